What follows belongs to an exercise in optimizing a design on an open flow for small area and a short achievable clock period; a production flow would make more cautious choices. Where RTL was checked, it was by simulation tests only, not by an equivalence proof against the original. Order is by start time. A run may have started before the one above it ended, and the first run may already hold edits. Some runs may be left out. An edit can pass the tests and still lose a function that they never use. No functional check of the RTL was part of runs 2 to 6, 12, 13, 15, 16 and 20. Power is estimated from default activity; no workload was simulated.

[design/flow/design.v]
`timescale 1ns/1ps
package fano_pkg;
    localparam int WIN_LEN  = 64;   
    localparam int CODE_MEM = 24;   
    typedef logic [1:0] branch_t;
    typedef logic [CODE_MEM-1:0] history_t;
    typedef logic signed [5:0]  bm_t;            
    typedef logic signed [15:0] path_metric_t;   
    typedef logic [6:0]         ptr_t;           
    localparam history_t PARITY_TAPS = 24'h9A5C37;
    localparam bm_t          MATCH_GAIN    = 6'sd1;
    localparam bm_t          MISMATCH_COST = 6'sd9;
    localparam path_metric_t DELTA_T       = 16'sd4;
    localparam path_metric_t NORM_LEVEL    = 16'sd256;   
    localparam ptr_t         PTR_MAX       = ptr_t'(WIN_LEN - CODE_MEM);
    typedef enum logic [2:0] {
        ST_INIT,
        ST_IDLE,
        ST_METRIC,
        ST_FORWARD,
        ST_BACKWARD
    } fano_state_t;
    typedef struct packed {
        branch_t  rx;
        history_t history;
        logic     worse;
    } node_view_t;
    typedef struct packed {
        branch_t exp0;
        branch_t exp1;
    } branch_pair_t;
    typedef struct packed {
        logic fwd;
        logic back;
        logic invert_flag;
        logic clear_flag;
    } move_cmd_t;
endpackage
`timescale 1ns/1ps
module branch_encoder (
    input  logic         clk,
    input  logic         nlocal_rst,
    input  logic         i_start,
    input  fano_pkg::history_t     i_history,
    output logic         o_vld,
    output fano_pkg::branch_pair_t o_pair
);
    logic tap_parity;
    assign tap_parity = ^(i_history & fano_pkg::PARITY_TAPS);
    always_ff @(posedge clk) begin
        if (!nlocal_rst) begin
            o_vld <= 1'b0;
        end else begin
            o_vld <= i_start;
        end
    end
    always_ff @(posedge clk) begin
        if (i_start) begin
            o_pair.exp0 <= {1'b0, tap_parity};
            o_pair.exp1 <= {1'b1, ~tap_parity};   
        end
    end
endmodule
`timescale 1ns/1ps
module branch_metric (
    input  logic         clk,
    input  logic         nlocal_rst,
    input  logic         i_vld,
    input  fano_pkg::branch_pair_t i_pair,
    input  fano_pkg::branch_t      i_rx,
    input  logic         i_worse,
    output logic         o_vld,
    output fano_pkg::bm_t          o_metric,
    output logic         o_sym
);
    fano_pkg::bm_t  score0;
    fano_pkg::bm_t  score1;
    logic pick1;
    function automatic fano_pkg::bm_t bit_score(logic expected, logic received);
        if (expected == received) bit_score = fano_pkg::MATCH_GAIN;
        else bit_score = -fano_pkg::MISMATCH_COST;
    endfunction
    assign score0 = bit_score(i_pair.exp0[1], i_rx[1]) + bit_score(i_pair.exp0[0], i_rx[0]);
    assign score1 = bit_score(i_pair.exp1[1], i_rx[1]) + bit_score(i_pair.exp1[0], i_rx[0]);
    assign pick1 = (score1 > score0) ^ i_worse;
    always_ff @(posedge clk) begin
        if (!nlocal_rst) begin
            o_vld <= 1'b0;
        end else begin
            o_vld <= i_vld;
        end
    end
    always_ff @(posedge clk) begin
        if (i_vld) begin
            o_metric <= pick1 ? score1 : score0;
            o_sym    <= pick1;
        end
    end
endmodule
`timescale 1ns/1ps
module path_memory (
    input  logic       clk,
    input  logic       nlocal_rst,
    input  logic       i_vld,
    input  fano_pkg::branch_t    i_branch,
    input  fano_pkg::move_cmd_t  i_move,
    input  logic       i_dec_sym,
    output fano_pkg::node_view_t o_fwd_view,
    output fano_pkg::node_view_t o_back_view,
    output logic       o_pointer_nonzero,
    output logic       o_worse_here,
    output logic       o_vld,
    output logic       o_dec_sym
);
    logic [fano_pkg::WIN_LEN-1:0] rx_d_q;      
    logic [fano_pkg::WIN_LEN-1:0] rx_p_q;      
    logic [fano_pkg::WIN_LEN-1:0] dec_q;
    logic [fano_pkg::WIN_LEN-1:0] worse_q;
    logic [fano_pkg::WIN_LEN-1:0] dec_n;
    logic [fano_pkg::WIN_LEN-1:0] worse_n;
    logic [fano_pkg::WIN_LEN-1:0] node_mask;
    logic [fano_pkg::WIN_LEN-1:0] fwd_hist;
    logic [fano_pkg::WIN_LEN-1:0] back_hist;
    fano_pkg::ptr_t               pointer_q;   
    fano_pkg::ptr_t               pointer_n;
    fano_pkg::ptr_t               fwd_idx;
    fano_pkg::ptr_t               node;
    function automatic logic bit_at(logic [fano_pkg::WIN_LEN-1:0] vec, fano_pkg::ptr_t idx);
        logic [fano_pkg::WIN_LEN-1:0] shifted;
        shifted = vec >> idx;
        bit_at = shifted[0];
    endfunction
    assign fwd_idx   = pointer_q - 1'b1;
    assign fwd_hist  = dec_q >> pointer_q;
    assign back_hist = dec_q >> (pointer_q + 1'b1);
    assign o_fwd_view.rx       = {bit_at(rx_d_q, fwd_idx), bit_at(rx_p_q, fwd_idx)};
    assign o_fwd_view.history  = fwd_hist[fano_pkg::CODE_MEM-1:0];
    assign o_fwd_view.worse    = bit_at(worse_q, fwd_idx);
    assign o_back_view.rx      = {bit_at(rx_d_q, pointer_q), bit_at(rx_p_q, pointer_q)};
    assign o_back_view.history = back_hist[fano_pkg::CODE_MEM-1:0];
    assign o_back_view.worse   = bit_at(worse_q, pointer_q);
    assign o_pointer_nonzero = (pointer_q != '0);
    assign o_worse_here      = o_fwd_view.worse;
    always_comb begin
        pointer_n = pointer_q;
        if (i_vld && (pointer_n < fano_pkg::PTR_MAX)) pointer_n = pointer_n + 1'b1;
        if (i_move.back && (pointer_n < fano_pkg::PTR_MAX)) pointer_n = pointer_n + 1'b1;
        if (i_move.fwd && (pointer_n != '0)) pointer_n = pointer_n - 1'b1;
    end
    always_comb begin
        dec_n   = dec_q;
        worse_n = worse_q;
        node    = fwd_idx;
        if (i_vld) begin
            dec_n   = {dec_q[fano_pkg::WIN_LEN-2:0], 1'b0};
            worse_n = {worse_q[fano_pkg::WIN_LEN-2:0], 1'b0};
            node    = pointer_q;   
        end
        node_mask = {{(fano_pkg::WIN_LEN-1){1'b0}}, 1'b1} << node;
        if (i_move.fwd) begin
            dec_n   = i_dec_sym ? (dec_n | node_mask) : (dec_n & ~node_mask);
            worse_n = worse_n & ~(node_mask >> 1);   
        end
        if (i_move.invert_flag) worse_n = worse_n | node_mask;
        if (i_move.clear_flag) worse_n = worse_n & ~node_mask;
    end
    always_ff @(posedge clk) begin
        if (!nlocal_rst) begin
            pointer_q <= '0;
            dec_q     <= '0;
            worse_q   <= '0;
            o_vld     <= 1'b0;
        end else begin
            pointer_q <= pointer_n;
            dec_q     <= dec_n;
            worse_q   <= worse_n;
            o_vld     <= i_vld;
        end
    end
    always_ff @(posedge clk) begin
        if (i_vld) begin
            rx_d_q    <= {rx_d_q[fano_pkg::WIN_LEN-2:0], i_branch[1]};
            rx_p_q    <= {rx_p_q[fano_pkg::WIN_LEN-2:0], i_branch[0]};
            o_dec_sym <= dec_q[fano_pkg::WIN_LEN-1];   
        end
    end
endmodule
`timescale 1ns/1ps
module fano_ctrl (
    input  logic      clk,
    input  logic      nlocal_rst,
    input  logic      i_shift,
    input  logic      i_pointer_nonzero,
    input  logic      i_worse_here,
    input  logic      i_fwd_metric_vld,
    input  fano_pkg::bm_t       i_fwd_metric,
    input  logic      i_back_metric_vld,
    input  fano_pkg::bm_t       i_back_metric,
    output logic      o_calc_fwd,
    output logic      o_calc_back,
    output fano_pkg::move_cmd_t o_move
);
    fano_pkg::fano_state_t  state_q;
    fano_pkg::fano_state_t  state_n;
    fano_pkg::path_metric_t t_q;       
    fano_pkg::path_metric_t mc_q;      
    fano_pkg::path_metric_t mp_q;      
    fano_pkg::path_metric_t ms_q;      
    fano_pkg::path_metric_t t_plus;
    logic         ms_vld_q;
    logic         mp_vld_q;
    logic         calc_back_q;
    logic         norm_en_q;
    logic [7:0]   fwd_cnt_q;   
    logic         t_up;
    logic         t_down;
    logic         metric_norm;
    logic         ms_ge_t;
    logic         mp_ge_t;
    assign t_plus      = t_q + fano_pkg::DELTA_T;
    assign ms_ge_t     = (ms_q >= t_q);
    assign mp_ge_t     = (mp_q >= t_q);
    assign o_calc_back = calc_back_q;   
    always_comb begin
        state_n     = state_q;
        o_calc_fwd  = 1'b0;
        o_move      = '0;
        t_up        = 1'b0;
        t_down      = 1'b0;
        metric_norm = 1'b0;
        case (state_q)
            fano_pkg::ST_INIT: begin
                if (i_shift) state_n = fano_pkg::ST_IDLE;   
            end
            fano_pkg::ST_IDLE: begin
                if (norm_en_q && (t_q == fano_pkg::NORM_LEVEL)) metric_norm = 1'b1;
                if (i_pointer_nonzero) begin
                    o_calc_fwd        = 1'b1;
                    o_move.clear_flag = 1'b1;   
                    state_n           = fano_pkg::ST_METRIC;
                end
            end
            fano_pkg::ST_METRIC: begin
                if (ms_vld_q) begin
                    if (ms_ge_t) begin
                        o_move.fwd = 1'b1;
                        state_n    = fano_pkg::ST_FORWARD;
                    end else if (mp_ge_t) begin
                        o_move.back = 1'b1;
                        state_n     = fano_pkg::ST_BACKWARD;
                    end else begin
                        t_down  = 1'b1;
                        state_n = fano_pkg::ST_IDLE;
                    end
                end
            end
            fano_pkg::ST_FORWARD: begin
                if (mp_q < t_plus) t_up = 1'b1;
                state_n = fano_pkg::ST_IDLE;
            end
            fano_pkg::ST_BACKWARD: begin
                if (mp_vld_q) begin
                    if (i_worse_here) begin
                        if (mp_ge_t) begin
                            o_move.back = 1'b1;
                        end else begin
                            t_down  = 1'b1;
                            state_n = fano_pkg::ST_IDLE;
                        end
                    end else begin
                        o_move.invert_flag = 1'b1;
                        o_calc_fwd         = 1'b1;
                        state_n            = fano_pkg::ST_METRIC;
                    end
                end
            end
            default: state_n = fano_pkg::ST_INIT;
        endcase
    end
    always_ff @(posedge clk) begin
        if (!nlocal_rst) begin
            state_q     <= fano_pkg::ST_INIT;
            t_q         <= '0;
            mc_q        <= '0;
            mp_q        <= 16'sh8000;   
            ms_vld_q    <= 1'b0;
            mp_vld_q    <= 1'b0;
            calc_back_q <= 1'b0;
            norm_en_q   <= 1'b0;
            fwd_cnt_q   <= '0;
        end else begin
            state_q     <= state_n;
            ms_vld_q    <= i_fwd_metric_vld;
            mp_vld_q    <= i_back_metric_vld;
            calc_back_q <= o_move.back;
            if (t_down) t_q <= t_q - fano_pkg::DELTA_T;
            else if (t_up) t_q <= t_plus;
            else if (metric_norm) t_q <= t_q >>> 1;
            if (o_move.fwd) begin
                mp_q <= mc_q;
                mc_q <= ms_q;
            end else if (o_move.back) begin
                mc_q <= mp_q;
            end else if (metric_norm) begin
                mc_q <= mc_q >>> 1;
                mp_q <= mp_q >>> 1;
            end else if (i_back_metric_vld) begin
                if (fwd_cnt_q == 8'd0) mp_q <= 16'sh8000;
                else if (fwd_cnt_q == 8'd1) mp_q <= '0;   
                else mp_q <= mp_q - fano_pkg::path_metric_t'(i_back_metric);
            end
            if (o_move.fwd && (fwd_cnt_q != 8'hFF)) fwd_cnt_q <= fwd_cnt_q + 1'b1;
            else if (o_move.back && (fwd_cnt_q != 8'h00)) fwd_cnt_q <= fwd_cnt_q - 1'b1;
            if (metric_norm) norm_en_q <= 1'b0;
            else if (state_q == fano_pkg::ST_METRIC) norm_en_q <= 1'b1;
        end
    end
    always_ff @(posedge clk) begin
        if (i_fwd_metric_vld) ms_q <= mc_q + fano_pkg::path_metric_t'(i_fwd_metric);
    end
endmodule
`timescale 1ns/1ps
module fano_decoder (
    input  logic    clk,
    input  logic    nlocal_rst,
    input  logic    i_vld,
    input  fano_pkg::branch_t i_branch,
    output logic    o_vld,
    output logic    o_dec_sym
);
    fano_pkg::node_view_t   fwd_view;
    fano_pkg::node_view_t   back_view;
    fano_pkg::move_cmd_t    move;
    logic         calc_fwd;
    logic         calc_back;
    logic         pointer_nonzero;
    logic         worse_here;
    logic         fwd_enc_vld;
    fano_pkg::branch_pair_t fwd_pair;
    logic         fwd_bm_vld;
    fano_pkg::bm_t          fwd_bm;
    logic         fwd_sym;
    logic         back_enc_vld;
    fano_pkg::branch_pair_t back_pair;
    logic         back_bm_vld;
    fano_pkg::bm_t          back_bm;
    fano_ctrl u_ctrl (
        .clk               (clk),
        .nlocal_rst        (nlocal_rst),
        .i_shift           (i_vld),
        .i_pointer_nonzero (pointer_nonzero),
        .i_worse_here      (worse_here),
        .i_fwd_metric_vld  (fwd_bm_vld),
        .i_fwd_metric      (fwd_bm),
        .i_back_metric_vld (back_bm_vld),
        .i_back_metric     (back_bm),
        .o_calc_fwd        (calc_fwd),
        .o_calc_back       (calc_back),
        .o_move            (move)
    );
    path_memory u_path_memory (
        .clk               (clk),
        .nlocal_rst        (nlocal_rst),
        .i_vld             (i_vld),
        .i_branch          (i_branch),
        .i_move            (move),
        .i_dec_sym         (fwd_sym),
        .o_fwd_view        (fwd_view),
        .o_back_view       (back_view),
        .o_pointer_nonzero (pointer_nonzero),
        .o_worse_here      (worse_here),
        .o_vld             (o_vld),
        .o_dec_sym         (o_dec_sym)
    );
    branch_encoder u_fwd_enc (
        .clk        (clk),
        .nlocal_rst (nlocal_rst),
        .i_start    (calc_fwd),
        .i_history  (fwd_view.history),
        .o_vld      (fwd_enc_vld),
        .o_pair     (fwd_pair)
    );
    branch_metric u_fwd_metric (
        .clk        (clk),
        .nlocal_rst (nlocal_rst),
        .i_vld      (fwd_enc_vld),
        .i_pair     (fwd_pair),
        .i_rx       (fwd_view.rx),
        .i_worse    (fwd_view.worse),
        .o_vld      (fwd_bm_vld),
        .o_metric   (fwd_bm),
        .o_sym      (fwd_sym)
    );
    branch_encoder u_back_enc (
        .clk        (clk),
        .nlocal_rst (nlocal_rst),
        .i_start    (calc_back),
        .i_history  (back_view.history),
        .o_vld      (back_enc_vld),
        .o_pair     (back_pair)
    );
    branch_metric u_back_metric (
        .clk        (clk),
        .nlocal_rst (nlocal_rst),
        .i_vld      (back_enc_vld),
        .i_pair     (back_pair),
        .i_rx       (back_view.rx),
        .i_worse    (back_view.worse),
        .o_vld      (back_bm_vld),
        .o_metric   (back_bm),
        .o_sym      ()
    );
endmodule
[design/flow/run.sh]
#!/bin/bash
# synth_recipe.tcl (not shown) runs the flow's synth.tcl, then flattens the netlist and writes it again
# the make line also repeats each setting of config.mk as NAME=value (left out here)
make -C /OpenROAD-flow-scripts/flow DESIGN_CONFIG=/design/flow/config.mk WORK_HOME=/design/flow/orfs CLKGATE_MAP_FILE= SYNTH_SCRIPT=/design/flow/synth_recipe.tcl finish
[design/flow/config.mk]
export PLATFORM = sky130hd
export DESIGN_NAME = fano_decoder
export DESIGN_NICKNAME = fano_decoder
export VERILOG_FILES = /design/flow/design.v
export SDC_FILE = /design/flow/constraint.sdc
export NUM_CORES = 4
export LEC_CHECK = 0
export CAP_MARGIN = 20
export CORE_MARGIN = 2
export CORE_UTILIZATION = 40
export SLEW_MARGIN = 20
[design/flow/constraint.sdc]
create_clock -name core_clock -period 7.0 [get_ports {clk}]
set_input_delay 1.4000 -clock core_clock [delete_from_list [all_inputs] [get_ports {clk}]]
set_output_delay 1.4000 -clock core_clock [all_outputs]
set_load 0.01 [all_outputs]
==> run notes, run 1 <==
Placement
The HPWL after detailed placement is 55.22 mm. The number of I/O port buffers is 6. The cell total after placement is 3366. Routability-driven placement finished with a final weighted congestion of 0.9205.

Logic synthesis
The number of flops mapped to enable cells by yosys is ~160. The mapped netlist covers about 0.028 sq mm. After synthesis, the cell types taking the most area are sky130_fd_sc_hd__mux4_2, sky130_fd_sc_hd__edfxtp_1, sky130_fd_sc_hd__dfxtp_1.

Of the post-synthesis cell area, the dominant cell type holds 0.1747. The post-synthesis instance total is 2634. For this run, the leading register cell type out of synthesis is sky130_fd_sc_hd__dfxtp_1. For this run, the register share of the synthesized area comes to 0.3203. The library cell with the largest summed area after synthesis is sky130_fd_sc_hd__mux4_2. A synthesized cell averages 10.48 sq um.

Counting flops with an async set or reset pin after synthesis yields a share of 0. After synthesis the netlist holds a flip-flop and latch count of 362. For this run, the number of Yosys warnings is 4. The number of nets handed over by synthesis was 2738.

Counting distinct cell types in the post-synthesis netlist gives slightly below 90.

Global routing
The maximum number of pins on one net before global-route repair is 99. The via count of the first global-routing pass is 21656. The peak-usage layer in the global routing report is met2. For this run, global-route usage on met2 was measured as 0.3511. The first global-routing pass estimated ~130 mm of wire. The global-route met1 utilization is 0.3085. The all-layer global routing usage is 0.2204. The total congestion overflow is 0. The initial antenna violation count came to 2. The met3 track utilization from global routing is 0.02989.

Setup path
The startpoint kind of the worst setup timing path is a flip-flop. In this design, the stage delay of the slowest critical-path cell is 0.67 ns. The logic depth of the worst path, buffers included is 19. The signal on the critical path passes through inv_1 -> ha_4 -> buf_4 -> mux4_2 -> mux4_2 -> mux2_2 -> o211ai_2 -> xor2_1 -> ha_1 -> inv_1 -> ha_1 -> a21oi_1 -> o221ai_1 -> mux2i_1 -> a41oi_1 -> xnor2_1 -> nor2_1 -> a21oi_1 -> inv_1. The critical-path cell with the highest stage delay is sky130_fd_sc_hd__dfxtp_4. Broken down by cell family, the worst path's largest delay share belongs to multiplexers.

The critical path contains buffers and inverters numbering 4 combined. The kind of end point of the critical path is a flip-flop. The number of cells on the worst reg-to-reg path is 19. STA puts the critical path data required time at 7.36 ns.

Setup slack on the worst reg-to-reg path comes out at 1.50 ns. At the worst endpoint, the arrival time is 5.86 ns. Of all nets on the critical path, the largest fanout is 35.

The category of the critical setup timing path is flip-flop to flip-flop. The most numerous cell type found on the critical path is sky130_fd_sc_hd__inv_1.

Floorplanning
The floorplan step set the die width to roughly 270 um. The boundary pin count is 7. The initial utilization of the core area, before any placement, comes to 0.4031. The die span in y is 266.7 um. The core footprint is 0.06847 sq mm. The area of the die is 0.07110 sq mm.

The floorplan has 96 rows.

STA
The actual transition at the worst max-transition pin is 1.124 ns. Clock skew on the completed layout was measured at 0.06970 ns. Headroom to the max-slew limit came out at 0.2508. The post-layout minimum cycle time is 5.503 ns. The final count of pins violating max slew is 0. The total count of hold-check failures in the final report is 0. The final-report setup violation count is 0. After routing, the total negative slack on setup checks comes to 0 ns. Setup repair after global routing left no endpoint under its margin. Dividing the final minimum period by the clock period gives 0.7862. The highest clock rate is 181.7 MHz.

The final-layout worst hold slack is around 0.47 ns.

Clock network
The total CTS buffers is 44. After clock tree synthesis, the repair step resized 0 gates. The buffers inserted during post-CTS setup optimization is 0. The tree built by TritonCTS fans out to approximately 360 sinks. The TritonCTS clock tree is built.

After clock tree synthesis, the clock-pin slew on the worst setup and hold paths is 0.06 ns. The latest clock arrival within the worst-skew pair is 0.60 ns. The maximum root-to-sink buffer count is 3.

The clock tree synthesis step divided the H-tree into 2 levels. In this run, post-CTS hold repair placed 0 buffers. The library cell used as clock root buffer is sky130_fd_sc_hd__clkbuf_16.

Power
The cell area power density is 194.4 mW/mm^2. The peak supply drop is 0.0001790 V. Summed over all cells, the static leakage comes to about 11 nW. The design draws approximately 5.8 mW.

Outcome
The run finished with no timing, DRC or antenna violations.

Detailed routing
The remaining routing DRC violations is 0. In this run, the number of DRC markers left after iteration 0 of detailed routing was between 2000 and 2500. The routed wire length per instance is 22.90 um. The number of detailed-route iterations in the first pass is 6. The detailed router placed 22333 vias in this run. The per-cell via count in the routed design is 6.477. Once detail routing completed, the nets flagged for antenna violations numbered 0. For this block, the routed nets add up to 78.95 mm of wire.

Final layout
The signed area change from the synthesized netlist to the final layout is 7.577%. Excluding fillers, the count of instances in the completed layout stands at 3448. 0 antenna diodes ended up in the layout.

In the final layout, the share of cells above drive strength 1 is 0.1633. For this run, the post-layout net count is 2634.

Min path
The type of the worst min-delay path is flip-flop to flip-flop. Counting instances, the worst hold path has a depth of 0.

Flow run
Across the run, the number of max-cap violations was 0.
[where the power goes]
| group | internal [mW] | switching (mW) | leakage, nW |
|---|---|---|---|
| Combinational | 0.436 | 0.600 | 6.76 |
| Sequential | 2.30 | 0.0795 | 3.17 |
| Clock | 1.37 | 0.988 | 0.730 |
| Total | 4.10 | 1.67 | 10.7 |
[cell families (layout without fill, tap and decap cells)]
logic type | after synthesis | in the layout | synth area share
muxes | 477 | 477 | 0.2811
DFF | 362 | 362 | 0.3203
buffers and inverters | 272 | 204 | 0.04629
and+or+nand+nor | 695 | 695 | 0.1160
AOI/OAI and AO/OA | 622 | 622 | 0.1548
xor gates and xnor gates | 107 | 107 | 0.03632
adders and majority gates | 99 | 99 | 0.04516
[through the flow]
stage,utilization,area [sq um],worst slack (ns)
after floorplan,-,27600,0.5992
after global placement,0.4117,28190,1.640
after detailed placement,0.4117,28190,1.515
after CTS,0.4335,29680,1.561
after global routing,0.4336,29690,1.202
final,0.4336,29690,1.497
[cell usage after synthesis, types with 61 or more instances]
cell type                    n
sky130_fd_sc_hd__a21oi_1   120
sky130_fd_sc_hd__clkbuf_1  109
sky130_fd_sc_hd__dfxtp_1   203
sky130_fd_sc_hd__edfxtp_1  159
sky130_fd_sc_hd__ha_1       98
sky130_fd_sc_hd__inv_1      63
sky130_fd_sc_hd__mux2i_1   198
sky130_fd_sc_hd__mux4_2    214
sky130_fd_sc_hd__nand2_1   231
sky130_fd_sc_hd__nor2_1    213
sky130_fd_sc_hd__nor3_1     61
sky130_fd_sc_hd__o211a_1    63
sky130_fd_sc_hd__o21ai_0   126
sky130_fd_sc_hd__o22ai_1    69
sky130_fd_sc_hd__xnor2_1    73
[sequential cells by signal, indices dropped and copies added, names as in the netlist, 2 cells and up]
register and cells:
u_back_enc.o_pair 2, u_ctrl.fwd_cnt_q 8, u_fwd_metric.o_metric 5, u_path_memory.worse_q 64, u_ctrl.ms_q 16, u_fwd_enc.o_pair 2
u_back_metric.o_metric 4, u_ctrl.t_q 16, u_ctrl.mc_q 16, u_path_memory.dec_q 64, u_ctrl.mp_q 16, u_ctrl.state_q 3
u_path_memory.rx_d_q 64, u_path_memory.pointer_q 7, u_path_memory.rx_p_q 64
[cells in the final DEF (no fill, tap or decap), types with 44 or more instances in the layout]
cell type                     n
sky130_fd_sc_hd__dfxtp_1    199
sky130_fd_sc_hd__o21ai_0    126
sky130_fd_sc_hd__nor3_1      61
sky130_fd_sc_hd__a21oi_1    120
sky130_fd_sc_hd__nor2_1     212
sky130_fd_sc_hd__edfxtp_1   159
sky130_fd_sc_hd__mux2_2      45
sky130_fd_sc_hd__mux4_2     214
sky130_fd_sc_hd__o22ai_1     69
sky130_fd_sc_hd__o211a_1     63
sky130_fd_sc_hd__xnor2_1     70
sky130_fd_sc_hd__ha_1        97
sky130_fd_sc_hd__clkbuf_16   45
sky130_fd_sc_hd__mux2i_1    198
sky130_fd_sc_hd__nand2_1    230
sky130_fd_sc_hd__inv_1       62
sky130_fd_sc_hd__buf_4       44
[per-layer routing]
metal | vias to the layer above | wire length [um] | part of all wire
met1 | 11251 | 34800 | 0.44
li1 | 10024 | - | -
met5 | - | 25 | 0.00032
met3 | 153 | 5099 | 0.065
met4 | 4 | 2500 | 0.032
met2 | 901 | 36510 | 0.46
[final timing paths]
path / to / from
setup / recovery: u_fwd_metric.o_metric[4]$_DFFE_PP_ / u_path_memory.pointer_q[1]$_SDFF_PN0_
hold / removal: u_ctrl.ms_q[0]$_DFFE_PP_ / u_ctrl.mc_q[0]$_SDFFE_PN0P_
setup reg to reg: u_fwd_metric.o_metric[4]$_DFFE_PP_ / u_path_memory.pointer_q[1]$_SDFF_PN0_
hold reg to reg: u_ctrl.ms_q[0]$_DFFE_PP_ / u_ctrl.mc_q[0]$_SDFFE_PN0P_
[cell type report]
type                            count  area (sq um)
Clock buffer                       59          1232
Clock inverter                     23         264.0
Tap cell                          882          1104
Timing Repair Buffer               52         436.7
Inverter                           70         262.8
Multi-Input combinational cell   2000         17540
Sequential cell                   362          8851
Fill cell                        6447         38780
==> run 2: changes to the inputs <==
==> design/flow/design.v (replaced) <==
`timescale 1ns/1ps
package fano_pkg;
    localparam int WIN_LEN  = 64;   
    localparam int CODE_MEM = 24;   
    localparam int RX_LEN   = 41;   
    localparam logic [CODE_MEM-1:0] PARITY_TAPS = 24'h9A5C37;
    localparam logic [5:0]          PTR_MAX     = 6'd40;
    typedef enum logic [2:0] {
        ST_INIT,
        ST_IDLE,
        ST_METRIC,
        ST_FORWARD,
        ST_BACKWARD
    } fano_state_t;
endpackage
`timescale 1ns/1ps
`timescale 1ns/1ps
`timescale 1ns/1ps
`timescale 1ns/1ps
`timescale 1ns/1ps
module fano_decoder (
    input  logic       clk,
    input  logic       nlocal_rst,
    input  logic       i_vld,
    input  logic [1:0] i_branch,
    output logic       o_vld,
    output logic       o_dec_sym
);
    localparam int W = fano_pkg::WIN_LEN;
    localparam int R = fano_pkg::RX_LEN;
    localparam int M = fano_pkg::CODE_MEM;
    logic [R-1:0]   rx_d_q;      
    logic [R-1:0]   rx_p_q;      
    logic [R-1:0]   worse_q;
    logic [W-1:0]   dec_q;
    logic [M:0]     hist_q;      
    logic [5:0]     pointer_q;   
    logic [R-1:0]   worse_n;
    logic [W-1:0]   dec_n;
    logic [M:0]     hist_n;
    logic [5:0]     pointer_n;
    logic [5:0]     fwd_idx;
    logic [6:0]     node;
    fano_pkg::fano_state_t state_q;
    fano_pkg::fano_state_t state_n;
    logic signed [15:0] t_q;
    logic signed [15:0] mc_q;
    logic signed [15:0] mp_q;
    logic signed [15:0] ms_q;
    logic signed [15:0] t_plus;
    logic         ms_vld_q;
    logic         mp_vld_q;
    logic         calc_back_q;
    logic         norm_en_q;
    logic [7:0]   fwd_cnt_q;
    logic         t_up;
    logic         t_down;
    logic         metric_norm;
    logic         ms_ge_t;
    logic         mp_ge_t;
    logic         calc_fwd;
    logic         mv_fwd;
    logic         mv_back;
    logic         mv_invert;
    logic         mv_clear;
    logic         fenc_vld_q;
    logic         benc_vld_q;
    logic         ftap_q;        
    logic         btap_q;        
    logic         fbm_vld_q;
    logic         bbm_vld_q;
    logic         fbm_pos_q;     
    logic         fbm_n18_q;     
    logic         fsym_q;
    logic         bbm_pos_q;
    logic         bbm_n18_q;
    logic         f_rx_d, f_rx_p, f_worse;
    logic         b_rx_d, b_rx_p, b_worse;
    logic         f_eq, b_eq;
    logic signed [15:0] fbm;
    logic signed [15:0] bbm;
    assign fwd_idx = pointer_q - 6'd1;
    function automatic logic pick(logic [R-1:0] vec, logic [5:0] idx);
        pick = (idx < 6'(R)) ? vec[idx] : 1'b0;
    endfunction
    function automatic logic pick_dec(logic [W-1:0] vec, logic [6:0] idx);
        pick_dec = (idx < 7'(W)) ? vec[idx[5:0]] : 1'b0;
    endfunction
    assign f_rx_d  = pick(rx_d_q, fwd_idx);
    assign f_rx_p  = pick(rx_p_q, fwd_idx);
    assign f_worse = pick(worse_q, fwd_idx);
    assign b_rx_d  = pick(rx_d_q, pointer_q);
    assign b_rx_p  = pick(rx_p_q, pointer_q);
    assign b_worse = pick(worse_q, pointer_q);
    assign f_eq = (f_rx_d == (f_rx_p ^ ftap_q));
    assign b_eq = (b_rx_d == (b_rx_p ^ btap_q));
    always_ff @(posedge clk) begin
        if (!nlocal_rst) begin
            fenc_vld_q <= 1'b0;
            benc_vld_q <= 1'b0;
            fbm_vld_q  <= 1'b0;
            bbm_vld_q  <= 1'b0;
        end else begin
            fenc_vld_q <= calc_fwd;
            benc_vld_q <= calc_back_q;
            fbm_vld_q  <= fenc_vld_q;
            bbm_vld_q  <= benc_vld_q;
        end
    end
    always_ff @(posedge clk) begin
        if (calc_fwd) ftap_q <= ^(hist_q[M-1:0] & fano_pkg::PARITY_TAPS);
        if (calc_back_q) btap_q <= ^(hist_q[M:1] & fano_pkg::PARITY_TAPS);
        if (fenc_vld_q) begin
            fbm_pos_q <= f_eq & ~f_worse;
            fbm_n18_q <= f_eq & f_worse;
            fsym_q    <= (f_rx_d & (f_rx_p ^ ftap_q)) ^ f_worse;
        end
        if (benc_vld_q) begin
            bbm_pos_q <= b_eq & ~b_worse;
            bbm_n18_q <= b_eq & b_worse;
        end
    end
    assign fbm = fbm_pos_q ? 16'sd2 : (fbm_n18_q ? -16'sd18 : -16'sd8);
    assign bbm = bbm_pos_q ? 16'sd2 : (bbm_n18_q ? -16'sd18 : -16'sd8);
    assign t_plus  = t_q + 16'sd4;
    assign ms_ge_t = (ms_q >= t_q);
    assign mp_ge_t = (mp_q >= t_q);
    always_comb begin
        state_n     = state_q;
        calc_fwd    = 1'b0;
        mv_fwd      = 1'b0;
        mv_back     = 1'b0;
        mv_invert   = 1'b0;
        mv_clear    = 1'b0;
        t_up        = 1'b0;
        t_down      = 1'b0;
        metric_norm = 1'b0;
        case (state_q)
            fano_pkg::ST_INIT: begin
                if (i_vld) state_n = fano_pkg::ST_IDLE;
            end
            fano_pkg::ST_IDLE: begin
                if (norm_en_q && (t_q == 16'sd256)) metric_norm = 1'b1;
                if (pointer_q != 6'd0) begin
                    calc_fwd = 1'b1;
                    mv_clear = 1'b1;
                    state_n  = fano_pkg::ST_METRIC;
                end
            end
            fano_pkg::ST_METRIC: begin
                if (ms_vld_q) begin
                    if (ms_ge_t) begin
                        mv_fwd  = 1'b1;
                        state_n = fano_pkg::ST_FORWARD;
                    end else if (mp_ge_t) begin
                        mv_back = 1'b1;
                        state_n = fano_pkg::ST_BACKWARD;
                    end else begin
                        t_down  = 1'b1;
                        state_n = fano_pkg::ST_IDLE;
                    end
                end
            end
            fano_pkg::ST_FORWARD: begin
                if (mp_q < t_plus) t_up = 1'b1;
                state_n = fano_pkg::ST_IDLE;
            end
            fano_pkg::ST_BACKWARD: begin
                if (mp_vld_q) begin
                    if (f_worse) begin
                        if (mp_ge_t) begin
                            mv_back = 1'b1;
                        end else begin
                            t_down  = 1'b1;
                            state_n = fano_pkg::ST_IDLE;
                        end
                    end else begin
                        mv_invert = 1'b1;
                        calc_fwd  = 1'b1;
                        state_n   = fano_pkg::ST_METRIC;
                    end
                end
            end
            default: state_n = fano_pkg::ST_INIT;
        endcase
    end
    always_ff @(posedge clk) begin
        if (!nlocal_rst) begin
            state_q     <= fano_pkg::ST_INIT;
            t_q         <= '0;
            mc_q        <= '0;
            mp_q        <= 16'sh8000;
            ms_vld_q    <= 1'b0;
            mp_vld_q    <= 1'b0;
            calc_back_q <= 1'b0;
            norm_en_q   <= 1'b0;
            fwd_cnt_q   <= '0;
        end else begin
            state_q     <= state_n;
            ms_vld_q    <= fbm_vld_q;
            mp_vld_q    <= bbm_vld_q;
            calc_back_q <= mv_back;
            if (t_down) t_q <= t_q - 16'sd4;
            else if (t_up) t_q <= t_plus;
            else if (metric_norm) t_q <= t_q >>> 1;
            if (mv_fwd) begin
                mp_q <= mc_q;
                mc_q <= ms_q;
            end else if (mv_back) begin
                mc_q <= mp_q;
            end else if (metric_norm) begin
                mc_q <= mc_q >>> 1;
                mp_q <= mp_q >>> 1;
            end else if (bbm_vld_q) begin
                if (fwd_cnt_q == 8'd0) mp_q <= 16'sh8000;
                else if (fwd_cnt_q == 8'd1) mp_q <= '0;
                else mp_q <= mp_q - bbm;
            end
            if (mv_fwd && (fwd_cnt_q != 8'hFF)) fwd_cnt_q <= fwd_cnt_q + 1'b1;
            else if (mv_back && (fwd_cnt_q != 8'h00)) fwd_cnt_q <= fwd_cnt_q - 1'b1;
            if (metric_norm) norm_en_q <= 1'b0;
            else if (state_q == fano_pkg::ST_METRIC) norm_en_q <= 1'b1;
        end
    end
    always_ff @(posedge clk) begin
        if (fbm_vld_q) ms_q <= mc_q + fbm;
    end
    logic       sat;         
    logic [6:0] refill_idx;
    assign sat = (pointer_q == fano_pkg::PTR_MAX);
    always_comb begin
        pointer_n = pointer_q;
        if (i_vld && (pointer_n < fano_pkg::PTR_MAX)) pointer_n = pointer_n + 1'b1;
        if (mv_back && (pointer_n < fano_pkg::PTR_MAX)) pointer_n = pointer_n + 1'b1;
        if (mv_fwd && (pointer_n != '0)) pointer_n = pointer_n - 1'b1;
    end
    always_comb begin
        dec_n   = dec_q;
        worse_n = worse_q;
        node    = {1'b0, pointer_q} - 7'd1;
        if (i_vld) begin
            dec_n   = {dec_q[W-2:0], 1'b0};
            worse_n = {worse_q[R-2:0], 1'b0};
            node    = {1'b0, pointer_q};
        end
        for (int i = 0; i < R; i++) begin
            if (mv_fwd && (node == 7'(i))) dec_n[i] = fsym_q;
            if (mv_fwd && (node == 7'(i + 1))) worse_n[i] = 1'b0;
            if (mv_invert && (node == 7'(i))) worse_n[i] = 1'b1;
            if (mv_clear && (node == 7'(i))) worse_n[i] = 1'b0;
        end
    end
    assign refill_idx = {1'b0, pointer_q} + 7'd25;
    always_comb begin
        hist_n = hist_q;
        if (mv_fwd) begin
            if (i_vld && sat) hist_n = {hist_q[M-2:0], fsym_q, dec_q[38]};
            else hist_n = {hist_q[M-1:0], fsym_q};
        end else if (mv_back) begin
            if (i_vld) begin
                if (sat) hist_n = {hist_q[M-1:0], dec_q[39]};
                else if (pointer_q != 6'd39) hist_n = {pick_dec(dec_q, refill_idx), hist_q[M:1]};
            end else if (!sat) begin
                hist_n = {pick_dec(dec_q, refill_idx), hist_q[M:1]};
            end
        end else if (i_vld && sat) begin
            hist_n = {hist_q[M-1:0], dec_q[39]};
        end
        if (pointer_n == fano_pkg::PTR_MAX) hist_n[M] = 1'b0;
    end
    always_ff @(posedge clk) begin
        if (!nlocal_rst) begin
            pointer_q <= '0;
            dec_q     <= '0;
            worse_q   <= '0;
            hist_q    <= '0;
            o_vld     <= 1'b0;
        end else begin
            pointer_q <= pointer_n;
            dec_q     <= dec_n;
            worse_q   <= worse_n;
            hist_q    <= hist_n;
            o_vld     <= i_vld;
        end
    end
    always_ff @(posedge clk) begin
        if (i_vld) begin
            rx_d_q    <= {rx_d_q[R-2:0], i_branch[1]};
            rx_p_q    <= {rx_p_q[R-2:0], i_branch[0]};
            o_dec_sym <= dec_q[W-1];
        end
    end
endmodule
==> run 2 against run 1 <==
  * Still clean on timing, DRC and antenna
  * Sequential power is 17% lower
  * Global-route usage is 1.7 points lower
  * Clock power is 17% lower
  * Clock-buffer cell count stayed put
  * Routed wire length is 36% lower
  * Synthesized area is 30% lower
  * Combinational power is 37% lower
  * Cell count is 25% lower
  * Maximum frequency is 6.2% higher
  * Critical endpoint is now hist_q[24]$_SDFFE_PP0P_
==> run notes, run 2 <==
Setup path
The required time at the endpoint of the critical path is 7.44 ns. The cell depth of the worst flop-to-flop path is 14. Traced cell by cell, the critical path runs through inv_1 -> ha_2 -> buf_4 -> mux4_2 -> mux2i_1 -> a2111oi_1 -> o311ai_1 -> a211o_1 -> mux2i_1 -> ha_1 -> nand2_1 -> or4b_4 -> xnor2_2 -> a41oi_1. The minimum setup slack among reg-to-reg paths is 1.82 ns. The launch instance of the worst register-to-register path is pointer_q[0]$_SDFF_PN0_. The critical path contains buffers and inverters numbering 2 combined.

The critical path crosses 14 cells after its start point. The worst setup path is of the flip-flop to flip-flop kind. The worst setup path is launched from a flip-flop. The launch point of the worst path is pointer_q[0]$_SDFF_PN0_.

The worst setup path is captured at a flip-flop. The critical path's top delay family is compound AO/OA/AOI/OAI gates. The endpoint identified for the worst register-to-register timing path is hist_q[24]$_SDFFE_PP0P_. The critical-path cell with the highest stage delay is sky130_fd_sc_hd__o311ai_1. The most numerous cell type found on the critical path is sky130_fd_sc_hd__mux2i_1.

The biggest cell delay along the critical path is 0.96 ns. The critical path ends at hist_q[24]$_SDFFE_PP0P_. Along the worst path, the maximum fanout reaches 29. For the worst setup path, the data arrival time is 5.63 ns.

STA
The sum of negative setup slack is 0 ns. The total count of hold-check failures in the final report came to 0. Setup violations remaining at the end of the flow were counted as 0. For the pin with the worst max-slew slack, the measured transition is 1.114 ns.

The worst slew margin relative to its limit is 0.2523. The period utilization is 0.7405. Setup repair after global routing left no endpoint under its margin. For this run, the top clock speed supported by timing is 192.9 MHz. The post-layout minimum cycle time is between 5 and 6 ns.

On the final layout, the worst clock skew is 0.03076 ns. The final count of pins violating max slew came to 0.

Global routing
The via count of the first global-routing pass is 15244. Across every metal layer, demand over resource in global routing totals 0.2034. The global-route wire length before repair is 82.92 mm. Entering global routing, the biggest net connects 80 pins. Summed over all layers, the global routing overflow is 0. The initial antenna violation count is 0.

Power
The relative contribution of the clock network to total power is 0.427. The worst-case IR drop observed on VDD is between 0.00015 and 0.0002 V. The analysis attributes to cell leakage a power of 7.773 nW.

After layout, the design draws a total of about 4.6 mW. Summed over all nets, the switching power comes to 1.236 mW. Of the total power, registers draw 0.430.

Cell internal power was estimated by the tool at 3.342 mW. The switching portion of total power is 0.2700. The share of total power dissipated in combinational logic is 0.143.

For this design the ratio of total power to cell area is ~220 mW/mm^2.

Logic synthesis
Of the synthesized area, sequential elements account for 0.3772. For this run, the leading register cell type out of synthesis is sky130_fd_sc_hd__dfxtp_1. In this run, synthesis produced a sequential element count of 310. The largest total area in the synthesized netlist belongs to sky130_fd_sc_hd__dfxtp_1. The number of flops mapped to enable cells by yosys is roughly 110. The net count after synthesis is around 2100.

The yosys synthesis warning count is 1. Of the post-synthesis cell area, the dominant cell type holds 0.2120. After synthesis the cells add up to 0.01926 sq mm.

Ranked by total cell area, the synthesized netlist is headed by sky130_fd_sc_hd__dfxtp_1, sky130_fd_sc_hd__edfxtp_1, sky130_fd_sc_hd__mux4_2. The average instance in the mapped netlist occupies between 9 and 10 sq um. Counting instances in the post-synthesis netlist gives the leading cell types as sky130_fd_sc_hd__dfxtp_1, sky130_fd_sc_hd__nor2_1, sky130_fd_sc_hd__nand2_1. Of all flip-flops after synthesis, the portion carrying an async set or reset was 0. The count of distinct cell types in the synthesized netlist is just under 80. The most frequent cell after synthesis is sky130_fd_sc_hd__dfxtp_1.

Synthesis produced a netlist whose cell count is approximately 2000.

Final layout
The final antenna diode count is 0. The most common cell after layout, fill and taps aside is sky130_fd_sc_hd__dfxtp_1. The register with the most flip-flops in the layout has 64 of them. In the layout the commonest cells are sky130_fd_sc_hd__dfxtp_1, sky130_fd_sc_hd__nor2_1, sky130_fd_sc_hd__nand2_1. The combined area of the multi-input logic cells is between 0.01 and 0.015 sq mm.

The count of non-filler cells in the finished layout is 2576. The net count of the finished layout is 2026. Across the whole layout, storage elements account for roughly 0.0073 sq mm. The signed area change from the synthesized netlist to the final layout is 9.463%.

The filler cells instantiated in the layout total 4526. The register with the most flip-flops in the final layout is dec_q. Summing all non-filler instances in the final layout gives an area of 0.02109 sq mm. The fraction of final layout cells sized beyond drive strength 1 is 0.1107.

Clock network
In this run the deepest clock path goes through 3 buffers. The TritonCTS clock tree is built. The number of H-tree levels is 2. The cts-stage hold buffer count is 0. The number of gates resized after CTS was 0. The buffers inserted during post-CTS setup optimization is 0. The clock transition at the register clock pins on the worst setup and hold paths after CTS is 0.07 ns. The total CTS buffers is 38. The latest clock arrival within the worst-skew pair is 0.57 ns. The number of clock sinks is between 300 and 400. The library cell used as clock root buffer is sky130_fd_sc_hd__clkbuf_16.

Floorplanning
The die width is 223.5 um. The initial utilization of the core area, before any placement, comes to 0.4043. During I/O placement, the number of pins put on the boundary was 7. The area of the die is roughly 0.050 sq mm.

The core footprint is 0.04765 sq mm. Measured along the y axis, the die boundary spans 223.5 um. The number of rows in the core area is 80.

Placement
Summed over all nets, the half-perimeter wirelength after detailed placement is 33.89 mm. Counting tap cells, the placed design contains a total of 2507 instances. The count of buffers added on input and output ports is 6.

Routability-driven placement finished with a final weighted congestion of 0.8417. The area of placed instances is approximately 0.020 sq mm.

Detailed routing
The first detailed-routing pass ran for 7 iterations. The remaining routing DRC violations is 0. Once detail routing completed, the nets flagged for antenna violations numbered 0. The overall via count from detail_route is between 15000 and 20000. The routed wire length per instance is 19.62 um. The wire length reported by the detailed router is 50.54 mm.

The per-cell via count in the routed design is 6.075. The number of design-rule violations left by the first detailed-router iteration is between 1000 and 1500.

Min path
The tightest min-delay check is of the flip-flop to flip-flop type.

Outcome
The flow ran to the end and the layout has no timing, DRC or antenna violations.

Flow run
The count of maximum capacitance violations is 0.
## run 2: cell types whose count changed after synthesis, moves of 37 or more
cell and delta:
sky130_fd_sc_hd__edfxtp_1 -53, sky130_fd_sc_hd__mux2_2 -37, sky130_fd_sc_hd__mux2i_1 -112, sky130_fd_sc_hd__mux4_2 -127, sky130_fd_sc_hd__nand2_1 -88, sky130_fd_sc_hd__nor2_1 -46, sky130_fd_sc_hd__nor3_1 +39
## run 2: area by class of cell
class                      count  area share
multi-input combinational   1485      0.5349
inverter                      59     0.01056
sequential                   310      0.3448
clock inverter                10    0.004628
clock buffer                  59     0.05429
tap                          615     0.03649
timing repair buffer          38     0.01424
## run 2: metrics by stage
step           hold slack, ns  setup slack (ns)    util
6_report               0.4626             1.816  0.4426
5_1_grt                0.4749             1.531  0.4426
4_1_cts                0.4686             1.835  0.4425
3_5_place_dp           0.4439             1.868  0.4164
3_3_place_gp           0.4455             1.922  0.4162
2_1_floorplan          0.4241             1.727       -
## run 2: worst min path at each step
stage	startpoint	endpoint	slack, ns	cells past startpoint
2_1_floorplan	dec_q[63]$_SDFFE_PN0P_	o_dec_sym$_DFFE_PP_	0.42	0
3_3_place_gp	rx_p_q[38]$_DFFE_PP_	rx_p_q[39]$_DFFE_PP_	0.45	0
3_5_place_dp	dec_q[63]$_SDFFE_PN0P_	o_dec_sym$_DFFE_PP_	0.44	0
4_1_cts	dec_q[63]$_SDFFE_PN0P_	o_dec_sym$_DFFE_PP_	0.47	0
5_1_grt	calc_back_q$_SDFF_PN0_	btap_q$_DFFE_PP_	0.47	0
6_report	dec_q[63]$_SDFFE_PN0P_	o_dec_sym$_DFFE_PP_	0.46	0
## run 2: cells by family after synthesis
group           count (synthesis)  share of synthesized area
flops                         310                     0.3772
buf+inv                       198                    0.03988
mux                           182                     0.1517
compound gates                521                     0.1835
fa+ha+maj                      89                    0.05858
simple gates                  607                     0.1497
xor+xnor                       86                    0.03949
## run 2: routing by layer
layer  vias up  share of wire  track usage
li1       7419              -            -
met1      7645           0.44       0.2716
met2       489           0.48       0.3358
met3        96          0.049      0.02937
met4         0          0.032      0.07441
met5         -              0            0
## run 2: power by group through the flow
stage	Sequential, mW	Clock [mW]	Combinational, mW
2_1_floorplan	1.98	0	0.489
3_3_place_gp	2.00	0	0.641
3_5_place_dp	2.01	0	0.649
4_1_cts	1.97	2.00	0.652
5_1_grt	1.98	2.07	0.714
6_report	1.97	1.95	0.654
==> run 3: changes to the inputs <==
--- a/design/flow/design.v
+++ b/design/flow/design.v
@@ -40,6 +40,7 @@
     logic [M:0]     hist_n;
     logic [5:0]     pointer_n;
-    logic [5:0]     fwd_idx;
-    logic [6:0]     node;
+    function automatic logic pick_dec(logic [W-1:0] vec, logic [6:0] idx);
+        pick_dec = (idx < 7'(W)) ? vec[idx[5:0]] : 1'b0;
+    endfunction
     fano_pkg::fano_state_t state_q;
     fano_pkg::fano_state_t state_n;
@@ -47,6 +48,7 @@
     logic signed [15:0] mc_q;
     logic signed [15:0] mp_q;
-    logic signed [15:0] ms_q;
-    logic signed [15:0] t_plus;
+    logic signed [15:0] ms;          
+    logic signed [15:0] mp_back;     
+    logic signed [15:0] mp_upd;
     logic         ms_vld_q;
     logic         mp_vld_q;
@@ -57,6 +59,4 @@
     logic         t_down;
     logic         metric_norm;
-    logic         ms_ge_t;
-    logic         mp_ge_t;
     logic         calc_fwd;
     logic         mv_fwd;
@@ -64,4 +64,9 @@
     logic         mv_invert;
     logic         mv_clear;
+    logic         ms_ge_t_q;     
+    logic         mp_ge_t_q;     
+    logic         mc_lt_tp_q;    
+    logic         t_norm_q;      
+    logic         worse_f_q;     
     logic         fenc_vld_q;
     logic         benc_vld_q;
@@ -75,4 +80,5 @@
     logic         bbm_pos_q;
     logic         bbm_n18_q;
+    logic [R:0]   dp;            
     logic         f_rx_d, f_rx_p, f_worse;
     logic         b_rx_d, b_rx_p, b_worse;
@@ -80,17 +86,19 @@
     logic signed [15:0] fbm;
     logic signed [15:0] bbm;
-    assign fwd_idx = pointer_q - 6'd1;
-    function automatic logic pick(logic [R-1:0] vec, logic [5:0] idx);
-        pick = (idx < 6'(R)) ? vec[idx] : 1'b0;
-    endfunction
-    function automatic logic pick_dec(logic [W-1:0] vec, logic [6:0] idx);
-        pick_dec = (idx < 7'(W)) ? vec[idx[5:0]] : 1'b0;
-    endfunction
-    assign f_rx_d  = pick(rx_d_q, fwd_idx);
-    assign f_rx_p  = pick(rx_p_q, fwd_idx);
-    assign f_worse = pick(worse_q, fwd_idx);
-    assign b_rx_d  = pick(rx_d_q, pointer_q);
-    assign b_rx_p  = pick(rx_p_q, pointer_q);
-    assign b_worse = pick(worse_q, pointer_q);
+    always_comb begin
+        for (int i = 0; i <= R; i++) dp[i] = (pointer_q == 6'(i));
+    end
+    always_comb begin
+        f_rx_d = 1'b0; f_rx_p = 1'b0; f_worse = 1'b0;
+        b_rx_d = 1'b0; b_rx_p = 1'b0; b_worse = 1'b0;
+        for (int i = 0; i < R; i++) begin
+            f_rx_d  = f_rx_d  | (dp[i+1] & rx_d_q[i]);
+            f_rx_p  = f_rx_p  | (dp[i+1] & rx_p_q[i]);
+            f_worse = f_worse | (dp[i+1] & worse_q[i]);
+            b_rx_d  = b_rx_d  | (dp[i] & rx_d_q[i]);
+            b_rx_p  = b_rx_p  | (dp[i] & rx_p_q[i]);
+            b_worse = b_worse | (dp[i] & worse_q[i]);
+        end
+    end
     assign f_eq = (f_rx_d == (f_rx_p ^ ftap_q));
     assign b_eq = (b_rx_d == (b_rx_p ^ btap_q));
@@ -123,7 +131,11 @@
     assign fbm = fbm_pos_q ? 16'sd2 : (fbm_n18_q ? -16'sd18 : -16'sd8);
     assign bbm = bbm_pos_q ? 16'sd2 : (bbm_n18_q ? -16'sd18 : -16'sd8);
-    assign t_plus  = t_q + 16'sd4;
-    assign ms_ge_t = (ms_q >= t_q);
-    assign mp_ge_t = (mp_q >= t_q);
+    assign ms = mc_q + fbm;
+    always_comb begin
+        if (fwd_cnt_q == 8'd0) mp_back = 16'sh8000;
+        else if (fwd_cnt_q == 8'd1) mp_back = '0;
+        else mp_back = mp_q - bbm;
+    end
+    assign mp_upd = bbm_vld_q ? mp_back : mp_q;
     always_comb begin
         state_n     = state_q;
@@ -141,6 +153,6 @@
             end
             fano_pkg::ST_IDLE: begin
-                if (norm_en_q && (t_q == 16'sd256)) metric_norm = 1'b1;
-                if (pointer_q != 6'd0) begin
+                if (norm_en_q && t_norm_q) metric_norm = 1'b1;
+                if (!dp[0]) begin
                     calc_fwd = 1'b1;
                     mv_clear = 1'b1;
@@ -150,8 +162,8 @@
             fano_pkg::ST_METRIC: begin
                 if (ms_vld_q) begin
-                    if (ms_ge_t) begin
+                    if (ms_ge_t_q) begin
                         mv_fwd  = 1'b1;
                         state_n = fano_pkg::ST_FORWARD;
-                    end else if (mp_ge_t) begin
+                    end else if (mp_ge_t_q) begin
                         mv_back = 1'b1;
                         state_n = fano_pkg::ST_BACKWARD;
@@ -163,11 +175,11 @@
             end
             fano_pkg::ST_FORWARD: begin
-                if (mp_q < t_plus) t_up = 1'b1;
+                if (mc_lt_tp_q) t_up = 1'b1;
                 state_n = fano_pkg::ST_IDLE;
             end
             fano_pkg::ST_BACKWARD: begin
                 if (mp_vld_q) begin
-                    if (f_worse) begin
-                        if (mp_ge_t) begin
+                    if (worse_f_q) begin
+                        if (mp_ge_t_q) begin
                             mv_back = 1'b1;
                         end else begin
@@ -196,4 +208,5 @@
             norm_en_q   <= 1'b0;
             fwd_cnt_q   <= '0;
+            t_norm_q    <= 1'b0;
         end else begin
             state_q     <= state_n;
@@ -201,10 +214,17 @@
             mp_vld_q    <= bbm_vld_q;
             calc_back_q <= mv_back;
-            if (t_down) t_q <= t_q - 16'sd4;
-            else if (t_up) t_q <= t_plus;
-            else if (metric_norm) t_q <= t_q >>> 1;
+            if (t_down) begin
+                t_q      <= t_q - 16'sd4;
+                t_norm_q <= (t_q == 16'sd260);
+            end else if (t_up) begin
+                t_q      <= t_q + 16'sd4;
+                t_norm_q <= (t_q == 16'sd252);
+            end else if (metric_norm) begin
+                t_q      <= t_q >>> 1;
+                t_norm_q <= (t_q[15:1] == 15'sd256);
+            end
             if (mv_fwd) begin
                 mp_q <= mc_q;
-                mc_q <= ms_q;
+                mc_q <= ms;
             end else if (mv_back) begin
                 mc_q <= mp_q;
@@ -212,8 +232,6 @@
                 mc_q <= mc_q >>> 1;
                 mp_q <= mp_q >>> 1;
-            end else if (bbm_vld_q) begin
-                if (fwd_cnt_q == 8'd0) mp_q <= 16'sh8000;
-                else if (fwd_cnt_q == 8'd1) mp_q <= '0;
-                else mp_q <= mp_q - bbm;
+            end else begin
+                mp_q <= mp_upd;
             end
             if (mv_fwd && (fwd_cnt_q != 8'hFF)) fwd_cnt_q <= fwd_cnt_q + 1'b1;
@@ -224,32 +242,41 @@
     end
     always_ff @(posedge clk) begin
-        if (fbm_vld_q) ms_q <= mc_q + fbm;
+        ms_ge_t_q  <= (ms >= t_q);
+        mp_ge_t_q  <= (mp_upd >= t_q);
+        mc_lt_tp_q <= (mc_q < t_q + 16'sd4);
+        worse_f_q  <= (i_vld && sat) ? worse_q[38] : f_worse;
     end
     logic       sat;         
+    logic       p39;
+    logic       p38;
+    logic       to_max;      
     logic [6:0] refill_idx;
-    assign sat = (pointer_q == fano_pkg::PTR_MAX);
+    logic [R-1:0] wsel;      
+    assign sat = dp[40];
+    assign p39 = dp[39];
+    assign p38 = dp[38];
     always_comb begin
         pointer_n = pointer_q;
-        if (i_vld && (pointer_n < fano_pkg::PTR_MAX)) pointer_n = pointer_n + 1'b1;
-        if (mv_back && (pointer_n < fano_pkg::PTR_MAX)) pointer_n = pointer_n + 1'b1;
-        if (mv_fwd && (pointer_n != '0)) pointer_n = pointer_n - 1'b1;
+        if (i_vld && !sat) pointer_n = pointer_n + 1'b1;
+        if (mv_back && !(sat || (i_vld && p39))) pointer_n = pointer_n + 1'b1;
+        if (mv_fwd) pointer_n = pointer_n - 1'b1;
     end
     always_comb begin
-        dec_n   = dec_q;
-        worse_n = worse_q;
-        node    = {1'b0, pointer_q} - 7'd1;
-        if (i_vld) begin
-            dec_n   = {dec_q[W-2:0], 1'b0};
-            worse_n = {worse_q[R-2:0], 1'b0};
-            node    = {1'b0, pointer_q};
-        end
+        for (int i = 0; i < R; i++) wsel[i] = i_vld ? dp[i] : dp[i+1];
+    end
+    always_comb begin
+        dec_n   = i_vld ? {dec_q[W-2:0], 1'b0} : dec_q;
+        worse_n = i_vld ? {worse_q[R-2:0], 1'b0} : worse_q;
         for (int i = 0; i < R; i++) begin
-            if (mv_fwd && (node == 7'(i))) dec_n[i] = fsym_q;
-            if (mv_fwd && (node == 7'(i + 1))) worse_n[i] = 1'b0;
-            if (mv_invert && (node == 7'(i))) worse_n[i] = 1'b1;
-            if (mv_clear && (node == 7'(i))) worse_n[i] = 1'b0;
+            if (mv_fwd && wsel[i]) dec_n[i] = fsym_q;
+            if (i + 1 < R) begin
+                if (mv_fwd && wsel[i+1]) worse_n[i] = 1'b0;
+            end
+            if (mv_invert && wsel[i]) worse_n[i] = 1'b1;
+            if (mv_clear && wsel[i]) worse_n[i] = 1'b0;
         end
     end
     assign refill_idx = {1'b0, pointer_q} + 7'd25;
+    assign to_max = (sat & ~mv_fwd) | (p39 & ~mv_fwd & (i_vld | mv_back)) | (p38 & i_vld & mv_back);
     always_comb begin
         hist_n = hist_q;
@@ -257,15 +284,10 @@
             if (i_vld && sat) hist_n = {hist_q[M-2:0], fsym_q, dec_q[38]};
             else hist_n = {hist_q[M-1:0], fsym_q};
-        end else if (mv_back) begin
-            if (i_vld) begin
-                if (sat) hist_n = {hist_q[M-1:0], dec_q[39]};
-                else if (pointer_q != 6'd39) hist_n = {pick_dec(dec_q, refill_idx), hist_q[M:1]};
-            end else if (!sat) begin
-                hist_n = {pick_dec(dec_q, refill_idx), hist_q[M:1]};
-            end
         end else if (i_vld && sat) begin
             hist_n = {hist_q[M-1:0], dec_q[39]};
+        end else if (mv_back && !sat && !(i_vld && p39)) begin
+            hist_n = {pick_dec(dec_q, refill_idx), hist_q[M:1]};
         end
-        if (pointer_n == fano_pkg::PTR_MAX) hist_n[M] = 1'b0;
+        if (to_max) hist_n[M] = 1'b0;
     end
     always_ff @(posedge clk) begin
==> run 3 against run 2 <==
  * Still clean on timing, DRC and antenna
  * Sequential cell count decreased by 11
  * Cell count increased by 2.8%
  * Sequential share of layout area fell by 0.61 points
  * Critical path depth down 2
  * First-iteration DRC count rose by 51%
  * Synthesized area decreased by 3.7%
  * Global-route usage rose by 4.3 points
  * Largest cell class unchanged
==> run notes, run 3 <==
Outcome
The flow ran to the end and the layout has no timing, DRC or antenna violations.

Placement
The placer congestion estimate is 0.9823. The placed wire-length estimate is about 40 mm. The cell total after placement is 2581.

The number of I/O port buffers is 6.

Logic synthesis
Synthesis produced a netlist with a net count of 2181. The synthesized design contains 90 enable-type register cells. The fraction of registers with async set or reset after synthesis is 0. In this run the cell area of the synthesized design comes to around 0.019 sq mm. The most frequently used flop master after synthesis is sky130_fd_sc_hd__dfxtp_1. In the post-synthesis netlist, the biggest area contributors are sky130_fd_sc_hd__dfxtp_1, sky130_fd_sc_hd__edfxtp_1, sky130_fd_sc_hd__ha_1. After synthesis, the mean cell area works out to 8.895 sq um. The count of distinct cell types in the synthesized netlist is a little over 80. The most frequent cell after synthesis is sky130_fd_sc_hd__nor2_1.

The share of the Yosys chip area taken by registers is 0.3711. Of the post-synthesis cell area, the dominant cell type holds 0.2255. The post-synthesis instance total is roughly 2100. For this run, the number of Yosys warnings is 1.

The library cell with the largest summed area after synthesis is sky130_fd_sc_hd__dfxtp_1. Ranked by instance count, the synthesized netlist is headed by sky130_fd_sc_hd__nor2_1, sky130_fd_sc_hd__dfxtp_1, sky130_fd_sc_hd__a22oi_1. The number of flip-flops and latches in the synthesized netlist is 299.

Flow run
The count of maximum capacitance violations is 0.

Final layout
In the final layout, the share of cells above drive strength 1 is 0.06881. More flip-flops sit in one register than any other, and that register is dec_q. The top cell types in the final layout, fill and taps aside, are sky130_fd_sc_hd__nor2_1, sky130_fd_sc_hd__dfxtp_1, sky130_fd_sc_hd__a22oi_1. The filler cells instantiated in the layout total 4399. The number of antenna diodes in the final layout is 0. Once layout is complete, the cells apart from fillers number 2649. The final net count is between 2000 and 2500. Leaving out fill and tap cells, the most frequent cell in the layout is sky130_fd_sc_hd__nor2_1. The area growth from synthesis to layout is 9.575%. The flip-flop count of the largest register, all copies and words added is between 60 and 70.

STA
The worst slew margin relative to its limit is 0.2182. The highest clock rate is 237.4 MHz. Setup repair after global routing left no endpoint under its margin. For the pin with the worst max-slew slack, the measured transition is 1.168 ns. After layout, the minimum clock period comes to 4.212 ns.

The final count of pins violating max slew came to 0. The sum of negative setup slack is 0 ns. The setup clock skew after layout is 0.02948 ns. Of the available clock period, the critical path in the final layout requires 0.6016. The total count of hold-check failures in the final report is 0. The final-report setup violation count is 0.

Detailed routing
The routed design has a little under 60 mm of wire. After detailed routing, the average wire length per cell comes to 22.34 um. The remaining routing DRC violations is 0.

For this block, the initial DRC count from the detailed router was 1997. The residual antenna-violating net count after detailed routing is 0. The first detailed-routing pass took 6 iterations. Using the TritonRoute via totals, the vias-per-cell ratio works out to 6.295.

The overall via count from detail_route is 16675.

Floorplanning
The core footprint is 0.04558 sq mm. The area of the die is approximately 0.048 sq mm. The initial core utilization is 0.4071. The number of rows in the core area is 78. The die is roughly 220 um wide.

The die span in y is 219.4 um. The boundary pin count is 7.

Clock network
The buffers inserted during post-CTS setup optimization is 0. The TritonCTS clock tree is built. The clock tree synthesis step divided the H-tree into 2 levels. The number of clock sinks is between 200 and 300. CTS placed an instance of sky130_fd_sc_hd__clkbuf_16 at the clock tree root.

In this run, post-CTS hold repair placed 0 buffers. The maximum root-to-sink buffer count is 3. The clock transition at the register clock pins on the worst setup and hold paths after CTS is 0.05 ns.

The number of gates resized after CTS was 0. The latest clock arrival within the worst-skew pair is 0.56 ns. The total CTS buffers is 37.

Setup path
For the worst setup path, the data arrival time is around 4.6 ns. The required time at the endpoint of the critical path is 7.36 ns. The critical-path cell with the highest stage delay is sky130_fd_sc_hd__nor4_1. The critical path in this run is classified as flip-flop to flip-flop.

Among the stages of the critical path, the cell type that occurs most often is sky130_fd_sc_hd__ha_1. Traced cell by cell, the critical path runs through buf_4 -> inv_1 -> ha_1 -> nand3b_1 -> nor2_1 -> a22oi_1 -> nand4_1 -> nor4_1 -> nand2_1 -> xor2_1 -> ha_1 -> a31oi_1. The kind of end point of the critical path is a flip-flop.

The largest single stage delay on the critical path is about 0.47 ns. The startpoint kind of the worst setup timing path is a flip-flop. The biggest fanout along the worst timing path is 22.

Global routing
The global-route wire length before repair is between 90 and 100 mm. The via count of the first global-routing pass came to 15578. The all-layer global routing usage is 0.2462. The initial antenna violation count was 0.

The total overflow left after global routing is 0. Entering global routing, the biggest net connects 90 pins.

Power
Cell internal power was estimated by the tool at 3.253 mW. The share of total power dissipated in combinational logic is 0.119. The peak supply drop is between 0.00015 and 0.0002 V. Of the total power, the share spent switching nets is 0.2718. In this run the power spent charging and discharging nets is 1.214 mW. The share of total power dissipated in the clock network is 0.450.

The register share of total power is 0.431. Dividing total power by cell area gives a power density of 219.7 mW/mm^2. In this run the static leakage power is around 7.6 nW.

Min path
The type of the worst min-delay path is flip-flop to flip-flop.
## run 3: critical path, delay by kind of cell, from the launching register on
family                     cells  cell delay [ns]
and+or+nand+nor                5             1.69
adders and majority gates      2             0.63
buffers and inverters          2             0.59
AOI/OAI and AO/OA              2             0.59
DFF                            1             0.31
xor gates and xnor gates       1             0.20
## run 3: layout make-up
cell class | instances | area (sq um) | area share
Clock buffer | 53 | 1109 | 0.05452
Sequential cell | 299 | 6887 | 0.3387
Inverter | 55 | 209.0 | 0.01028
Timing Repair Buffer | 34 | 270.3 | 0.01329
Clock inverter | 15 | 166.4 | 0.008185
Tap cell | 600 | 750.7 | 0.03692
Multi-Input combinational cell | 1593 | 10940 | 0.5381
## run 3: metrics by stage
stage | utilization | setup WS (ns) | cell area, sq um | hold slack (ns) | power [mW]
4_1_cts | 0.4459 | 2.782 | 20320 | 0.4330 | 4.500
2_1_floorplan | - | 3.225 | 18560 | 0.4119 | 2.321
3_5_place_dp | 0.4179 | 2.632 | 19050 | 0.4200 | 2.483
5_1_grt | 0.4461 | 2.309 | 20330 | 0.4457 | 4.633
6_report | 0.4461 | 2.789 | 20330 | 0.4302 | 4.467
3_3_place_gp | 0.4178 | 2.744 | 19040 | 0.4183 | 2.476
## run 3: layer usage
layer	vias up	global-route usage	wire length [um]
li1	7771	-	-
met1	8082	0.3600	27360
met2	712	0.3665	25420
met3	110	0.04089	4710
met4	0	0.07995	1691
met5	-	0	0
## run 3: logic make-up after synthesis
| group | after synthesis | synth area share |
|---|---|---|
| xor gates and xnor gates | 87 | 0.04107 |
| adders and majority gates | 90 | 0.06150 |
| AOI/OAI and AO/OA | 638 | 0.2357 |
| DFF | 299 | 0.3711 |
| muxes | 103 | 0.07060 |
| and+or+nand+nor | 675 | 0.1788 |
| buffers and inverters | 194 | 0.04113 |
## run 3: power by group through the flow
| stage | sequential (mW) | clock, mW | combinational (mW) |
|---|---|---|---|
| 6_report | 1.92 | 2.01 | 0.532 |
| 5_1_grt | 1.93 | 2.12 | 0.585 |
| 4_1_cts | 1.92 | 2.05 | 0.528 |
| 3_5_place_dp | 1.96 | 0 | 0.526 |
| 3_3_place_gp | 1.96 | 0 | 0.518 |
| 2_1_floorplan | 1.91 | 0 | 0.409 |
## run 3: path summary, 6_finish.rpt
| kind | from | end | slack, ns | cells after the start |
|---|---|---|---|---|
| setup / recovery | pointer_q[0]$_SDFF_PN0_ | fbm_n18_q$_DFFE_PP_ | 2.79 | 12 |
| hold / removal | fbm_vld_q$_SDFF_PN0_ | ms_vld_q$_SDFF_PN0_ | 0.43 | 1 |
| setup reg to reg | pointer_q[0]$_SDFF_PN0_ | fbm_n18_q$_DFFE_PP_ | 2.79 | 12 |
| hold reg to reg | fbm_vld_q$_SDFF_PN0_ | ms_vld_q$_SDFF_PN0_ | 0.43 | 1 |
==> run 4: changes to the inputs <==
--- a/design/flow/design.v
+++ b/design/flow/design.v
@@ -45,4 +45,5 @@
     fano_pkg::fano_state_t state_q;
     fano_pkg::fano_state_t state_n;
+    logic signed [13:0] tq_q;        
     logic signed [15:0] t_q;
     logic signed [15:0] mc_q;
@@ -131,5 +132,6 @@
     assign fbm = fbm_pos_q ? 16'sd2 : (fbm_n18_q ? -16'sd18 : -16'sd8);
     assign bbm = bbm_pos_q ? 16'sd2 : (bbm_n18_q ? -16'sd18 : -16'sd8);
-    assign ms = mc_q + fbm;
+    assign t_q = {tq_q, 2'b00};
+    assign ms  = mc_q + fbm;
     always_comb begin
         if (fwd_cnt_q == 8'd0) mp_back = 16'sh8000;
@@ -200,5 +202,5 @@
         if (!nlocal_rst) begin
             state_q     <= fano_pkg::ST_INIT;
-            t_q         <= '0;
+            tq_q        <= '0;
             mc_q        <= '0;
             mp_q        <= 16'sh8000;
@@ -215,12 +217,12 @@
             calc_back_q <= mv_back;
             if (t_down) begin
-                t_q      <= t_q - 16'sd4;
-                t_norm_q <= (t_q == 16'sd260);
+                tq_q     <= tq_q - 14'sd1;
+                t_norm_q <= (tq_q == 14'sd65);
             end else if (t_up) begin
-                t_q      <= t_q + 16'sd4;
-                t_norm_q <= (t_q == 16'sd252);
+                tq_q     <= tq_q + 14'sd1;
+                t_norm_q <= (tq_q == 14'sd63);
             end else if (metric_norm) begin
-                t_q      <= t_q >>> 1;
-                t_norm_q <= (t_q[15:1] == 15'sd256);
+                tq_q     <= 14'sd32;
+                t_norm_q <= 1'b0;
             end
             if (mv_fwd) begin
@@ -242,7 +244,7 @@
     end
     always_ff @(posedge clk) begin
-        ms_ge_t_q  <= (ms >= t_q);
-        mp_ge_t_q  <= (mp_upd >= t_q);
-        mc_lt_tp_q <= (mc_q < t_q + 16'sd4);
+        ms_ge_t_q  <= ($signed(ms[15:2]) >= tq_q);
+        mp_ge_t_q  <= ($signed(mp_upd[15:2]) >= tq_q);
+        mc_lt_tp_q <= ($signed(mc_q[15:2]) <= tq_q) && (tq_q != 14'sh1FFF);
         worse_f_q  <= (i_vld && sat) ? worse_q[38] : f_worse;
     end
--- a/design/flow/config.mk
+++ b/design/flow/config.mk
@@ -9,3 +9,4 @@
 export CORE_MARGIN = 2
 export CORE_UTILIZATION = 40
+export SETUP_SLACK_MARGIN = 4.0
 export SLEW_MARGIN = 20
==> run 4 against run 3 <==
  * Non-clock buffer count is 51 higher
  * Sequential power hardly changed
  * Clock skew is 0.013 ns lower
  * First-iteration DRC count is 5.6% lower
  * Clock-buffer cell count is 2 lower
  * Design area is 3.4% higher
  * Routed wire length is 3.5% higher
  * Combinational power is 7.1% lower
  * Critical path type unchanged
  * Largest power group is now registers
  * Highest routed layer unchanged
==> run notes, run 4 <==
Clock network
CTS built an H-tree with a depth of 2. The latest clock arrival within the worst-skew pair is 0.56 ns. The root buffer cell chosen for the clock tree is sky130_fd_sc_hd__clkbuf_16. The total CTS buffers is 35. Clock-pin slew was measured on the worst setup and hold paths at 0.06 ns.

Counting every sink on the clock net gives 295. Counting along the longest clock path gives a buffer depth of 3. TritonCTS built the clock tree.

Detailed routing
The detailed router placed around 17000 vias in this run. In the routed design, unresolved DRC markers number 0. In this run the remaining antenna-violating nets after routing total 0. After the first detailed-routing iteration, the DRC count stood at 1886.

The routed wire length per instance is 22.92 um. The number of detailed-route iterations in the first pass is 8. In the routed layout, each cell is associated on average with a via count of 6.374. After detailed routing, the total wire length is 61.26 mm.

Setup path
Traced cell by cell, the critical path runs through or2_4 -> ha_4 -> fa_2 -> a21o_1 -> a21oi_2 -> o21a_1 -> nand2b_1 -> xor2_2 -> ha_1 -> nand4_1 -> nor2_1 -> a211oi_2 -> o31ai_2 -> a311oi_1 -> mux2_4 -> o41ai_2. The kind of end point of the critical path is a flip-flop. The biggest fanout along the worst timing path is 3. The logic depth of the worst path, buffers included is 16. The buffer and inverter count on the worst path is 0.

The setup path with the least slack is of type flip-flop to flip-flop. The required time at the endpoint of the critical path is 7.44 ns. STA classifies the critical path startpoint as a flip-flop. The critical-path cell with the highest stage delay is sky130_fd_sc_hd__edfxtp_1. The kind of cell with the highest combined delay along the critical path is compound AO/OA/AOI/OAI gates. The cell depth of the worst flop-to-flop path is 16.

The biggest cell delay along the critical path is 0.40 ns. For the worst setup path, the data arrival time is slightly above 4 ns.

STA
In this run the tightest slew margin relative to its limit is 0.3621. The final-report setup violation count is 0. The clock arrives with about 0.016 ns of skew. The period utilization is 0.5179. The final-layout worst hold slack is 0.4296 ns. The final count of pins violating max slew is 0. Based on the critical path, the design can be clocked at up to 275.8 MHz. The post-layout minimum cycle time is 3.625 ns. The worst-case setup margin in the final layout is about 3.4 ns.

Summed over all failing endpoints, the final setup total negative slack is 0 ns. Setup repair after global routing could not meet its margin everywhere. The actual transition at the worst max-transition pin is between 0.9 and 1 ns. The total count of hold-check failures in the final report is 0.

Final layout
The final antenna diode count is 0. Summing all multi-input logic gate instances after layout gives 0.01133 sq mm. The area taken by flip-flops and latches is 0.006825 sq mm. The most common cell after layout, fill and taps aside is sky130_fd_sc_hd__nor2_1. The register with the most flip-flops in the layout has 64 of them. The final standard cell utilization of the core is 0.4652. The signed area change from the synthesized netlist to the final layout is 15.07%.

dec_q holds more flip-flops than any other register. Of the cells placed in the final design, the portion with a size suffix greater than 1 is 0.1365. In the layout the commonest cells are sky130_fd_sc_hd__nor2_1, sky130_fd_sc_hd__dfxtp_1, sky130_fd_sc_hd__nor3_1. In the final design database the tool counted 2137 nets.

The number of filler cells placed in the layout is 4291.

Logic synthesis
Synthesis inferred 295 register bits. In the synthesized netlist, the number of instances is 2065. sky130_fd_sc_hd__nor2_1 is the most common cell in the netlist. Counting instances in the post-synthesis netlist gives the leading cell types as sky130_fd_sc_hd__nor2_1, sky130_fd_sc_hd__dfxtp_1, sky130_fd_sc_hd__nor3_1. Yosys attributes the largest share of cell area to sky130_fd_sc_hd__dfxtp_1, sky130_fd_sc_hd__edfxtp_1, sky130_fd_sc_hd__ha_1. The most frequently used flop master after synthesis is sky130_fd_sc_hd__dfxtp_1. The fraction of registers with async set or reset after synthesis is 0. The count of distinct cell types in the synthesized netlist is 84. Of the synthesized area, sequential elements account for 0.3726. The synthesized area per cell is slightly below 9 sq um. The post-synth design cell area is 0.01827 sq mm.

The yosys synthesis warning count is 1. The largest total area in the synthesized netlist belongs to sky130_fd_sc_hd__dfxtp_1. Of the post-synthesis cell area, the dominant cell type holds 0.2246. The number of flops mapped to enable cells by yosys is 90.

The net count after synthesis is 2155.

Global routing
Global routing finished with a remaining overflow of 0. Entering global routing, the biggest net connects around 180 pins. The initial antenna violation count was 1.

Across every metal layer, demand over resource in global routing totals 0.2549. The global-route wire length before repair is 94.71 mm. The via count of the first global-routing pass is 15816.

Floorplanning
The floorplan step defined a die boundary enclosing between 0.04 and 0.05 sq mm. The initial core utilization is 0.4043. The number of rows in the core area is 78. Measured along the x axis, the die boundary spans 217.7 um.

In this run the vertical extent of the chip is 217.7 um. The core footprint is 0.04519 sq mm. The boundary pin count is 7.

Flow run
Across the run, the number of max-cap violations was 0.

Placement
At the end of routability-driven placement, the weighted congestion stood at 1.023. OpenSTA, run right after detailed placement, puts the worst setup slack at 2.888 ns. Buffers placed on the I/O ports in this run total 6. After legalization and detailed placement, the total HPWL measured 41.50 mm.

Power
Summed over all cells, the static leakage comes to 7.842 nW. In this run the power density over the cells is around 200 mW/mm^2. The peak supply drop is 0.0001501 V.

Outcome
The run finished with no timing, DRC or antenna violations.

Min path
The path class of the tightest hold or removal check is flip-flop to flip-flop. Along the worst hold path, the cell count comes to 1.
-- run 4: cell type report --
class / instances / share of cell area
Multi-Input combinational cell: 1579 / 0.5391
Inverter: 51 / 0.009582
Tap cell: 600 / 0.03571
Clock inverter: 12 / 0.004761
Timing Repair Buffer: 85 / 0.03833
Sequential cell: 295 / 0.3247
Clock buffer: 51 / 0.04785
-- run 4: what timing repair did --
| item | CTS | global route |
|---|---|---|
| resized for setup | 85 | 46 |
| setup buffers | 26 | 27 |
| pin swaps | 10 | 19 |
| setup endpoints to repair | 122 | 47 |
| gates cloned | 3 | 2 |
| hold buffers | 0 | 0 |
-- run 4: kinds of logic after synthesis --
| family | synth area share |
|---|---|
| mux | 0.06896 |
| xor+xnor | 0.03595 |
| fa+ha+maj | 0.05903 |
| compound gates | 0.2316 |
| simple gates | 0.1907 |
| flops | 0.3726 |
| buf+inv | 0.04116 |
-- run 4: metrics by stage --
stage               instance area [sq um]  total power [mW]  cells
floorplan                           18360             2.195   2065
CTS                                 20550             4.172   2644
finish                              21020             4.175   2673
global route                        21020             4.329   2673
global placement                    18810             2.325   2552
detailed placement                  18810             2.330   2552
-- run 4: report_power, final --
part           switching [mW]  leakage [nW]  internal, mW  total, mW
sequential             0.0706          2.53          1.82       1.89
clock                   0.754         0.552          1.04       1.79
combinational           0.299          4.76         0.195      0.494
total                    1.12          7.84          3.05       4.17
-- run 4: worst paths after layout --
path | endpoint | startpoint | slack [ns]
max reg2reg | ms_ge_t_q$_DFF_P_ | fbm_n18_q$_DFFE_PP_ | 3.37
max | ms_ge_t_q$_DFF_P_ | fbm_n18_q$_DFFE_PP_ | 3.37
min | ms_vld_q$_SDFF_PN0_ | fbm_vld_q$_SDFF_PN0_ | 0.43
min reg2reg | ms_vld_q$_SDFF_PN0_ | fbm_vld_q$_SDFF_PN0_ | 0.43
-- run 4: per-layer routing --
layer,global-route usage,vias up,part of all wire,routed length (um)
li1,-,7833,-,-
met1,0.3763,8225,0.45,27800
met2,0.3673,801,0.42,25610
met3,0.04449,178,0.088,5408
met4,0.09749,0,0.040,2440
met5,0,-,0,0
==> run 5: changes to the inputs <==
--- a/design/flow/design.v
+++ b/design/flow/design.v
@@ -68,4 +68,8 @@
     logic         mp_ge_t_q;     
     logic         mc_lt_tp_q;    
+    logic signed [16:0] dc_q;    
+    logic signed [16:0] dp_q;    
+    logic         ms_ge_t;
+    logic         mpb_ge_t;
     logic         t_norm_q;      
     logic         worse_f_q;     
@@ -141,4 +145,30 @@
     assign mp_upd = bbm_vld_q ? mp_back : mp_q;
     always_comb begin
+        if (fbm_pos_q) begin
+            if (mc_q >= 16'sd32766) ms_ge_t = (dc_q >= 17'sd65534);
+            else ms_ge_t = (dc_q >= -17'sd2);
+        end else if (fbm_n18_q) begin
+            if (mc_q <= -16'sd32751) ms_ge_t = (dc_q >= -17'sd65518);
+            else ms_ge_t = (dc_q >= 17'sd18);
+        end else begin
+            if (mc_q <= -16'sd32761) ms_ge_t = (dc_q >= -17'sd65528);
+            else ms_ge_t = (dc_q >= 17'sd8);
+        end
+    end
+    always_comb begin
+        if (fwd_cnt_q == 8'd0) mpb_ge_t = (tq_q == -14'sd8192);
+        else if (fwd_cnt_q == 8'd1) mpb_ge_t = (tq_q <= 14'sd0);
+        else if (bbm_pos_q) begin
+            if (mp_q <= -16'sd32767) mpb_ge_t = (dp_q >= -17'sd65534);
+            else mpb_ge_t = (dp_q >= 17'sd2);
+        end else if (bbm_n18_q) begin
+            if (mp_q >= 16'sd32750) mpb_ge_t = (dp_q >= 17'sd65518);
+            else mpb_ge_t = (dp_q >= -17'sd18);
+        end else begin
+            if (mp_q >= 16'sd32760) mpb_ge_t = (dp_q >= 17'sd65528);
+            else mpb_ge_t = (dp_q >= -17'sd8);
+        end
+    end
+    always_comb begin
         state_n     = state_q;
         calc_fwd    = 1'b0;
@@ -244,7 +274,9 @@
     end
     always_ff @(posedge clk) begin
-        ms_ge_t_q  <= ($signed(ms[15:2]) >= tq_q);
-        mp_ge_t_q  <= ($signed(mp_upd[15:2]) >= tq_q);
-        mc_lt_tp_q <= ($signed(mc_q[15:2]) <= tq_q) && (tq_q != 14'sh1FFF);
+        dc_q       <= {mc_q[15], mc_q} - {tq_q[13], tq_q, 2'b00};
+        dp_q       <= {mp_q[15], mp_q} - {tq_q[13], tq_q, 2'b00};
+        ms_ge_t_q  <= ms_ge_t;
+        mp_ge_t_q  <= bbm_vld_q ? mpb_ge_t : (dp_q >= 17'sd0);
+        mc_lt_tp_q <= (dc_q <= 17'sd3) && (tq_q != 14'sh1FFF);
         worse_f_q  <= (i_vld && sat) ? worse_q[38] : f_worse;
     end
==> run 5 against run 4 <==
  * Non-clock buffer count decreased by 19
  * Sequential power up 13%
  * Largest power group unchanged
  * Die area increased by 9.1%
  * Clock-buffer cell count increased by 12
  * Maximum frequency rose by 22%
  * Sequential share of layout area up 0.89 points
  * Core utilization shrank 0.84 points
  * Still clean on timing, DRC and antenna
  * Synthesized area increased by 9.3%
  * Via count rose by 7.5%
  * Critical endpoint is now fsym_q$_DFFE_PP_
  * Global-route usage increased by 0.18 points
  * Clock skew is essentially flat
  * Total power increased by 16%
==> run notes, run 5 <==
Floorplanning
The die covers 0.05172 sq mm. The floorplan step set the die width to 227.4 um. The boundary pin count is 7. The initial utilization of the core area, before any placement, comes to 0.4062. The number of rows in the core area is 81. In this run the vertical extent of the chip is 227.4 um. The core footprint is 0.04915 sq mm.

Detailed routing
The overall via count from detail_route is 18310. The wire length reported by the detailed router is roughly 67 mm. The first detailed-routing pass ran for 7 iterations. The per-cell via count in the routed design is ~6.4. The remaining routing DRC violations is 0.

In this run the remaining antenna-violating nets after routing total 0. The number of design-rule violations left by the first detailed-router iteration is about 1900. After detailed routing, the average wire length per cell comes to 23.47 um.

Setup path
In this run the critical register-to-register path is launched from pointer_q[0]$_SDFF_PN0_. The kind of end point of the critical path is a flip-flop. The minimum setup slack among reg-to-reg paths is approximately 4 ns. The startpoint kind of the worst setup timing path is a flip-flop. The critical path in this run is classified as flip-flop to flip-flop. The biggest fanout along the worst timing path is 7.

The arrival time of the worst setup path is 3.27 ns. Measured in cells, the most critical reg-to-reg path has a length of 13. The required time at the endpoint of the critical path is approximately 7.3 ns. The end of the worst register-to-register path is fsym_q$_DFFE_PP_.

Final layout
The repair_antennas step left the layout with diodes totalling 0. The fraction of final layout cells sized beyond drive strength 1 is 0.1140. Leaving out fill and tap cells, the most frequent cell in the layout is sky130_fd_sc_hd__dfxtp_1. The top register by number of flip-flops is dec_q.

The top cell types in the final layout, fill and taps aside, are sky130_fd_sc_hd__dfxtp_1, sky130_fd_sc_hd__nor2_1, sky130_fd_sc_hd__nor3_1. Compared with the post-synthesis result, the final layout area differs by 12.46%. For this run, the post-layout net count is 2260. The final standard cell utilization of the core is 0.4568. The finished cells cover about 0.022 sq mm. The flip-flop count of the largest register, all copies and words added is 64.

Placement
The congestion estimate from routability-driven global placement came to ~1. The placed wire-length estimate is around 46 mm. The area of placed instances is 0.02047 sq mm. Before CTS, the worst setup slack after placement is 2.964 ns. The number of I/O port buffers is 6.

Min path
The hold path startpoint is fbm_vld_q$_SDFF_PN0_. The type of the worst min-delay path is flip-flop to flip-flop. Along the worst hold path, the cell count comes to 1.

The worst hold path terminates at ms_vld_q$_SDFF_PN0_.

Power
The logic gate share of total power is 0.128. The internal portion of the total power is 3.523 mW. For this design the static power due to leakage is 8.674 nW.

The net switching power of the design is 1.312 mW. The peak supply drop is 0.0001387 V. The share of total power dissipated in the clock network is 0.430. The register share of total power is 0.442. The cell area power density is roughly 220 mW/mm^2.

The switching portion of total power is 0.2714.

Logic synthesis
The number of flip-flops and latches in the synthesized netlist is roughly 330. The number of flops mapped to enable cells by yosys is 90. The post-synth design cell area is between 0.015 and 0.02 sq mm. The proportion of netlist area held by the largest area contributor is 0.2396.

The most frequent cell after synthesis is sky130_fd_sc_hd__dfxtp_1. Dividing the synthesized area by the synthesized cell count gives 8.958 sq um. By area the synthesized netlist is led by sky130_fd_sc_hd__dfxtp_1, sky130_fd_sc_hd__edfxtp_1, sky130_fd_sc_hd__ha_1.

The net count after synthesis is 2308. The part of the Yosys area used for sequential elements is 0.3750. For this run, the number of Yosys warnings is 1. In the synthesized netlist the async set-or-reset flop fraction comes to 0.

The post-synthesis instance total is 2229. The commonest cells after synthesis are sky130_fd_sc_hd__dfxtp_1, sky130_fd_sc_hd__nor2_1, sky130_fd_sc_hd__nor3_1. The most frequently used flop master after synthesis is sky130_fd_sc_hd__dfxtp_1.

After synthesis, the netlist uses 91 different library cells. The largest total area in the synthesized netlist belongs to sky130_fd_sc_hd__dfxtp_1.

Clock network
In this run, post-CTS hold repair placed 0 buffers. Clock latency on the worst-skew pair, taken at its later pin, is ~0.56 ns. The maximum root-to-sink buffer count is 3.

After clock tree synthesis, the clock-pin slew on the worst setup and hold paths is ~0.06 ns. The library cell used as clock root buffer is sky130_fd_sc_hd__clkbuf_16. The TritonCTS clock tree is built. The total CTS buffers is 40. In this run the number of H-tree levels came out at 2. CTS saw 329 sinks.

STA
The period utilization is 0.4234. Based on the critical path, the design can be clocked at up to roughly 340 MHz. The worst slew margin relative to its limit is 0.3254.

The final count of pins violating max slew is 0. The total count of hold-check failures in the final report was 0. For the pin with the worst max-slew slack, the measured transition is 1.005 ns. Setup violations remaining at the end of the flow were counted as 0. Subtracting the final worst setup slack from the clock period gives slightly below 3 ns. The sum of negative setup slack is 0 ns.

Between clock sinks in the finished design, the worst skew comes to around 0.016 ns. Setup repair after global routing could not meet its margin everywhere. Once routing completed, OpenROAD measured the worst setup slack at 4.036 ns.

Global routing
The initial antenna violation count is 0. The total congestion overflow is 0. The via count of the first global-routing pass was 17002. The all-layer global routing usage is 0.2567.

Entering global routing, the biggest net connects 94 pins. The first global-routing pass estimated 102.6 mm of wire.

Flow run
The tool flagged a number of max-cap violations equal to 0.

Outcome
The run finished with no timing, DRC or antenna violations.
-- run 5: worst max-delay path: stages, from the launching register on --
cell and delay [ns]:
sky130_fd_sc_hd__dfxtp_2 0.35, sky130_fd_sc_hd__buf_12 0.14, sky130_fd_sc_hd__clkinvlp_4 0.11, sky130_fd_sc_hd__ha_4 0.21
sky130_fd_sc_hd__nand3b_4 0.14, sky130_fd_sc_hd__buf_4 0.19, sky130_fd_sc_hd__nor2_1 0.60, sky130_fd_sc_hd__a22oi_1 0.18
sky130_fd_sc_hd__nand4_1 0.16, sky130_fd_sc_hd__nor4_1 0.05, sky130_fd_sc_hd__nand2_1 0.15, sky130_fd_sc_hd__xor2_1 0.09
sky130_fd_sc_hd__ha_1 0.19, sky130_fd_sc_hd__xor2_1 0.16
-- run 5: worst max path at each step --
stage	startpoint	end	slack, ns
2_1_floorplan	i_vld	pointer_q[4]$_SDFF_PN0_	3.93
3_3_place_gp	i_vld	dec_q[4]$_SDFFE_PN0P_	3.03
3_5_place_dp	i_vld	worse_q[0]$_SDFFE_PP0P_	2.96
4_1_cts	i_vld	pointer_q[4]$_SDFF_PN0_	3.99
5_1_grt	pointer_q[0]$_SDFF_PN0_	pointer_q[4]$_SDFF_PN0_	3.96
6_report	pointer_q[0]$_SDFF_PN0_	fsym_q$_DFFE_PP_	4.04
-- run 5: routing by layer --
metal,wire length (um),up-vias,GRT usage
li1,-,8380,-
met1,29570,8928,0.3548
met2,29550,804,0.3968
met3,5398,198,0.04375
met4,2927,0,0.1058
met5,0,-,0
-- run 5: timing repair --
item                                   in CTS  in global routing
gates cloned                                2                  2
setup buffers                              18                 10
setup endpoints to repair                 139                106
pin swaps                                   4                  6
resized for setup                          55                 48
endpoints found under the hold margin       0                  0
-- run 5: metrics by stage --
stage / power (mW) / hold slack (ns) / std cells
2_1_floorplan: 2.536 / 0.3951 / 2229
3_3_place_gp: 2.715 / 0.4162 / 2771
3_5_place_dp: 2.718 / 0.4225 / 2771
4_1_cts: 4.839 / 0.4463 / 2862
5_1_grt: 4.995 / 0.4603 / 2874
6_report: 4.836 / 0.4388 / 2874
-- run 5: cell type report --
type	count	area (sq um)
Clock buffer	63	1229
Clock inverter	8	73.82
Fill cell	4732	26700
Inverter	49	192.7
Multi-Input combinational cell	1695	12010
Sequential cell	329	7490
Tap cell	664	830.8
Timing Repair Buffer	66	630.6
-- run 5: power groups by stage --
| stage | registers, mW | logic (mW) | clock network (mW) |
|---|---|---|---|
| after global routing | 2.14 | 0.667 | 2.19 |
| final | 2.14 | 0.621 | 2.08 |
| after floorplan | 2.12 | 0.411 | 0 |
| after global placement | 2.17 | 0.545 | 0 |
| after CTS | 2.13 | 0.584 | 2.12 |
| after detailed placement | 2.17 | 0.550 | 0 |
-- run 5: cell families (layout without fill, tap and decap cells) --
| group | after synthesis | in the layout | synth area share |
|---|---|---|---|
| flip-flops | 329 | 329 | 0.3750 |
| AND/OR/NAND/NOR | 808 | 808 | 0.2087 |
| XOR/XNOR | 92 | 93 | 0.04035 |
| adder cells (fa/ha/maj) | 78 | 78 | 0.04988 |
| AO/OA/AOI/OAI | 602 | 602 | 0.2129 |
| buffers and inverters | 206 | 186 | 0.04242 |
| multiplexers | 114 | 114 | 0.07087 |
==> run 6: changes to the inputs <==
--- a/design/flow/config.mk
+++ b/design/flow/config.mk
@@ -9,4 +9,4 @@
 export CORE_MARGIN = 2
 export CORE_UTILIZATION = 40
-export SETUP_SLACK_MARGIN = 4.0
+export SETUP_SLACK_MARGIN = 4.5
 export SLEW_MARGIN = 20
==> run 6 against run 5 <==
  * Die area is the same
  * Synthesized cell count is the same
  * Critical path type unchanged
  * Register-to-register slack gained 0.17 ns
  * Maximum frequency grew 6.0%
==> run notes, run 6 <==
Final layout
The number of filler cells placed in the layout is 4461. More flip-flops sit in one register than any other, and that register is dec_q. The area growth from synthesis to layout is 22.87%. In the final layout, the multi-input gates occupy around 0.013 sq mm.

Of the cells placed in the final design, the portion with a size suffix greater than 1 is 0.2126. The library cell used most frequently in the layout, excluding fill and tap cells, is sky130_fd_sc_hd__dfxtp_1. The final net count is 2345. The repair_antennas step left the layout with diodes totalling 0. Registers take 0.007511 sq mm.

Leaving out fill and tap cells, the most frequent cells in the layout are sky130_fd_sc_hd__dfxtp_1, sky130_fd_sc_hd__nor2_1, sky130_fd_sc_hd__nor3_1. The flip-flop count of the largest register, all copies and words added is 64. For this run, the share of the core covered by cells in the final layout is 0.4991.

Floorplanning
The floorplan step defined a die boundary enclosing 0.05172 sq mm. The floorplan has 81 rows. The initial utilization of the core area, before any placement, comes to 0.4062.

The die span in y is 227.4 um. The boundary pin count is 7. The core region is 0.04915 sq mm. The die is about 230 um wide.

Power
For this design the static power due to leakage is 9.436 nW. Of the total power, registers draw 0.418. Summed over all nets, the switching power comes to 1.448 mW. Of the total power, combinational logic draws 0.162. The relative contribution of the clock network to total power is 0.420.

The switching portion of total power is 0.2831. The peak supply drop is around 0.00015 V. The internal power component is 3.667 mW.

The cell area power density is 208.5 mW/mm^2.

Logic synthesis
The adder-cell share of the synthesized area is 0.04988. The biggest area contributor in the post-synthesis netlist is sky130_fd_sc_hd__dfxtp_1. The proportion of netlist area held by the largest area contributor is 0.2396.

The complex-gate fraction of the synthesized area was 0.2129. The most frequent cell after synthesis is sky130_fd_sc_hd__dfxtp_1. For this run, the number of Yosys warnings is 1. The post-synth design cell area is between 0.015 and 0.02 sq mm. After synthesis, the share of cell area in mux cells is 0.07087. Synthesis produced a netlist whose cell count is 2229. The largest family of logic cells by synthesized area is compound AO/OA/AOI/OAI gates. Of the total synthesized cell area, the portion taken by XOR and XNOR cells is 0.04035. For this run, asynchronously set or reset flops after synthesis account for 0.

A synthesized cell averages roughly 9.0 sq um. The share of the Yosys chip area taken by registers is 0.3750. The most used flip-flop cell after synthesis is sky130_fd_sc_hd__dfxtp_1. Counting instances in the post-synthesis netlist gives the leading cell types as sky130_fd_sc_hd__dfxtp_1, sky130_fd_sc_hd__nor2_1, sky130_fd_sc_hd__nor3_1. Yosys mapped a number of flops with a built-in enable equal to 90. The synthesized design contains 329 register bits. The basic-gate share of the synthesized area counting and, or, nand and nor cells is 0.2087.

The netlist uses 91 different library cells. The net count after synthesis is roughly 2300. Ranked by total cell area, the synthesized netlist is headed by sky130_fd_sc_hd__dfxtp_1, sky130_fd_sc_hd__edfxtp_1, sky130_fd_sc_hd__ha_1.

Setup path
The largest single stage delay on the critical path is about 0.62 ns. Walking the worst path, the cells encountered are buf_12 -> clkinv_8 -> ha_4 -> or3b_4 -> buf_12 -> nor3_4 -> buf_4 -> buf_6 -> a22oi_2 -> nand4_1 -> or4_4 -> nor2b_1. The minimum setup slack among reg-to-reg paths is 4.20 ns. The cell depth of the worst flop-to-flop path is 12. In this run the worst path has a maximum fanout of 8. The category of the critical setup timing path is flip-flop to flip-flop. The dominant cell type by count on the critical path is sky130_fd_sc_hd__buf_12. STA puts the critical path data arrival time at 3.12 ns. The kind of end point of the critical path is a flip-flop. For the worst setup path, the data required time is between 7 and 8 ns. The startpoint identified for the worst register-to-register timing path is pointer_q[0]$_SDFF_PN0_.

The critical-path cell with the highest stage delay is sky130_fd_sc_hd__or4_4. The worst setup path is launched from a flip-flop. The launch point of the worst path is pointer_q[0]$_SDFF_PN0_.

STA
Setup repair after global routing could not meet its margin everywhere. For the final routed database, the setup TNS stands at 0 ns. The final count of pins violating max slew is 0.

Of the available clock period, the critical path in the final layout requires 0.3993. The final-report setup violation count is 0. The highest clock rate is 357.7 MHz. The worst slew margin relative to its limit is 0.3652. The total count of hold-check failures in the final report is 0.

The post-layout minimum cycle time is 2.795 ns. The setup clock skew after layout is 0.01583 ns. The actual transition at the worst max-transition pin is between 0.9 and 1 ns.

Global routing
The initial antenna violation count was 0. The via count of the first global-routing pass came to about 18000. For this run, the total global-route usage over all layers was measured as 0.2674.

The total congestion overflow is 0. Entering global routing, the biggest net connects 126 pins. The first global-routing pass estimated 106.7 mm of wire.

Detailed routing
The first routing iteration left 2084 violations. The per-cell via count in the routed design is around 6.5. The number of detailed-route iterations in the first pass is 7. The length of routed met2 wiring is roughly 31 mm. Dividing the detail-routed wire length by the instance count gives 24.32 um. The remaining routing DRC violations is 0. The wire length reported by the detailed router is 71.97 mm.

The routed layout has 19140 vias. The wire length the detailed router placed on met1 is just over 30 mm. In this run the top signal layer used is met4. In the detailed route, the total length drawn on met3 is 6.646 mm. In this run the remaining antenna-violating nets after routing total 0.

Flow run
The count of maximum capacitance violations is 0.

Min path
Counting instances, the worst hold path has a depth of 1. The hold path startpoint is fbm_vld_q$_SDFF_PN0_. The min-delay analysis places its worst path in the category flip-flop to flip-flop.

Placement
The number of I/O port buffers is 6. The placer congestion estimate is 0.9991. The wire-length estimate of the detail-placed layout is 45.62 mm.

Clock network
TritonCTS built the clock tree. The total CTS buffers is 41. The maximum root-to-sink buffer count is 3.

The latest clock arrival within the worst-skew pair is roughly 0.58 ns. The library cell used as clock root buffer is sky130_fd_sc_hd__clkbuf_16. The clock net in this run drives a total of 329 sinks.

The H-tree generated during clock tree synthesis spans 2 levels. The clock transition at the register clock pins on the worst setup and hold paths after CTS is 0.06 ns.

Outcome
The flow ran to the end and the layout has no timing, DRC or antenna violations.
run 6: repair_timing:
item                                    CTS  global route
hold endpoints to repair                  0             0
endpoints found under the setup margin  263           203
pin swaps                                46            66
cloned                                    8             9
hold buffers                              0             0
gates resized for setup                 211           125
setup buffers                            61            40
run 6: final timing paths:
check | end
min reg2reg | ms_vld_q$_SDFF_PN0_
min | ms_vld_q$_SDFF_PN0_
max | fbm_n18_q$_DFFE_PP_
max reg2reg | fbm_n18_q$_DFFE_PP_
run 6: critical path, delay by kind of cell (launching register included):
family	cells	cell delay, ns
compound gates	1	0.16
buf+inv	5	0.59
simple gates	5	1.24
flops	1	0.36
fa+ha+maj	1	0.20
run 6: cell type report:
cell class	instances	area share
Multi-Input combinational cell	1705	0.5352
Sequential cell	329	0.3061
Timing Repair Buffer	140	0.06140
Clock buffer	54	0.04758
Tap cell	664	0.03386
Inverter	49	0.008669
Clock inverter	18	0.007191
run 6: kinds of logic after synthesis:
group                      count (synthesis)
AOI/OAI and AO/OA                        602
xor gates and xnor gates                  92
adders and majority gates                 78
buffers and inverters                    206
DFF                                      329
muxes                                    114
and+or+nand+nor                          808
run 6: metrics by stage:
stage                     area, sq um  worst slack (ns)  hold WS [ns]  instances  power (mW)
after floorplan                 20490             3.932        0.3951       2229       2.576
after global placement          20740             2.989        0.4348       2769       2.730
after detailed placement        20750             2.914        0.4326       2769       2.739
after CTS                       23540             4.294        0.4530       2910       5.019
after global routing            24530             4.149        0.4652       2959       5.279
final                           24530             4.205        0.4518       2959       5.116
run 6: layer usage:
layer | global-route usage | vias up
met5 | 0 | -
met4 | 0.1284 | 0
met3 | 0.06492 | 230
met2 | 0.4056 | 977
met1 | 0.3569 | 9319
li1 | - | 8614
run 6: power groups by stage:
stage	Combinational (mW)	Sequential (mW)	Clock [mW]
detailed placement	0.571	2.17	0
floorplan	0.450	2.13	0
CTS	0.697	2.13	2.19
global placement	0.562	2.17	0
global route	0.871	2.15	2.26
finish	0.826	2.14	2.15
==> run 7: changes to the inputs <==
--- a/design/flow/design.v
+++ b/design/flow/design.v
@@ -68,6 +68,6 @@
     logic         mp_ge_t_q;     
     logic         mc_lt_tp_q;    
-    logic signed [16:0] dc_q;    
-    logic signed [16:0] dp_q;    
+    logic signed [16:0] d_q;     
+    logic signed [15:0] sum;     
     logic         ms_ge_t;
     logic         mpb_ge_t;
@@ -137,21 +137,22 @@
     assign bbm = bbm_pos_q ? 16'sd2 : (bbm_n18_q ? -16'sd18 : -16'sd8);
     assign t_q = {tq_q, 2'b00};
-    assign ms  = mc_q + fbm;
+    assign sum = (state_q == fano_pkg::ST_BACKWARD) ? (mp_q - bbm) : (mc_q + fbm);
+    assign ms  = sum;
     always_comb begin
         if (fwd_cnt_q == 8'd0) mp_back = 16'sh8000;
         else if (fwd_cnt_q == 8'd1) mp_back = '0;
-        else mp_back = mp_q - bbm;
+        else mp_back = sum;
     end
     assign mp_upd = bbm_vld_q ? mp_back : mp_q;
     always_comb begin
         if (fbm_pos_q) begin
-            if (mc_q >= 16'sd32766) ms_ge_t = (dc_q >= 17'sd65534);
-            else ms_ge_t = (dc_q >= -17'sd2);
+            if (mc_q >= 16'sd32766) ms_ge_t = (d_q >= 17'sd65534);
+            else ms_ge_t = (d_q >= -17'sd2);
         end else if (fbm_n18_q) begin
-            if (mc_q <= -16'sd32751) ms_ge_t = (dc_q >= -17'sd65518);
-            else ms_ge_t = (dc_q >= 17'sd18);
+            if (mc_q <= -16'sd32751) ms_ge_t = (d_q >= -17'sd65518);
+            else ms_ge_t = (d_q >= 17'sd18);
         end else begin
-            if (mc_q <= -16'sd32761) ms_ge_t = (dc_q >= -17'sd65528);
-            else ms_ge_t = (dc_q >= 17'sd8);
+            if (mc_q <= -16'sd32761) ms_ge_t = (d_q >= -17'sd65528);
+            else ms_ge_t = (d_q >= 17'sd8);
         end
     end
@@ -160,12 +161,12 @@
         else if (fwd_cnt_q == 8'd1) mpb_ge_t = (tq_q <= 14'sd0);
         else if (bbm_pos_q) begin
-            if (mp_q <= -16'sd32767) mpb_ge_t = (dp_q >= -17'sd65534);
-            else mpb_ge_t = (dp_q >= 17'sd2);
+            if (mp_q <= -16'sd32767) mpb_ge_t = (d_q >= -17'sd65534);
+            else mpb_ge_t = (d_q >= 17'sd2);
         end else if (bbm_n18_q) begin
-            if (mp_q >= 16'sd32750) mpb_ge_t = (dp_q >= 17'sd65518);
-            else mpb_ge_t = (dp_q >= -17'sd18);
+            if (mp_q >= 16'sd32750) mpb_ge_t = (d_q >= 17'sd65518);
+            else mpb_ge_t = (d_q >= -17'sd18);
         end else begin
-            if (mp_q >= 16'sd32760) mpb_ge_t = (dp_q >= 17'sd65528);
-            else mpb_ge_t = (dp_q >= -17'sd8);
+            if (mp_q >= 16'sd32760) mpb_ge_t = (d_q >= 17'sd65528);
+            else mpb_ge_t = (d_q >= -17'sd8);
         end
     end
@@ -197,5 +198,5 @@
                         mv_fwd  = 1'b1;
                         state_n = fano_pkg::ST_FORWARD;
-                    end else if (mp_ge_t_q) begin
+                    end else if (!d_q[16]) begin
                         mv_back = 1'b1;
                         state_n = fano_pkg::ST_BACKWARD;
@@ -274,9 +275,8 @@
     end
     always_ff @(posedge clk) begin
-        dc_q       <= {mc_q[15], mc_q} - {tq_q[13], tq_q, 2'b00};
-        dp_q       <= {mp_q[15], mp_q} - {tq_q[13], tq_q, 2'b00};
+        d_q        <= (fenc_vld_q ? {mc_q[15], mc_q} : {mp_q[15], mp_q}) - {tq_q[13], tq_q, 2'b00};
         ms_ge_t_q  <= ms_ge_t;
-        mp_ge_t_q  <= bbm_vld_q ? mpb_ge_t : (dp_q >= 17'sd0);
-        mc_lt_tp_q <= (dc_q <= 17'sd3) && (tq_q != 14'sh1FFF);
+        mp_ge_t_q  <= mpb_ge_t;
+        if (fbm_vld_q) mc_lt_tp_q <= (d_q <= 17'sd3) && (tq_q != 14'sh1FFF);
         worse_f_q  <= (i_vld && sat) ? worse_q[38] : f_worse;
     end
--- a/design/flow/config.mk
+++ b/design/flow/config.mk
@@ -9,4 +9,4 @@
 export CORE_MARGIN = 2
 export CORE_UTILIZATION = 40
-export SETUP_SLACK_MARGIN = 4.5
+export SETUP_SLACK_MARGIN = 4.0
 export SLEW_MARGIN = 20
==> run 7 against run 6 <==
  * Still clean on timing, DRC and antenna
  * Clock power fell by 5%
  * Maximum frequency fell by 5.7%
  * Sequential power fell by 7%
  * Via count fell by 10%
  * Total power fell by 12%
  * Worst hold slack improved by 0.0037 ns
  * Register-to-register slack got worse by 0.17 ns
  * Cell count fell by 9.5%
  * Critical path depth fell by 1
  * Sequential cell count fell by 18
  * Synthesized cell count fell by 6.6%
  * Critical endpoint is now fsym_q$_DFFE_PP_
  * Largest power group unchanged
  * Highest routed layer unchanged
==> run notes, run 7 <==
Floorplanning
The boundary pin count is 7. The number of rows in the core area is 79. In this run the horizontal extent of the chip is 221.0 um. The die covers 0.04885 sq mm. The initial core utilization is 0.4046. The total area inside the core boundary comes to between 0.04 and 0.05 sq mm. The die span in y is 221.0 um.

Setup path
The number of buffers and inverters on the critical path is 1. The category of the critical setup timing path is flip-flop to flip-flop. The required time at the endpoint of the critical path is roughly 7.3 ns. At the worst endpoint, the arrival time is 3.26 ns. The critical-path cell with the highest stage delay is sky130_fd_sc_hd__nor3_2. The biggest cell delay along the critical path is ~0.80 ns. The biggest fanout along the worst timing path is 8. STA classifies the critical path endpoint as a flip-flop.

The cell family contributing the most delay on the critical path is simple AND/OR/NAND/NOR gates. The critical path goes through inv_1 -> ha_4 -> nand2_1 -> nor3_2 -> a22oi_1 -> nand4_1 -> a211oi_2 -> nand3_2 -> xor2_1 -> ha_1 -> xor2_1. STA classifies the critical path startpoint as a flip-flop.

The most numerous cell type found on the critical path is sky130_fd_sc_hd__xor2_1.

Final layout
Relative to the synthesized area, the layout overhead comes to 14.05%. The register with the most flip-flops in the layout has 64 of them. Counting the fill cells in the layout gives between 4000 and 5000.

0 antenna diodes ended up in the layout. In the layout the commonest cells are sky130_fd_sc_hd__dfxtp_1, sky130_fd_sc_hd__nor2_1, sky130_fd_sc_hd__o21ai_0. The register with the most flip-flops in the final layout is dec_q. The fraction of final layout cells sized beyond drive strength 1 is 0.1342.

The final net count is 2107. The most common cell after layout, fill and taps aside is sky130_fd_sc_hd__dfxtp_1. For this run, the number of standard cells in the final layout without fillers is approximately 2700.

Measured on the finished design, the core utilization comes to 0.4615.

Logic synthesis
By count the netlist is led by sky130_fd_sc_hd__dfxtp_1, sky130_fd_sc_hd__nor2_1, sky130_fd_sc_hd__o21ai_0. The net count after synthesis is 2147. The yosys synthesis warning count is 1. Of the total synthesized cell area, the portion taken by AND, OR, NAND and NOR gates is 0.1710. After synthesis the cells add up to roughly 0.019 sq mm. Counting every instance in the synthesized netlist gives 2083. The proportion of netlist area held by the largest area contributor is 0.2338. Of all cell types, the one taking the most synthesized area is sky130_fd_sc_hd__dfxtp_1. The part of the Yosys area used for sequential elements is 0.3789. In this run the mean area of a mapped cell was ~9 sq um.

After synthesis the netlist holds a flip-flop and latch count of 311. The fraction of registers with async set or reset after synthesis is 0. The mux share of post-synthesis cell area is 0.08820. The largest family of logic cells by synthesized area is compound AO/OA/AOI/OAI gates. The most frequently used flop master after synthesis is sky130_fd_sc_hd__dfxtp_1. The synthesized-area fraction occupied by xor and xnor cells is 0.04045. Of the total synthesized cell area, the portion taken by full adders, half adders and majority gates is 0.04304. The complex-gate fraction of the synthesized area is 0.2363.

After synthesis, the cell types taking the most area are sky130_fd_sc_hd__dfxtp_1, sky130_fd_sc_hd__edfxtp_1, sky130_fd_sc_hd__mux2i_1. The synthesized design contains 91 enable-type register cells. Yosys mapped the design onto 87 distinct sky130hd cell types. Among all cell types in the netlist, the one instantiated most often is sky130_fd_sc_hd__dfxtp_1.

Power
The static leakage is 8.029 nW. In this run the power density over the cells is 208.5 mW/mm^2. The overall power after layout is 4.480 mW. The worst-case IR drop observed on VDD is 0.0002214 V.

Clock network
The number of clock buffers added by TritonCTS is 38. After clock tree synthesis, the clock-pin slew on the worst setup and hold paths is roughly 0.060 ns. The tree built by TritonCTS fans out to 311 sinks. CTS built an H-tree with a depth of 2. The longest clock path from root to sink contains 3 buffers.

Clock latency on the worst-skew pair, taken at its later pin, is 0.57 ns. CTS placed an instance of sky130_fd_sc_hd__clkbuf_16 at the clock tree root. The TritonCTS clock tree is built.

Buffers inserted to repair hold after CTS numbered 0.

Detailed routing
In the routed design, unresolved DRC markers number 0. The number of detailed-route iterations in the first pass is 6. After the first detailed-routing iteration, the DRC count stood at 2153.

The residual antenna-violating net count after detailed routing is 0. The overall via count from detail_route is 17204. In the routed layout, each cell is associated on average with a via count of 6.422. After detailed routing, the average wire length per cell comes to 22.93 um. For this block, the routed nets add up to about 61 mm of wire.

STA
Dividing the final minimum period by the clock period gives 0.4235. Setup slack closes at between 4 and 5 ns. In this run the tightest slew margin relative to its limit is 0.3183. The final count of pins violating max slew is 0. The sum of negative setup slack is 0 ns. The worst path needs between 2 and 3 ns of the cycle, external delays included.

The actual transition at the worst max-transition pin is 1.017 ns. For the final database, setup skew stands at 0.03377 ns. The total count of hold-check failures in the final report came to 0. The final-report setup violation count is 0. Setup repair after global routing could not meet its margin everywhere. Timing would allow up to 337.4 MHz.

Global routing
The initial antenna violation count came to 0. The via count of the first global-routing pass is 16262. Entering global routing, the biggest net connects 101 pins. Global routing finished with a remaining overflow of 0. The first global-routing pass estimated 94.74 mm of wire. Across every metal layer, demand over resource in global routing totals 0.2406.

Flow run
The count of maximum capacitance violations is 0.

Placement
At the placement stage, the worst setup path has a slack of between 1.5 and 2 ns. Detailed placement ended at an HPWL of around 40 mm. The number of I/O port buffers is 6. After detailed placement, the design holds a cell count of ~2600. The placer congestion estimate is 0.9585.

Min path
The tightest min-delay check is of the flip-flop to flip-flop type.

Outcome
The run finished with no timing, DRC or antenna violations.
==> run 7: repair_timing <==
item	in CTS	in global routing
endpoints found under the hold margin	0	0
setup buffers	20	24
cloned	4	2
endpoints found under the setup margin	245	135
gates resized for setup	73	53
pin swaps	12	22
==> run 7: cells by family after synthesis <==
family                     Yosys count
buffers and inverters              193
DFF                                311
xor gates and xnor gates            87
muxes                              138
adders and majority gates           64
and+or+nand+nor                    639
AOI/OAI and AO/OA                  651
==> run 7: path summary, 6_finish.rpt <==
kind | from | end | slack [ns] | cells past startpoint
setup reg to reg | pointer_q[1]$_SDFF_PN0_ | fsym_q$_DFFE_PP_ | 4.04 | 11
hold / removal | fbm_vld_q$_SDFF_PN0_ | mc_lt_tp_q$_DFFE_PP_ | 0.46 | 0
hold reg to reg | fbm_vld_q$_SDFF_PN0_ | mc_lt_tp_q$_DFFE_PP_ | 0.46 | 0
setup / recovery | pointer_q[1]$_SDFF_PN0_ | fsym_q$_DFFE_PP_ | 4.04 | 11
==> run 7: final cells by class <==
type / count / area, sq um / area share
Inverter: 42 / 171.4 / 0.007978
Multi-Input combinational cell: 1581 / 11440 / 0.5324
Sequential cell: 311 / 7161 / 0.3333
Clock inverter: 23 / 246.5 / 0.01147
Clock buffer: 46 / 1042 / 0.04851
Timing Repair Buffer: 68 / 659.4 / 0.03069
Timing Repair inverter: 1 / 7.507 / 0.0003494
Tap cell: 607 / 759.5 / 0.03535
==> run 7: routing by layer <==
layer / part of all wire / track usage / vias to the layer above
met5: 0 / 0 / -
met4: 0.039 / 0.08552 / 0
met3: 0.082 / 0.04754 / 185
met2: 0.46 / 0.3886 / 784
met1: 0.42 / 0.3202 / 8350
li1: - / - / 7885
==> run 7: report_power, final <==
| group | leakage [nW] | internal (mW) | switching (mW) |
|---|---|---|---|
| sequential | 2.66 | 1.92 | 0.0771 |
| clock | 0.643 | 1.22 | 0.822 |
| combinational | 4.72 | 0.175 | 0.271 |
| total | 8.03 | 3.31 | 1.17 |
==> run 7: per-stage QoR <==
| stage | hold WS [ns] | cell area [sq um] |
|---|---|---|
| 6_report | 0.4556 | 21490 |
| 5_1_grt | 0.4667 | 21490 |
| 4_1_cts | 0.4606 | 21060 |
| 3_5_place_dp | 0.4400 | 19240 |
| 3_3_place_gp | 0.4341 | 19230 |
| 2_1_floorplan | 0.4247 | 18940 |
==> run 8: changes to the inputs <==
--- a/design/flow/config.mk
+++ b/design/flow/config.mk
@@ -9,4 +9,6 @@
 export CORE_MARGIN = 2
 export CORE_UTILIZATION = 40
+export CTS_BUF_LIST = sky130_fd_sc_hd__clkbuf_8
+export CTS_CLUSTER_SIZE = 30
 export SETUP_SLACK_MARGIN = 4.0
 export SLEW_MARGIN = 20
==> run 8 against run 7 <==
  * Via count rose by 0.74%
  * Total power fell by 2.7%
  * Largest power group is now registers
  * Critical path depth did not move
==> run notes, run 8 <==
Logic synthesis
The number of flip-flops and latches in the synthesized netlist is 311. Among all cell types in the netlist, the one instantiated most often is sky130_fd_sc_hd__dfxtp_1. The yosys synthesis warning count is 1. The fraction of registers with async set or reset after synthesis is 0. The number of flops mapped to enable cells by yosys is 91.

Of the synthesized area, sequential elements account for 0.3789. The proportion of netlist area held by the largest area contributor is 0.2338. The synthesized design spends more area on one cell type than any other, namely sky130_fd_sc_hd__dfxtp_1. The most frequently used flop master after synthesis is sky130_fd_sc_hd__dfxtp_1. The netlist uses 87 different library cells. The synthesized area per cell is 9.044 sq um. The number of nets handed over by synthesis was 2147. The post-synthesis instance total is 2083. Summing every instance area after synthesis gives between 0.015 and 0.02 sq mm.

By count the netlist is led by sky130_fd_sc_hd__dfxtp_1, sky130_fd_sc_hd__nor2_1, sky130_fd_sc_hd__o21ai_0. Sorting the synthesized cells by area gives the leading types as sky130_fd_sc_hd__dfxtp_1, sky130_fd_sc_hd__edfxtp_1, sky130_fd_sc_hd__mux2i_1.

Final layout
The combined area of the multi-input logic cells is between 0.01 and 0.015 sq mm. The top register by number of flip-flops is dec_q. The area taken by flip-flops and latches is 0.007162 sq mm.

The final net count is 2117. The register with the most flip-flops in the layout has 64 of them. In the final layout, the share of cells above drive strength 1 is 0.1424. The most common cell after layout, fill and taps aside is sky130_fd_sc_hd__dfxtp_1. The number of filler cells placed in the layout is around 4500. The signed area change from the synthesized netlist to the final layout is 13.74%. For this run, the share of the core covered by cells in the final layout is 0.4602. 0 antenna diodes ended up in the layout. The library cells used most frequently in the layout, excluding fill and tap cells, are sky130_fd_sc_hd__dfxtp_1, sky130_fd_sc_hd__nor2_1, sky130_fd_sc_hd__o21ai_0. The count of non-filler cells in the finished layout is around 2700.

Setup path
In this run the worst setup path begins at bbm_pos_q$_DFFE_PP_. The setup check on the worst reg-to-reg path leaves a slack of 4.01 ns. The kind of end point of the critical path is a flip-flop.

On the critical path, the stage with the largest delay is an instance of sky130_fd_sc_hd__edfxtp_1. The end of the worst register-to-register path is mp_q[15]$_SDFFE_PN1P_. The arrival time of the worst setup path is 3.48 ns. The logic depth of the worst path, buffers included is 11. Grouping stages by cell kind, the critical path spends the most delay in compound AO/OA/AOI/OAI gates. Traced cell by cell, the critical path runs through or2_4 -> ha_4 -> inv_2 -> fa_2 -> a211oi_4 -> o21ai_2 -> a2111oi_4 -> nor3_4 -> a311oi_2 -> mux2i_1 -> o211ai_1. Data on the critical path is required at its endpoint by 7.50 ns. The startpoint identified for the worst register-to-register timing path is bbm_pos_q$_DFFE_PP_.

Of all nets on the critical path, the largest fanout is 3. The buffer and inverter count on the worst path is 1. The endpoint of the most critical setup path is mp_q[15]$_SDFFE_PN1P_. The setup path with the least slack is of type flip-flop to flip-flop. The startpoint kind of the worst setup timing path is a flip-flop. The cell depth of the worst flop-to-flop path is 11. The biggest cell delay along the critical path is approximately 0.46 ns.

STA
The period utilization is 0.4267. The worst path in the final design needs a cycle of 2.987 ns, including I/O delays and setup. The worst-case setup margin in the final layout is roughly 4.0 ns. The actual transition at the worst max-transition pin is approximately 0.97 ns. Setup repair after global routing could not meet its margin everywhere. The highest clock rate is ~330 MHz.

The setup clock skew after layout is 0.04547 ns. The final count of pins violating max slew is 0. The final-report setup violation count is 0. The worst slew margin relative to its limit is 0.3509. The total count of hold-check failures in the final report is 0. The sum of negative setup slack is 0 ns.

Floorplanning
The initial core utilization is 0.4046. The core footprint is 0.04656 sq mm. 7 I/O pins were placed. The die span in y is 221.0 um. The area of the die is 0.04885 sq mm. From left edge to right edge, the die measures 221.0 um. The number of rows in the core area is 79.

Detailed routing
The remaining routing DRC violations is 0. The pre-antenna-repair detailed-routing pass consisted of 7 iterations. The number of design-rule violations left by the first detailed-router iteration is 2196. Dividing the detail-routed wire length by the instance count gives about 23 um. The per-cell via count in the routed design is 6.405. In this run the remaining antenna-violating nets after routing total 0.

For this block, the via count after detailed routing is around 17000. The wire length reported by the detailed router is 61.99 mm.

Clock network
The number of H-tree levels is 2. The clock transition at the register clock pins on the worst setup and hold paths after CTS is 0.07 ns. In this run the deepest clock path goes through 3 buffers. The library cell used as clock root buffer is sky130_fd_sc_hd__clkbuf_8. The number of clock sinks is 311. The cts-stage hold buffer count is 0. The latest clock arrival within the worst-skew pair is 0.69 ns. The total CTS buffers is 56. TritonCTS built the clock tree.

Placement
The placed wire-length estimate is 40.23 mm. Routability-driven placement finished with a final weighted congestion of ~0.96. The worst slack at placement is 1.907 ns.

Input and output buffers added on the ports amount to 6. The cell total after placement is 2560.

Global routing
The first global-routing pass estimated 95.52 mm of wire. The all-layer global routing usage is 0.2430. The initial antenna violation count is 0. The via count of the first global-routing pass came to 16397. After global routing the overflow that remains totals 0. The maximum number of pins on one net before global-route repair is 101.

Outcome
The run finished with no timing, DRC or antenna violations.

Power
In this run the power density over the cells is 203.5 mW/mm^2. The peak supply drop is approximately 0.00018 V. The design draws 4.359 mW. The static leakage is 8.045 nW.

Flow run
Across the run, the number of max-cap violations was 0.

Min path
The number of instances on the worst hold path is 0. The type of the worst min-delay path is flip-flop to flip-flop.
[run 8: cell counts after synthesis]
No cell type changed its count.
[run 8: final cells by class]
class / instances / area share
Sequential cell: 311 / 0.3343
Clock inverter: 36 / 0.01466
Timing Repair Buffer: 60 / 0.02803
Tap cell: 607 / 0.03545
Multi-Input combinational cell: 1581 / 0.5356
Timing Repair inverter: 1 / 0.0003504
Inverter: 42 / 0.008000
Clock buffer: 68 / 0.04368
[run 8: report_power, final]
| group | switching [mW] | internal, mW | total [mW] |
|---|---|---|---|
| logic | 0.272 | 0.177 | 0.449 |
| clock network | 0.841 | 1.07 | 1.91 |
| registers | 0.0782 | 1.92 | 2.00 |
| total | 1.19 | 3.17 | 4.36 |
[run 8: through the flow]
stage	cell area [sq um]	hold slack, ns
after floorplan	18940	0.4247
after global placement	19230	0.4341
after detailed placement	19240	0.4400
after CTS	21040	0.4513
after global routing	21430	0.4576
final	21430	0.4503
[run 8: worst reg2reg max path: stages (launching register included)]
cell and delay, ns:
sky130_fd_sc_hd__edfxtp_1 0.46, sky130_fd_sc_hd__or2_4 0.19, sky130_fd_sc_hd__ha_4 0.13, sky130_fd_sc_hd__inv_2 0.04, sky130_fd_sc_hd__fa_2 0.39, sky130_fd_sc_hd__a211oi_4 0.28, sky130_fd_sc_hd__o21ai_2 0.14, sky130_fd_sc_hd__a2111oi_4 0.36
sky130_fd_sc_hd__nor3_4 0.11, sky130_fd_sc_hd__a311oi_2 0.40, sky130_fd_sc_hd__mux2i_1 0.24, sky130_fd_sc_hd__o211ai_1 0.09
[run 8: cells by family after synthesis]
group                      synth area share
muxes                               0.08820
and+or+nand+nor                      0.1710
DFF                                  0.3789
xor gates and xnor gates            0.04045
AOI/OAI and AO/OA                    0.2363
adders and majority gates           0.04304
buffers and inverters               0.04218
[run 8: worst min path at each step]
stage / from / to / slack [ns]
3_3_place_gp: calc_back_q$_SDFF_PN0_ / btap_q$_DFFE_PP_ / 0.43
6_report: fbm_vld_q$_SDFF_PN0_ / mc_lt_tp_q$_DFFE_PP_ / 0.45
3_5_place_dp: fbm_vld_q$_SDFF_PN0_ / mc_lt_tp_q$_DFFE_PP_ / 0.44
2_1_floorplan: dec_q[63]$_SDFFE_PN0P_ / o_dec_sym$_DFFE_PP_ / 0.42
4_1_cts: fbm_vld_q$_SDFF_PN0_ / mc_lt_tp_q$_DFFE_PP_ / 0.45
5_1_grt: fbm_vld_q$_SDFF_PN0_ / mc_lt_tp_q$_DFFE_PP_ / 0.46
[run 8: repair_timing]
action,4_1_cts,5_1_grt
resized for setup,81,50
setup buffers,22,14
endpoints found under the hold margin,0,0
gates cloned,4,2
pin swaps,19,16
setup endpoints to repair,246,77
[run 8: per-layer routing]
| layer | track usage | part of all wire | vias up |
|---|---|---|---|
| li1 | - | - | 7900 |
| met4 | 0.1052 | 0.039 | 0 |
| met3 | 0.04169 | 0.074 | 177 |
| met1 | 0.3240 | 0.42 | 8426 |
| met2 | 0.3876 | 0.46 | 828 |
| met5 | 0 | 0 | - |
==> run 9: changes to the inputs <==
==> design/flow/design.v (replaced) <==
`timescale 1ns/1ps
package fano_pkg;
    localparam int WIN_LEN  = 64;   
    localparam int CODE_MEM = 24;   
    localparam int RX_LEN   = 41;   
    localparam logic [CODE_MEM-1:0] PARITY_TAPS = 24'h9A5C37;
    localparam logic [5:0]          PTR_MAX     = 6'd40;
    localparam int S_INIT     = 0;
    localparam int S_IDLE     = 1;
    localparam int S_METRIC   = 2;
    localparam int S_FORWARD  = 3;
    localparam int S_BACKWARD = 4;
endpackage
`timescale 1ns/1ps
`timescale 1ns/1ps
`timescale 1ns/1ps
`timescale 1ns/1ps
`timescale 1ns/1ps
module fano_decoder (
    input  logic       clk,
    input  logic       nlocal_rst,
    input  logic       i_vld,
    input  logic [1:0] i_branch,
    output logic       o_vld,
    output logic       o_dec_sym
);
    localparam int W = fano_pkg::WIN_LEN;
    localparam int R = fano_pkg::RX_LEN;
    localparam int M = fano_pkg::CODE_MEM;
    logic [R-1:0]   rx_d_q;      
    logic [R-1:0]   rx_p_q;      
    logic [R-1:0]   worse_q;
    logic [W-1:0]   dec_q;
    logic [M:0]     hist_q;      
    logic [5:0]     pointer_q;   
    logic [R-1:0]   worse_n;
    logic [W-1:0]   dec_n;
    logic [M:0]     hist_n;
    logic [5:0]     pointer_n;
    function automatic logic pick_dec(logic [W-1:0] vec, logic [6:0] idx);
        pick_dec = (idx < 7'(W)) ? vec[idx[5:0]] : 1'b0;
    endfunction
    logic [4:0]   state_q;       
    logic [4:0]   state_n;
    logic signed [13:0] tq_q;        
    logic signed [15:0] t_q;
    logic signed [15:0] mc_q;
    logic signed [15:0] mp_q;
    logic signed [15:0] ms;          
    logic signed [15:0] mp_back;     
    logic signed [15:0] mp_upd;
    logic         ms_vld_q;
    logic         mp_vld_q;
    logic         calc_back_q;
    logic         norm_en_q;
    logic [7:0]   fwd_cnt_q;
    logic         t_up;
    logic         t_down;
    logic         metric_norm;
    logic         calc_fwd;
    logic         mv_fwd;
    logic         mv_back;
    logic         mv_invert;
    logic         mv_clear;
    logic         ms_ge_t_q;     
    logic         mp_ge_t_q;     
    logic         mc_lt_tp_q;    
    logic signed [16:0] d_q;     
    logic signed [15:0] sum;     
    logic         ms_ge_t;
    logic         mpb_ge_t;
    logic         t_norm_q;      
    logic         worse_f_q;     
    logic         fenc_vld_q;
    logic         benc_vld_q;
    logic         fbm_vld_q;
    logic         bbm_vld_q;
    logic         tap_q;         
    logic         v_rx_d_q;      
    logic         v_rx_p_q;
    logic         v_worse_q;
    logic         bm_pos_q;      
    logic         bm_n18_q;      
    logic         sym_q;         
    logic [R:0]   dp;            
    logic [R-1:0] rsel;          
    logic         r_rx_d, r_rx_p, r_worse;
    logic         v_eq;
    logic signed [15:0] bm;
    always_comb begin
        for (int i = 0; i <= R; i++) dp[i] = (pointer_q == 6'(i));
        for (int i = 0; i < R; i++) rsel[i] = calc_back_q ? dp[i] : dp[i+1];
    end
    always_comb begin
        r_rx_d = 1'b0; r_rx_p = 1'b0; r_worse = 1'b0;
        for (int i = 0; i < R; i++) begin
            r_rx_d  = r_rx_d  | (rsel[i] & rx_d_q[i]);
            r_rx_p  = r_rx_p  | (rsel[i] & rx_p_q[i]);
            r_worse = r_worse | (rsel[i] & worse_q[i]);
        end
    end
    always_ff @(posedge clk) begin
        if (!nlocal_rst) begin
            fenc_vld_q <= 1'b0;
            benc_vld_q <= 1'b0;
            fbm_vld_q  <= 1'b0;
            bbm_vld_q  <= 1'b0;
        end else begin
            fenc_vld_q <= calc_fwd;
            benc_vld_q <= calc_back_q;
            fbm_vld_q  <= fenc_vld_q;
            bbm_vld_q  <= benc_vld_q;
        end
    end
    always_ff @(posedge clk) begin
        tap_q <= calc_back_q ? ^(hist_q[M:1] & fano_pkg::PARITY_TAPS)
                             : ^(hist_q[M-1:0] & fano_pkg::PARITY_TAPS);
        if (i_vld && sat) begin
            v_rx_d_q  <= calc_back_q ? rx_d_q[39] : rx_d_q[38];
            v_rx_p_q  <= calc_back_q ? rx_p_q[39] : rx_p_q[38];
            v_worse_q <= calc_back_q ? worse_q[39] : worse_q[38];
        end else begin
            v_rx_d_q  <= r_rx_d;
            v_rx_p_q  <= r_rx_p;
            v_worse_q <= calc_back_q ? r_worse : mv_invert;
        end
        if (fenc_vld_q || benc_vld_q) begin
            bm_pos_q <= v_eq & ~v_worse_q;
            bm_n18_q <= v_eq & v_worse_q;
            sym_q    <= (v_rx_d_q & (v_rx_p_q ^ tap_q)) ^ v_worse_q;
        end
    end
    assign v_eq = (v_rx_d_q == (v_rx_p_q ^ tap_q));
    assign bm   = bm_pos_q ? 16'sd2 : (bm_n18_q ? -16'sd18 : -16'sd8);
    assign t_q = {tq_q, 2'b00};
    function automatic logic [10:0] inc11(logic [10:0] a);
        for (int i = 0; i < 11; i++) inc11[i] = a[i] ^ &(a | (11'h7FF << i));
    endfunction
    function automatic logic [10:0] dec11(logic [10:0] a);
        for (int i = 0; i < 11; i++) dec11[i] = a[i] ^ ~|(a & ~(11'h7FF << i));
    endfunction
    function automatic logic [15:0] add_k(logic [15:0] a, logic [10:0] a_p, logic [10:0] a_m,
                                          logic [4:0] k5, logic kneg);
        logic [5:0] lo;
        lo = {1'b0, a[4:0]} + {1'b0, k5};
        add_k[4:0]  = lo[4:0];
        add_k[15:5] = (kneg == lo[5]) ? a[15:5] : (lo[5] ? a_p : a_m);
    endfunction
    logic [10:0] mc_hp, mc_hm, mp_hp, mp_hm;
    logic [15:0] ms_pos, ms_n18, ms_n8, mb_pos, mb_n18, mb_n8;
    assign mc_hp  = inc11(mc_q[15:5]);
    assign mc_hm  = dec11(mc_q[15:5]);
    assign mp_hp  = inc11(mp_q[15:5]);
    assign mp_hm  = dec11(mp_q[15:5]);
    assign ms_pos = add_k(mc_q, mc_hp, mc_hm, 5'b00010, 1'b0);    
    assign ms_n18 = add_k(mc_q, mc_hp, mc_hm, 5'b01110, 1'b1);    
    assign ms_n8  = add_k(mc_q, mc_hp, mc_hm, 5'b11000, 1'b1);    
    assign mb_pos = add_k(mp_q, mp_hp, mp_hm, 5'b11110, 1'b1);    
    assign mb_n18 = add_k(mp_q, mp_hp, mp_hm, 5'b10010, 1'b0);    
    assign mb_n8  = add_k(mp_q, mp_hp, mp_hm, 5'b01000, 1'b0);    
    assign ms  = bm_pos_q ? ms_pos : (bm_n18_q ? ms_n18 : ms_n8);
    assign sum = ms;
    always_comb begin
        if (fwd_cnt_q == 8'd0) mp_back = 16'sh8000;
        else if (fwd_cnt_q == 8'd1) mp_back = '0;
        else mp_back = bm_pos_q ? mb_pos : (bm_n18_q ? mb_n18 : mb_n8);
    end
    assign mp_upd = bbm_vld_q ? mp_back : mp_q;
    always_comb begin
        if (bm_pos_q) begin
            if (mc_q >= 16'sd32766) ms_ge_t = (d_q >= 17'sd65534);
            else ms_ge_t = (d_q >= -17'sd2);
        end else if (bm_n18_q) begin
            if (mc_q <= -16'sd32751) ms_ge_t = (d_q >= -17'sd65518);
            else ms_ge_t = (d_q >= 17'sd18);
        end else begin
            if (mc_q <= -16'sd32761) ms_ge_t = (d_q >= -17'sd65528);
            else ms_ge_t = (d_q >= 17'sd8);
        end
    end
    always_comb begin
        if (fwd_cnt_q == 8'd0) mpb_ge_t = (tq_q == -14'sd8192);
        else if (fwd_cnt_q == 8'd1) mpb_ge_t = (tq_q <= 14'sd0);
        else if (bm_pos_q) begin
            if (mp_q <= -16'sd32767) mpb_ge_t = (d_q >= -17'sd65534);
            else mpb_ge_t = (d_q >= 17'sd2);
        end else if (bm_n18_q) begin
            if (mp_q >= 16'sd32750) mpb_ge_t = (d_q >= 17'sd65518);
            else mpb_ge_t = (d_q >= -17'sd18);
        end else begin
            if (mp_q >= 16'sd32760) mpb_ge_t = (d_q >= 17'sd65528);
            else mpb_ge_t = (d_q >= -17'sd8);
        end
    end
    always_comb begin
        state_n     = state_q;
        calc_fwd    = 1'b0;
        mv_fwd      = 1'b0;
        mv_back     = 1'b0;
        mv_invert   = 1'b0;
        mv_clear    = 1'b0;
        t_up        = 1'b0;
        t_down      = 1'b0;
        metric_norm = 1'b0;
        if (state_q[fano_pkg::S_INIT]) begin
            if (i_vld) state_n = 5'b00010;
        end
        if (state_q[fano_pkg::S_IDLE]) begin
            if (norm_en_q && t_norm_q) metric_norm = 1'b1;
            if (!dp[0]) begin
                calc_fwd = 1'b1;
                mv_clear = 1'b1;
                state_n  = 5'b00100;
            end
        end
        if (state_q[fano_pkg::S_METRIC]) begin
            if (ms_vld_q) begin
                if (ms_ge_t_q) begin
                    mv_fwd  = 1'b1;
                    state_n = 5'b01000;
                end else if (!d_q[16]) begin
                    mv_back = 1'b1;
                    state_n = 5'b10000;
                end else begin
                    t_down  = 1'b1;
                    state_n = 5'b00010;
                end
            end
        end
        if (state_q[fano_pkg::S_FORWARD]) begin
            if (mc_lt_tp_q) t_up = 1'b1;
            state_n = 5'b00010;
        end
        if (state_q[fano_pkg::S_BACKWARD]) begin
            if (mp_vld_q) begin
                if (worse_f_q) begin
                    if (mp_ge_t_q) begin
                        mv_back = 1'b1;
                    end else begin
                        t_down  = 1'b1;
                        state_n = 5'b00010;
                    end
                end else begin
                    mv_invert = 1'b1;
                    calc_fwd  = 1'b1;
                    state_n   = 5'b00100;
                end
            end
        end
    end
    always_ff @(posedge clk) begin
        if (!nlocal_rst) begin
            state_q     <= 5'b00001;
            tq_q        <= '0;
            mc_q        <= '0;
            mp_q        <= 16'sh8000;
            ms_vld_q    <= 1'b0;
            mp_vld_q    <= 1'b0;
            calc_back_q <= 1'b0;
            norm_en_q   <= 1'b0;
            fwd_cnt_q   <= '0;
            t_norm_q    <= 1'b0;
        end else begin
            state_q     <= state_n;
            ms_vld_q    <= fbm_vld_q;
            mp_vld_q    <= bbm_vld_q;
            calc_back_q <= mv_back;
            if (t_down) begin
                tq_q     <= tq_q - 14'sd1;
                t_norm_q <= (tq_q == 14'sd65);
            end else if (t_up) begin
                tq_q     <= tq_q + 14'sd1;
                t_norm_q <= (tq_q == 14'sd63);
            end else if (metric_norm) begin
                tq_q     <= 14'sd32;
                t_norm_q <= 1'b0;
            end
            if (bbm_vld_q) mp_q <= mp_back;
            else if (mv_fwd) mp_q <= mc_q;
            else if (metric_norm) mp_q <= mp_q >>> 1;
            if (mv_fwd) mc_q <= ms;
            else if (mv_back) mc_q <= mp_q;
            else if (metric_norm) mc_q <= mc_q >>> 1;
            if (mv_fwd && (fwd_cnt_q != 8'hFF)) fwd_cnt_q <= fwd_cnt_q + 1'b1;
            else if (mv_back && (fwd_cnt_q != 8'h00)) fwd_cnt_q <= fwd_cnt_q - 1'b1;
            if (metric_norm) norm_en_q <= 1'b0;
            else if (state_q[fano_pkg::S_METRIC]) norm_en_q <= 1'b1;
        end
    end
    always_ff @(posedge clk) begin
        d_q        <= (fenc_vld_q ? {mc_q[15], mc_q} : {mp_q[15], mp_q}) - {tq_q[13], tq_q, 2'b00};
        ms_ge_t_q  <= ms_ge_t;
        mp_ge_t_q  <= mpb_ge_t;
        if (fbm_vld_q) mc_lt_tp_q <= (d_q <= 17'sd3) && (tq_q != 14'sh1FFF);
        worse_f_q  <= (i_vld && sat) ? worse_q[38] : r_worse;
    end
    logic       sat;         
    logic       p39;
    logic       p38;
    assign sat = dp[40];
    assign p39 = dp[39];
    assign p38 = dp[38];
    logic [5:0]   ptr_nv;        
    logic [5:0]   ptr_v;         
    logic [W-1:0] dec_nv, dec_v;
    logic [R-1:0] worse_nv, worse_v;
    logic [M:0]   hist_nv, hist_v;
    logic         refill;        
    always_comb begin
        if (mv_fwd) ptr_nv = pointer_q - 6'd1;
        else if (mv_back && !sat) ptr_nv = pointer_q + 6'd1;
        else ptr_nv = pointer_q;
        if (sat) ptr_v = mv_fwd ? 6'd39 : 6'd40;
        else if (mv_fwd) ptr_v = pointer_q;
        else if (mv_back) ptr_v = p39 ? 6'd40 : pointer_q + 6'd2;
        else ptr_v = pointer_q + 6'd1;
    end
    assign pointer_n = i_vld ? ptr_v : ptr_nv;
    always_comb begin
        dec_nv   = dec_q;
        worse_nv = worse_q;
        dec_v    = {dec_q[W-2:0], 1'b0};
        worse_v  = {worse_q[R-2:0], 1'b0};
        for (int i = 0; i < R; i++) begin
            if (mv_fwd && dp[i+1]) dec_nv[i] = sym_q;
            if (mv_fwd && dp[i]) dec_v[i] = sym_q;
            if (mv_fwd && (i + 2 <= R) && dp[(i+2 <= R) ? i+2 : R]) worse_nv[i] = 1'b0;
            if (mv_fwd && dp[i+1]) worse_v[i] = 1'b0;
            if (mv_invert && dp[i+1]) worse_nv[i] = 1'b1;
            if (mv_invert && dp[i]) worse_v[i] = 1'b1;
            if (mv_clear && dp[i+1]) worse_nv[i] = 1'b0;
            if (mv_clear && dp[i]) worse_v[i] = 1'b0;
        end
    end
    assign dec_n   = i_vld ? dec_v : dec_nv;
    assign worse_n = i_vld ? worse_v : worse_nv;
    always_comb begin
        refill = 1'b0;
        for (int i = 0; i + 25 < W; i++) refill = refill | (dp[i] & dec_q[i+25]);
    end
    always_comb begin
        hist_nv = hist_q;
        if (mv_fwd) hist_nv = {hist_q[M-1:0], sym_q};
        else if (mv_back && !sat) hist_nv = {refill, hist_q[M:1]};
        if ((sat & ~mv_fwd) | (p39 & mv_back)) hist_nv[M] = 1'b0;
        hist_v = hist_q;
        if (mv_fwd) hist_v = sat ? {hist_q[M-2:0], sym_q, dec_q[38]} : {hist_q[M-1:0], sym_q};
        else if (sat) hist_v = {hist_q[M-1:0], dec_q[39]};
        else if (mv_back && !p39) hist_v = {refill, hist_q[M:1]};
        if (((sat | p39) & ~mv_fwd) | (p38 & mv_back)) hist_v[M] = 1'b0;
    end
    assign hist_n = i_vld ? hist_v : hist_nv;
    always_ff @(posedge clk) begin
        if (!nlocal_rst) begin
            pointer_q <= '0;
            dec_q     <= '0;
            worse_q   <= '0;
            hist_q    <= '0;
            o_vld     <= 1'b0;
        end else begin
            pointer_q <= pointer_n;
            dec_q     <= dec_n;
            worse_q   <= worse_n;
            hist_q    <= hist_n;
            o_vld     <= i_vld;
        end
    end
    always_ff @(posedge clk) begin
        if (i_vld) begin
            rx_d_q    <= {rx_d_q[R-2:0], i_branch[1]};
            rx_p_q    <= {rx_p_q[R-2:0], i_branch[0]};
            o_dec_sym <= dec_q[W-1];
        end
    end
endmodule
--- a/design/flow/config.mk
+++ b/design/flow/config.mk
@@ -9,6 +9,7 @@
 export CORE_MARGIN = 2
 export CORE_UTILIZATION = 40
-export CTS_BUF_LIST = sky130_fd_sc_hd__clkbuf_8
-export CTS_CLUSTER_SIZE = 30
+export CTS_BUF_LIST = sky130_fd_sc_hd__clkbuf_16
+export CTS_CLUSTER_DIAMETER = 100
+export CTS_CLUSTER_SIZE = 20
 export SETUP_SLACK_MARGIN = 4.0
 export SLEW_MARGIN = 20
==> run 9 against run 8 <==
  * Worst hold slack better by 0.016 ns
  * First-iteration DRC count down 6.5%
  * Clock power shrank 35%
  * Sequential power is essentially flat
  * Sequential share of layout area increased by 2.5 points
  * Largest power group unchanged
  * Highest routed layer unchanged
  * Largest cell class unchanged
  * Still clean
==> run notes, run 9 <==
Outcome
The flow ran to the end and the layout has no timing, DRC or antenna violations.

STA
The period utilization is 0.4168. Setup repair after global routing left no endpoint under its margin. Clock skew on the completed layout was measured at 0.03585 ns. The final count of pins violating max slew is 0. The sum of negative setup slack is 0 ns. The post-layout minimum cycle time is 2.918 ns.

The worst slew margin relative to its limit is 0.3422. The final-report setup violation count is 0. Static timing analysis puts the maximum clock frequency at 342.7 MHz. Across all hold checks on the routed design, the worst slack comes to 0.4658 ns. The actual transition at the worst max-transition pin is 0.9780 ns. The total count of hold-check failures in the final report came to 0.

Floorplanning
The boundary pin count is 7. The die span in y is between 200 and 250 um. The total area inside the core boundary comes to ~0.046 sq mm. The initialized floorplan defines 79 standard-cell rows. The area of the die is approximately 0.05 sq mm. The die width is approximately 220 um. The initial core utilization is 0.4050.

Logic synthesis
After synthesis, the most frequently instantiated cells are sky130_fd_sc_hd__nor2_1, sky130_fd_sc_hd__dfxtp_1, sky130_fd_sc_hd__nand2_1. The count of distinct cell types in the synthesized netlist is between 100 and 150. The number of flip-flops and latches in the synthesized netlist is around 320. Measured against the total synthesized area, the mux share comes to 0.08240.

The synthesized design contains 87 enable-type register cells. Yosys attributes the largest share of cell area to sky130_fd_sc_hd__dfxtp_1, sky130_fd_sc_hd__edfxtp_1, sky130_fd_sc_hd__mux2i_1. The net count after synthesis is ~2200.

The yosys synthesis warning count is 1. A synthesized cell averages 8.571 sq um. The proportion of netlist area held by the largest area contributor is 0.2426.

The most frequent cell after synthesis is sky130_fd_sc_hd__nor2_1. Of the total synthesized cell area, the portion taken by AND, OR, NAND and NOR gates is 0.1966. The largest family of logic cells by synthesized area is compound AO/OA/AOI/OAI gates. After synthesis, the share of flip-flops with an asynchronous set or reset is 0. The part of the Yosys area used for sequential elements is 0.3815.

The most used flip-flop cell after synthesis is sky130_fd_sc_hd__dfxtp_1. sky130_fd_sc_hd__dfxtp_1 takes more of the synthesized area than any other cell. Of the total synthesized cell area, the portion taken by full adders, half adders and majority gates is 0.03365.

Of the total synthesized cell area, the portion taken by XOR and XNOR cells is 0.02188. Synthesis produced 2195 cells. The post-synth design cell area is roughly 0.019 sq mm. The complex-gate fraction of the synthesized area is 0.2318.

Clock network
The longest clock path from root to sink contains 3 buffers. The cts-stage hold buffer count is 0. Clock tree synthesis found a total of around 320 sinks.

After clock tree synthesis, the clock-pin slew on the worst setup and hold paths is 0.09 ns. The total CTS buffers is 20. The number of H-tree levels is 1. The tree is rooted in a sky130_fd_sc_hd__clkbuf_16. At the later pin of the worst-skew pair, clock insertion delay measures 0.57 ns. The TritonCTS clock tree is built.

Detailed routing
The remaining routing DRC violations is 0. The overall via count from detail_route is 17305. In the routed layout, each cell is associated on average with a via count of 6.435.

After the first detailed-routing iteration, the DRC count stood at 2054. The pre-antenna-repair detailed-routing pass consisted of 8 iterations. The count of nets left with antenna violations once routing finished came out at 0. The wire length reported by the detailed router is roughly 63 mm.

The length of routed met2 wiring is about 27 mm. The routed wire length per instance is about 23 um. The wire length the detailed router placed on met1 is 27.86 mm. The detailed route wirelength on metal3 is roughly 6.0 mm.

The uppermost layer routed is met4.

Final layout
The final antenna diode count is 0. More flip-flops sit in one register than any other, and that register is dec_q. The fraction of final layout cells sized beyond drive strength 1 is 0.09750. In the layout the commonest cells are sky130_fd_sc_hd__nor2_1, sky130_fd_sc_hd__dfxtp_1, sky130_fd_sc_hd__nand2_1.

The register with the most flip-flops in the layout has 64 of them. Leaving out fill and tap cells, the most frequent cell in the layout is sky130_fd_sc_hd__nor2_1. The final layout contains 2123 nets. The signed area change from the synthesized netlist to the final layout is 6.464%.

Setup path
For this design, the slowest cell found on the critical path is sky130_fd_sc_hd__nor2b_1. The kind of end point of the critical path is a flip-flop. The cell depth of the worst flop-to-flop path is 7.

The biggest fanout along the worst timing path is 24. The worst register-to-register path begins at pointer_q[5]$_SDFFE_PN0P_. The minimum setup slack among reg-to-reg paths is 4.08 ns. Traced cell by cell, the critical path runs through nor2b_1 -> nand2b_2 -> nor2_4 -> xnor2_4 -> nor2_1 -> o21ai_0 -> o211a_1. The required time at the endpoint of the critical path is 7.48 ns.

The launch point of the worst path is pointer_q[5]$_SDFFE_PN0P_. STA classifies the critical path startpoint as a flip-flop. The endpoint of the most critical setup path is hist_q[10]$_SDFFE_PN0P_. The arrival time of the worst setup path is 3.40 ns. The worst register-to-register path ends at hist_q[10]$_SDFFE_PN0P_.

The category of the critical setup timing path is flip-flop to flip-flop. The biggest cell delay along the critical path is ~0.67 ns.

Global routing
The via count of the first global-routing pass is 15758. The total congestion overflow is 0. The initial antenna violation count is 0. In the global route stage, overall resource usage came out at 0.2437.

Entering global routing, the biggest net connects 86 pins. The global-route wire length before repair is 95.61 mm.

Placement
The placer congestion estimate is 0.9806. The placed wire-length estimate is approximately 42 mm. The number of I/O port buffers is 6.

Min path
The type of the worst min-delay path is flip-flop to flip-flop.

Flow run
The count of maximum capacitance violations is 0.

Power
Summed over all cells, the static leakage comes to between 7 and 8 nW. The cell area power density is ~180 mW/mm^2. IR analysis of the VDD net gives a maximum drop of 0.0002195 V. Power comes to about 3.5 mW.
[run 9: changes by cell type after synthesis, moves of 15 or more]
cell and change:
sky130_fd_sc_hd__nand3_1 +16, sky130_fd_sc_hd__clkbuf_1 +17, sky130_fd_sc_hd__a211oi_1 -72, sky130_fd_sc_hd__nand2_1 +120, sky130_fd_sc_hd__o22ai_1 -29, sky130_fd_sc_hd__a31oi_1 +15, sky130_fd_sc_hd__nor2_1 +21, sky130_fd_sc_hd__a21oi_1 +59
sky130_fd_sc_hd__mux2_2 +33, sky130_fd_sc_hd__a22oi_1 -30, sky130_fd_sc_hd__mux4_2 -21, sky130_fd_sc_hd__xnor2_1 -31, sky130_fd_sc_hd__nor2b_1 -44
[run 9: how the worst min path moves through the flow]
stage          slack, ns                  start                   end  cells past startpoint
3_3_place_gp        0.44   rx_d_q[15]$_DFFE_PP_  rx_d_q[16]$_DFFE_PP_                      0
6_report            0.47  benc_vld_q$_SDFF_PN0_  bbm_vld_q$_SDFF_PN0_                      1
2_1_floorplan       0.42   rx_d_q[37]$_DFFE_PP_  rx_d_q[38]$_DFFE_PP_                      0
5_1_grt             0.48   rx_d_q[37]$_DFFE_PP_  rx_d_q[38]$_DFFE_PP_                      0
4_1_cts             0.46   rx_d_q[37]$_DFFE_PP_  rx_d_q[38]$_DFFE_PP_                      0
3_5_place_dp        0.44   rx_d_q[37]$_DFFE_PP_  rx_d_q[38]$_DFFE_PP_                      0
[run 9: layout make-up]
cell class / count / area, sq um
inverter: 46 / 185.2
clock inverter: 11 / 93.84
sequential: 315 / 7196
fill: 4541 / 26430
multi-input combinational: 1649 / 10910
timing repair buffer: 40 / 357.8
clock buffer: 21 / 525.5
tap: 607 / 759.5
[run 9: repair_timing]
action                                  in CTS  in global routing
gates cloned                                 0                  1
setup buffers                                1                  5
pin swaps                                    1                  3
gates resized for setup                     54                 30
endpoints found under the setup margin     111                 34
[run 9: layer usage]
metal,global-route usage,vias to the layer above
li1,-,7901
met1,0.3584,8402
met2,0.3588,844
met3,0.04382,158
met4,0.07989,0
met5,0,-
[run 9: logic make-up (layout without fill, tap and decap cells)]
logic type,Yosys count,count (layout)
AO/OA/AOI/OAI,636,637
AND/OR/NAND/NOR,765,765
buffers and inverters,232,118
multiplexers,149,149
flip-flops,315,315
XOR/XNOR,47,47
adder cells (fa/ha/maj),51,51
[run 9: where the power goes]
group,switching (mW),total (mW),internal (mW),leakage (nW)
combinational,0.207,0.314,0.107,4.56
sequential,0.0560,1.98,1.93,2.70
clock,0.665,1.25,0.587,0.328
[run 9: metrics by stage]
step           cell area (sq um)  setup WS, ns  std cells  utilization
4_1_cts                    19870         4.020       2683       0.4277
2_1_floorplan              18810         4.175       2195            -
5_1_grt                    20030         3.989       2689       0.4312
6_report                   20030         4.082       2689       0.4312
3_5_place_dp               19070         2.788       2650       0.4104
3_3_place_gp               19070         2.957       2650       0.4104
[run 9: worst max-delay path, delay by kind of cell, from the launching register on]
family	cells	cell delay, ns
and+or+nand+nor	4	1.58
DFF	1	0.56
AOI/OAI and AO/OA	2	0.38
xor gates and xnor gates	1	0.33
==> run 10: changes to the inputs <==
--- a/design/flow/config.mk
+++ b/design/flow/config.mk
@@ -12,4 +12,4 @@
 export CTS_CLUSTER_DIAMETER = 100
 export CTS_CLUSTER_SIZE = 20
-export SETUP_SLACK_MARGIN = 4.0
+export SETUP_SLACK_MARGIN = 4.3
 export SLEW_MARGIN = 20
==> run 10 against run 9 <==
  * Clock skew down 0.0050 ns
  * Die area did not move
  * Worst setup slack improved by 0.11 ns
  * Synthesized area did not move
  * Total power down 0.64%
  * Routed wire length is 3.2% higher
  * First-iteration DRC count grew 19%
  * Largest power group unchanged
==> run notes, run 10 <==
Outcome
The flow ran to the end and the layout has no timing, DRC or antenna violations.

Placement
Routability-driven placement finished with a final weighted congestion of 0.9837. The placed wire-length estimate is 41.46 mm. The number of I/O port buffers is 6. The area of placed instances is between 0.015 and 0.02 sq mm.

Timing analysis after detailed placement gives a worst setup slack of 2.588 ns.

Detailed routing
Detailed routing inserted a total of 17725 vias. The first detailed-routing pass ran for 7 iterations. The per-cell via count in the routed design is 6.464. The residual antenna-violating net count after detailed routing is 0.

After the first detailed-routing iteration, the DRC count stood at 2448. The wire length reported by the detailed router is approximately 65 mm. The routed wire length per instance is 23.54 um.

After detailed routing, the number of remaining DRC violations is 0.

Floorplanning
The boundary pin count is 7. The floorplan step set the die height to 220.9 um. The die width is 220.9 um. The number of rows in the core area is between 70 and 80. The initial core utilization is 0.4050. The area of the die is about 0.049 sq mm. The core footprint is 0.04646 sq mm.

Clock network
The library cell used as clock root buffer is sky130_fd_sc_hd__clkbuf_16. The clock transition at the register clock pins on the worst setup and hold paths after CTS is 0.10 ns. The cts-stage hold buffer count is 0. The clock net in this run drives a total of 315 sinks. The maximum root-to-sink buffer count is 3.

The TritonCTS clock tree is built. The total CTS buffers is 19. The number of H-tree levels is 1. The latest clock arrival within the worst-skew pair is around 0.56 ns.

STA
Across the routed clock network, the largest skew measured is 0.03085 ns. The period utilization is 0.4018. The smallest clock period supported by the final layout is computed as 2.813 ns. Setup repair after global routing could not meet its margin everywhere.

The actual transition at the worst max-transition pin is just over 0.9 ns. The worst-case setup margin in the final layout is around 4.2 ns. On the final layout, the worst hold slack is 0.4630 ns.

The sum of negative setup slack is 0 ns. Derived from the worst setup path, the maximum achievable clock frequency is 355.5 MHz. The final-report setup violation count is 0. The final count of pins violating max slew is 0. Headroom to the max-slew limit came out at 0.3767.

The total count of hold-check failures in the final report came to 0.

Logic synthesis
The count of distinct cell types in the synthesized netlist is 103. The fraction of registers with async set or reset after synthesis is 0. The most frequent cell after synthesis is sky130_fd_sc_hd__nor2_1. Counting every net in the synthesized netlist gives around 2200. The number of flip-flops and latches in the synthesized netlist is 315. The share of the Yosys chip area taken by registers is 0.3815. The post-synth design cell area is 0.01881 sq mm. Of the total synthesized cell area, the portion taken by AND, OR, NAND and NOR gates is 0.1966.

The complex-gate fraction of the synthesized area is 0.2318. The mux share of post-synthesis cell area is 0.08240. By area, the combinational part of the netlist is dominated by compound AO/OA/AOI/OAI gates. Counting instances in the post-synthesis netlist gives the leading cell types as sky130_fd_sc_hd__nor2_1, sky130_fd_sc_hd__dfxtp_1, sky130_fd_sc_hd__nand2_1. Of the total synthesized cell area, the portion taken by XOR and XNOR cells is 0.02188. For this run, the number of Yosys warnings is 1. The number of flops mapped to enable cells by yosys is between 80 and 90.

Of the post-synthesis cell area, the dominant cell type holds 0.2426. By area the synthesized netlist is led by sky130_fd_sc_hd__dfxtp_1, sky130_fd_sc_hd__edfxtp_1, sky130_fd_sc_hd__mux2i_1. The adder-cell share of the synthesized area is 0.03365. The synthesized area per cell is 8.571 sq um. The most frequently used flop master after synthesis is sky130_fd_sc_hd__dfxtp_1. The largest total area in the synthesized netlist belongs to sky130_fd_sc_hd__dfxtp_1. Synthesis produced a netlist whose cell count is around 2200.

Setup path
The required time at the endpoint of the critical path is 7.46 ns. The kind of end point of the critical path is a flip-flop. STA puts the critical path data arrival time at around 3.3 ns.

The dominant cell type by count on the critical path is sky130_fd_sc_hd__buf_4. The critical-path cell with the highest stage delay is sky130_fd_sc_hd__nor2_2. Traced cell by cell, the critical path runs through buf_4 -> ha_4 -> nand3b_1 -> nor2_2 -> a221oi_1 -> a32oi_1 -> a2111o_1 -> nor4b_4 -> buf_4 -> o31ai_2. The category of the critical setup timing path is flip-flop to flip-flop.

STA classifies the critical path startpoint as a flip-flop. The biggest cell delay along the critical path is 0.65 ns. The biggest fanout along the worst timing path is 10.

Power
The net switching power of the design is 935.1 uW. The peak supply drop is 0.0002028 V. Of the total power, registers draw 0.562. For this design the ratio of total power to cell area is 170.4 mW/mm^2.

The relative contribution of the clock network to total power is 0.337. Of the total power, the share spent switching nets is 0.2651. In this run the static leakage power is around 7.9 nW. Internal power comes to 2.592 mW. Of the total power, combinational logic draws 0.100.

Final layout
The most common cell after layout, fill and taps aside is sky130_fd_sc_hd__nor2_1. The flip-flop count of the largest register, all copies and words added is 64. The top cell types in the final layout, fill and taps aside, are sky130_fd_sc_hd__nor2_1, sky130_fd_sc_hd__dfxtp_1, sky130_fd_sc_hd__nand2_1. Relative to the synthesized area, the layout overhead comes to 10.02%. dec_q holds more flip-flops than any other register. For this run, the share of the core covered by cells in the final layout is 0.4455. In the final design database the tool counted 2177 nets.

After routing the design area is 0.02070 sq mm. The fraction of final layout cells sized beyond drive strength 1 is 0.1372. The final antenna diode count is 0.

Min path
The type of the worst min-delay path is flip-flop to flip-flop.

Global routing
The global-route wire length before repair is around 100 mm. The via count of the first global-routing pass was 15989. Summed over all layers, the global routing overflow is 0. The initial antenna violation count is 0. In the global route stage, overall resource usage came out at 0.2498. Entering global routing, the biggest net connects 96 pins.

Flow run
The count of maximum capacitance violations is 0.
## run 10: final cells by class
class | count | area (sq um)
sequential | 315 | 7206
multi-input combinational | 1650 | 11140
timing repair buffer | 94 | 833.3
fill | 4517 | 25760
clock inverter | 11 | 72.57
clock buffer | 19 | 475.5
inverter | 46 | 216.5
tap | 607 | 759.5
## run 10: power by group through the flow
stage / clock network [mW] / registers [mW] / logic (mW)
after floorplan: 0 / 1.99 / 0.213
after global placement: 0 / 2.02 / 0.279
after detailed placement: 0 / 2.02 / 0.283
after CTS: 1.21 / 1.98 / 0.329
after global routing: 1.28 / 1.99 / 0.375
final: 1.19 / 1.98 / 0.354
## run 10: what timing repair did
item                       in CTS  in global routing
setup buffers                  29                 34
pin swaps                       9                 19
setup endpoints to repair     151                135
cloned                          2                  1
resized for setup             110                 44
## run 10: path summary, 6_finish.rpt
check / startpoint / endpoint / slack, ns / depth (start not counted)
worst max register to register: pointer_q[0]$_SDFFE_PN0P_ / v_worse_q$_DFF_P_ / 4.19 / 10
worst min register to register: fbm_vld_q$_SDFF_PN0_ / mc_lt_tp_q$_DFFE_PP_ / 0.46 / 0
worst min-delay path: fbm_vld_q$_SDFF_PN0_ / mc_lt_tp_q$_DFFE_PP_ / 0.46 / 0
worst max-delay path: pointer_q[0]$_SDFFE_PN0P_ / v_worse_q$_DFF_P_ / 4.19 / 10
## run 10: critical path: cells and delay by family, from the launching register on
kind / cells / cell delay [ns]
AOI/OAI and AO/OA: 4 / 0.85
adders and majority gates: 1 / 0.19
buffers and inverters: 2 / 0.34
DFF: 1 / 0.38
and+or+nand+nor: 3 / 0.93
## run 10: metrics by stage
stage          total power, mW  std cells
3_5_place_dp             2.306       2646
5_1_grt                  3.638       2742
6_report                 3.527       2742
3_3_place_gp             2.304       2646
2_1_floorplan            2.207       2195
4_1_cts                  3.523       2707
## run 10: logic make-up after synthesis
kind of cell / after synthesis
simple gates: 765
compound gates: 636
flops: 315
buf+inv: 232
mux: 149
fa+ha+maj: 51
xor+xnor: 47
## run 10: routing by layer
metal,vias up,GRT usage,routed length (um)
met2,1019,0.3639,27490
li1,7992,-,-
met1,8542,0.3682,28280
met4,0,0.08920,2155
met5,-,0,0
met3,172,0.04408,6625
==> run 11: changes to the inputs <==
--- a/design/flow/design.v
+++ b/design/flow/design.v
@@ -84,4 +84,6 @@
     logic         sym_q;         
     logic [R:0]   dp;            
+    logic [7:0]   plo_q;         
+    logic [5:0]   phi_q;         
     logic [R-1:0] rsel;          
     logic         r_rx_d, r_rx_p, r_worse;
@@ -89,5 +91,5 @@
     logic signed [15:0] bm;
     always_comb begin
-        for (int i = 0; i <= R; i++) dp[i] = (pointer_q == 6'(i));
+        for (int i = 0; i <= R; i++) dp[i] = plo_q[i % 8] & phi_q[i / 8];
         for (int i = 0; i < R; i++) rsel[i] = calc_back_q ? dp[i] : dp[i+1];
     end
@@ -354,4 +356,6 @@
         if (!nlocal_rst) begin
             pointer_q <= '0;
+            plo_q     <= 8'd1;
+            phi_q     <= 6'd1;
             dec_q     <= '0;
             worse_q   <= '0;
@@ -360,4 +364,6 @@
         end else begin
             pointer_q <= pointer_n;
+            plo_q     <= 8'd1 << pointer_n[2:0];
+            phi_q     <= 6'd1 << pointer_n[5:3];
             dec_q     <= dec_n;
             worse_q   <= worse_n;
==> run 11 against run 10 <==
  * Design area decreased by 5.7%
  * Clock skew is 0.0010 ns higher
  * Still clean
  * Critical path depth shrank 9
  * Worst setup slack better by 0.17 ns
  * Cell count down 5.0%
  * Die area shrank 1.9%
  * Highest routed layer unchanged
  * Worst hold slack worse by 0.030 ns
  * Critical path type is now flip-flop to output pin
==> run notes, run 11 <==
Outcome
The flow ran to the end and the layout has no timing, DRC or antenna violations.

Setup path
The kind of end point of the critical path is an output pin. The minimum setup slack among reg-to-reg paths is 4.39 ns. Traced cell by cell, the critical path runs through clkdlybuf4s15_1.

Of all nets on the critical path, the largest fanout is 1. For the worst setup path, the data required time is 5.60 ns. The number of buffers and inverters on the critical path is 1. The launch instance of the worst register-to-register path is phi_q[5]$_SDFF_PN0_. The critical path's top delay family is flip-flops. Counting cells, the worst reg-to-reg path comes to 6. The arrival time of the worst setup path is 1.24 ns.

The category of the critical setup timing path is flip-flop to output pin. The biggest cell delay along the critical path is 0.45 ns. The slowest stage of the critical path is the sky130_fd_sc_hd__edfxtp_1 cell. STA classifies the critical path startpoint as a flip-flop. The end of the worst register-to-register path is v_worse_q$_DFF_P_.

Final layout
The cell area after layout is approximately 0.02 sq mm. In the final layout, the multi-input gates occupy 0.01024 sq mm. Leaving out fill and tap cells, the most frequent cells in the layout are sky130_fd_sc_hd__nor2_1, sky130_fd_sc_hd__dfxtp_1, sky130_fd_sc_hd__o21ai_0. The most common cell after layout, fill and taps aside is sky130_fd_sc_hd__nor2_1. The final antenna diode count is 0. The final standard cell utilization of the core is 0.4291.

The fraction of final layout cells sized beyond drive strength 1 is 0.07531. The top register by number of flip-flops is dec_q. The signed area change from the synthesized netlist to the final layout is 5.764%. After filler insertion, the fill cell instance count of the layout stands at 4504. The final net count is just over 2000. The area taken by flip-flops and latches is 0.007480 sq mm. The register with the most flip-flops in the layout has 64 of them.

Power
The static leakage is 7.219 nW. The net switching power of the design is 853.9 uW. The internal power component is 2.580 mW.

Of the total power, combinational logic draws 0.056. The cell area power density is 176.0 mW/mm^2. The design draws 3.434 mW. IR analysis of the VDD net gives a maximum drop of 0.0001656 V. The switching portion of total power is 0.2487.

The share of total power dissipated in sequential elements is 0.596. Of the total power, the clock network draws 0.348.

Clock network
The clock transition at the register clock pins on the worst setup and hold paths after CTS is 0.09 ns. The total CTS buffers is 20. The clock passes through at most 3 buffers. The latest clock arrival within the worst-skew pair is 0.56 ns. The clock drives 329 sinks.

The TritonCTS clock tree is built. The number of H-tree levels is 1. The cell sitting at the root of the clock tree is a sky130_fd_sc_hd__clkbuf_16. The cts-stage hold buffer count is 0.

Placement
The number of I/O port buffers is 6. The worst slack at placement is 2.871 ns. The placer congestion estimate is 0.8960. The area of placed instances is 0.01872 sq mm.

The placed wire-length estimate is 33.84 mm.

Logic synthesis
The net count after synthesis is 2170. Of the post-synthesis cell area, the dominant cell type holds 0.2626. For this run, the number of Yosys warnings is 1. The count of distinct cell types in the synthesized netlist is 87.

The post-synthesis instance total is ~2100. The synthesized design contains 329 register bits. Yosys mapped a number of flops with a built-in enable equal to 87.

The average instance in the mapped netlist occupies 8.691 sq um. The cell area that synthesis handed to floorplanning was 0.01845 sq mm. The part of the Yosys area used for sequential elements is 0.4041. After synthesis, the share of flip-flops with an asynchronous set or reset is 0. Among all cell types in the netlist, the one instantiated most often is sky130_fd_sc_hd__dfxtp_1. By area the synthesized netlist is led by sky130_fd_sc_hd__dfxtp_1, sky130_fd_sc_hd__edfxtp_1, sky130_fd_sc_hd__mux2i_1. The most frequently used flop master after synthesis is sky130_fd_sc_hd__dfxtp_1. The commonest cells after synthesis are sky130_fd_sc_hd__dfxtp_1, sky130_fd_sc_hd__nor2_1, sky130_fd_sc_hd__o21ai_0. Summed over all instances, the cell type with the most area after synthesis is sky130_fd_sc_hd__dfxtp_1.

Global routing
The via count of the first global-routing pass came to 15314. The maximum number of pins on one net before global-route repair is 89. The all-layer global routing usage is 0.2226. The global-route wire length before repair is 86.53 mm.

The total congestion overflow is 0. The initial antenna violation count came to 0.

Floorplanning
The core footprint is 0.04548 sq mm. The area of the die is roughly 0.048 sq mm. The initial core utilization is 0.4057. The boundary pin count is 7. The die span in y is roughly 220 um. From left edge to right edge, the die measures 218.8 um.

The initialized floorplan defines 78 standard-cell rows.

STA
The worst slew margin relative to its limit is 0.3036. The final count of pins violating max slew is 0. The final-report setup violation count is 0. The sum of negative setup slack is 0 ns. The post-layout minimum cycle time is 2.644 ns. The total count of hold-check failures in the final report came to 0. Setup repair after global routing could not meet its margin everywhere. Across all setup checks in the final design, the least slack found is between 4 and 5 ns. The highest clock rate is 378.2 MHz. Dividing the final minimum period by the clock period gives 0.3777. Clock skew on the completed layout was measured at ~0.032 ns. The actual transition at the worst max-transition pin is 1.043 ns.

Detailed routing
The overall via count from detail_route is 16258. The number of design-rule violations left by the first detailed-router iteration is 1783. The number of detailed-route iterations in the first pass is 9. The residual antenna-violating net count after detailed routing is 0. The routed wire length per instance is between 20 and 25 um. Using the TritonRoute via totals, the vias-per-cell ratio works out to 6.241. The remaining routing DRC violations is 0. The wire length reported by the detailed router is 54.08 mm.

Min path
The hold path startpoint is rx_d_q[5]$_DFFE_PP_. The path class of the tightest hold or removal check is flip-flop to flip-flop. The number of instances on the worst hold path is 0. The worst-case hold path end point is rx_d_q[6]$_DFFE_PP_.

Flow run
Max-cap violations in this run came to 0.
==> run 11: cell count changes after synthesis, moves of 17 or more <==
cell | before | now
sky130_fd_sc_hd__a221oi_1 | 20 | 3
sky130_fd_sc_hd__o21ai_0 | 110 | 150
sky130_fd_sc_hd__nand3_1 | 68 | 114
sky130_fd_sc_hd__a22oi_1 | 82 | 24
sky130_fd_sc_hd__o21a_1 | 10 | 37
sky130_fd_sc_hd__nand2_1 | 206 | 140
sky130_fd_sc_hd__a21oi_1 | 149 | 93
==> run 11: logic make-up after synthesis <==
group / Yosys count / synth area share
xor+xnor: 55 / 0.02611
mux: 140 / 0.07947
buf+inv: 227 / 0.04808
compound gates: 602 / 0.2215
flops: 329 / 0.4042
simple gates: 725 / 0.1901
fa+ha+maj: 45 / 0.03051
==> run 11: area by class of cell <==
| type | count | share of cell area |
|---|---|---|
| clock buffers | 20 | 0.02565 |
| inverters | 43 | 0.009104 |
| multi-input cells | 1570 | 0.5248 |
| repair buffers | 34 | 0.01584 |
| well taps | 600 | 0.03847 |
| flip-flops and latches | 329 | 0.3833 |
| clock inverters | 9 | 0.002821 |
==> run 11: per-stage QoR <==
step / std cells / hold WS, ns
finish: 2605 / 0.4328
global route: 2605 / 0.4563
CTS: 2598 / 0.4364
detailed placement: 2567 / 0.4311
global placement: 2567 / 0.4266
floorplan: 2123 / 0.4180
==> run 11: layer usage <==
layer	track usage	share of wire
met1	0.3260	0.46
met2	0.3463	0.45
met3	0.02467	0.068
met4	0.06104	0.020
met5	0	0
==> run 11: power by group through the flow <==
stage               logic (mW)  registers, mW  clock network (mW)
floorplan                0.140           2.06                   0
global placement         0.181           2.09                   0
detailed placement       0.183           2.09                   0
CTS                      0.184           2.05                1.23
global route             0.209           2.05                1.29
finish                   0.191           2.05                1.19
==> run 11: timing repair <==
item                       CTS  global route
setup endpoints to repair  168            72
setup buffers                0             6
resized for setup           29            33
pin swaps                    2             1
gates cloned                 2             1
==> run 11: worst max-delay path by stage <==
| stage | endpoint | slack (ns) | start | depth (start not counted) |
|---|---|---|---|---|
| global route | d_q[14]$_DFF_P_ | 4.28 | mp_q[2]$_SDFFE_PN0P_ | 9 |
| CTS | hist_q[3]$_SDFFE_PN0P_ | 4.13 | i_vld | 6 |
| floorplan | hist_q[22]$_SDFFE_PN0P_ | 4.31 | i_vld | 8 |
| global placement | hist_q[23]$_SDFFE_PN0P_ | 2.99 | i_vld | 6 |
| finish | o_dec_sym | 4.36 | o_dec_sym$_DFFE_PP_ | 1 |
| detailed placement | hist_q[3]$_SDFFE_PN0P_ | 2.87 | i_vld | 6 |
==> run 12: changes to the inputs <==
--- a/design/flow/design.v
+++ b/design/flow/design.v
@@ -305,6 +305,4 @@
     logic [5:0]   ptr_nv;        
     logic [5:0]   ptr_v;         
-    logic [W-1:0] dec_nv, dec_v;
-    logic [R-1:0] worse_nv, worse_v;
     logic [M:0]   hist_nv, hist_v;
     logic         refill;        
@@ -319,22 +317,19 @@
     end
     assign pointer_n = i_vld ? ptr_v : ptr_nv;
+    logic [W-1:0] dec_w;
+    logic [R-1:0] worse_w;
     always_comb begin
-        dec_nv   = dec_q;
-        worse_nv = worse_q;
-        dec_v    = {dec_q[W-2:0], 1'b0};
-        worse_v  = {worse_q[R-2:0], 1'b0};
+        dec_w   = dec_q;
+        worse_w = worse_q;
         for (int i = 0; i < R; i++) begin
-            if (mv_fwd && dp[i+1]) dec_nv[i] = sym_q;
-            if (mv_fwd && dp[i]) dec_v[i] = sym_q;
-            if (mv_fwd && (i + 2 <= R) && dp[(i+2 <= R) ? i+2 : R]) worse_nv[i] = 1'b0;
-            if (mv_fwd && dp[i+1]) worse_v[i] = 1'b0;
-            if (mv_invert && dp[i+1]) worse_nv[i] = 1'b1;
-            if (mv_invert && dp[i]) worse_v[i] = 1'b1;
-            if (mv_clear && dp[i+1]) worse_nv[i] = 1'b0;
-            if (mv_clear && dp[i]) worse_v[i] = 1'b0;
+            if (mv_fwd && dp[i+1]) dec_w[i] = sym_q;
+            if ((mv_invert || mv_clear) && dp[i+1]) worse_w[i] = mv_invert;
+            if (i + 2 <= R) begin
+                if (mv_fwd && dp[(i + 2 <= R) ? i + 2 : R]) worse_w[i] = 1'b0;
+            end
         end
     end
-    assign dec_n   = i_vld ? dec_v : dec_nv;
-    assign worse_n = i_vld ? worse_v : worse_nv;
+    assign dec_n   = i_vld ? {dec_w[W-2:0], 1'b0} : dec_w;
+    assign worse_n = i_vld ? {worse_w[R-2:0], 1'b0} : worse_w;
     always_comb begin
         refill = 1'b0;
==> run 12 against run 11 <==
  * Core utilization grew 0.20 points
  * Design area grew 0.47%
  * Sequential power is essentially flat
  * Worst setup slack gained 0.0015 ns
  * Combinational power grew 41%
  * Cell count grew 0.92%
  * Clock power is essentially flat
  * Clock-buffer cell count grew 1
  * Sequential share of layout area shrank 0.24 points
  * Global-route usage grew 0.42 points
  * Highest routed layer unchanged
  * Routed wire length grew 3.7%
==> run notes, run 12 <==
Logic synthesis
The post-synthesis instance total is between 2000 and 2500. The number of flops mapped to enable cells by yosys is between 80 and 90. By instance count, the leading cell after synthesis is sky130_fd_sc_hd__dfxtp_1. In the synthesized netlist, the cells that appear most often are sky130_fd_sc_hd__dfxtp_1, sky130_fd_sc_hd__nor2_1, sky130_fd_sc_hd__nand2_1. Yosys attributes the largest share of cell area to sky130_fd_sc_hd__dfxtp_1, sky130_fd_sc_hd__edfxtp_1, sky130_fd_sc_hd__mux2i_1. The netlist uses 96 different library cells. For this run, the number of Yosys warnings is 1.

Counting flops and latches in the post-synthesis netlist gives 329. The fraction of registers with async set or reset after synthesis is 0. The net count after synthesis is about 2200.

The part of the Yosys area used for sequential elements is 0.4038. The synthesized area per cell is 8.646 sq um. In the synthesized netlist the dominant register cell turns out to be sky130_fd_sc_hd__dfxtp_1. The proportion of netlist area held by the largest area contributor is 0.2623. Summing every instance area after synthesis gives 0.01847 sq mm. The library cell with the largest summed area after synthesis is sky130_fd_sc_hd__dfxtp_1.

Final layout
The repair_antennas step left the layout with diodes totalling 0. From synthesis to final layout, the design area changed by 6.165%. The top register by number of flip-flops is dec_q. In the final layout, the share of cells above drive strength 1 is 0.06555. The count of non-filler cells in the finished layout is between 2000 and 3000.

The register with the most flip-flops in the layout has 64 of them. The final net count is 2067. The library cell used most frequently in the layout, excluding fill and tap cells, is sky130_fd_sc_hd__dfxtp_1. With fillers left out, the area of the finished cells amounts to ~0.020 sq mm. In the layout the commonest cells are sky130_fd_sc_hd__dfxtp_1, sky130_fd_sc_hd__nor2_1, sky130_fd_sc_hd__nand2_1.

Clock network
CTS built an H-tree with a depth of 1. TritonCTS built the clock tree. The maximum root-to-sink buffer count is 3. The latest clock arrival within the worst-skew pair is 0.55 ns. The library cell used as clock root buffer is sky130_fd_sc_hd__clkbuf_16. The total CTS buffers is 20.

The number of clock sinks is around 330. The clock transition at the register clock pins on the worst setup and hold paths after CTS is 0.09 ns.

Global routing
The initial antenna violation count is 0. The via count of the first global-routing pass is 15578. The first global-routing pass estimated about 87 mm of wire.

Entering global routing, the biggest net connects 86 pins. The total congestion overflow is 0. In the global route stage, overall resource usage came out at 0.2268.

Setup path
The critical-path cell with the highest stage delay is sky130_fd_sc_hd__dfxtp_4. Of all nets on the critical path, the largest fanout is 10. The cell depth of the worst flop-to-flop path is 8. Together, buffers and inverters on the worst path number 1. Walking the worst path, the cells encountered are buf_12 -> mux2_2 -> ha_1 -> or3_4 -> or3_1 -> o211ai_1 -> nand3_1 -> o311ai_0. The category of the critical setup timing path is flip-flop to flip-flop. The critical path crosses 8 cells after its start point.

STA classifies the critical path startpoint as a flip-flop. The required time at the endpoint of the critical path is ~7.4 ns. The critical path's top delay family is simple AND/OR/NAND/NOR gates. The kind of end point of the critical path is a flip-flop. The biggest cell delay along the critical path is 0.40 ns. The arrival time of the worst setup path is 3.06 ns.

Detailed routing
In the routed design, unresolved DRC markers number 0. The number of detailed-route iterations in the first pass is 8. After detailed routing, the total wire length is 56.06 mm. In the routed layout, each cell is associated on average with a via count of 6.221. The overall via count from detail_route is 16356. In this run, the number of DRC markers left after iteration 0 of detailed routing was 1896.

The count of nets left with antenna violations once routing finished came out at 0. The routed wire length per instance is 21.32 um.

STA
The actual transition at the worst max-transition pin is ~0.83 ns. In this run the tightest slew margin relative to its limit is 0.4422. The final-layout worst hold slack is 0.4588 ns. Setup total negative slack on the finished layout was measured at 0 ns. The highest clock rate is 378.4 MHz. The period utilization is 0.3775. The final count of pins violating max slew is 0.

The final-report setup violation count is 0. The setup clock skew after layout is 0.02288 ns. Setup repair after global routing could not meet its margin everywhere.

The total count of hold-check failures in the final report is 0. Subtracting the final worst setup slack from the clock period gives 2.643 ns.

Floorplanning
The boundary pin count is 7. The core footprint is 0.04548 sq mm. From bottom edge to top edge, the die measures 218.9 um. The floorplan step set the die width to 218.9 um. Row generation in the floorplan step produced 78 rows. The area of the die is about 0.048 sq mm.

The initial core utilization is 0.4061.

Placement
Summing all placed instances gives a cell area of 0.01878 sq mm. The cell total after placement is 2591. The placed wire-length estimate is 35.27 mm.

Routability-driven placement finished with a final weighted congestion of between 0.8 and 0.9. In this run the tool buffered the top-level ports with 6 buffer cells.

Flow run
The tool flagged a number of max-cap violations equal to 0.

Power
The overall power after layout is 3.547 mW. The analysis attributes to cell leakage a power of 7.105 nW. VDD sags by at most around 0.00017 V. In this run the power density over the cells is 180.9 mW/mm^2.

Min path
The worst hold path passes through 0 cells. The type of the worst min-delay path is flip-flop to flip-flop.

Outcome
The run finished with no timing, DRC or antenna violations.
-- run 12: cell count changes after synthesis, sizes merged, moves of 14 or more --
| cell | delta |
|---|---|
| o21a | -23 |
| mux2 | -19 |
| buf | +17 |
| a31oi | -19 |
| mux2i | +26 |
| a211oi | +39 |
| clkbuf | -23 |
| and2 | +14 |
| a22oi | +15 |
| a21oi | +46 |
| o21ai | -19 |
-- run 12: power breakdown --
group	switching, mW	internal [mW]	total, mW
clock network	0.675	0.545	1.22
logic	0.182	0.0886	0.270
registers	0.0449	2.01	2.06
total	0.902	2.64	3.55
-- run 12: path summary, 6_finish.rpt --
kind                              start                   to  slack (ns)
setup / recovery  fenc_vld_q$_SDFF_PN0_      d_q[13]$_DFF_P_        4.36
hold / removal      rx_d_q[1]$_DFFE_PP_  rx_d_q[2]$_DFFE_PP_        0.46
setup reg to reg  fenc_vld_q$_SDFF_PN0_      d_q[13]$_DFF_P_        4.36
hold reg to reg     rx_d_q[1]$_DFFE_PP_  rx_d_q[2]$_DFFE_PP_        0.46
-- run 12: final cells by class --
cell class	instances	area, sq um
Sequential cell	329	7467
Fill cell	4485	25870
Tap cell	600	750.7
Timing Repair Buffer	38	392.9
Inverter	52	202.7
Multi-Input combinational cell	1579	10220
Clock inverter	10	50.05
Clock buffer	21	525.5
-- run 12: worst reg2reg max path, delay by kind of cell (launching register included) --
family                     cells  cell delay (ns)
DFF                            1             0.40
adders and majority gates      1             0.22
muxes                          1             0.37
and+or+nand+nor                3             0.89
AOI/OAI and AO/OA              2             0.49
buffers and inverters          1             0.15
-- run 12: cells by family after synthesis --
kind of cell / count (synthesis) / share of synthesized area
compound gates: 614 / 0.2228
xor+xnor: 50 / 0.02371
fa+ha+maj: 44 / 0.02995
buf+inv: 230 / 0.05047
flops: 329 / 0.4038
mux: 147 / 0.08211
simple gates: 722 / 0.1872
-- run 12: metal layers --
metal,part of all wire,GRT usage
met1,0.43,0.2972
met2,0.48,0.3859
met3,0.068,0.02633
met4,0.030,0.07950
met5,0,0
-- run 12: through the flow --
stage	setup WS, ns	utilization
after CTS	4.316	0.4284
after floorplan	4.307	-
final	4.357	0.4311
after global routing	4.299	0.4311
after global placement	3.008	0.4129
after detailed placement	2.924	0.4129
-- run 12: what timing repair did --
| action | CTS | global route |
|---|---|---|
| hold endpoints to repair | 0 | 0 |
| gates cloned | 2 | 2 |
| pin swaps | 1 | 4 |
| resized for setup | 27 | 23 |
| setup buffers | 0 | 3 |
| setup endpoints to repair | 171 | 86 |
| hold buffers | 0 | 0 |
==> run 13: changes to the inputs <==
--- a/design/flow/config.mk
+++ b/design/flow/config.mk
@@ -12,4 +12,4 @@
 export CTS_CLUSTER_DIAMETER = 100
 export CTS_CLUSTER_SIZE = 20
-export SETUP_SLACK_MARGIN = 4.3
+export SETUP_SLACK_MARGIN = 4.5
 export SLEW_MARGIN = 20
==> run 13 against run 12 <==
  * Still clean on timing, DRC and antenna
  * Maximum frequency grew 6.2%
  * Clock-buffer cell count shrank 1
  * Worst setup slack gained 0.16 ns
  * Largest power group unchanged
==> run notes, run 13 <==
Outcome
The flow ran to the end and the layout has no timing, DRC or antenna violations.

Logic synthesis
By area the synthesized netlist is led by sky130_fd_sc_hd__dfxtp_1, sky130_fd_sc_hd__edfxtp_1, sky130_fd_sc_hd__mux2i_1. The synthesized area per cell is 8.646 sq um. The post-synthesis instance total is 2136. The number of flip-flops and latches in the synthesized netlist is 329. The share of the Yosys chip area taken by registers is 0.4038. The net count after synthesis is ~2200.

By count the netlist is led by sky130_fd_sc_hd__dfxtp_1, sky130_fd_sc_hd__nor2_1, sky130_fd_sc_hd__nand2_1. The proportion of netlist area held by the largest area contributor is 0.2623. The synthesized design contains just under 90 enable-type register cells.

The yosys synthesis warning count is 1. The synthesized netlist contains 96 unique library cells. After synthesis the cells add up to 0.01847 sq mm.

The most frequently used flop master after synthesis is sky130_fd_sc_hd__dfxtp_1. The library cell with the largest summed area after synthesis is sky130_fd_sc_hd__dfxtp_1. The most frequent cell after synthesis is sky130_fd_sc_hd__dfxtp_1.

For this run, asynchronously set or reset flops after synthesis account for 0.

STA
The worst slew margin relative to its limit is 0.3726. The total count of hold-check failures in the final report is 0. The smallest clock period supported by the final layout is computed as 2.487 ns.

Across the routed clock network, the largest skew measured is roughly 0.033 ns. The final count of pins violating max slew came to 0. The final-report setup violation count is 0.

The worst-case setup margin in the final layout is 4.513 ns. Based on the critical path, the design can be clocked at up to 402.1 MHz. At the pin with the least slew margin, the transition time is about 0.94 ns.

Dividing the final minimum period by the clock period gives 0.3553. Setup repair after global routing could not meet its margin everywhere. Setup total negative slack on the finished layout was measured at 0 ns.

Min path
The path with the worst hold slack has its endpoint at rx_p_q[21]$_DFFE_PP_. The tightest min-delay check is of the flip-flop to flip-flop type. The hold path startpoint is rx_p_q[20]$_DFFE_PP_. The worst hold path was traced through 0 stages.

Detailed routing
The per-cell via count in the routed design is 6.204. The remaining routing DRC violations is 0. The number of design-rule violations left by the first detailed-router iteration is between 1500 and 2000. The residual antenna-violating net count after detailed routing is 0. Detailed routing inserted a total of 16397 vias. The routed wire length per instance is ~21 um. The wire length reported by the detailed router is 55.51 mm. For this run, the detailed router's first-pass iteration total came to 6.

Placement
The cell total after placement is 2592. The area of placed instances is 0.01894 sq mm. Timing analysis after detailed placement gives a worst setup slack of 2.584 ns.

The placed wire-length estimate is 34.73 mm. The placer congestion estimate is ~0.88. The number of I/O port buffers is 6.

Clock network
The TritonCTS clock tree is built. For this design, the CTS-stage hold fixing added 0 buffers. The number of clock buffers added by TritonCTS is 20. Clock-pin slew was measured on the worst setup and hold paths at 0.08 ns. Clock tree synthesis selected as its root buffer the cell sky130_fd_sc_hd__clkbuf_16.

The latest clock arrival within the worst-skew pair is 0.57 ns. The tree built by TritonCTS fans out to ~330 sinks. The number of H-tree levels is 1. The maximum root-to-sink buffer count is 3.

Setup path
STA classifies the critical path startpoint as a primary input. The worst setup path is captured at a flip-flop. STA puts the critical path data arrival time at 2.93 ns. The worst register-to-register path has a depth of 9. In this run the critical register-to-register path is captured at d_q[16]$_DFF_P_. Data on the critical path is required at its endpoint by 7.44 ns. For this run, the slowest stage of the critical path takes between 0.2 and 0.25 ns. The signal on the critical path passes through clkbuf_16 -> clkinvlp_4 -> buf_6 -> buf_4 -> a311oi_1 -> o311ai_1 -> nand2_1 -> and3b_1. The critical path's top delay family is buffers and inverters.

The slowest stage of the critical path belongs to the cell sky130_fd_sc_hd__a311oi_1. The category of the critical setup timing path is primary input to flip-flop. The minimum setup slack among reg-to-reg paths is 4.56 ns.

The biggest fanout along the worst timing path is 20. The startpoint identified for the worst register-to-register timing path is fenc_vld_q$_SDFF_PN0_. The buffer and inverter count on the worst path is 4.

Final layout
The signed area change from the synthesized netlist to the final layout is 8.821%. The register with the most flip-flops in the layout has 64 of them. The repair_antennas step left the layout with diodes totalling 0.

The library cells used most frequently in the layout, excluding fill and tap cells, are sky130_fd_sc_hd__dfxtp_1, sky130_fd_sc_hd__nor2_1, sky130_fd_sc_hd__nand2_1. The number of filler cells placed in the layout is 4471. The top register by number of flip-flops is dec_q. The finished cells cover between 0.02 and 0.025 sq mm.

The final layout contains 2081 nets. Of the cells placed in the final design, the portion with a size suffix greater than 1 is 0.09887. The count of non-filler cells in the finished layout is 2643. Leaving out fill and tap cells, the most frequent cell in the layout is sky130_fd_sc_hd__dfxtp_1.

Power
Dividing total power by cell area gives a power density of 175.8 mW/mm^2. Across the VDD grid, the largest voltage drop is 0.0001810 V. Of the total power, the share spent switching nets is 0.2555. Of the total power, registers draw 0.581.

The relative contribution of the clock network to total power is 0.340. The net switching power of the design is 902.6 uW. The overall power after layout is 3.533 mW. Summed over all cells, the static leakage comes to 7.237 nW. The internal portion of the total power is 2.630 mW. The logic gate share of total power is 0.079.

Floorplanning
Pin placement for this block handled 7 I/O pins. Row generation in the floorplan step produced 78 rows. The initial utilization of the core area, before any placement, comes to 0.4061.

The core footprint is 0.04548 sq mm. The die span in y is 218.9 um. The die width is roughly 220 um.

The floorplan step defined a die boundary enclosing ~0.048 sq mm.

Global routing
For this run, global-route usage on met3 was measured as 0.02398. The via count of the first global-routing pass is 15778. For met2 alone, demand over resource in global routing was 0.3795. The global-route met1 utilization is 0.2940. met2 is the most crowded layer. In the global route stage, overall resource usage came out at 0.2240. The initial antenna violation count came to 0. The global-route wire length before repair is a little under 90 mm.

The maximum number of pins on one net before global-route repair is 87. Summed over all layers, the global routing overflow is 0.

Flow run
The count of maximum capacitance violations is 0.
[run 13: cell counts after synthesis]
Identical to the previous run, type by type.
[run 13: worst register-to-register path, cell delays in order, from the launching register on]
cell and delay, ns:
sky130_fd_sc_hd__dfxtp_4 0.37, sky130_fd_sc_hd__buf_12 0.13, sky130_fd_sc_hd__mux2_4 0.34, sky130_fd_sc_hd__ha_4 0.26, sky130_fd_sc_hd__o21a_1 0.19, sky130_fd_sc_hd__o21ai_2 0.15, sky130_fd_sc_hd__o21ba_4 0.18, sky130_fd_sc_hd__o31a_1 0.32
sky130_fd_sc_hd__o21a_1 0.21, sky130_fd_sc_hd__o31ai_2 0.19
[run 13: cells by family after synthesis]
logic type	count (synthesis)	synth area share
AO/OA/AOI/OAI	614	0.2228
XOR/XNOR	50	0.02371
adder cells (fa/ha/maj)	44	0.02995
buffers and inverters	230	0.05047
flip-flops	329	0.4038
multiplexers	147	0.08211
AND/OR/NAND/NOR	722	0.1872
[run 13: worst max path at each step]
stage	cells after the start	endpoint	slack (ns)	from
2_1_floorplan	7	phi_q[3]$_SDFF_PP0_	4.41	i_vld
6_report	8	phi_q[2]$_SDFF_PP0_	4.51	i_vld
5_1_grt	10	d_q[16]$_DFF_P_	4.47	fenc_vld_q$_SDFF_PN0_
3_5_place_dp	7	hist_q[1]$_SDFFE_PN0P_	2.58	i_vld
3_3_place_gp	7	hist_q[2]$_SDFFE_PN0P_	2.67	i_vld
4_1_cts	6	hist_q[2]$_SDFFE_PN0P_	4.50	i_vld
[run 13: metal layers]
metal  share of wire  wire (um)  vias up
met5               0          0        -
met2            0.48      26540      599
met4           0.036       1981        0
met1            0.43      23670     8016
met3           0.060       3324      118
li1                -          -     7664
[run 13: repair_timing]
| action | 4_1_cts | 5_1_grt |
|---|---|---|
| pin swaps | 11 | 4 |
| gates cloned | 2 | 6 |
| gates resized for setup | 68 | 39 |
| hold endpoints to repair | 0 | 0 |
| setup endpoints to repair | 219 | 73 |
| setup buffers | 11 | 1 |
[run 13: area by class of cell]
type | count | area (sq um) | share of cell area
Timing Repair inverter | 1 | 5.005 | 0.0002490
Clock inverter | 11 | 61.31 | 0.003051
Sequential cell | 329 | 7472 | 0.3718
Inverter | 52 | 211.5 | 0.01052
Clock buffer | 20 | 500.5 | 0.02490
Multi-Input combinational cell | 1581 | 10590 | 0.5268
Timing Repair Buffer | 49 | 508.0 | 0.02528
Tap cell | 600 | 750.7 | 0.03736
[run 13: metrics by stage]
stage                     hold WS (ns)    util
final                           0.4541  0.4419
after global routing            0.4605  0.4419
after CTS                       0.4555  0.4366
after detailed placement        0.4354  0.4166
after global placement          0.4319  0.4166
after floorplan                 0.4260       -
[run 13: power by group through the flow]
stage | clock network [mW] | registers [mW] | logic (mW)
2_1_floorplan | 0 | 2.07 | 0.186
3_3_place_gp | 0 | 2.09 | 0.254
3_5_place_dp | 0 | 2.10 | 0.257
4_1_cts | 1.23 | 2.05 | 0.267
5_1_grt | 1.29 | 2.06 | 0.299
6_report | 1.20 | 2.05 | 0.277
==> run 14: changes to the inputs <==
--- a/design/flow/design.v
+++ b/design/flow/design.v
@@ -305,4 +305,6 @@
     logic [5:0]   ptr_nv;        
     logic [5:0]   ptr_v;         
+    logic [W-1:0] dec_nv, dec_v;
+    logic [R-1:0] worse_nv, worse_v;
     logic [M:0]   hist_nv, hist_v;
     logic         refill;        
@@ -317,19 +319,22 @@
     end
     assign pointer_n = i_vld ? ptr_v : ptr_nv;
-    logic [W-1:0] dec_w;
-    logic [R-1:0] worse_w;
     always_comb begin
-        dec_w   = dec_q;
-        worse_w = worse_q;
+        dec_nv   = dec_q;
+        worse_nv = worse_q;
+        dec_v    = {dec_q[W-2:0], 1'b0};
+        worse_v  = {worse_q[R-2:0], 1'b0};
         for (int i = 0; i < R; i++) begin
-            if (mv_fwd && dp[i+1]) dec_w[i] = sym_q;
-            if ((mv_invert || mv_clear) && dp[i+1]) worse_w[i] = mv_invert;
-            if (i + 2 <= R) begin
-                if (mv_fwd && dp[(i + 2 <= R) ? i + 2 : R]) worse_w[i] = 1'b0;
-            end
+            if (mv_fwd && dp[i+1]) dec_nv[i] = sym_q;
+            if (mv_fwd && dp[i]) dec_v[i] = sym_q;
+            if (mv_fwd && (i + 2 <= R) && dp[(i+2 <= R) ? i+2 : R]) worse_nv[i] = 1'b0;
+            if (mv_fwd && dp[i+1]) worse_v[i] = 1'b0;
+            if (mv_invert && dp[i+1]) worse_nv[i] = 1'b1;
+            if (mv_invert && dp[i]) worse_v[i] = 1'b1;
+            if (mv_clear && dp[i+1]) worse_nv[i] = 1'b0;
+            if (mv_clear && dp[i]) worse_v[i] = 1'b0;
         end
     end
-    assign dec_n   = i_vld ? {dec_w[W-2:0], 1'b0} : dec_w;
-    assign worse_n = i_vld ? {worse_w[R-2:0], 1'b0} : worse_w;
+    assign dec_n   = i_vld ? dec_v : dec_nv;
+    assign worse_n = i_vld ? worse_v : worse_nv;
     always_comb begin
         refill = 1'b0;
==> run 14 against run 13 <==
  * Worst setup slack got worse by 0.0017 ns
  * Sequential share of layout area rose by 0.22 points
  * Critical path type is now flip-flop to flip-flop
  * Clock skew fell by 0.0057 ns
  * Critical path depth fell by 2
  * Highest routed layer unchanged
  * Largest cell class unchanged
==> run notes, run 14 <==
Detailed routing
The number of design-rule violations left by the first detailed-router iteration is 1644. The per-cell via count in the routed design is 6.250. The wire length reported by the detailed router is between 50 and 60 mm. In this run the remaining antenna-violating nets after routing total 0. For this run, design rule violations remaining after detail routing come to 0. The overall via count from detail_route is between 15000 and 20000. The number of detailed-route iterations in the first pass is 5.

Dividing the detail-routed wire length by the instance count gives 21.28 um.

Clock network
CTS built an H-tree with a depth of 1. The library cell used as clock root buffer is sky130_fd_sc_hd__clkbuf_16. Clock latency on the worst-skew pair, taken at its later pin, is around 0.57 ns. Counting every sink on the clock net gives 329. The TritonCTS clock tree is built. After clock tree synthesis, the flow added hold-fix buffers numbering 0. The clock transition at the register clock pins on the worst setup and hold paths after CTS is 0.09 ns. The maximum root-to-sink buffer count is 3.

TritonCTS created 20 clock buffers.

Min path
The type of the worst min-delay path is flip-flop to flip-flop.

STA
The setup clock skew after layout is 0.02773 ns. In the final timing run, aggregate negative setup slack is 0 ns. Derived from the worst setup path, the maximum achievable clock frequency is about 400 MHz.

Setup repair after global routing could not meet its margin everywhere. The final count of pins violating max slew is 0. The post-layout minimum cycle time is 2.489 ns. The actual transition at the worst max-transition pin is 1.010 ns.

The worst-case setup margin in the final layout is 4.511 ns. Setup violations remaining at the end of the flow were counted as 0. The total count of hold-check failures in the final report is 0. The period utilization is 0.3556. Headroom to the max-slew limit came out at 0.3240.

Final layout
For this run, the post-layout net count is 2072. The repair_antennas step left the layout with diodes totalling 0. The signed area change from the synthesized netlist to the final layout is 8.626%. The fraction of final layout cells sized beyond drive strength 1 is 0.1051. The library cells used most frequently in the layout, excluding fill and tap cells, are sky130_fd_sc_hd__nor2_1, sky130_fd_sc_hd__dfxtp_1, sky130_fd_sc_hd__nand2_1.

The register with the most flip-flops in the final layout is dec_q. The register with the most flip-flops in the layout has 64 of them. With fillers left out, the area of the finished cells amounts to ~0.02 sq mm.

The most common cell after layout, fill and taps aside is sky130_fd_sc_hd__nor2_1.

Logic synthesis
Yosys mapped a number of flops with a built-in enable equal to 87. The synthesized-area fraction occupied by xor and xnor cells is 0.02611. The post-synthesis instance total is about 2100. Yosys instantiated no cell more often than sky130_fd_sc_hd__dfxtp_1. The adder-cell share of the synthesized area is 0.03051. Of the synthesized area, sequential elements account for 0.4041. The complex-gate fraction of the synthesized area is 0.2215. After synthesis, the largest family of logic cells by area is compound AO/OA/AOI/OAI gates. Counting every net in the synthesized netlist gives 2170. Of the post-synthesis cell area, the dominant cell type holds 0.2626.

Among all flip-flop cells after synthesis, the most frequent one is sky130_fd_sc_hd__dfxtp_1. After synthesis the cells add up to ~0.018 sq mm. Sorting the synthesized cells by how often they occur yields sky130_fd_sc_hd__dfxtp_1, sky130_fd_sc_hd__nor2_1, sky130_fd_sc_hd__o21ai_0. The synthesized area per cell is 8.691 sq um.

Of the total synthesized cell area, the portion taken by AND, OR, NAND and NOR gates is 0.1901. The fraction of registers with async set or reset after synthesis is 0. The yosys synthesis warning count is 1. The library cell with the largest summed area after synthesis is sky130_fd_sc_hd__dfxtp_1. Sorting the synthesized cells by area gives the leading types as sky130_fd_sc_hd__dfxtp_1, sky130_fd_sc_hd__edfxtp_1, sky130_fd_sc_hd__mux2i_1. In this run, synthesis produced a sequential element count of 329. The count of distinct cell types in the synthesized netlist is 87. After synthesis, the share of cell area in mux cells is 0.07947.

Placement
Routability-driven placement finished with a final weighted congestion of 0.8439. The worst slack at placement is 3.110 ns. After legalization and detailed placement, the total HPWL measured 34.30 mm. The area of placed instances is 0.01881 sq mm. The number of I/O port buffers is 6.

Setup path
The category of the critical setup timing path is flip-flop to flip-flop. Data on the critical path arrives at its endpoint at 2.95 ns. STA classifies the critical path endpoint as a flip-flop. The required time at the endpoint of the critical path is 7.46 ns. The biggest fanout along the worst timing path is 13.

Walking the worst path, the cells encountered are nand2_2 -> o21ai_1 -> a22o_1 -> nor3_1 -> nand4_1 -> nor2b_1. On the critical path, the stage with the largest delay is an instance of sky130_fd_sc_hd__dfxtp_1. For this run, the slowest stage of the critical path takes roughly 0.76 ns.

The worst setup path is launched from a flip-flop.

Floorplanning
The boundary pin count is 7. The floorplan step set the die width to 218.8 um. The die span in y is 218.8 um.

The floorplan has 78 rows. In this run the standard cell core region covers 0.04548 sq mm. The area of the die is roughly 0.048 sq mm. The initial utilization of the core area, before any placement, comes to 0.4057.

Power
The cell area power density is 172.9 mW/mm^2. The static leakage is 7.471 nW. The peak supply drop is 0.0001738 V.

Global routing
Across every metal layer, demand over resource in global routing totals 0.2279. The first global-routing pass estimated a little under 90 mm of wire. For this run the aggregate overflow at the end of global routing stands at 0. The initial antenna violation count is 0. The via count of the first global-routing pass was roughly 15000. The maximum number of pins on one net before global-route repair is 74.

Outcome
The flow ran to the end and the layout has no timing, DRC or antenna violations.

Flow run
Max-cap violations in this run came to 0.
==> run 14: cell count changes after synthesis, moves of 20 or more <==
cell                       change
sky130_fd_sc_hd__mux2_2       +20
sky130_fd_sc_hd__o21a_1       +23
sky130_fd_sc_hd__a211oi_1     -38
sky130_fd_sc_hd__mux2i_1      -26
sky130_fd_sc_hd__a21oi_1      -46
sky130_fd_sc_hd__clkbuf_1     +25
sky130_fd_sc_hd__buf_2        -25
==> run 14: path summary, 6_finish.rpt <==
check                      startpoint                   to  slack (ns)  cells after the start
setup / recovery  phi_q[5]$_SDFF_PN0_    worse_f_q$_DFF_P_        4.51                      6
hold / removal    rx_p_q[6]$_DFFE_PP_  rx_p_q[7]$_DFFE_PP_        0.45                      0
setup reg to reg  phi_q[5]$_SDFF_PN0_    worse_f_q$_DFF_P_        4.51                      6
hold reg to reg   rx_p_q[6]$_DFFE_PP_  rx_p_q[7]$_DFFE_PP_        0.45                      0
==> run 14: metrics by stage <==
step | hold slack (ns) | utilization | power (mW) | std cells
global placement | 0.4287 | 0.4136 | 2.273 | 2574
finish | 0.4540 | 0.4407 | 3.465 | 2637
floorplan | 0.4180 | - | 2.199 | 2123
CTS | 0.4570 | 0.4334 | 3.488 | 2622
detailed placement | 0.4353 | 0.4136 | 2.274 | 2574
global route | 0.4628 | 0.4407 | 3.576 | 2637
==> run 14: area by class of cell <==
cell class / instances / area, sq um
timing repair buffer: 59 / 631.9
clock inverter: 14 / 71.32
multi-input combinational: 1572 / 10420
fill: 4491 / 25440
tap: 600 / 750.7
sequential: 329 / 7497
clock buffer: 20 / 500.5
inverter: 43 / 170.2
==> run 14: timing repair <==
action	4_1_cts	5_1_grt
setup buffers	7	14
resized for setup	70	50
setup endpoints to repair	238	46
gates cloned	7	1
pin swaps	3	10
==> run 14: routing by layer <==
| layer | track usage | part of all wire | vias up |
|---|---|---|---|
| met3 | 0.03202 | 0.078 | 106 |
| met5 | 0 | 0 | - |
| met2 | 0.3709 | 0.46 | 758 |
| li1 | - | - | 7655 |
| met1 | 0.3131 | 0.43 | 7962 |
| met4 | 0.07005 | 0.032 | 0 |
==> run 14: worst max-delay path: cells and delay by family (launching register included) <==
family | cells | cell delay (ns)
compound gates | 2 | 0.74
simple gates | 4 | 0.87
flops | 1 | 0.76
==> run 14: where the power goes <==
part           internal (mW)  switching (mW)  total [mW]
Sequential              2.00          0.0431        2.04
Clock                  0.526           0.679        1.21
Combinational         0.0737           0.147       0.220
==> run 14: cells by family (layout without fill, tap and decap cells) <==
| family | count (synthesis) | count (layout) |
|---|---|---|
| compound gates | 602 | 603 |
| buf+inv | 227 | 136 |
| xor+xnor | 55 | 55 |
| mux | 140 | 140 |
| fa+ha+maj | 45 | 45 |
| flops | 329 | 329 |
| simple gates | 725 | 729 |
==> run 15: changes to the inputs <==
--- a/design/flow/design.v
+++ b/design/flow/design.v
@@ -305,6 +305,4 @@
     logic [5:0]   ptr_nv;        
     logic [5:0]   ptr_v;         
-    logic [W-1:0] dec_nv, dec_v;
-    logic [R-1:0] worse_nv, worse_v;
     logic [M:0]   hist_nv, hist_v;
     logic         refill;        
@@ -319,22 +317,19 @@
     end
     assign pointer_n = i_vld ? ptr_v : ptr_nv;
+    logic [W-1:0] dec_w;
+    logic [R-1:0] worse_w;
     always_comb begin
-        dec_nv   = dec_q;
-        worse_nv = worse_q;
-        dec_v    = {dec_q[W-2:0], 1'b0};
-        worse_v  = {worse_q[R-2:0], 1'b0};
+        dec_w   = dec_q;
+        worse_w = worse_q;
         for (int i = 0; i < R; i++) begin
-            if (mv_fwd && dp[i+1]) dec_nv[i] = sym_q;
-            if (mv_fwd && dp[i]) dec_v[i] = sym_q;
-            if (mv_fwd && (i + 2 <= R) && dp[(i+2 <= R) ? i+2 : R]) worse_nv[i] = 1'b0;
-            if (mv_fwd && dp[i+1]) worse_v[i] = 1'b0;
-            if (mv_invert && dp[i+1]) worse_nv[i] = 1'b1;
-            if (mv_invert && dp[i]) worse_v[i] = 1'b1;
-            if (mv_clear && dp[i+1]) worse_nv[i] = 1'b0;
-            if (mv_clear && dp[i]) worse_v[i] = 1'b0;
+            if (mv_fwd && dp[i+1]) dec_w[i] = sym_q;
+            if ((mv_invert || mv_clear) && dp[i+1]) worse_w[i] = mv_invert;
+            if (i + 2 <= R) begin
+                if (mv_fwd && dp[(i + 2 <= R) ? i + 2 : R]) worse_w[i] = 1'b0;
+            end
         end
     end
-    assign dec_n   = i_vld ? dec_v : dec_nv;
-    assign worse_n = i_vld ? worse_v : worse_nv;
+    assign dec_n   = i_vld ? {dec_w[W-2:0], 1'b0} : dec_w;
+    assign worse_n = i_vld ? {worse_w[R-2:0], 1'b0} : worse_w;
     always_comb begin
         refill = 1'b0;
--- a/design/flow/config.mk
+++ b/design/flow/config.mk
@@ -12,4 +12,4 @@
 export CTS_CLUSTER_DIAMETER = 100
 export CTS_CLUSTER_SIZE = 20
-export SETUP_SLACK_MARGIN = 4.5
+export SETUP_SLACK_MARGIN = 4.7
 export SLEW_MARGIN = 20
==> run 15 against run 14 <==
  * Die area is essentially flat
  * First-iteration DRC count increased by 7.4%
  * Cell count grew 1.7%
  * Clock skew is essentially flat
  * Routed wire length grew 3.2%
  * Sequential power about the same
  * Largest cell class unchanged
  * Via count grew 1.6%
  * Clock power is essentially flat
  * Synthesized area hardly changed
  * Synthesized cell count increased by 0.61%
  * Critical path type unchanged
  * Still clean
  * Sequential share of layout area shrank 1.3 points
  * Clock-buffer cell count is the same
==> run notes, run 15 <==
STA
The final count of pins violating max slew is 0. Of the available clock period, the critical path in the final layout requires 0.3567. The worst slew margin relative to its limit is 0.5283.

The total count of hold-check failures in the final report is 0. The actual transition at the worst max-transition pin is 0.7076 ns. The highest clock rate is 400.5 MHz. The sum of negative setup slack is 0 ns. Setup violations remaining at the end of the flow were counted as 0. Setup repair after global routing could not meet its margin everywhere. The clock arrives with 0.02725 ns of skew. The post-layout minimum cycle time is approximately 2.5 ns.

Logic synthesis
The basic-gate share of the synthesized area counting and, or, nand and nor cells is 0.1872. In the synthesized netlist the dominant register cell turns out to be sky130_fd_sc_hd__dfxtp_1. The fraction of registers with async set or reset after synthesis is 0. The number of flops mapped to enable cells by yosys is 87. Of the total synthesized cell area, the portion taken by XOR and XNOR cells is 0.02371.

sky130_fd_sc_hd__dfxtp_1 takes more of the synthesized area than any other cell. The net count after synthesis is 2183. After technology mapping, the gate count stands at ~2100.

By count the netlist is led by sky130_fd_sc_hd__dfxtp_1, sky130_fd_sc_hd__nor2_1, sky130_fd_sc_hd__nand2_1. The complex-gate fraction of the synthesized area is 0.2228. The mapped netlist covers 0.01847 sq mm. The yosys synthesis warning count is 1. Among all cell types in the netlist, the one instantiated most often is sky130_fd_sc_hd__dfxtp_1. Of the total synthesized cell area, the portion taken by full adders, half adders and majority gates is 0.02995.

The synthesized area per cell is 8.646 sq um. Ranked by total cell area, the synthesized netlist is headed by sky130_fd_sc_hd__dfxtp_1, sky130_fd_sc_hd__edfxtp_1, sky130_fd_sc_hd__mux2i_1. The mux share of post-synthesis cell area is 0.08211.

The part of the Yosys area used for sequential elements is 0.4038. Yosys mapped the design onto 96 distinct sky130hd cell types. Of the post-synthesis cell area, the dominant cell type holds 0.2623. After synthesis the netlist holds a flip-flop and latch count of 329.

After synthesis, the largest family of logic cells by area is compound AO/OA/AOI/OAI gates.

Clock network
The total CTS buffers is 20. The clock reaches the later pin of the worst-skew pair after 0.57 ns. TritonCTS built the clock tree.

The cts-stage hold buffer count is 0. After clock tree synthesis, the clock-pin slew on the worst setup and hold paths is 0.09 ns. The clock drives ~330 sinks. The maximum root-to-sink buffer count is 3. The library cell used as clock root buffer is sky130_fd_sc_hd__clkbuf_16. In this run the number of H-tree levels came out at 1.

Global routing
The all-layer global routing usage is 0.2339. The first global-routing pass estimated around 90 mm of wire. The via count of the first global-routing pass came to between 15000 and 20000.

The total congestion overflow is 0. Entering global routing, the biggest net connects 74 pins. The initial antenna violation count is 0.

Placement
The placer congestion estimate is ~0.9. During placement, the flow inserted port buffers numbering 6. After detailed placement, the total cell area comes to ~0.019 sq mm. Detailed placement ended at an HPWL of 34.73 mm.

Floorplanning
The die is 218.9 um wide. The boundary pin count is 7. The core region is 0.04548 sq mm. The initial core utilization is 0.4061. The floorplan step defined a die boundary enclosing 0.04790 sq mm. Row generation in the floorplan step produced 78 rows.

From bottom edge to top edge, the die measures 218.9 um.

Detailed routing
In the routed design, unresolved DRC markers number 0. The first detailed-routing pass took 6 iterations. The final layout contains routed wiring with a total length of slightly below 60 mm. For this block, the initial DRC count from the detailed router was roughly 1800. The per-cell via count in the routed design is 6.243.

Once detail routing completed, the nets flagged for antenna violations numbered 0. The overall via count from detail_route is 16750. Dividing the detail-routed wire length by the instance count gives 21.59 um.

Setup path
Counting buffers and inverters, the worst setup path is 10 cells deep. At the worst endpoint, the required time is 7.43 ns. The biggest cell delay along the critical path is 0.43 ns. The arrival time of the worst setup path is 2.92 ns. STA classifies the critical path startpoint as a flip-flop. STA classifies the critical path endpoint as a flip-flop. Walking the worst path, the cells encountered are buf_8 -> mux2i_4 -> ha_4 -> fa_2 -> nand2b_4 -> a21oi_4 -> o21ba_4 -> o31a_1 -> o41ai_2 -> xnor2_1. In this run the worst path has a maximum fanout of 6. The critical-path cell with the highest stage delay is sky130_fd_sc_hd__dfxtp_4.

The setup path with the least slack is of type flip-flop to flip-flop. The cell depth of the worst flop-to-flop path is 10. Together, buffers and inverters on the worst path number 1. Among cell families on the critical path, the largest total delay comes from compound AO/OA/AOI/OAI gates.

Final layout
The library cell used most frequently in the layout, excluding fill and tap cells, is sky130_fd_sc_hd__nor2_1. The top register by number of flip-flops is dec_q. Of the cells placed in the final design, the portion with a size suffix greater than 1 is 0.1253. The cell area after layout is 0.02078 sq mm.

The register with the most flip-flops in the layout has 64 of them. In the layout the commonest cells are sky130_fd_sc_hd__nor2_1, sky130_fd_sc_hd__dfxtp_1, sky130_fd_sc_hd__nand2_1. Relative to the synthesized area, the layout overhead comes to 12.50%. At the end of the flow, the number of nets in the layout was between 2000 and 2500. The repair_antennas step left the layout with diodes totalling 0.

Min path
Counting instances, the worst hold path has a depth of 0. The type of the worst min-delay path is flip-flop to flip-flop.

Power
The design draws 3.565 mW. The static leakage is 7.576 nW. The peak supply drop is roughly 0.00017 V.

For this design the ratio of total power to cell area is ~170 mW/mm^2.

Flow run
Across the run, the number of max-cap violations was 0.

Outcome
The flow ran to the end and the layout has no timing, DRC or antenna violations.
==> run 15: final cells by class <==
class,count,area (sq um)
Clock inverter,12,63.81
Sequential cell,329,7495
Clock buffer,20,500.5
Inverter,52,215.2
Tap cell,600,750.7
Timing Repair Buffer,89,1062
Multi-Input combinational cell,1581,10690
Fill cell,4399,24700
==> run 15: worst register-to-register path, delay by kind of cell, from the launching register on <==
kind,cells,cell delay (ns)
compound gates,4,0.89
flops,1,0.43
fa+ha+maj,2,0.37
mux,1,0.26
buf+inv,1,0.15
simple gates,1,0.14
xor+xnor,1,0.14
==> run 15: repair_timing <==
item,in CTS,in global routing
pin swaps,14,25
setup buffers,32,14
resized for setup,93,81
cloned,13,1
setup endpoints to repair,251,87
==> run 15: per-layer routing <==
metal | up-vias | global-route usage | part of all wire
li1 | 7760 | - | -
met3 | 121 | 0.02911 | 0.075
met2 | 776 | 0.3936 | 0.47
met4 | 0 | 0.07500 | 0.035
met1 | 8093 | 0.3115 | 0.42
met5 | - | 0 | 0
==> run 15: logic make-up (layout without fill, tap and decap cells) <==
family                     Yosys count  count (layout)
AOI/OAI and AO/OA                  614             615
xor gates and xnor gates            50              51
DFF                                329             329
buffers and inverters              230             173
muxes                              147             147
and+or+nand+nor                    722             724
adders and majority gates           44              44
==> run 15: path summary, 6_finish.rpt <==
path                              start              endpoint  slack (ns)
setup / recovery  fenc_vld_q$_SDFF_PN0_       d_q[14]$_DFF_P_        4.50
hold / removal     rx_d_q[35]$_DFFE_PP_  rx_d_q[36]$_DFFE_PP_        0.46
setup reg to reg  fenc_vld_q$_SDFF_PN0_       d_q[14]$_DFF_P_        4.50
hold reg to reg    rx_d_q[35]$_DFFE_PP_  rx_d_q[36]$_DFFE_PP_        0.46
==> run 15: per-stage QoR <==
stage / setup WS (ns) / utilization / std cells / hold WS, ns
detailed placement: 3.030 / 0.4143 / 2591 / 0.4334
global placement: 3.078 / 0.4143 / 2591 / 0.4298
global route: 4.390 / 0.4568 / 2683 / 0.4633
CTS: 4.502 / 0.4460 / 2668 / 0.4532
floorplan: 4.411 / - / 2136 / 0.4260
finish: 4.503 / 0.4568 / 2683 / 0.4567
==> run 15: report_power, final <==
part	internal [mW]	leakage (nW)	switching, mW
Sequential	2.01	2.82	0.0441
Combinational	0.119	4.44	0.194
Clock	0.525	0.310	0.674
Total	2.65	7.58	0.911
==> run 16: changes to the inputs <==
--- a/design/flow/design.v
+++ b/design/flow/design.v
@@ -33,9 +33,7 @@
     logic [W-1:0]   dec_q;
     logic [M:0]     hist_q;      
-    logic [5:0]     pointer_q;   
     logic [R-1:0]   worse_n;
     logic [W-1:0]   dec_n;
     logic [M:0]     hist_n;
-    logic [5:0]     pointer_n;
     function automatic logic pick_dec(logic [W-1:0] vec, logic [6:0] idx);
         pick_dec = (idx < 7'(W)) ? vec[idx[5:0]] : 1'b0;
@@ -84,6 +82,6 @@
     logic         sym_q;         
     logic [R:0]   dp;            
-    logic [7:0]   plo_q;         
-    logic [5:0]   phi_q;         
+    logic [7:0]   plo_q;
+    logic [5:0]   phi_q;
     logic [R-1:0] rsel;          
     logic         r_rx_d, r_rx_p, r_worse;
@@ -303,18 +301,42 @@
     assign p39 = dp[39];
     assign p38 = dp[38];
-    logic [5:0]   ptr_nv;        
-    logic [5:0]   ptr_v;         
     logic [M:0]   hist_nv, hist_v;
     logic         refill;        
+    logic [7:0]   plo_n, plo_nv, plo_v;
+    logic [5:0]   phi_n, phi_nv, phi_v;
+    logic [7:0]   plo_dn, plo_up, plo_up2;
+    logic         v_hold, v_up2;
+    assign plo_dn  = {plo_q[0], plo_q[7:1]};
+    assign plo_up  = {plo_q[6:0], plo_q[7]};
+    assign plo_up2 = {plo_q[5:0], plo_q[7:6]};
     always_comb begin
-        if (mv_fwd) ptr_nv = pointer_q - 6'd1;
-        else if (mv_back && !sat) ptr_nv = pointer_q + 6'd1;
-        else ptr_nv = pointer_q;
-        if (sat) ptr_v = mv_fwd ? 6'd39 : 6'd40;
-        else if (mv_fwd) ptr_v = pointer_q;
-        else if (mv_back) ptr_v = p39 ? 6'd40 : pointer_q + 6'd2;
-        else ptr_v = pointer_q + 6'd1;
+        if (mv_fwd) begin
+            plo_nv = plo_dn;
+            phi_nv = plo_q[0] ? {1'b0, phi_q[5:1]} : phi_q;
+        end else if (mv_back && !sat) begin
+            plo_nv = plo_up;
+            phi_nv = plo_q[7] ? {phi_q[4:0], 1'b0} : phi_q;
+        end else begin
+            plo_nv = plo_q;
+            phi_nv = phi_q;
+        end
+        v_hold = sat | mv_fwd;
+        v_up2  = mv_back & ~p39;
+        if (sat && mv_fwd) begin
+            plo_v = plo_dn;
+            phi_v = {1'b0, phi_q[5:1]};
+        end else if (v_hold) begin
+            plo_v = plo_q;
+            phi_v = phi_q;
+        end else if (v_up2) begin
+            plo_v = plo_up2;
+            phi_v = (plo_q[6] | plo_q[7]) ? {phi_q[4:0], 1'b0} : phi_q;
+        end else begin
+            plo_v = plo_up;
+            phi_v = plo_q[7] ? {phi_q[4:0], 1'b0} : phi_q;
+        end
     end
-    assign pointer_n = i_vld ? ptr_v : ptr_nv;
+    assign plo_n = i_vld ? plo_v : plo_nv;
+    assign phi_n = i_vld ? phi_v : phi_nv;
     logic [W-1:0] dec_w;
     logic [R-1:0] worse_w;
@@ -350,5 +372,4 @@
     always_ff @(posedge clk) begin
         if (!nlocal_rst) begin
-            pointer_q <= '0;
             plo_q     <= 8'd1;
             phi_q     <= 6'd1;
@@ -358,7 +379,6 @@
             o_vld     <= 1'b0;
         end else begin
-            pointer_q <= pointer_n;
-            plo_q     <= 8'd1 << pointer_n[2:0];
-            phi_q     <= 6'd1 << pointer_n[5:3];
+            plo_q     <= plo_n;
+            phi_q     <= phi_n;
             dec_q     <= dec_n;
             worse_q   <= worse_n;
--- a/design/flow/config.mk
+++ b/design/flow/config.mk
@@ -12,4 +12,4 @@
 export CTS_CLUSTER_DIAMETER = 100
 export CTS_CLUSTER_SIZE = 20
-export SETUP_SLACK_MARGIN = 4.7
+export SETUP_SLACK_MARGIN = 4.5
 export SLEW_MARGIN = 20
==> run 16 against run 15 <==
  * Non-clock buffer count fell by 31
  * Largest cell class unchanged
  * Still clean
  * Routed wire length fell by 4.1%
  * Sequential cell count shrank 6
  * Via count fell by 1.1%
  * Die area is 0.45% lower
==> run notes, run 16 <==
Final layout
The flip-flop count of the largest register, all copies and words added is between 60 and 70. Of the cells placed in the final design, the portion with a size suffix greater than 1 is 0.09253. The final antenna diode count is 0.

The library cells used most frequently in the layout, excluding fill and tap cells, are sky130_fd_sc_hd__nor2_1, sky130_fd_sc_hd__dfxtp_1, sky130_fd_sc_hd__nand2_1. The final net count is 2108. The most common cell after layout, fill and taps aside is sky130_fd_sc_hd__nor2_1. The signed area change from the synthesized netlist to the final layout is 8.147%. The top register by number of flip-flops is dec_q.

Global routing
The via count of the first global-routing pass is 16018. The all-layer global routing usage is 0.2295. The initial antenna violation count is 0. Entering global routing, the biggest net connects 79 pins. The total congestion overflow is 0. The global-route wire length before repair is 88.69 mm.

Clock network
After clock tree synthesis, the clock-pin slew on the worst setup and hold paths is 0.09 ns. For this design, the sink count on the clock tree is ~320. The total CTS buffers is 20. The TritonCTS clock tree is built.

The clock passes through at most 3 buffers. For this design, the CTS-stage hold fixing added 0 buffers. Clock tree synthesis selected as its root buffer the cell sky130_fd_sc_hd__clkbuf_16.

The latest clock arrival within the worst-skew pair is 0.55 ns. The number of H-tree levels is 1.

Setup path
The worst register-to-register path begins at calc_back_q$_SDFF_PN0_. The biggest cell delay along the critical path is 0.44 ns. Data on the critical path is required at its endpoint by approximately 5.6 ns. The kind of end point of the critical path is an output pin. The worst setup path is of the flip-flop to output pin kind. The worst setup path is launched from a flip-flop.

The critical-path cell with the highest stage delay is sky130_fd_sc_hd__edfxtp_1. The buffer and inverter count on the worst path is 1. Tracing the worst setup path back leads to its startpoint at o_dec_sym$_DFFE_PP_. The arrival time of the worst setup path is 1.16 ns. The biggest fanout along the worst timing path is 1.

Broken down by cell family, the worst path's largest delay share belongs to flip-flops. The critical path goes through buf_2.

Detailed routing
The number of detailed-route iterations in the first pass is 5. In this run the top signal layer used is met4. After detailed routing, the average wire length per cell comes to 20.78 um. The overall via count from detail_route is 16562.

In the routed design, unresolved DRC markers number 0. The first routing iteration left 1884 violations. Wires add up to 55.58 mm. The count of nets left with antenna violations once routing finished came out at 0. Using the TritonRoute via totals, the vias-per-cell ratio works out to between 6 and 7. In the detailed route, the total length drawn on met3 is 3.624 mm. The wire length the detailed router placed on met1 is roughly 25 mm. Detailed routing placed a total of between 20 and 30 mm of wire on met2.

Logic synthesis
The yosys synthesis warning count is 1. The most frequent cell after synthesis is sky130_fd_sc_hd__dfxtp_1. The number of flops mapped to enable cells by yosys is 87. The number of nets handed over by synthesis was 2214. The cell area that synthesis handed to floorplanning was 0.01838 sq mm.

Synthesis handed over a netlist of 2172 instances. The fraction of registers with async set or reset after synthesis is 0. The most frequently used flop master after synthesis is sky130_fd_sc_hd__dfxtp_1. The biggest area contributor in the post-synthesis netlist is sky130_fd_sc_hd__dfxtp_1. Counting instances in the post-synthesis netlist gives the leading cell types as sky130_fd_sc_hd__dfxtp_1, sky130_fd_sc_hd__nor2_1, sky130_fd_sc_hd__nand2_1. After synthesis, the cell types taking the most area are sky130_fd_sc_hd__dfxtp_1, sky130_fd_sc_hd__edfxtp_1, sky130_fd_sc_hd__mux2i_1. Counting flops and latches in the post-synthesis netlist gives 323. The proportion of netlist area held by the largest area contributor is 0.2570.

Each instance of the synthesized netlist takes up on average 8.464 sq um. The count of distinct cell types in the synthesized netlist is 89. The part of the Yosys area used for sequential elements is 0.3991.

Floorplanning
The die covers around 0.048 sq mm. For this configuration, the core starts out at a cell density of 0.4051. The floorplan step defined a core boundary enclosing 0.04538 sq mm. Row generation in the floorplan step produced 78 rows. The boundary pin count is 7. The die width is 218.4 um.

From bottom edge to top edge, the die measures 218.4 um.

Placement
At the end of routability-driven placement, the weighted congestion stood at 0.8657. The worst slack at placement is 3.088 ns. Detailed placement ended at an HPWL of approximately 34 mm. The count of buffers added on input and output ports is 6.

STA
In the post-route analysis, the smallest setup slack over all paths is 4.435 ns. The period utilization is 0.3664. The final count of pins violating max slew was 0. Across the routed clock network, the largest skew measured is 0.02374 ns.

The total count of hold-check failures in the final report is 0. The worst slew margin relative to its limit is 0.4297. Setup repair after global routing could not meet its margin everywhere. For the pin with the worst max-slew slack, the measured transition is 0.8554 ns.

The highest clock rate is just under 400 MHz. The post-layout minimum cycle time is 2.565 ns. Summed over all failing endpoints, the final setup total negative slack is 0 ns. Setup violations remaining at the end of the flow were counted as 0.

Flow run
The count of maximum capacitance violations is 0.

Power
Across the VDD grid, the largest voltage drop is 0.0001293 V. For this design the static power due to leakage is 7.153 nW. The cell area power density is 176.6 mW/mm^2.

Min path
The type of the worst min-delay path is flip-flop to flip-flop. The worst hold path begins at rx_p_q[15]$_DFFE_PP_.

Outcome
The flow ran to the end and the layout has no timing, DRC or antenna violations.
run 16: cell types whose count changed after synthesis, moves of 12 or more:
cell	before	now
sky130_fd_sc_hd__nand3_1	114	144
sky130_fd_sc_hd__nand2_1	149	178
sky130_fd_sc_hd__buf_2	43	29
sky130_fd_sc_hd__a22oi_1	39	27
sky130_fd_sc_hd__nand4_1	21	35
sky130_fd_sc_hd__clkbuf_1	112	132
run 16: kinds of logic after synthesis:
kind of cell,synth area share
and+or+nand+nor,0.2084
buffers and inverters,0.05002
DFF,0.3991
muxes,0.07997
adders and majority gates,0.02838
AOI/OAI and AO/OA,0.2127
xor gates and xnor gates,0.02144
run 16: report_power, final:
group | switching (mW) | internal [mW]
logic | 0.180 | 0.0927
clock network | 0.674 | 0.547
registers | 0.0433 | 1.98
total | 0.897 | 2.61
run 16: timing repair:
item,CTS,global route
setup buffers,7,11
gates resized for setup,66,43
gates cloned,6,1
pin swaps,8,10
endpoints found under the setup margin,238,145
run 16: final cells by class:
type	instances	area, sq um
clock buffer	21	525.5
clock inverter	10	52.55
fill	4464	25500
inverter	41	161.4
multi-input combinational	1622	10430
sequential	323	7358
tap	600	750.7
timing repair buffer	58	606.8
run 16: layer usage:
metal  up-vias  GRT usage
li1       7778          -
met1      8021     0.3120
met2       639     0.3677
met3       124    0.03758
met4         0    0.08073
met5         -          0
run 16: final timing paths:
| kind | endpoint | slack (ns) | cells past startpoint |
|---|---|---|---|
| min | rx_p_q[16]$_DFFE_PP_ | 0.46 | 0 |
| min reg2reg | rx_p_q[16]$_DFFE_PP_ | 0.46 | 0 |
| max | o_dec_sym | 4.44 | 1 |
| max reg2reg | v_worse_q$_DFF_P_ | 4.57 | 7 |
run 16: stage by stage:
stage,std cells,hold WS (ns),utilization,total power [mW],cell area (sq um)
6_report,2675,0.4599,0.4381,3.512,19880
5_1_grt,2675,0.4682,0.4381,3.626,19880
3_5_place_dp,2619,0.4352,0.4122,2.310,18710
2_1_floorplan,2172,0.4180,-,2.220,18430
4_1_cts,2663,0.4539,0.4321,3.531,19610
3_3_place_gp,2619,0.4303,0.4122,2.306,18710
==> run 17: changes to the inputs <==
--- a/design/flow/design.v
+++ b/design/flow/design.v
@@ -303,40 +303,29 @@
     logic [M:0]   hist_nv, hist_v;
     logic         refill;        
-    logic [7:0]   plo_n, plo_nv, plo_v;
-    logic [5:0]   phi_n, phi_nv, phi_v;
-    logic [7:0]   plo_dn, plo_up, plo_up2;
-    logic         v_hold, v_up2;
-    assign plo_dn  = {plo_q[0], plo_q[7:1]};
-    assign plo_up  = {plo_q[6:0], plo_q[7]};
-    assign plo_up2 = {plo_q[5:0], plo_q[7:6]};
+    logic         pm1, pz, pp1, pp2;       
+    logic         p_up, p_dn;              
+    logic [7:0]   plo_n;
+    logic [5:0]   phi_n;
     always_comb begin
-        if (mv_fwd) begin
-            plo_nv = plo_dn;
-            phi_nv = plo_q[0] ? {1'b0, phi_q[5:1]} : phi_q;
-        end else if (mv_back && !sat) begin
-            plo_nv = plo_up;
-            phi_nv = plo_q[7] ? {phi_q[4:0], 1'b0} : phi_q;
+        pm1 = 1'b0; pz = 1'b0; pp1 = 1'b0; pp2 = 1'b0;
+        if (i_vld) begin
+            if (sat) begin
+                if (mv_fwd) pm1 = 1'b1;
+                else pz = 1'b1;
+            end else if (mv_fwd) pz = 1'b1;
+            else if (mv_back && !p39) pp2 = 1'b1;
+            else pp1 = 1'b1;
         end else begin
-            plo_nv = plo_q;
-            phi_nv = phi_q;
-        end
-        v_hold = sat | mv_fwd;
-        v_up2  = mv_back & ~p39;
-        if (sat && mv_fwd) begin
-            plo_v = plo_dn;
-            phi_v = {1'b0, phi_q[5:1]};
-        end else if (v_hold) begin
-            plo_v = plo_q;
-            phi_v = phi_q;
-        end else if (v_up2) begin
-            plo_v = plo_up2;
-            phi_v = (plo_q[6] | plo_q[7]) ? {phi_q[4:0], 1'b0} : phi_q;
-        end else begin
-            plo_v = plo_up;
-            phi_v = plo_q[7] ? {phi_q[4:0], 1'b0} : phi_q;
+            if (mv_fwd) pm1 = 1'b1;
+            else if (mv_back && !sat) pp1 = 1'b1;
+            else pz = 1'b1;
         end
+        for (int i = 0; i < 8; i++)
+            plo_n[i] = (pm1 & plo_q[(i + 1) % 8]) | (pz & plo_q[i]) |
+                       (pp1 & plo_q[(i + 7) % 8]) | (pp2 & plo_q[(i + 6) % 8]);
+        p_up  = (pp1 & plo_q[7]) | (pp2 & (plo_q[6] | plo_q[7]));
+        p_dn  = pm1 & plo_q[0];
+        phi_n = p_up ? {phi_q[4:0], 1'b0} : (p_dn ? {1'b0, phi_q[5:1]} : phi_q);
     end
-    assign plo_n = i_vld ? plo_v : plo_nv;
-    assign phi_n = i_vld ? phi_v : phi_nv;
     logic [W-1:0] dec_w;
     logic [R-1:0] worse_w;
==> run 17 against run 16 <==
  * First-iteration DRC count decreased by 4.7%
  * Critical path type unchanged
  * Global-route usage shrank 0.33 points
  * Largest power group unchanged
  * Total power shrank 3.8%
  * Still clean on timing, DRC and antenna
  * Sequential share of layout area grew 0.72 points
  * Worst hold slack lost 0.0075 ns
  * Largest cell class unchanged
  * Synthesized cell count shrank 3.8%
  * Critical path depth unchanged
==> run notes, run 17 <==
STA
The final-layout worst hold slack is 0.4524 ns. The setup clock skew after layout is 0.04226 ns. After layout, the worst setup slack is roughly 4.5 ns. The actual transition at the worst max-transition pin is 1.013 ns. The final count of pins violating max slew came to 0.

The highest clock rate is between 300 and 400 MHz. In the finished design, the share of the clock period the worst path needs comes to 0.3638. Measured against its own limit, the worst slew margin works out to 0.3227.

Summed over all failing endpoints, the final setup total negative slack is 0 ns. The post-layout minimum cycle time is 2.547 ns. The total count of hold-check failures in the final report came to 0. Setup violations remaining at the end of the flow were counted as 0. Setup repair after global routing could not meet its margin everywhere.

Min path
The number of instances on the worst hold path is 0. In this run the worst hold path is classified as flip-flop to flip-flop.

Clock network
The latest clock arrival within the worst-skew pair is 0.57 ns. The clock transition at the register clock pins on the worst setup and hold paths after CTS is around 0.090 ns. The number of clock sinks is 323. The TritonCTS clock tree is built.

The maximum root-to-sink buffer count is 3. The library cell used as clock root buffer is sky130_fd_sc_hd__clkbuf_16. CTS built an H-tree with a depth of 1. The cts-stage hold buffer count is 0. The total CTS buffers is 20.

Setup path
The startpoint kind of the worst setup timing path is a flip-flop. The category of the critical setup timing path is flip-flop to output pin. The largest single stage delay on the critical path is about 0.42 ns. Together, buffers and inverters on the worst path number 1. The minimum setup slack among reg-to-reg paths is 4.53 ns. Walking the worst path, the cells encountered are buf_2. STA classifies the critical path endpoint as an output pin.

Along the worst path, the maximum fanout reaches 1. Broken down by cell family, the worst path's largest delay share belongs to flip-flops. In this run the number of cells on the critical path is 1. The required time at the endpoint of the critical path is 5.60 ns. The cell depth of the worst flop-to-flop path is 7.

The slowest stage of the critical path is the sky130_fd_sc_hd__edfxtp_1 cell. The arrival time of the worst setup path is between 1 and 1.5 ns.

Power
The peak supply drop is 0.0001615 V. The cell area power density is between 150 and 200 mW/mm^2. The static leakage is 7.129 nW. Overall power consumption after layout is estimated at 3.379 mW.

Logic synthesis
A synthesized cell averages 8.587 sq um. The part of the Yosys area used for sequential elements is 0.4090. Of all cell types, the one taking the most synthesized area is sky130_fd_sc_hd__dfxtp_1. The most frequent cell after synthesis is sky130_fd_sc_hd__dfxtp_1. The most used flip-flop cell after synthesis is sky130_fd_sc_hd__dfxtp_1. The post-synth design cell area is between 0.015 and 0.02 sq mm. The share of synthesized area in the top cell type comes to 0.2634. In this run, distinct cell masters in the synthesized netlist total 89. Of the total synthesized cell area, the portion taken by AND, OR, NAND and NOR gates is 0.1962. The number of flops mapped to enable cells by yosys is 87. Ranked by total cell area, the synthesized netlist is headed by sky130_fd_sc_hd__dfxtp_1, sky130_fd_sc_hd__edfxtp_1, sky130_fd_sc_hd__mux2i_1. The largest family of logic cells by synthesized area is compound AO/OA/AOI/OAI gates.

The post-synthesis instance total is between 2000 and 2500. After synthesis, the share of flip-flops with an asynchronous set or reset is 0. The complex-gate fraction of the synthesized area came to 0.2170. The synthesized-area fraction occupied by xor and xnor cells is 0.02197. Sorting the synthesized cells by how often they occur yields sky130_fd_sc_hd__dfxtp_1, sky130_fd_sc_hd__nor2_1, sky130_fd_sc_hd__nand2_1. In this run, synthesis produced a sequential element count of 323. The portion of synthesized area spent on multiplexers is 0.07700. When the netlist entered floorplanning its net count stood at 2133. For this run, the number of Yosys warnings is 1. Of the total synthesized cell area, the portion taken by full adders, half adders and majority gates is 0.03041.

Global routing
The first global-routing pass estimated 85.80 mm of wire. The via count of the first global-routing pass is 15041. The all-layer global routing usage is 0.2262. After global routing the overflow that remains totals 0. The maximum number of pins on one net before global-route repair is 91. The initial antenna violation count was 0.

Placement
The worst slack at placement is 2.991 ns. The area of placed instances is ~0.018 sq mm. After detailed placement, the design holds a cell count of 2533. The placer congestion estimate is 0.8676. Detailed placement finished with a half-perimeter wire length of 33.44 mm. The number of I/O port buffers is 6.

Final layout
The finished layout holds 2590 standard cells, fillers aside. Ranked by flip-flop count, first place goes to dec_q. The final standard cell utilization of the core is 0.4416. The flip-flop count of the largest register, all copies and words added is 64. The cell area after layout is 0.01953 sq mm. The area growth from synthesis to layout is 8.872%. The final net count is 2032. The most common cell after layout, fill and taps aside is sky130_fd_sc_hd__nor2_1. Fill cells in the final layout number 4297. The top cell types in the final layout, fill and taps aside, are sky130_fd_sc_hd__nor2_1, sky130_fd_sc_hd__dfxtp_1, sky130_fd_sc_hd__nand2_1. The fraction of final layout cells sized beyond drive strength 1 is 0.09359. 0 antenna diodes ended up in the layout.

Floorplanning
7 I/O pins were placed. The floorplan has 77 rows. The core region is 0.04422 sq mm. The initial utilization of the core area, before any placement, comes to 0.4057. In this run the horizontal extent of the chip is 215.8 um.

The die span in y is approximately 220 um. The die covers 0.04656 sq mm.

Detailed routing
The routed design has 54.68 mm of wire. The overall via count from detail_route is 16017. The routed wire length per instance is 21.11 um. The per-cell via count in the routed design is 6.184. The count of nets left with antenna violations once routing finished came out at 0. In the routed design, unresolved DRC markers number 0.

For this block, the initial DRC count from the detailed router was 1795. The number of detailed-route iterations in the first pass is 6.

Outcome
The flow ran to the end and the layout has no timing, DRC or antenna violations.

Flow run
The count of maximum capacitance violations is 0.
-- run 17: cell count changes after synthesis, moves of 10 or more --
| cell | before | now |
|---|---|---|
| sky130_fd_sc_hd__a21oi_1 | 144 | 131 |
| sky130_fd_sc_hd__mux2i_1 | 121 | 111 |
| sky130_fd_sc_hd__clkbuf_1 | 132 | 142 |
| sky130_fd_sc_hd__o21ai_0 | 132 | 111 |
| sky130_fd_sc_hd__a22oi_1 | 27 | 41 |
| sky130_fd_sc_hd__buf_2 | 29 | 16 |
| sky130_fd_sc_hd__nand3_1 | 144 | 115 |
-- run 17: kinds of logic (layout without fill, tap and decap cells) --
logic type,Yosys count,after routing
AND/OR/NAND/NOR,747,749
AO/OA/AOI/OAI,570,571
flip-flops,323,323
buffers and inverters,226,131
multiplexers,134,134
XOR/XNOR,45,46
adder cells (fa/ha/maj),44,44
-- run 17: final timing paths --
check | endpoint | from
worst min register to register | rx_p_q[28]$_DFFE_PP_ | rx_p_q[27]$_DFFE_PP_
worst min-delay path | rx_p_q[28]$_DFFE_PP_ | rx_p_q[27]$_DFFE_PP_
worst max register to register | v_worse_q$_DFF_P_ | phi_q[2]$_SDFFE_PN0P_
worst max-delay path | o_dec_sym | o_dec_sym$_DFFE_PP_
-- run 17: routing by layer --
metal,global-route usage,vias up,part of all wire
met3,0.02481,97,0.061
met5,0,-,0
met1,0.3170,7806,0.45
met2,0.3662,608,0.46
met4,0.06966,0,0.029
li1,-,7506,-
-- run 17: layout make-up --
class,instances,area [sq um],area share
repair buffers,54,519.2,0.02659
inverters,45,222.7,0.01140
flip-flops and latches,323,7368,0.3773
multi-input cells,1544,10100,0.5174
clock buffers,20,500.5,0.02563
well taps,592,740.7,0.03793
clock inverters,12,73.82,0.003780
-- run 17: where the power goes --
part | leakage (nW) | switching [mW] | internal, mW | total (mW)
Combinational | 4.05 | 0.112 | 0.0547 | 0.167
Clock | 0.308 | 0.687 | 0.528 | 1.22
Sequential | 2.77 | 0.0304 | 1.97 | 2.00
Total | 7.13 | 0.830 | 2.55 | 3.38
-- run 17: timing repair --
item | 4_1_cts | 5_1_grt
hold endpoints to repair | 0 | 0
setup endpoints to repair | 247 | 77
pin swaps | 6 | 10
setup buffers | 7 | 11
gates resized for setup | 66 | 52
gates cloned | 5 | 2
==> run 18: changes to the inputs <==
--- a/design/flow/design.v
+++ b/design/flow/design.v
@@ -5,5 +5,4 @@
     localparam int RX_LEN   = 41;   
     localparam logic [CODE_MEM-1:0] PARITY_TAPS = 24'h9A5C37;
-    localparam logic [5:0]          PTR_MAX     = 6'd40;
     localparam int S_INIT     = 0;
     localparam int S_IDLE     = 1;
@@ -36,16 +35,11 @@
     logic [W-1:0]   dec_n;
     logic [M:0]     hist_n;
-    function automatic logic pick_dec(logic [W-1:0] vec, logic [6:0] idx);
-        pick_dec = (idx < 7'(W)) ? vec[idx[5:0]] : 1'b0;
-    endfunction
     logic [4:0]   state_q;       
     logic [4:0]   state_n;
     logic signed [13:0] tq_q;        
-    logic signed [15:0] t_q;
     logic signed [15:0] mc_q;
     logic signed [15:0] mp_q;
     logic signed [15:0] ms;          
     logic signed [15:0] mp_back;     
-    logic signed [15:0] mp_upd;
     logic         ms_vld_q;
     logic         mp_vld_q;
@@ -65,5 +59,4 @@
     logic         mc_lt_tp_q;    
     logic signed [16:0] d_q;     
-    logic signed [15:0] sum;     
     logic         ms_ge_t;
     logic         mpb_ge_t;
@@ -87,5 +80,10 @@
     logic         r_rx_d, r_rx_p, r_worse;
     logic         v_eq;
-    logic signed [15:0] bm;
+    logic         sat;           
+    logic         p39;
+    logic         p38;
+    assign sat = dp[40];
+    assign p39 = dp[39];
+    assign p38 = dp[38];
     always_comb begin
         for (int i = 0; i <= R; i++) dp[i] = plo_q[i % 8] & phi_q[i / 8];
@@ -132,6 +130,4 @@
     end
     assign v_eq = (v_rx_d_q == (v_rx_p_q ^ tap_q));
-    assign bm   = bm_pos_q ? 16'sd2 : (bm_n18_q ? -16'sd18 : -16'sd8);
-    assign t_q = {tq_q, 2'b00};
     function automatic logic [10:0] inc11(logic [10:0] a);
         for (int i = 0; i < 11; i++) inc11[i] = a[i] ^ &(a | (11'h7FF << i));
@@ -160,5 +156,4 @@
     assign mb_n8  = add_k(mp_q, mp_hp, mp_hm, 5'b01000, 1'b0);    
     assign ms  = bm_pos_q ? ms_pos : (bm_n18_q ? ms_n18 : ms_n8);
-    assign sum = ms;
     always_comb begin
         if (fwd_cnt_q == 8'd0) mp_back = 16'sh8000;
@@ -166,5 +161,4 @@
         else mp_back = bm_pos_q ? mb_pos : (bm_n18_q ? mb_n18 : mb_n8);
     end
-    assign mp_upd = bbm_vld_q ? mp_back : mp_q;
     always_comb begin
         if (bm_pos_q) begin
@@ -295,10 +289,4 @@
         worse_f_q  <= (i_vld && sat) ? worse_q[38] : r_worse;
     end
-    logic       sat;         
-    logic       p39;
-    logic       p38;
-    assign sat = dp[40];
-    assign p39 = dp[39];
-    assign p38 = dp[38];
     logic [M:0]   hist_nv, hist_v;
     logic         refill;        
--- a/design/flow/config.mk
+++ b/design/flow/config.mk
@@ -14,2 +14,3 @@
 export SETUP_SLACK_MARGIN = 4.5
 export SLEW_MARGIN = 20
+export TNS_END_PERCENT = 20
==> run 18 against run 17 <==
  * Still clean on timing, DRC and antenna
  * Maximum frequency shrank 0.65%
  * Design area grew 0.32%
  * Clock-buffer cell count is the same
  * Sequential share of layout area shrank 0.088 points
  * Core utilization grew 0.14 points
  * Routed wire length shrank 0.45%
  * Worst setup slack lost 0.017 ns
  * Non-clock buffer count grew 1
  * Die area is the same
  * First-iteration DRC count shrank 4.4%
  * Critical path type unchanged
  * Critical endpoint unchanged
==> run notes, run 18 <==
Detailed routing
The number of detailed-route iterations in the first pass is 8. The detail route stage leaves a number of antenna-violating nets equal to 0. The wire length reported by the detailed router is 54.44 mm.

The routed wire length per instance is 21.01 um. In the routed design, unresolved DRC markers number 0. The overall via count from detail_route is 16177. For this block, the initial DRC count from the detailed router was 1716. Dividing the detail-routed via count by the number of cells gives 6.244.

Clock network
In this run, CTS created clock tree buffers numbering 20. The cell sitting at the root of the clock tree is a sky130_fd_sc_hd__clkbuf_16. The latest clock arrival within the worst-skew pair is 0.56 ns. Counting along the longest clock path gives a buffer depth of 3. The TritonCTS clock tree is built. The number of clock sinks is 323. The cts-stage hold buffer count is 0. The clock transition at the register clock pins on the worst setup and hold paths after CTS is 0.08 ns.

In this run the number of H-tree levels came out at 1.

Floorplanning
The die covers ~0.047 sq mm. The region available for standard cell placement spans 0.04422 sq mm. The boundary pin count is 7.

The die is 215.8 um tall. The die is 215.8 um wide. The initial utilization of the core area, before any placement, comes to 0.4057. The number of rows in the core area is between 70 and 80.

Logic synthesis
Counting flops with an async set or reset pin after synthesis yields a share of 0. The library cell with the largest summed area after synthesis is sky130_fd_sc_hd__dfxtp_1. Ranked by total cell area, the synthesized netlist is headed by sky130_fd_sc_hd__dfxtp_1, sky130_fd_sc_hd__edfxtp_1, sky130_fd_sc_hd__mux2i_1. Synthesis produced a netlist whose cell count is approximately 2100. The number of flip-flops and latches in the synthesized netlist is about 320. In the synthesized netlist, the cells that appear most often are sky130_fd_sc_hd__dfxtp_1, sky130_fd_sc_hd__nor2_1, sky130_fd_sc_hd__nand2_1. The count of distinct cell types in the synthesized netlist is 89.

The part of the Yosys area used for sequential elements is 0.4090. The share of synthesized area in the top cell type comes to 0.2634. The net count after synthesis is around 2100. The synthesized area per cell is approximately 8.6 sq um. The most frequently used flop master after synthesis is sky130_fd_sc_hd__dfxtp_1. For this run, the number of Yosys warnings is 1. Yosys mapped a number of flops with a built-in enable equal to 87. The most frequent cell after synthesis is sky130_fd_sc_hd__dfxtp_1.

The synthesized netlist occupies a cell area of 0.01794 sq mm.

Global routing
The peak-usage layer in the global routing report is met2. The total congestion overflow is 0. For met2 alone, demand over resource in global routing was 0.3486. For this run, global-route usage on met1 was measured as 0.3273. The first global-routing pass estimated 85.43 mm of wire. The met3 track utilization from global routing is 0.03002. The all-layer global routing usage is 0.2246. The via count of the first global-routing pass is 15170. The maximum number of pins on one net before global-route repair is 78. The initial antenna violation count is 0.

Final layout
The area taken by flip-flops and latches is 0.007375 sq mm. For this run, the share of the core covered by cells in the final layout is 0.4431. Counting the fill cells in the layout gives roughly 4300. In the final layout, the share of cells above drive strength 1 is 0.09605. The top register by number of flip-flops is dec_q. The final net count is 2033.

In the final layout, the multi-input gates occupy about 0.01 sq mm. The register with the most flip-flops in the layout has 64 of them. The repair_antennas step left the layout with diodes totalling 0. The signed area change from the synthesized netlist to the final layout is 9.221%. The finished cells cover 0.01959 sq mm. In the layout the commonest cells are sky130_fd_sc_hd__nor2_1, sky130_fd_sc_hd__dfxtp_1, sky130_fd_sc_hd__nand2_1.

Leaving out fill and tap cells, the most frequent cell in the layout is sky130_fd_sc_hd__nor2_1.

Flow run
The count of maximum capacitance violations is 0.

Setup path
The biggest fanout along the worst timing path is 1. The logic depth of the worst path, buffers included is 1. STA classifies the critical path endpoint as an output pin. The number of buffers and inverters on the critical path is 1. In this design, the stage delay of the slowest critical-path cell is 0.38 ns. The critical-path cell with the highest stage delay is sky130_fd_sc_hd__edfxtp_1. The required time at the endpoint of the critical path is 5.60 ns. Measured in cells, the most critical reg-to-reg path has a length of 7. Data on the critical path arrives at its endpoint at 1.16 ns. Traced cell by cell, the critical path runs through clkdlybuf4s15_2.

The setup path with the least slack is of type flip-flop to output pin. The critical path's top delay family is flip-flops. The startpoint kind of the worst setup timing path is a flip-flop.

Power
The cell area power density is between 150 and 200 mW/mm^2. Across the VDD grid, the largest voltage drop is 0.0001492 V. The static leakage is 7.175 nW.

Min path
The type of the worst min-delay path is flip-flop to flip-flop. The worst hold path passes through 0 cells.

Placement
The area of placed instances is about 0.018 sq mm. Routability-driven placement finished with a final weighted congestion of 0.8572. The worst slack at placement is 2.624 ns. The number of I/O port buffers is 6. The wire-length estimate of the detail-placed layout is 32.98 mm.

STA
The total count of hold-check failures in the final report is 0. Setup violations remaining at the end of the flow were counted as 0. At the pin with the least slew margin, the transition time is between 1 and 1.5 ns. In this run the tightest slew margin relative to its limit is 0.2767. The worst-case setup margin in the final layout is 4.437 ns. Of the available clock period, the critical path in the final layout requires 0.3662. The post-layout minimum cycle time is 2.563 ns. The final count of pins violating max slew is 0. The setup clock skew after layout is 0.01855 ns. Derived from the worst setup path, the maximum achievable clock frequency is 390.1 MHz. Setup repair after global routing could not meet its margin everywhere. The sum of negative setup slack is 0 ns.

Outcome
The flow ran to the end and the layout has no timing, DRC or antenna violations.
==> run 18: cell counts after synthesis <==
Identical to the previous run, type by type.
==> run 18: cell families after synthesis <==
group	count (synthesis)	synth area share
buffers and inverters	226	0.04841
adders and majority gates	44	0.03041
AOI/OAI and AO/OA	570	0.2170
and+or+nand+nor	747	0.1962
DFF	323	0.4090
xor gates and xnor gates	45	0.02197
muxes	134	0.07700
==> run 18: where the power goes <==
| part | internal [mW] | total, mW | switching (mW) |
|---|---|---|---|
| clock | 0.528 | 1.20 | 0.675 |
| combinational | 0.0609 | 0.171 | 0.110 |
| sequential | 1.97 | 2.00 | 0.0351 |
| total | 2.55 | 3.37 | 0.820 |
==> run 18: final timing paths <==
check / startpoint / endpoint / slack [ns]
min: rx_p_q[34]$_DFFE_PP_ / rx_p_q[35]$_DFFE_PP_ / 0.46
max reg2reg: bm_pos_q$_DFFE_PP_ / mp_q[12]$_SDFFE_PN0P_ / 4.47
min reg2reg: rx_p_q[34]$_DFFE_PP_ / rx_p_q[35]$_DFFE_PP_ / 0.46
max: o_dec_sym$_DFFE_PP_ / o_dec_sym / 4.44
==> run 18: metal layers <==
| layer | vias to the layer above | share of wire |
|---|---|---|
| li1 | 7518 | - |
| met1 | 7938 | 0.46 |
| met2 | 644 | 0.45 |
| met3 | 77 | 0.075 |
| met4 | 0 | 0.019 |
| met5 | - | 0 |
==> run 18: repair_timing <==
item / CTS / global route
setup buffers: 8 / 11
pin swaps: 8 / 13
setup endpoints to repair: 255 / 178
resized for setup: 45 / 70
cloned: 5 / 5
==> run 18: final cells by class <==
| cell class | instances | share of cell area |
|---|---|---|
| Clock buffer | 20 | 0.02554 |
| Clock inverter | 12 | 0.003449 |
| Inverter | 45 | 0.01066 |
| Multi-Input combinational cell | 1544 | 0.5160 |
| Sequential cell | 323 | 0.3764 |
| Tap cell | 592 | 0.03781 |
| Timing Repair Buffer | 55 | 0.03014 |
==> run 18: through the flow <==
stage,std cells,hold slack (ns),total power [mW]
after global routing,2591,0.4688,3.483
after CTS,2575,0.4574,3.388
after floorplan,2089,0.4180,2.136
final,2591,0.4593,3.375
after detailed placement,2530,0.4354,2.194
after global placement,2530,0.4318,2.192
==> run 19: changes to the inputs <==
--- a/design/flow/config.mk
+++ b/design/flow/config.mk
@@ -12,5 +12,5 @@
 export CTS_CLUSTER_DIAMETER = 100
 export CTS_CLUSTER_SIZE = 20
+export PLACE_DENSITY = 0.7
 export SETUP_SLACK_MARGIN = 4.5
 export SLEW_MARGIN = 20
-export TNS_END_PERCENT = 20
==> run 19 against run 18 <==
  * Combinational power fell by 5%
  * Clock skew rose by 0.0092 ns
  * Synthesized cell count unchanged
  * Design area down 0.34%
  * Clock power hardly changed
  * Global-route usage down 1.1 points
  * Clock-buffer cell count unchanged
  * Sequential share of layout area increased by 0.13 points
  * Routed wire length decreased by 4.0%
  * Core utilization decreased by 0.15 points
  * Via count is 0.42% higher
  * Highest routed layer is now met5
==> run notes, run 19 <==
Detailed routing
The detail route stage leaves a number of antenna-violating nets equal to 0. The per-cell via count in the routed design is 6.279. The wire length reported by the detailed router is 52.23 mm. The number of design-rule violations left by the first detailed-router iteration is ~2000. The number of detailed-route iterations in the first pass is 9. The overall via count from detail_route is 16245. The remaining routing DRC violations is 0.

Dividing the detail-routed wire length by the instance count gives just over 20 um.

Global routing
The total congestion overflow is 0. The global-route wire length before repair is 81.79 mm. The initial antenna violation count came to 1. Across every metal layer, demand over resource in global routing totals 0.2139.

The via count of the first global-routing pass is 15135. The maximum number of pins on one net before global-route repair is between 80 and 90.

Clock network
After clock tree synthesis, the flow added hold-fix buffers numbering 0. The number of clock sinks is ~320. The TritonCTS clock tree is built. The latest clock arrival within the worst-skew pair is 0.56 ns. The maximum root-to-sink buffer count is 3. In this run the number of H-tree levels came out at 1. The total CTS buffers is 20. The library cell used as clock root buffer is sky130_fd_sc_hd__clkbuf_16. After clock tree synthesis, the clock-pin slew on the worst setup and hold paths is 0.09 ns.

Floorplanning
In this run the standard cell core region covers 0.04422 sq mm. The boundary pin count is 7. The die covers 0.04656 sq mm.

The initial utilization of the core area, before any placement, comes to 0.4057. Row generation in the floorplan step produced 77 rows. From bottom edge to top edge, the die measures 215.8 um. From left edge to right edge, the die measures around 220 um.

Power
VDD sags by at most 0.0001441 V. Dividing total power by cell area gives a power density of 173.9 mW/mm^2. The analysis attributes to cell leakage a power of 7.137 nW. The overall power after layout is around 3.4 mW.

Logic synthesis
The yosys synthesis warning count is 1. The net count after synthesis is 2133. The largest total area in the synthesized netlist belongs to sky130_fd_sc_hd__dfxtp_1. After synthesis, the most frequently instantiated cells are sky130_fd_sc_hd__dfxtp_1, sky130_fd_sc_hd__nor2_1, sky130_fd_sc_hd__nand2_1.

By instance count, the leading cell after synthesis is sky130_fd_sc_hd__dfxtp_1. After technology mapping, the gate count stands at ~2100. The most frequently used flop master after synthesis is sky130_fd_sc_hd__dfxtp_1. Of the total synthesized cell area, the portion taken by XOR and XNOR cells is 0.02197. Of the total synthesized cell area, the portion taken by AND, OR, NAND and NOR gates is 0.1962. The count of distinct cell types in the synthesized netlist is 89. The largest family of logic cells by synthesized area is compound AO/OA/AOI/OAI gates.

Counting flops with an async set or reset pin after synthesis yields a share of 0. The proportion of netlist area held by the largest area contributor is 0.2634. Counting flops and latches in the post-synthesis netlist gives 323. Of the synthesized area, sequential elements account for 0.4090. The number of flops mapped to enable cells by yosys is 87.

Ranked by total cell area, the synthesized netlist is headed by sky130_fd_sc_hd__dfxtp_1, sky130_fd_sc_hd__edfxtp_1, sky130_fd_sc_hd__mux2i_1. Measured against the total synthesized area, the mux share comes to 0.07700. The average instance in the mapped netlist occupies around 8.6 sq um. The post-synth design cell area is 0.01794 sq mm. Of the total synthesized cell area, the portion taken by full adders, half adders and majority gates is 0.03041.

The complex-gate fraction of the synthesized area was 0.2170.

Final layout
The register with the most flip-flops in the layout has between 60 and 70 of them. The most common cell after layout, fill and taps aside is sky130_fd_sc_hd__nor2_1. In the layout the commonest cells are sky130_fd_sc_hd__nor2_1, sky130_fd_sc_hd__dfxtp_1, sky130_fd_sc_hd__nand2_1. The top register by number of flip-flops is dec_q. The repair_antennas step left the layout with diodes totalling 0. The final net count is 2029. Of the cells placed in the final design, the portion with a size suffix greater than 1 is 0.09574. From synthesis to final layout, the design area changed by 8.851%.

Setup path
In this run the worst setup path begins at fenc_vld_q$_SDFF_PN0_. By startpoint and endpoint, the worst setup path is classified as flip-flop to flip-flop. The kind of end point of the critical path is a flip-flop. In this run the worst path has a maximum fanout of 6. The worst register-to-register path has a setup slack of about 4.5 ns. At the worst endpoint, the arrival time is between 3 and 4 ns. The endpoint of the most critical setup path is d_q[16]$_DFF_P_. For the worst setup path, the data required time is 7.50 ns.

Traced cell by cell, the critical path runs through buf_12 -> mux2i_1 -> ha_2 -> fa_1 -> nor2b_2 -> o31a_1 -> o41ai_4 -> a31oi_1 -> o21ai_0 -> a22o_1. For the worst flop-to-flop path, the logic depth is 10. The biggest cell delay along the critical path is 0.42 ns.

The startpoint kind of the worst setup timing path is a flip-flop. The end of the worst register-to-register path is d_q[16]$_DFF_P_. In this run the critical register-to-register path is launched from fenc_vld_q$_SDFF_PN0_. The number of buffers and inverters on the critical path is 1. Counting buffers and inverters, the worst setup path is 10 cells deep.

The critical-path cell with the highest stage delay is sky130_fd_sc_hd__dfxtp_4. The critical path's top delay family is compound AO/OA/AOI/OAI gates.

STA
The final count of pins violating max slew is 0. Setup repair after global routing could not meet its margin everywhere. Derived from the worst setup path, the maximum achievable clock frequency is 394.4 MHz. Setup violations remaining at the end of the flow were counted as 0. The setup clock skew after layout is ~0.028 ns. Across all setup checks in the final design, the least slack found is 4.464 ns. The worst slew margin relative to its limit is 0.3265. The total count of hold-check failures in the final report is 0. The actual transition at the worst max-transition pin is 1.010 ns. The post-layout minimum cycle time is 2.536 ns. In the finished design, the share of the clock period the worst path needs comes to 0.3622. Summed over all failing endpoints, the final setup total negative slack is 0 ns.

Placement
At the placement stage, the worst setup path has a slack of 3.246 ns. The number of I/O port buffers is 6. The placer congestion estimate is 0.8837. The placed wire-length estimate is between 30 and 40 mm.

Flow run
The tool flagged a number of max-cap violations equal to 0.

Min path
The worst hold path belongs to the class flip-flop to flip-flop.

Outcome
The flow ran to the end and the layout has no timing, DRC or antenna violations.
## run 19: cell counts after synthesis
Identical to the previous run, type by type.
## run 19: area by class of cell
cell class	instances	area (sq um)
multi-input combinational	1545	10140
fill	4188	24690
clock inverter	12	96.34
clock buffer	20	500.5
timing repair buffer	50	461.7
sequential	323	7376
tap	592	740.7
inverter	45	206.4
## run 19: stage by stage
step	utilization	cell area [sq um]	instances	hold slack (ns)
after floorplan	-	18020	2089	0.4180
after global placement	0.4139	18300	2533	0.4300
after detailed placement	0.4139	18300	2533	0.4281
after CTS	0.4347	19220	2579	0.4411
after global routing	0.4416	19530	2587	0.4595
final	0.4416	19530	2587	0.4485
## run 19: what timing repair did
item | 4_1_cts | 5_1_grt
hold endpoints to repair | 0 | 0
pin swaps | 3 | 8
setup buffers | 10 | 6
setup endpoints to repair | 185 | 149
gates cloned | 4 | 2
gates resized for setup | 63 | 54
## run 19: kinds of logic after synthesis
family / Yosys count
flip-flops: 323
XOR/XNOR: 45
adder cells (fa/ha/maj): 44
AO/OA/AOI/OAI: 570
buffers and inverters: 226
AND/OR/NAND/NOR: 747
multiplexers: 134
## run 19: worst min path at each step
| stage | from | to | slack [ns] | cells after the start |
|---|---|---|---|---|
| floorplan | rx_p_q[12]$_DFFE_PP_ | rx_p_q[13]$_DFFE_PP_ | 0.42 | 0 |
| global route | rx_p_q[37]$_DFFE_PP_ | rx_p_q[38]$_DFFE_PP_ | 0.46 | 0 |
| global placement | rx_p_q[37]$_DFFE_PP_ | rx_p_q[38]$_DFFE_PP_ | 0.43 | 0 |
| finish | rx_p_q[37]$_DFFE_PP_ | rx_p_q[38]$_DFFE_PP_ | 0.45 | 0 |
| CTS | rx_p_q[37]$_DFFE_PP_ | rx_p_q[38]$_DFFE_PP_ | 0.44 | 0 |
| detailed placement | rx_p_q[12]$_DFFE_PP_ | rx_p_q[13]$_DFFE_PP_ | 0.43 | 0 |
## run 19: metal layers
metal,vias up,global-route usage,wire [um]
met2,843,0.3372,23610
met4,2,0.08437,1742
met1,7761,0.2944,22360
met5,-,0,9
met3,145,0.03214,4507
li1,7494,-,-
## run 19: where the power goes
part	switching, mW	internal, mW	total, mW
clock	0.669	0.564	1.23
sequential	0.0330	1.97	2.00
combinational	0.108	0.0547	0.163
total	0.810	2.58	3.40
==> run 20: changes to the inputs <==
--- a/design/flow/design.v
+++ b/design/flow/design.v
@@ -368,6 +368,8 @@
             rx_d_q    <= {rx_d_q[R-2:0], i_branch[1]};
             rx_p_q    <= {rx_p_q[R-2:0], i_branch[0]};
-            o_dec_sym <= dec_q[W-1];
         end
     end
+    always_ff @(posedge clk) begin
+        o_dec_sym <= dec_q[W-1];
+    end
 endmodule
==> run 20 against run 19 <==
  * Routed wire length down 1.1%
  * Sequential power about the same
  * Clock power about the same
==> run notes, run 20 <==
Outcome
The flow ran to the end and the layout has no timing, DRC or antenna violations.

Power
The cell area power density is ~170 mW/mm^2. The peak supply drop is 0.0001437 V. For this design the static power due to leakage is 7.192 nW.

STA
The total count of hold-check failures in the final report is 0. Setup repair after global routing could not meet its margin everywhere. The clock period could shrink to between 2 and 2.5 ns. Across the routed clock network, the largest skew measured is around 0.018 ns. For this run, the top clock speed supported by timing is 405.4 MHz. The period utilization is 0.3524. Measured against its own limit, the worst slew margin works out to 0.3806.

The sum of negative setup slack is 0 ns. Setup violations remaining at the end of the flow were counted as 0. At the pin with the least slew margin, the transition time is 0.9279 ns. In the post-route analysis, the smallest setup slack over all paths is between 4 and 5 ns.

The final count of pins violating max slew came to 0.

Detailed routing
For this block, the routed nets add up to 51.65 mm of wire. Across all layers, the routed design uses 16215 vias. The number of detailed-route iterations in the first pass is 6. The routed wire length per instance is slightly below 20 um. Using the TritonRoute via totals, the vias-per-cell ratio works out to between 6 and 7.

The number of design-rule violations left by the first detailed-router iteration is 2246. The remaining routing DRC violations is 0. The detail route stage leaves a number of antenna-violating nets equal to 0.

Floorplanning
7 I/O pins were placed. From bottom edge to top edge, the die measures around 220 um. The number of rows in the core area is 77. The initial utilization of the core area, before any placement, comes to 0.4068.

The floorplan step set the die width to 216.5 um. The core footprint is 0.04441 sq mm. The die covers approximately 0.047 sq mm.

Placement
The worst slack at placement is 3.023 ns. Port buffering added 6 buffers. The placer congestion estimate is between 0.8 and 0.9.

Detailed placement ended at an HPWL of 32.47 mm.

Logic synthesis
Of all flip-flops after synthesis, the portion carrying an async set or reset was 0. The library cell with the largest summed area after synthesis is sky130_fd_sc_hd__dfxtp_1. The net count after synthesis is about 2200.

After synthesis the netlist holds a flip-flop and latch count of 323. The count of distinct cell types in the synthesized netlist is about 90. The synthesized design contains 86 enable-type register cells. The synthesized area per cell is 8.574 sq um. The most frequently used flop master after synthesis is sky130_fd_sc_hd__dfxtp_1. The post-synth design cell area is between 0.015 and 0.02 sq mm.

The most common cell in the synthesized netlist is sky130_fd_sc_hd__dfxtp_1. The share of synthesized area in the top cell type comes to 0.2626. The post-synthesis instance total is around 2100. Sorting the synthesized cells by area gives the leading types as sky130_fd_sc_hd__dfxtp_1, sky130_fd_sc_hd__edfxtp_1, sky130_fd_sc_hd__mux2i_1.

The part of the Yosys area used for sequential elements is 0.4056. The yosys synthesis warning count is 1. Sorting the synthesized cells by how often they occur yields sky130_fd_sc_hd__dfxtp_1, sky130_fd_sc_hd__nor2_1, sky130_fd_sc_hd__nand2_1.

Final layout
The library cell used most frequently in the layout, excluding fill and tap cells, is sky130_fd_sc_hd__dfxtp_1. The register with the most flip-flops in the layout has 64 of them. The fraction of final layout cells sized beyond drive strength 1 is 0.09118. The final net count is 2041. The signed area change from the synthesized netlist to the final layout is 8.235%. In the layout the commonest cells are sky130_fd_sc_hd__dfxtp_1, sky130_fd_sc_hd__nor2_1, sky130_fd_sc_hd__nand2_1. The repair_antennas step left the layout with diodes totalling 0.

The top register by number of flip-flops is dec_q.

Min path
The worst hold path belongs to the class flip-flop to flip-flop.

Global routing
The first global-routing pass estimated 81.74 mm of wire. The maximum number of pins on one net before global-route repair is 83. The initial antenna violation count is 0. The via count of the first global-routing pass is 15389. The total overflow left after global routing is 0.

For this run, the total global-route usage over all layers was measured as 0.2107.

Clock network
In this run, CTS created clock tree buffers numbering 20. TritonCTS built the clock tree. The library cell used as clock root buffer is sky130_fd_sc_hd__clkbuf_16. The maximum root-to-sink buffer count is 3.

The number of H-tree levels is 1. The clock drives 323 sinks. Clock-pin slew was measured on the worst setup and hold paths at 0.09 ns. For the worst-skew pair, the clock arrives at the later sink with an insertion delay of approximately 0.54 ns.

Setup path
The startpoint kind of the worst setup timing path is a primary input. The category of the critical setup timing path is primary input to flip-flop. The kind of end point of the critical path is a flip-flop. STA puts the critical path data required time at 7.43 ns. The arrival time of the worst setup path is 2.90 ns.

Of all nets on the critical path, the largest fanout is 12.

Flow run
The count of maximum capacitance violations is 0.
[run 20: worst max-delay path: stages]
cell	delay, ns
sky130_fd_sc_hd__clkbuf_16	0.15
sky130_fd_sc_hd__and3_4	0.24
sky130_fd_sc_hd__buf_12	0.15
sky130_fd_sc_hd__a21oi_2	0.10
sky130_fd_sc_hd__nand4_1	0.12
sky130_fd_sc_hd__nor4_2	0.28
sky130_fd_sc_hd__nand4_1	0.25
sky130_fd_sc_hd__o2bb2ai_2	0.20
[run 20: cell families after synthesis]
kind of cell    synth area share
compound gates            0.2186
xor+xnor                 0.01988
fa+ha+maj                0.03020
buf+inv                  0.04966
flops                     0.4056
mux                      0.08276
simple gates              0.1933
[run 20: final timing paths]
path | startpoint | end | slack, ns | cells past startpoint
max | i_vld | v_worse_q$_DFF_P_ | 4.53 | 8
min | dec_q[63]$_SDFFE_PN0P_ | o_dec_sym$_DFF_P_ | 0.37 | 0
max reg2reg | state_q[2]$_SDFF_PN0_ | plo_q[1]$_SDFF_PN0_ | 4.57 | 7
min reg2reg | dec_q[63]$_SDFFE_PN0P_ | o_dec_sym$_DFF_P_ | 0.37 | 0
[run 20: routing by layer]
metal | GRT usage | wire, um | vias up
met5 | 0 | 0 | -
met4 | 0.08447 | 1711 | 0
met3 | 0.02919 | 4198 | 125
met2 | 0.3412 | 23670 | 741
met1 | 0.2834 | 22080 | 7797
li1 | - | - | 7552
[run 20: report_power, final]
part	internal [mW]	switching [mW]
clock	0.546	0.656
sequential	1.97	0.0367
combinational	0.0687	0.117
total	2.58	0.810
[run 20: final cells by class]
cell class,count,area [sq um]
fill,4261,24860
clock buffer,21,525.5
tap,592,740.7
clock inverter,11,52.55
timing repair buffer,56,561.8
sequential,323,7355
multi-input combinational,1553,10130
inverter,43,188.9
[run 20: repair_timing]
item / CTS / global route
hold buffers: 0 / 0
pin swaps: 2 / 14
resized for setup: 56 / 45
setup buffers: 6 / 14
endpoints found under the setup margin: 175 / 106
gates cloned: 2 / 2
[run 20: metrics by stage]
step,std cells,utilization,area (sq um),hold slack [ns],power (mW)
detailed placement,2542,0.4140,18390,0.3645,2.217
finish,2599,0.4403,19550,0.3729,3.393
global route,2599,0.4403,19550,0.3890,3.503
CTS,2582,0.4330,19230,0.3728,3.405
global placement,2542,0.4140,18390,0.3693,2.212
floorplan,2107,-,18170,0.3500,2.155
==> run 21: changes to the inputs <==
==> design/flow/design.v: back to that of run 17 <==
==> run 21 against run 20 <==
  * Still clean on timing, DRC and antenna
  * Combinational power is 11% lower
  * Die area down 0.69%
  * Via count rose by 1.2%
  * Synthesized area is 0.71% lower
  * Worst setup slack lost 0.010 ns
  * Total power is 1.2% lower
  * Highest routed layer unchanged
==> run notes, run 21 <==
Flow run
The count of maximum capacitance violations is 0.

STA
The final-layout worst hold slack is 0.4578 ns. At the pin with the least slew margin, the transition time is 1.008 ns. Setup violations remaining at the end of the flow were counted as 0. The post-layout minimum cycle time is 2.477 ns.

The worst pin sits at a relative slew slack of 0.3265. The final count of pins violating max slew is 0. The total count of hold-check failures in the final report is 0. The sum of negative setup slack is 0 ns. Setup repair after global routing could not meet its margin everywhere. The period utilization is 0.3539. The highest clock rate is 403.7 MHz. On the final layout, the worst clock skew is 0.02808 ns.

After layout, the worst setup slack is 4.523 ns.

Global routing
In the global route stage, met2 resource usage came out at 0.3353. The peak-usage layer in the global routing report is met2. The met3 track utilization from global routing is 0.03270.

The maximum number of pins on one net before global-route repair is 85. Global routing finished with a remaining overflow of 0. In the global route stage, overall resource usage came out at 0.2149. The via count of the first global-routing pass is 15156. For this run, global-route usage on met1 was measured as 0.3040. The initial antenna violation count came to 0. The global-route wire length before repair is 82.85 mm.

Setup path
In this run the critical register-to-register path is captured at d_q[16]$_DFF_P_. The startpoint kind of the worst setup timing path is a primary input. The arrival time of the worst setup path is 2.91 ns.

The minimum setup slack among reg-to-reg paths is 4.54 ns. The required time at the endpoint of the critical path is 7.43 ns. Along the worst path, the maximum fanout reaches 30. The startpoint identified for the worst register-to-register timing path is fenc_vld_q$_SDFF_PN0_. The critical path in this run is classified as primary input to flip-flop.

The kind of end point of the critical path is a flip-flop. The cell depth of the worst flop-to-flop path is 9.

Logic synthesis
In the synthesized netlist, the cells that appear most often are sky130_fd_sc_hd__dfxtp_1, sky130_fd_sc_hd__nor2_1, sky130_fd_sc_hd__nand2_1. The count of distinct cell types in the synthesized netlist is 89. The share of synthesized area in the top cell type comes to 0.2634. For this run, the number of Yosys warnings is 1.

For this run, the leading register cell type out of synthesis is sky130_fd_sc_hd__dfxtp_1. Yosys attributes the largest share of cell area to sky130_fd_sc_hd__dfxtp_1, sky130_fd_sc_hd__edfxtp_1, sky130_fd_sc_hd__mux2i_1. The number of flip-flops and latches in the synthesized netlist is 323. The net count after synthesis is 2133. The library cell with the largest summed area after synthesis is sky130_fd_sc_hd__dfxtp_1. In this run the cell area of the synthesized design comes to 0.01794 sq mm. The synthesized area per cell is 8.587 sq um. The share of the Yosys chip area taken by registers is 0.4090.

The synthesized design contains 87 enable-type register cells. Synthesis produced a netlist whose cell count is between 2000 and 2500. The fraction of registers with async set or reset after synthesis is 0. The most frequent cell after synthesis is sky130_fd_sc_hd__dfxtp_1.

Placement
The wire-length estimate of the detail-placed layout is 32.24 mm. The number of I/O port buffers is 6. OpenSTA, run right after detailed placement, puts the worst setup slack at 3.180 ns.

Routability-driven placement finished with a final weighted congestion of 0.8934.

Detailed routing
Dividing the detail-routed wire length by the instance count gives just over 20 um. The number of detailed-route iterations in the first pass is 7. The remaining routing DRC violations is 0. The per-cell via count in the routed design is ~6.3. After the first detailed-routing iteration, the DRC count stood at 1997.

The overall via count from detail_route is 16410. The wire length reported by the detailed router is between 50 and 60 mm. In this run the remaining antenna-violating nets after routing total 0.

Clock network
In this run the number of H-tree levels came out at 1. The cts-stage hold buffer count is 0. In this run the clock root is driven by a sky130_fd_sc_hd__clkbuf_16. For this design, the sink count on the clock tree is 323. TritonCTS built the clock tree. Clock-pin slew was measured on the worst setup and hold paths at 0.08 ns.

The maximum root-to-sink buffer count is 3. The total CTS buffers is 20. The latest clock arrival within the worst-skew pair is 0.56 ns.

Final layout
At the end of the flow, the number of nets in the layout was 2039. The register with the most flip-flops in the layout has 64 of them. More flip-flops sit in one register than any other, and that register is dec_q. The most common cell after layout, fill and taps aside is sky130_fd_sc_hd__nor2_1.

Leaving out fill and tap cells, the most frequent cells in the layout are sky130_fd_sc_hd__nor2_1, sky130_fd_sc_hd__dfxtp_1, sky130_fd_sc_hd__nand2_1. The area taken by flip-flops and latches is 0.007367 sq mm. 0 antenna diodes ended up in the layout. The combined area of the multi-input logic cells is between 0.01 and 0.015 sq mm. The fraction of final layout cells sized beyond drive strength 1 is 0.09032. The signed area change from the synthesized netlist to the final layout is 8.558%. The layout has 4182 filler cells.

Outcome
The run finished with no timing, DRC or antenna violations.

Min path
The hold path startpoint is rx_p_q[16]$_DFFE_PP_. The worst hold path was traced through 0 stages. The worst-case hold path end point is rx_p_q[17]$_DFFE_PP_. The tightest min-delay check is of the flip-flop to flip-flop type.

Floorplanning
The floorplan has 77 rows. 7 I/O pins were placed. For this configuration, the core starts out at a cell density of 0.4057. Measured along the y axis, the die boundary spans 215.8 um. The die covers ~0.047 sq mm. The floorplan step defined a core boundary enclosing 0.04422 sq mm. The die width is 215.8 um.

Power
The static leakage is around 7.1 nW. The peak supply drop is 0.0001373 V. The overall power after layout is 3.351 mW. Dividing total power by cell area gives a power density of 172.1 mW/mm^2.
==> run 21: cell count changes after synthesis, sizes merged, moves of 8 or more <==
cell	change
o21ai	-14
mux2i	-8
nor2	+12
a211oi	-11
a31oi	+12
nand3	-9
clkbuf	-9
a22oi	+13
nor2b	-8
==> run 21: area by class of cell <==
cell class / count / share of cell area
repair buffers: 59 / 0.02654
repair inverters: 1 / 0.0005783
flip-flops and latches: 323 / 0.3783
inverters: 45 / 0.01169
multi-input cells: 1545 / 0.5158
clock inverters: 11 / 0.003341
clock buffers: 20 / 0.02570
well taps: 592 / 0.03804
==> run 21: kinds of logic after synthesis <==
| kind of cell | after synthesis | synth area share |
|---|---|---|
| AOI/OAI and AO/OA | 570 | 0.2170 |
| muxes | 134 | 0.07700 |
| adders and majority gates | 44 | 0.03041 |
| and+or+nand+nor | 747 | 0.1962 |
| xor gates and xnor gates | 45 | 0.02197 |
| DFF | 323 | 0.4090 |
| buffers and inverters | 226 | 0.04841 |
==> run 21: worst max-delay path by stage <==
stage / start / end
floorplan: i_vld / phi_q[1]$_SDFFE_PN0P_
global placement: nlocal_rst / worse_q[27]$_SDFF_PN0_
detailed placement: i_vld / hist_q[9]$_SDFFE_PN0P_
CTS: i_vld / hist_q[9]$_SDFFE_PN0P_
global route: ms_ge_t_q$_DFF_P_ / phi_q[0]$_SDFFE_PN1P_
finish: i_vld / hist_q[24]$_SDFFE_PN0P_
==> run 21: routing by layer <==
metal / share of wire / up-vias / wire length, um
met5: 0 / - / 0
met4: 0.026 / 0 / 1335
met3: 0.094 / 104 / 4912
met2: 0.45 / 893 / 23720
met1: 0.43 / 7884 / 22250
li1: - / 7529 / -
==> run 21: report_power, final <==
group | switching (mW) | leakage (nW) | internal [mW]
sequential | 0.0317 | 2.77 | 1.97
combinational | 0.111 | 4.06 | 0.0544
clock | 0.660 | 0.305 | 0.527
==> run 21: timing repair <==
action,in CTS,in global routing
gates cloned,4,3
gates resized for setup,54,41
pin swaps,7,4
endpoints found under the hold margin,0,0
setup buffers,13,12
endpoints found under the setup margin,265,144
==> run 21: worst max-delay path, cell delays in order <==
cell	delay (ns)
sky130_fd_sc_hd__clkbuf_16	0.20
sky130_fd_sc_hd__nand2_8	0.19
sky130_fd_sc_hd__nand2_4	0.20
sky130_fd_sc_hd__a221oi_2	0.36
sky130_fd_sc_hd__nand4_1	0.23
sky130_fd_sc_hd__a41o_1	0.28
==> run 21: per-stage QoR <==
step	area, sq um	instances	utilization
3_3_place_gp	18300	2533	0.4139
3_5_place_dp	18300	2533	0.4139
2_1_floorplan	18020	2089	-
6_report	19470	2596	0.4404
4_1_cts	19200	2581	0.4343
5_1_grt	19470	2596	0.4404

## re-timing with driven ports
The results above use ideal ports. As a check the final layouts listed here were re-extracted and re-timed, cells and wires unchanged.
Step 1 (the two cells are an assumption about what drives the block):
set clk [get_ports {clk}]
set_driving_cell -lib_cell sky130_fd_sc_hd__clkbuf_16 $clk
set_driving_cell -lib_cell sky130_fd_sc_hd__buf_2 [delete_from_list [all_inputs] $clk]
Step 2 times the ports against the registers' clock, not the clock port: input delays grow and output delays shrink by t, the midpoint of the rising clock arrivals with the driver on.
Three values: ideal, step 1, step 2; two values: the first two.
run | shift t [ns] | slack for setup (ns) | worst hold slack (ns) | clock arrival spread, ns | worst register clock-pin slew, ns
run 1 | 0.631 | 1.497 / 1.497 / 1.497 | 0.471 / 0.471 / 0.471 | 0.069 / 0.070 | 0.07 / 0.07
run 2 | 0.607 | 1.816 / 1.816 / 1.816 | 0.463 / 0.463 / 0.463 | 0.033 / 0.033 | 0.07 / 0.07
run 3 | 0.607 | 2.789 / 2.789 / 2.537 | 0.430 / 0.430 / 0.430 | 0.032 / 0.032 | 0.07 / 0.07
run 4 | 0.608 | 3.375 / 3.375 / 3.375 | 0.430 / 0.430 / 0.430 | 0.020 / 0.020 | 0.06 / 0.06
run 5 | 0.616 | 4.036 / 3.854 / 3.238 | 0.439 / 0.439 / 0.439 | 0.021 / 0.020 | 0.07 / 0.07
run 6 | 0.632 | 4.205 / 4.076 / 3.444 | 0.452 / 0.452 / 0.452 | 0.016 / 0.016 | 0.07 / 0.07
run 7 | 0.613 | 4.036 / 3.829 / 3.216 | 0.456 / 0.456 / 0.456 | 0.039 / 0.039 | 0.07 / 0.07
run 8 | 0.715 | 4.013 / 3.877 / 3.162 | 0.450 / 0.450 / 0.450 | 0.046 / 0.046 | 0.08 / 0.08
run 9 | 0.607 | 4.082 / 4.082 / 3.536 | 0.466 / 0.466 / 0.466 | 0.037 / 0.037 | 0.09 / 0.09
run 10 | 0.609 | 4.187 / 4.187 / 3.693 | 0.463 / 0.463 / 0.463 | 0.037 / 0.037 | 0.11 / 0.11
run 11 | 0.601 | 4.356 / 4.299 / 3.901 | 0.433 / 0.433 / 0.433 | 0.034 / 0.035 | 0.10 / 0.10
run 12 | 0.593 | 4.357 / 4.320 / 3.726 | 0.459 / 0.459 / 0.459 | 0.026 / 0.027 | 0.09 / 0.09
run 13 | 0.607 | 4.513 / 4.374 / 3.766 | 0.454 / 0.454 / 0.454 | 0.038 / 0.037 | 0.09 / 0.09
run 14 | 0.611 | 4.511 / 4.464 / 3.904 | 0.454 / 0.454 / 0.454 | 0.032 / 0.032 | 0.09 / 0.09
run 15 | 0.605 | 4.503 / 4.468 / 3.878 | 0.457 / 0.457 / 0.457 | 0.034 / 0.034 | 0.09 / 0.09
run 16 | 0.598 | 4.435 / 4.374 / 3.776 | 0.460 / 0.460 / 0.460 | 0.028 / 0.028 | 0.09 / 0.09
run 17 | 0.602 | 4.453 / 4.399 / 3.827 | 0.452 / 0.452 / 0.452 | 0.043 / 0.044 | 0.09 / 0.09
run 18 | 0.609 | 4.437 / 4.376 / 3.778 | 0.459 / 0.459 / 0.459 | 0.025 / 0.025 | 0.10 / 0.10
run 19 | 0.598 | 4.464 / 4.423 / 3.825 | 0.449 / 0.449 / 0.449 | 0.038 / 0.038 | 0.09 / 0.09
run 20 | 0.586 | 4.533 / 4.484 / 3.898 | 0.373 / 0.373 / 0.373 | 0.018 / 0.018 | 0.09 / 0.09
run 21 | 0.599 | 4.523 / 4.487 / 3.889 | 0.458 / 0.458 / 0.458 | 0.031 / 0.031 | 0.09 / 0.09
After both steps every run listed still meets setup and hold. The setup slack of run 8, which loses most, moves by -0.136 ns with the drivers and by -0.851 ns with both steps.
